From an optimization exercise on the open Yosys and OpenROAD flow, aimed at small area; shortcuts taken in it are not production practice. Where RTL was checked, it was by simulation tests only, not by an equivalence proof against the original. Runs are listed by start time; runs that overlapped did not see each other's results, and the first one shown may already differ from the original design. The series may have gaps, and a smaller design here may also do less where the tests do not look. The RTL of runs 8, 11, 12, 19 and 21 was laid out without a check of its function. Power is estimated from default activity; no workload was simulated. The clock port is modelled as an ideal driver; clocking choices that lean on that would not hold on a real chip.

File: config.mk
export PLATFORM = sky130hd
export DESIGN_NAME = tile_stats_accum
export DESIGN_NICKNAME = tile_stats_accum
export VERILOG_FILES = /design/flow/design.v
export SDC_FILE = /design/flow/constraint.sdc
export NUM_CORES = 4
export LEC_CHECK = 0
export CAP_MARGIN = 20
export CORE_MARGIN = 2
export CORE_UTILIZATION = 40
export SLEW_MARGIN = 20
File: constraint.sdc
create_clock -name core_clock -period 8.0 [get_ports {iClk}]
set_input_delay 1.6000 -clock core_clock [delete_from_list [all_inputs] [get_ports {iClk}]]
set_output_delay 1.6000 -clock core_clock [all_outputs]
set_load 0.01 [all_outputs]
File: design.v
module tile_stats_accum #(
    parameter int PIX_WIDTH   = 8,
    parameter int IMG_WIDTH   = 640,
    parameter int IMG_HEIGHT  = 480,
    parameter int TILE_WIDTH  = 16,
    parameter int TILE_HEIGHT = 16,
    localparam int TX_W = $clog2(IMG_WIDTH / TILE_WIDTH),
    localparam int TY_W = $clog2(IMG_HEIGHT / TILE_HEIGHT)
) (
    input  logic                 iClk,
    input  logic                 iRst,
    input  logic                 iValid,
    input  logic                 iSof,
    input  logic [PIX_WIDTH-1:0] iData,
    output logic                 oValid,
    output logic [TX_W-1:0]      oTileX,
    output logic [TY_W-1:0]      oTileY,
    output logic [PIX_WIDTH-1:0] oMean,
    output logic [PIX_WIDTH-1:0] oMin,
    output logic [PIX_WIDTH-1:0] oMax,
    output logic                 oFrameDone
);
    localparam int TILES_X = IMG_WIDTH / TILE_WIDTH;
    localparam int TILES_Y = IMG_HEIGHT / TILE_HEIGHT;
    localparam int LXW     = $clog2(TILE_WIDTH);
    localparam int LYW     = $clog2(TILE_HEIGHT);
    localparam int AREA_W  = $clog2(TILE_WIDTH * TILE_HEIGHT);
    localparam int SUM_W   = PIX_WIDTH + AREA_W;
    localparam int ENT_W   = SUM_W + 2 * PIX_WIDTH;
    logic [LXW-1:0]  lx, eLx;
    logic [LYW-1:0]  ly, eLy;
    logic [TX_W-1:0] col, eCol;
    logic [TY_W-1:0] row, eRow;
    logic            sof, runEnd, lineEnd, tileRowEnd, frameEnd;
    logic            tileFirst, tileLast;
    assign sof  = iValid && iSof;
    assign eLx  = sof ? '0 : lx;
    assign eLy  = sof ? '0 : ly;
    assign eCol = sof ? '0 : col;
    assign eRow = sof ? '0 : row;
    assign runEnd     = &eLx;
    assign lineEnd    = runEnd && (eCol == TX_W'(TILES_X - 1));
    assign tileRowEnd = &eLy;
    assign frameEnd   = tileRowEnd && (eRow == TY_W'(TILES_Y - 1));
    assign tileFirst  = (eLx == '0) && (eLy == '0);
    assign tileLast   = runEnd && tileRowEnd;
    always_ff @(posedge iClk or negedge iRst) begin
        if (!iRst) begin
            lx  <= '0;
            ly  <= '0;
            col <= '0;
            row <= '0;
        end else if (iValid) begin
            lx <= eLx + LXW'(1);
            if (runEnd)
                col <= lineEnd ? '0 : eCol + TX_W'(1);
            else
                col <= eCol;
            if (lineEnd) begin
                ly <= eLy + LYW'(1);
                if (tileRowEnd)
                    row <= frameEnd ? '0 : eRow + TY_W'(1);
                else
                    row <= eRow;
            end else begin
                ly  <= eLy;
                row <= eRow;
            end
        end
    end
    logic [ENT_W-1:0] ring [TILES_X];
    logic [SUM_W-1:0]     curSum, nxtSum;
    logic [PIX_WIDTH-1:0] curMin, curMax, nxtMin, nxtMax;
    assign {curSum, curMin, curMax} = ring[0];
    always_comb begin
        nxtSum = SUM_W'(iData);
        nxtMin = iData;
        nxtMax = iData;
        if (!tileFirst) begin
            nxtSum = curSum + SUM_W'(iData);
            nxtMin = (iData < curMin) ? iData : curMin;
            nxtMax = (iData > curMax) ? iData : curMax;
        end
    end
    always_ff @(posedge iClk) begin
        if (iValid) begin
            if (runEnd) begin
                for (int i = 0; i < TILES_X - 1; i++)
                    ring[i] <= ring[i+1];
                ring[TILES_X-1] <= {nxtSum, nxtMin, nxtMax};
            end else begin
                ring[0] <= {nxtSum, nxtMin, nxtMax};
            end
        end
    end
    logic rec;
    assign rec = iValid && tileLast;
    always_ff @(posedge iClk or negedge iRst) begin
        if (!iRst) begin
            oValid     <= 1'b0;
            oTileX     <= '0;
            oTileY     <= '0;
            oMean      <= '0;
            oMin       <= '0;
            oMax       <= '0;
            oFrameDone <= 1'b0;
        end else begin
            oValid     <= rec;
            oFrameDone <= rec && lineEnd && frameEnd;
            if (rec) begin
                oTileX <= eCol;
                oTileY <= eRow;
                oMean  <= nxtSum[SUM_W-1:AREA_W];
                oMin   <= nxtMin;
                oMax   <= nxtMax;
            end
        end
    end
endmodule
File: run.sh
#!/bin/bash
# synth_recipe.tcl (not shown) runs the flow's synth.tcl, then flattens the netlist and writes it again
# the make line also repeats each setting of config.mk as NAME=value (left out here)
make -C /OpenROAD-flow-scripts/flow DESIGN_CONFIG=/design/flow/config.mk WORK_HOME=/design/flow/orfs CLKGATE_MAP_FILE= SYNTH_SCRIPT=/design/flow/synth_recipe.tcl finish
==> results of run 1 <==
[flip-flops by register name, indices dropped and copies added (netlist names)]
register / count
oTileY: 5
ring: 1280
lx: 4
oFrameDone: 1
row: 5
col: 6
oMax: 8
oTileX: 6
ly: 4
oMin: 8
oValid: 1
oMean: 8
[area by class of cell]
cell class / instances / area share, %
Antenna cell: 4 / 0.0204
Clock buffer: 149 / 6.50
Clock inverter: 80 / 1.57
Inverter: 34 / 0.263
Multi-Input combinational cell: 421 / 5.48
Sequential cell: 1336 / 81.3
Tap cell: 1391 / 3.55
Timing Repair Buffer: 62 / 1.36
[per-layer routing]
metal	GRT usage, %	up-vias	share of wire, %
met5	0	-	0.058
met4	4.08	4	2.5
met3	2.61	132	6.9
met2	13.9	403	40
met1	16.9	8344	50
li1	-	7487	-
[cells by family after synthesis]
logic type / count (synthesis) / share of synthesized area [%]
XOR/XNOR: 15 / 0.307
buffers and inverters: 60 / 0.588
AO/OA/AOI/OAI: 148 / 2.16
flip-flops: 1336 / 93.2
adder cells (fa/ha/maj): 31 / 0.925
multiplexers: 35 / 0.863
AND/OR/NAND/NOR: 192 / 1.97
[worst max-delay path, cell delays in order]
cell       delay, ps
buf_2            780
nand2_1          780
nand2_1          310
inv_1             70
ha_1             220
and3_1           290
and2_1           210
buf_4            250
nor2_1           210
nand3_1          290
o2bb2ai_1        260
a31oi_1           60
[report_power, final]
group	internal, mW	switching (mW)
combinational	0.212	0.358
clock	3.19	2.45
sequential	7.72	0.0591
total	11.1	2.87
[worst max path at each step]
stage / startpoint / to / slack [ps] / depth (start not counted)
CTS: iValid / ring[0][24] / 2890 / 9
finish: iValid / ring[0][9] / 3070 / 12
floorplan: iSof / ring[10][0] / -23840 / 3
detailed placement: iValid / ring[0][24] / 2170 / 9
global route: iValid / ring[0][9] / 2760 / 12
global placement: iSof / col[5] / 2420 / 11
[cell usage in the layout, fill, tap and decap left out, types with 12 or more instances in the layout]
cell	instances
edfxtp_1	1280
clkbuf_16	122
nand2_1	95
dfrtp_1	56
o21ai_0	51
nor2_1	47
clkdlybuf4s50_1	46
a21oi_1	33
inv_1	33
clkinv_1	33
ha_1	30
clkbuf_1	24
mux2i_1	20
clkinv_2	16
mux2_2	15
xor2_1	12
==> impl_metrics.env, run 1 <==
export IMPL_status="complete, no violations"
export IMPL_rows=119
export IMPL_synthCells=1817
export IMPL_tightest_slew_ps=1140
export IMPL_synth_area_um2=42800
export IMPL_regArea_um2=39800
export IMPL_grt_pass1_wl_um=91600
export IMPL_async_reset_ff_share_pct=4.19
export IMPL_gp_congestion=0.787
export IMPL_antenna_left=0
export IMPL_layout_cells_non_filler=3477
export IMPL_grt_total_usage_pct=10.6
export IMPL_period_share_pct=61.7
export IMPL_grt_pass1_vias=16100
export IMPL_finClkSkew_ps=35.0
export IMPL_maxCapViolCount=0
export IMPL_synth_nets=1860
export IMPL_area_growth_pct=14.7
export IMPL_grt_setup_unrepaired="false"
export IMPL_fmax_mhz=203
export IMPL_route_detailed_drc=0
export IMPL_postCtsSetupRepairBufs=0
export IMPL_fin_util_pct=46.4
export IMPL_clk_pin_slew_ps=60
export IMPL_clkLatencyLatePin_ps=690
export IMPL_finalNetCount=2019
export IMPL_grt_max_degree=201
export IMPL_ctsResizeCount=0
export IMPL_dpl_hpwl_um=29500
export IMPL_synth_avg_cell_area_um2=23.5
export IMPL_dp_cells=3244
export IMPL_routed_wl_um=58600
export IMPL_synth_largest_area_cell="edfxtp_1"
export IMPL_synth_top_area_share_pct=89.9
export IMPL_pre_cts_slack_ps=2170
export IMPL_cts_hold_buffers=0
export IMPL_worst_endpoint_required_ps=8420
export IMPL_timing_rr_start="ring[0][16]"
export IMPL_hold_path_end="ring[14][2]"
export IMPL_reg2reg_depth=8
export IMPL_yosysSeqAreaShare_pct=93.2
export IMPL_tritoncts="done"
export IMPL_worst_setup_path_end_kind="flip-flop"
export IMPL_leakage_nw=15.7
export IMPL_root_buffer="clkbuf_16"
export IMPL_multi_input_area_um2=2690
export IMPL_coreArea_um2=106000
export IMPL_rrSetupSlack_ps=5040
export IMPL_peakVddDrop_v=0.000175
export IMPL_timing_final_ws_setup_ps=3070
export IMPL_min_from="ring[15][2]"
export IMPL_startpoint_type="primary input"
export IMPL_stdcell_area_um2=49000
export IMPL_io_pins=49
export IMPL_htree_levels=3
export IMPL_powerDensity_nw_per_um2=286
export IMPL_cts_buffer_depth=3
export IMPL_fill_cells=8568
export IMPL_firstDrtPassIters=6
export IMPL_vias=16400
export IMPL_port_buffers=48
export IMPL_synthTopCellsByArea="edfxtp_1, dfrtp_1, ha_1"
export IMPL_yosysWarnings=2
export IMPL_relSlewSlack_pct=24.2
export IMPL_power_mw=14.0
export IMPL_regToRegEndpoint="ring[0][28]"
export IMPL_synth_flop_cell="edfxtp_1"
export IMPL_setup_viol=0
export IMPL_cts_buffers=121
export IMPL_die_h_um=331
export IMPL_yosys_top_cells_count="edfxtp_1, nand2_1, dfrtp_1, o21ai_0, nor2_1"
export IMPL_whs_ps=399
export IMPL_hold_violations=0
export IMPL_cts_sinks=1336
export IMPL_hp_class="reg2reg"
export IMPL_hold_depth=0
export IMPL_drt_iter0_markers=1805
export IMPL_dieArea_um2=110000
export IMPL_place_area_um2=45000
export IMPL_fin_setup_tns_ps=0
export IMPL_via_per_inst=4.71
export IMPL_min_period_ps=4930
export IMPL_synth_most_common_cell="edfxtp_1"
export IMPL_cp_arrival_ps=5350
export IMPL_cp_max_fo=46
export IMPL_wl_per_cell_um=16.9
export IMPL_finalMaxSlewViolations=0
export IMPL_initial_core_util_pct=40.4
export IMPL_antenna_found_initial=6
export IMPL_synth_edf_count=1280
export IMPL_synth_cell_types=55
export IMPL_crit_type="in2reg"
export IMPL_overflow=0
export IMPL_drive_gt1_share_pct=10.3
export IMPL_die_w_um=331
export IMPL_ys_seq_elements=1336
==> run 2: changes to the inputs <==
--- a/design.v
+++ b/design.v
@@ -69,8 +69,9 @@
         end
     end
-    logic [ENT_W-1:0] ring [TILES_X];
     logic [SUM_W-1:0]     curSum, nxtSum;
     logic [PIX_WIDTH-1:0] curMin, curMax, nxtMin, nxtMax;
-    assign {curSum, curMin, curMax} = ring[0];
+    logic [ENT_W-1:0]     acc, nxtEnt;
+    assign {curSum, curMin, curMax} = acc;
+    assign nxtEnt = {nxtSum, nxtMin, nxtMax};
     always_comb begin
         nxtSum = SUM_W'(iData);
@@ -83,14 +84,33 @@
         end
     end
-    always_ff @(posedge iClk) begin
-        if (iValid) begin
-            if (runEnd) begin
-                for (int i = 0; i < TILES_X - 1; i++)
-                    ring[i] <= ring[i+1];
-                ring[TILES_X-1] <= {nxtSum, nxtMin, nxtMax};
-            end else begin
-                ring[0] <= {nxtSum, nxtMin, nxtMax};
+    logic                 phase;
+    logic                 lxHi, lxLo;         
+    logic                 shift, shiftN;
+    logic [ENT_W-1:0]     ring [1:TILES_X-1];
+    logic [ENT_W-1:0]     ringIn;
+    assign shift  = iValid & ~iSof & lxHi;
+    assign shiftN = ~iValid | iSof | lxLo;
+    assign ringIn = nxtEnt ^ {ENT_W{phase}};
+    always_ff @(posedge iClk or negedge iRst) begin
+        if (!iRst) begin
+            phase <= 1'b0;
+            lxHi  <= 1'b0;
+            lxLo  <= 1'b1;
+        end else begin
+            phase <= ~phase;
+            if (iValid) begin
+                lxHi <= (eLx == LXW'(TILE_WIDTH - 2));
+                lxLo <= (eLx != LXW'(TILE_WIDTH - 2));
             end
         end
+    end
+    always_ff @(posedge iClk) begin
+        for (int i = 1; i < TILES_X - 1; i++)
+            ring[i] <= ~((ring[i+1] | {ENT_W{shiftN}}) & (ring[i] | {ENT_W{shift}}));
+        ring[TILES_X-1] <= ~((ringIn | {ENT_W{shiftN}}) & (ring[TILES_X-1] | {ENT_W{shift}}));
+    end
+    always_ff @(posedge iClk) begin
+        if (iValid)
+            acc <= runEnd ? (ring[1] ^ {ENT_W{phase}}) : nxtEnt;
     end
     logic rec;
==> run 2 against run 1 <==
Net effect: count of clock-buffer cells in the layout up 39; first-iteration DRC count is 6.3% lower; die area is 7.3% lower; combinational power is 100% higher; clock skew is essentially flat; largest cell class unchanged; highest routed layer is now met4.
==> impl_metrics.env, run 2 <==
export IMPL_status="complete, no violations"
export IMPL_synth_flop_cell="dfxtp_1"
export IMPL_postCtsSetupRepairBufs=0
export IMPL_timing_final_ws_setup_ps=3500
export IMPL_synth_area_um2=39600
export IMPL_clkLatencyLatePin_ps=720
export IMPL_synth_cell_types=54
export IMPL_cts_sinks=1339
export IMPL_rows=115
export IMPL_finalMaxSlewViolations=0
export IMPL_die_w_um=319
export IMPL_overflow=0
export IMPL_worst_endpoint_required_ps=8610
export IMPL_initial_core_util_pct=40.3
export IMPL_finClkSkew_ps=34.8
export IMPL_layout_cells_non_filler=4655
export IMPL_cts_buffers=132
export IMPL_fin_util_pct=46.0
export IMPL_antennaDiodeCount=0
export IMPL_powerDensity_nw_per_um2=339
export IMPL_pre_cts_slack_ps=2460
export IMPL_grt_total_usage_pct=13.5
export IMPL_hp_class="reg2reg"
export IMPL_synth_avg_cell_area_um2=11.8
export IMPL_leakage_nw=17.2
export IMPL_period_share_pct=56.2
export IMPL_synth_largest_area_cell="dfxtp_1"
export IMPL_htree_levels=4
export IMPL_antenna_found_initial=0
export IMPL_synth_most_common_cell="dfxtp_1"
export IMPL_gp_congestion=0.786
export IMPL_grt_max_degree=280
export IMPL_final_common_cell="dfxtp_1"
export IMPL_synthCells=3363
export IMPL_die_h_um=319
export IMPL_yosysSeqAreaShare_pct=69.2
export IMPL_mostFrequentLayoutCells="dfxtp_1, o22ai_1, clkbuf_16"
export IMPL_cp_arrival_ps=5110
export IMPL_largest_reg_flops=1248
export IMPL_coreArea_um2=98300
export IMPL_tritoncts="done"
export IMPL_route_detailed_drc=0
export IMPL_dpl_hpwl_um=37600
export IMPL_grt_setup_unrepaired="false"
export IMPL_crit_type="in2reg"
export IMPL_yosysWarnings=2
export IMPL_io_pins=49
export IMPL_stdcell_area_um2=45200
export IMPL_yosys_top_cells_count="dfxtp_1, o22ai_1, clkbuf_1, buf_2, nand2_1"
export IMPL_synth_edf_count=32
export IMPL_grt_pass1_vias=23200
export IMPL_root_buffer="clkbuf_16"
export IMPL_synthTopCellsByArea="dfxtp_1, o22ai_1, dfrtp_1"
export IMPL_hold_violations=0
export IMPL_cts_hold_buffers=0
export IMPL_dp_cells=4414
export IMPL_antenna_left=0
export IMPL_worst_setup_path_end_kind="flip-flop"
export IMPL_port_buffers=48
export IMPL_clk_pin_slew_ps=60
export IMPL_drt_iter0_markers=1691
export IMPL_cp_max_fo=53
export IMPL_firstDrtPassIters=5
export IMPL_maxCapViolCount=0
export IMPL_area_growth_pct=14.2
export IMPL_fin_setup_tns_ps=0
export IMPL_regMostFlops="ring"
export IMPL_routed_wl_um=70100
export IMPL_relSlewSlack_pct=23.9
export IMPL_tightest_slew_ps=1140
export IMPL_setup_viol=0
export IMPL_drive_gt1_share_pct=8.34
export IMPL_via_per_inst=5.40
export IMPL_ctsResizeCount=0
export IMPL_place_area_um2=40700
export IMPL_peakVddDrop_v=0.000159
export IMPL_vias=25100
export IMPL_startpoint_type="primary input"
export IMPL_synth_top_area_share_pct=63.1
export IMPL_fmax_mhz=222
export IMPL_min_period_ps=4500
export IMPL_dieArea_um2=102000
export IMPL_cts_buffer_depth=3
export IMPL_reg_top3="ring x1248, acc x32"
export IMPL_async_reset_ff_share_pct=4.41
export IMPL_synth_nets=3407
export IMPL_wl_per_cell_um=15.1
export IMPL_grt_pass1_wl_um=117000
export IMPL_ys_seq_elements=1339
export IMPL_finalNetCount=3306
-- run 2: layer usage --
layer	global-route usage [%]	vias up	part of all wire, %
li1	-	12800	-
met1	19.5	12000	51
met2	19.7	267	43
met3	2.76	119	3.6
met4	4.97	0	2.1
met5	0	-	0
-- run 2: critical path, stage by stage --
cell and delay (ps):
clkdlybuf4s50_1 710, nand2_1 630, nand2_1 200, inv_1 90, ha_1 170, nand3_1 140, nor2_4 520, nand3_2 120
buf_4 320, inv_2 230, mux2_2 360
-- run 2: cell type report --
| cell class | count | area [µm²] |
|---|---|---|
| clock buffer | 188 | 3950 |
| fill | 9048 | 53000 |
| multi-input combinational | 1690 | 10800 |
| sequential | 1339 | 27400 |
| inverter | 28 | 105 |
| clock inverter | 52 | 534 |
| tap | 1287 | 1610 |
| timing repair buffer | 71 | 788 |
-- run 2: final timing paths --
| path | startpoint | endpoint | slack (ps) | depth (start not counted) |
|---|---|---|---|---|
| max in group asynchronous | iRst | phase | 6400 | 2 |
| max | iSof | oMin[7] | 3500 | 11 |
| min | ring[12][27] | ring[11][27] | 400 | 1 |
| max reg2reg | lxLo | ring[26][7] | 5180 | 4 |
| min reg2reg | ring[12][27] | ring[11][27] | 400 | 1 |
| min in group asynchronous | iRst | oTileY[0] | 1040 | 2 |
-- run 2: per-stage QoR --
| stage | hold slack (ps) | total power [mW] |
|---|---|---|
| after detailed placement | 422 | 9.31 |
| after floorplan | 412 | 8.98 |
| after global routing | 413 | 16.0 |
| after global placement | 416 | 9.26 |
| after CTS | 398 | 15.5 |
| final | 401 | 15.4 |
-- run 2: kinds of logic after synthesis --
| group | share of synthesized area, % |
|---|---|
| compound gates | 21.8 |
| flops | 69.2 |
| buf+inv | 3.48 |
| simple gates | 1.89 |
| xor+xnor | 1.59 |
| mux | 1.00 |
| fa+ha+maj | 1.03 |
-- run 2: power by group --
part | switching (mW) | internal, mW
sequential | 0.460 | 7.56
clock | 2.57 | 3.62
combinational | 0.481 | 0.665
total | 3.51 | 11.8
==> run 3: changes to the inputs <==
--- a/config.mk
+++ b/config.mk
@@ -9,3 +9,6 @@
 export CORE_MARGIN = 2
 export CORE_UTILIZATION = 40
+export CTS_BUF_LIST = sky130_fd_sc_hd__clkbuf_16
+export CTS_CLUSTER_DIAMETER = 100
+export CTS_CLUSTER_SIZE = 30
 export SLEW_MARGIN = 20
==> run 3 against run 2 <==
Net effect: die area is the same; combinational power is essentially flat; clock skew grew 3.1 ps; routed wire length shrank 3.4%; clock power down 49%; cell count shrank 3.7%; still clean on timing, DRC and antenna; worst setup slack worse by 6.1 ps; area after synthesis did not move; fmax decreased by 0.13%.
==> impl_metrics.env, run 3 <==
export IMPL_timing_final_ws_setup_ps=3490
export IMPL_vias=24400
export IMPL_grt_pass1_vias=22200
export IMPL_grt_max_degree=280
export IMPL_initial_core_util_pct=40.3
export IMPL_grt_total_usage_pct=12.8
export IMPL_mostFrequentLayoutCells="dfxtp_1, o22ai_1, nand2_1"
export IMPL_async_reset_ff_share_pct=4.41
export IMPL_synthCells=3363
export IMPL_hold_violations=0
export IMPL_stdcell_area_um2=42200
export IMPL_root_buffer="clkbuf_16"
export IMPL_setup_viol=0
export IMPL_clkLatencyLatePin_ps=660
export IMPL_multi_input_area_um2=10800
export IMPL_drt_iter0_markers=1667
export IMPL_synth_flop_cell="dfxtp_1"
export IMPL_reg_top3="ring x1248, acc x32"
export IMPL_finalMaxSlewViolations=0
export IMPL_firstDrtPassIters=4
export IMPL_powerDensity_nw_per_um2=291
export IMPL_finalNetCount=3226
export IMPL_drive_gt1_share_pct=3.69
export IMPL_cp_arrival_ps=5010
export IMPL_yosysSeqAreaShare_pct=69.2
export IMPL_period_share_pct=56.3
export IMPL_status="complete, no violations"
export IMPL_route_detailed_drc=0
export IMPL_tritoncts="done"
export IMPL_rrSetupSlack_ps=5210
export IMPL_wl_per_cell_um=15.1
export IMPL_layout_cells_non_filler=4482
export IMPL_overflow=0
export IMPL_tightest_slew_ps=1290
export IMPL_finClkSkew_ps=37.9
export IMPL_antenna_found_initial=0
export IMPL_port_buffers=48
export IMPL_synthTopCellsByArea="dfxtp_1, o22ai_1, dfrtp_1"
export IMPL_cts_buffer_depth=3
export IMPL_synth_avg_cell_area_um2=11.8
export IMPL_routed_wl_um=67700
export IMPL_cts_hold_buffers=0
export IMPL_leakage_nw=15.7
export IMPL_die_h_um=319
export IMPL_final_common_cell="dfxtp_1"
export IMPL_place_area_um2=40700
export IMPL_io_pins=49
export IMPL_ys_seq_elements=1339
export IMPL_hp_class="reg2reg"
export IMPL_dpl_hpwl_um=37600
export IMPL_yosysWarnings=2
export IMPL_synth_most_common_cell="dfxtp_1"
export IMPL_yosys_top_cells_count="dfxtp_1, o22ai_1, clkbuf_1, buf_2, nand2_1"
export IMPL_min_period_ps=4510
export IMPL_ctsResizeCount=0
export IMPL_synth_area_um2=39600
export IMPL_antennaDiodeCount=0
export IMPL_cts_sinks=1339
export IMPL_cts_buffers=51
export IMPL_synth_top_area_share_pct=63.1
export IMPL_gp_congestion=0.786
export IMPL_synth_cell_types=54
export IMPL_htree_levels=2
export IMPL_dp_cells=4414
export IMPL_relSlewSlack_pct=14.1
export IMPL_die_w_um=319
export IMPL_worst_setup_path_end_kind="flip-flop"
export IMPL_pre_cts_slack_ps=2460
export IMPL_fin_setup_tns_ps=0
export IMPL_via_per_inst=5.44
export IMPL_power_mw=12.3
export IMPL_rows=115
export IMPL_worst_endpoint_required_ps=8500
export IMPL_peakVddDrop_v=0.000170
export IMPL_coreArea_um2=98300
export IMPL_cp_max_fo=19
export IMPL_area_growth_pct=6.52
export IMPL_maxCapViolCount=0
export IMPL_fill_cells=9373
export IMPL_postCtsSetupRepairBufs=0
export IMPL_clk_pin_slew_ps=110
export IMPL_crit_type="in2reg"
export IMPL_whs_ps=408
export IMPL_synth_nets=3407
export IMPL_grt_pass1_wl_um=113000
export IMPL_fmax_mhz=222
export IMPL_antenna_left=0
export IMPL_dieArea_um2=102000
export IMPL_startpoint_type="primary input"
export IMPL_fin_util_pct=42.9
export IMPL_regArea_um2=27400
export IMPL_regMostFlops="ring"
export IMPL_grt_setup_unrepaired="false"
export IMPL_largest_reg_flops=1248
export IMPL_synth_edf_count=32
export IMPL_synth_largest_area_cell="dfxtp_1"
==> run 3: cell counts after synthesis <==
Identical to the previous run, type by type.
==> run 3: where the power goes <==
| part | leakage, nW | total [mW] | internal, mW | switching, mW |
|---|---|---|---|---|
| Sequential | 12.4 | 8.01 | 7.55 | 0.457 |
| Combinational | 2.59 | 1.14 | 0.665 | 0.478 |
| Clock | 0.727 | 3.14 | 1.22 | 1.93 |
==> run 3: worst paths after layout <==
| kind | depth (start not counted) | from | end |
|---|---|---|---|
| max | 9 | iSof | ring[39][3] |
| min | 1 | ring[22][21] | ring[21][21] |
| max reg2reg | 3 | lxLo | ring[23][1] |
| min reg2reg | 1 | ring[22][21] | ring[21][21] |
| max in group asynchronous | 2 | iRst | phase |
| min in group asynchronous | 2 | iRst | oTileY[0] |
==> run 3: kinds of logic after synthesis <==
kind of cell	Yosys count	share of synthesized area, %
compound gates	1382	21.8
flops	1339	69.2
buf+inv	334	3.48
simple gates	167	1.89
xor+xnor	72	1.59
mux	37	1.00
fa+ha+maj	32	1.03
==> run 3: routing by layer <==
layer	wire length [µm]	vias to the layer above	global-route usage [%]
li1	-	12500	-
met1	35400	11600	19.3
met2	29300	162	19.2
met3	1810	77	1.72
met4	1190	0	2.84
met5	0	-	0
==> run 3: critical path: stages <==
cell	delay, ps
clkdlybuf4s50_1	710
nand2_1	630
nand2_1	200
ha_1	240
o211a_1	370
a211oi_4	610
mux2i_1	400
xnor2_1	160
o22ai_1	80
==> run 3: area by class of cell <==
type / instances / area share, %
clock buffers: 53 / 3.14
repair buffers: 72 / 1.90
flip-flops and latches: 1339 / 65.0
inverters: 28 / 0.249
well taps: 1287 / 3.82
clock inverters: 13 / 0.234
multi-input cells: 1690 / 25.6
==> run 4: changes to the inputs <==
--- a/config.mk
+++ b/config.mk
@@ -9,6 +9,6 @@
 export CORE_MARGIN = 2
 export CORE_UTILIZATION = 40
-export CTS_BUF_LIST = sky130_fd_sc_hd__clkbuf_16
-export CTS_CLUSTER_DIAMETER = 100
-export CTS_CLUSTER_SIZE = 30
+export CTS_BUF_LIST = sky130_fd_sc_hd__clkbuf_8
+export CTS_CLUSTER_DIAMETER = 60
+export CTS_CLUSTER_SIZE = 18
 export SLEW_MARGIN = 20
==> run 4 against run 3 <==
Net effect: critical path depth is the same; first-iteration DRC count shrank 4.0%; core utilization grew 0.57 points; synthesized cell count is the same; sequential share of layout area shrank 0.86 points; count of clock-buffer cells in the layout grew 54; via count grew 1.3%; cell count grew 1.9%; total power grew 4.0%; global-route usage grew 0.28 points; fmax grew 0.96%.
==> impl_metrics.env, run 4 <==
export IMPL_status="complete, no violations"
export IMPL_gp_congestion=0.786
export IMPL_finalNetCount=3270
export IMPL_whs_ps=397
export IMPL_fin_util_pct=43.5
export IMPL_routed_wl_met3_um=2210
export IMPL_yosys_top_cells_count="dfxtp_1, o22ai_1, clkbuf_1, buf_2, nand2_1"
export IMPL_hold_violations=0
export IMPL_highest_layer="met4"
export IMPL_cts_buffer_depth=3
export IMPL_synth_cell_types=54
export IMPL_rrSetupSlack_ps=5240
export IMPL_synth_nets=3407
export IMPL_initial_core_util_pct=40.3
export IMPL_timing_final_ws_setup_ps=3540
export IMPL_pre_cts_slack_ps=2460
export IMPL_grt_setup_unrepaired="false"
export IMPL_powerDensity_nw_per_um2=299
export IMPL_synth_avg_cell_area_um2=11.8
export IMPL_antenna_left=0
export IMPL_yosysSeqAreaShare_pct=69.2
export IMPL_grt_max_degree=280
export IMPL_reg_top3="ring x1248, acc x32"
export IMPL_route_detailed_drc=0
export IMPL_tritoncts="done"
export IMPL_area_growth_pct=7.94
export IMPL_power_mw=12.8
export IMPL_place_area_um2=40700
export IMPL_mostFrequentLayoutCells="dfxtp_1, o22ai_1, clkbuf_8"
export IMPL_synthCells=3363
export IMPL_clk_pin_slew_ps=110
export IMPL_yosysWarnings=2
export IMPL_crit_chain="clkdlybuf4s50_1, nand2_1, nand2_1, ha_1, o211a_1, a211oi_4, mux2i_1, xnor2_1, o22ai_1"
export IMPL_fmax_mhz=224
export IMPL_die_w_um=319
export IMPL_min_period_ps=4460
export IMPL_dieArea_um2=102000
export IMPL_dpl_hpwl_um=37600
export IMPL_synth_edf_count=32
export IMPL_htree_levels=3
export IMPL_hp_class="reg2reg"
export IMPL_routed_wl_um=68800
export IMPL_dp_cells=4414
export IMPL_tightest_slew_ps=1140
export IMPL_synth_top_area_share_pct=63.1
export IMPL_crit_type="in2reg"
export IMPL_synthTopCellsByArea="dfxtp_1, o22ai_1, dfrtp_1"
export IMPL_leakage_nw=16.0
export IMPL_vias=24700
export IMPL_via_per_inst=5.41
export IMPL_io_pins=49
export IMPL_drt_iter0_markers=1601
export IMPL_coreArea_um2=98300
export IMPL_grt_pass1_wl_um=115000
export IMPL_root_buffer="clkbuf_8"
export IMPL_maxCapViolCount=0
export IMPL_largest_reg_flops=1248
export IMPL_synth_most_common_cell="dfxtp_1"
export IMPL_rows=115
export IMPL_timing_rr_start="lxLo"
export IMPL_overflow=0
export IMPL_wl_per_cell_um=15.1
export IMPL_cts_buffers=95
export IMPL_firstDrtPassIters=5
export IMPL_async_reset_ff_share_pct=4.41
export IMPL_ys_seq_elements=1339
export IMPL_die_h_um=319
export IMPL_cpMaxStageDelayCell="clkdlybuf4s50_1"
export IMPL_m1WireLength_um=35700
export IMPL_cts_sinks=1339
export IMPL_synth_flop_cell="dfxtp_1"
export IMPL_antenna_found_initial=1
export IMPL_min_from="ring[25][2]"
export IMPL_postCtsSetupRepairBufs=0
export IMPL_grt_total_usage_pct=13.0
export IMPL_ctsResizeCount=0
export IMPL_synth_largest_area_cell="dfxtp_1"
export IMPL_finalMaxSlewViolations=0
export IMPL_stdcell_area_um2=42800
export IMPL_regMostFlops="ring"
export IMPL_setup_viol=0
export IMPL_worst_endpoint_required_ps=8580
export IMPL_dr_wl_met2_um=29600
export IMPL_layout_cells_non_filler=4565
export IMPL_grt_pass1_vias=22600
export IMPL_cp_arrival_ps=5040
export IMPL_fin_setup_tns_ps=0
export IMPL_crit_start="iSof"
export IMPL_final_common_cell="dfxtp_1"
export IMPL_synth_area_um2=39600
export IMPL_crit_top_cell="nand2_1"
export IMPL_peakVddDrop_v=0.000137
export IMPL_period_share_pct=55.8
export IMPL_critPathMaxStageDelay_ps=720
export IMPL_finClkSkew_ps=45.8
export IMPL_drive_gt1_share_pct=6.16
export IMPL_fill_cells=9362
export IMPL_startpoint_type="primary input"
export IMPL_cp_max_fo=19
export IMPL_relSlewSlack_pct=23.9
export IMPL_clkLatencyLatePin_ps=770
export IMPL_cts_hold_buffers=0
export IMPL_port_buffers=48
export IMPL_worst_setup_path_end_kind="flip-flop"
==> run 4: cell families (layout without fill, tap and decap cells) <==
family | count (synthesis) | after routing | synth area share, %
other cells | 0 | 1 | 0
buf+inv | 334 | 248 | 3.48
mux | 37 | 37 | 1.00
compound gates | 1382 | 1382 | 21.8
xor+xnor | 72 | 72 | 1.59
flops | 1339 | 1339 | 69.2
fa+ha+maj | 32 | 32 | 1.03
simple gates | 167 | 167 | 1.89
==> run 4: cell type report <==
class	count	area (µm²)	share of cell area, %
multi-input cells	1690	10800	25.3
well taps	1287	1610	3.77
diodes	1	2.50	0.00585
repair buffers	72	803	1.88
clock buffers	107	1470	3.44
inverters	28	105	0.246
clock inverters	41	513	1.20
flip-flops and latches	1339	27400	64.1
==> run 4: metal layers <==
layer | global-route usage [%] | up-vias
met1 | 19.3 | 11700
met2 | 19.4 | 217
li1 | - | 12600
met5 | 0 | -
met3 | 2.33 | 97
met4 | 3.50 | 0
==> run 4: worst paths after layout <==
path / cells past startpoint / to
setup / recovery: 9 / ring[39][2]
hold / removal: 1 / ring[24][2]
setup reg to reg: 4 / ring[26][7]
hold reg to reg: 1 / ring[24][2]
max in group asynchronous: 2 / phase
min in group asynchronous: 2 / oMin[7]
==> run 4: worst max-delay path: cells and delay by family <==
family                     cells  cell delay [ps]
xor gates and xnor gates       1              160
AOI/OAI and AO/OA              3             1080
muxes                          1              410
buffers and inverters          1              720
adders and majority gates      1              240
and+or+nand+nor                2              830
==> run 4: power by group <==
part           switching, mW  internal [mW]  total (mW)  leakage [nW]
Sequential             0.457           7.55        8.01          12.4
Combinational          0.480          0.665        1.14          2.59
Clock                   2.13           1.50        3.63          1.03
==> run 5: changes to the inputs <==
--- a/config.mk
+++ b/config.mk
@@ -9,6 +9,6 @@
 export CORE_MARGIN = 2
 export CORE_UTILIZATION = 40
-export CTS_BUF_LIST = sky130_fd_sc_hd__clkbuf_8
+export CTS_BUF_LIST = sky130_fd_sc_hd__clkbuf_16
 export CTS_CLUSTER_DIAMETER = 60
-export CTS_CLUSTER_SIZE = 18
+export CTS_CLUSTER_SIZE = 40
 export SLEW_MARGIN = 20
==> run 5 against run 4 <==
Net effect: critical endpoint unchanged; combinational power about the same; clock skew about the same; global-route usage about the same; highest routed layer unchanged; largest cell class unchanged; still clean.
==> impl_metrics.env, run 5 <==
export IMPL_coreArea_um2=98300
export IMPL_cp_max_fo=19
export IMPL_die_w_um=319
export IMPL_fill_cells=9172
export IMPL_regMostFlops="ring"
export IMPL_grt_max_degree=280
export IMPL_route_detailed_drc=0
export IMPL_synth_top_area_share_pct=63.1
export IMPL_antenna_found_initial=0
export IMPL_tightest_slew_ps=1180
export IMPL_rows=115
export IMPL_synth_flop_cell="dfxtp_1"
export IMPL_dieArea_um2=102000
export IMPL_cp_arrival_ps=5030
export IMPL_cts_hold_buffers=0
export IMPL_sw_frac_of_total_pct=25.4
export IMPL_area_growth_pct=11.2
export IMPL_synthCells=3363
export IMPL_mostFrequentLayoutCells="dfxtp_1, o22ai_1, clkbuf_16"
export IMPL_async_reset_ff_share_pct=4.41
export IMPL_drive_gt1_share_pct=6.72
export IMPL_ys_seq_elements=1339
export IMPL_relSlewSlack_pct=21.2
export IMPL_overflow=0
export IMPL_multi_input_area_um2=10800
export IMPL_clock_power_share_pct=35.3
export IMPL_hp_class="reg2reg"
export IMPL_grt_setup_unrepaired="false"
export IMPL_whs_ps=394
export IMPL_grt_pass1_vias=22500
export IMPL_peakVddDrop_v=0.000191
export IMPL_leakage_nw=16.5
export IMPL_worst_endpoint_required_ps=8480
export IMPL_fin_setup_tns_ps=0
export IMPL_firstDrtPassIters=5
export IMPL_crit_type="in2reg"
export IMPL_period_share_pct=56.8
export IMPL_via_per_inst=5.42
export IMPL_routed_wl_um=68700
export IMPL_worst_setup_path_end_kind="flip-flop"
export IMPL_final_common_cell="dfxtp_1"
export IMPL_drt_iter0_markers=1651
export IMPL_tritoncts="done"
export IMPL_io_pins=49
export IMPL_antennaDiodeCount=0
export IMPL_setup_viol=0
export IMPL_finalMaxSlewViolations=0
export IMPL_synth_largest_area_cell="dfxtp_1"
export IMPL_dpl_hpwl_um=37600
export IMPL_synth_area_um2=39600
export IMPL_grt_pass1_wl_um=115000
export IMPL_root_buffer="clkbuf_16"
export IMPL_cts_sinks=1339
export IMPL_clk_pin_slew_ps=90
export IMPL_yosysWarnings=2
export IMPL_startpoint_type="primary input"
export IMPL_seq_power_share_pct=56.6
export IMPL_synth_nets=3407
export IMPL_reg_top3="ring x1248, acc x32"
export IMPL_hold_depth=1
export IMPL_fmax_mhz=220
export IMPL_p_int_mw=10.6
export IMPL_postCtsSetupRepairBufs=0
export IMPL_vias=24800
export IMPL_yosys_top_cells_count="dfxtp_1, o22ai_1, clkbuf_1, buf_2, nand2_1"
export IMPL_powerDensity_nw_per_um2=321
export IMPL_synthTopCellsByArea="dfxtp_1, o22ai_1, dfrtp_1"
export IMPL_grt_total_usage_pct=13.0
export IMPL_largest_reg_flops=1248
export IMPL_min_period_ps=4550
export IMPL_cts_buffer_depth=3
export IMPL_yosysSeqAreaShare_pct=69.2
export IMPL_reg2reg_depth=4
export IMPL_initial_core_util_pct=40.3
export IMPL_wl_per_cell_um=15.0
export IMPL_p_sw_mw=3.59
export IMPL_port_buffers=48
export IMPL_hold_violations=0
export IMPL_status="complete, no violations"
export IMPL_cts_buffers=86
export IMPL_regArea_um2=27400
export IMPL_antenna_left=0
export IMPL_synth_cell_types=54
export IMPL_maxCapViolCount=0
export IMPL_synth_avg_cell_area_um2=11.8
export IMPL_clkLatencyLatePin_ps=680
export IMPL_synth_edf_count=32
export IMPL_gp_congestion=0.786
export IMPL_p_comb_share_pct=8.1
export IMPL_finClkSkew_ps=45.7
export IMPL_finalNetCount=3261
export IMPL_die_h_um=319
export IMPL_synth_most_common_cell="dfxtp_1"
export IMPL_ctsResizeCount=0
export IMPL_htree_levels=3
run 5: path summary, 6_finish.rpt:
path                                   from          end  slack [ps]
worst min register to register  ring[25][2]  ring[24][2]         390
min in group asynchronous              iRst    oTileX[5]        1110
worst max register to register         lxLo  ring[26][7]        5290
max in group asynchronous              iRst        phase        6350
worst max-delay path                   iSof  ring[39][2]        3450
worst min-delay path            ring[25][2]  ring[24][2]         390
run 5: cells by family (layout without fill, tap and decap cells):
family	Yosys count	count (layout)	synth area share, %
simple gates	167	167	1.89
flops	1339	1339	69.2
buf+inv	334	261	3.48
mux	37	37	1.00
compound gates	1382	1382	21.8
xor+xnor	72	72	1.59
fa+ha+maj	32	32	1.03
run 5: cell type report:
| cell class | instances | area share (%) |
|---|---|---|
| clock inverters | 74 | 2.50 |
| repair buffers | 72 | 1.82 |
| flip-flops and latches | 1339 | 62.3 |
| clock buffers | 87 | 4.94 |
| inverters | 28 | 0.239 |
| well taps | 1287 | 3.66 |
| multi-input cells | 1690 | 24.6 |
run 5: per-layer routing:
layer	vias up	track usage, %	part of all wire, %
met4	0	3.40	1.9
li1	12700	-	-
met1	11800	19.4	52
met3	94	2.21	3.3
met2	232	19.5	43
met5	-	0	0
run 5: stage by stage:
| stage | instance area [µm²] | cells | setup slack [ps] | utilization [%] | total power, mW |
|---|---|---|---|---|---|
| floorplan | 39600 | 3363 | 4000 | - | 8.98 |
| global placement | 40700 | 4414 | 2540 | 41.4 | 9.26 |
| detailed placement | 40700 | 4414 | 2460 | 41.4 | 9.31 |
| CTS | 44000 | 4575 | 3180 | 44.8 | 14.3 |
| global route | 44000 | 4577 | 3180 | 44.8 | 14.8 |
| finish | 44000 | 4577 | 3450 | 44.8 | 14.1 |
run 5: worst max-delay path, stage by stage:
cell and delay [ps]:
clkdlybuf4s50_1 720, nand2_1 630, nand2_1 200, ha_1 240, o211a_1 380, a211oi_4 620, mux2i_1 400, xnor2_1 160
o22ai_1 80
run 5: power groups by stage:
stage	logic (mW)	clock network [mW]	registers (mW)
finish	1.15	4.99	8.01
global route	1.28	5.41	8.11
CTS	1.15	5.15	8.01
detailed placement	1.15	0	8.16
global placement	1.11	0	8.15
floorplan	0.968	0	8.01
==> run 6: changes to the inputs <==
==> flow/run.sh (new file) <==
#!/bin/bash
# The standard layout, with the port buffers made from the smallest buffer cell
# instead of the one buffer_ports picks by itself. Every port still gets a buffer.
set -euo pipefail
export BUFFER_PORTS_ARGS="-buffer_cell sky130_fd_sc_hd__buf_1"
bash standard.sh > standard_flow.log 2>&1
==> standard.sh (new file) <==
#!/bin/bash
# synth_recipe.tcl (not shown) runs the flow's synth.tcl, then flattens the netlist and writes it again
# the make line also repeats each setting of config.mk as NAME=value (left out here)
make -C /OpenROAD-flow-scripts/flow DESIGN_CONFIG=/design/flow/config.mk WORK_HOME=/design/flow/orfs CLKGATE_MAP_FILE= SYNTH_SCRIPT=/design/flow/synth_recipe.tcl "${@:-finish}"
--- a/config.mk
+++ b/config.mk
@@ -8,7 +8,7 @@
 export CAP_MARGIN = 20
 export CORE_MARGIN = 2
-export CORE_UTILIZATION = 40
+export CORE_UTILIZATION = 65
 export CTS_BUF_LIST = sky130_fd_sc_hd__clkbuf_16
-export CTS_CLUSTER_DIAMETER = 60
-export CTS_CLUSTER_SIZE = 40
+export CTS_CLUSTER_DIAMETER = 100
+export CTS_CLUSTER_SIZE = 30
 export SLEW_MARGIN = 20
removed: run.sh
==> run 6 against run 5 <==
Net effect: still clean; area after synthesis stayed put; total power decreased by 13%; core utilization grew 24 points; clock skew is 29 ps lower; cell count shrank 13%; routed wire length down 3.3%; critical path type unchanged; critical endpoint is now oMin[0]; largest cell class unchanged; largest power group unchanged.
==> impl_metrics.env, run 6 <==
export IMPL_peakVddDrop_v=0.000229
export IMPL_dpl_hpwl_um=38300
export IMPL_routed_wl_um=66400
export IMPL_grt_max_degree=279
export IMPL_regMostFlops="ring"
export IMPL_cts_sinks=1339
export IMPL_min_period_ps=4680
export IMPL_final_common_cell="dfxtp_1"
export IMPL_status="complete, no violations"
export IMPL_antennaDiodeCount=0
export IMPL_clk_pin_slew_ps=110
export IMPL_sw_frac_of_total_pct=23.3
export IMPL_cts_buffer_depth=3
export IMPL_p_int_mw=9.42
export IMPL_postCtsSetupRepairBufs=0
export IMPL_synth_nets=3407
export IMPL_finalNetCount=3222
export IMPL_dieArea_um2=62900
export IMPL_relSlewSlack_pct=23.0
export IMPL_tritoncts="done"
export IMPL_crit_type="in2reg"
export IMPL_maxCapViolCount=0
export IMPL_hp_class="reg2reg"
export IMPL_rows=90
export IMPL_firstDrtPassIters=5
export IMPL_yosysWarnings=2
export IMPL_synthCells=3363
export IMPL_synth_largest_area_cell="dfxtp_1"
export IMPL_grt_setup_unrepaired="false"
export IMPL_finalMaxSlewViolations=0
export IMPL_via_per_inst=6.22
export IMPL_p_sw_mw=2.85
export IMPL_grt_pass1_wl_um=112000
export IMPL_ys_seq_elements=1339
export IMPL_synth_most_common_cell="dfxtp_1"
export IMPL_ctsResizeCount=0
export IMPL_setup_viol=0
export IMPL_async_reset_ff_share_pct=4.41
export IMPL_clock_power_share_pct=25.0
export IMPL_overflow=0
export IMPL_vias=24700
export IMPL_coreArea_um2=60200
export IMPL_reg_top3="ring x1248, acc x32"
export IMPL_seq_power_share_pct=65.3
export IMPL_largest_reg_flops=1248
export IMPL_power_mw=12.3
export IMPL_hold_violations=0
export IMPL_drt_iter0_markers=1465
export IMPL_antenna_left=0
export IMPL_period_share_pct=58.5
export IMPL_worst_setup_path_end_kind="flip-flop"
export IMPL_cts_hold_buffers=0
export IMPL_rrSetupSlack_ps=4920
export IMPL_synth_top_area_share_pct=63.1
export IMPL_whs_ps=428
export IMPL_cp_max_fo=58
export IMPL_timing_final_ws_setup_ps=3320
export IMPL_powerDensity_nw_per_um2=298
export IMPL_antenna_found_initial=0
export IMPL_synthTopCellsByArea="dfxtp_1, o22ai_1, dfrtp_1"
export IMPL_synth_area_um2=39600
export IMPL_mostFrequentLayoutCells="dfxtp_1, o22ai_1, nand2_1"
export IMPL_yosys_top_cells_count="dfxtp_1, o22ai_1, clkbuf_1, buf_2, nand2_1"
export IMPL_initial_core_util_pct=65.7
export IMPL_synth_avg_cell_area_um2=11.8
export IMPL_die_w_um=251
export IMPL_startpoint_type="primary input"
export IMPL_cts_buffers=50
export IMPL_synth_cell_types=54
export IMPL_io_pins=49
export IMPL_htree_levels=2
export IMPL_crit_start="iValid"
export IMPL_synth_edf_count=32
export IMPL_yosysSeqAreaShare_pct=69.2
export IMPL_clkLatencyLatePin_ps=640
export IMPL_drive_gt1_share_pct=3.52
export IMPL_synth_flop_cell="dfxtp_1"
export IMPL_min_from="ring[32][9]"
export IMPL_p_comb_share_pct=9.7
export IMPL_fmax_mhz=214
export IMPL_root_buffer="clkbuf_16"
export IMPL_grt_pass1_vias=22700
export IMPL_tightest_slew_ps=1160
export IMPL_wl_per_cell_um=16.7
export IMPL_route_detailed_drc=0
export IMPL_area_growth_pct=3.96
export IMPL_grt_total_usage_pct=20.5
export IMPL_finClkSkew_ps=16.6
export IMPL_timing_rr_start="lx[1]"
export IMPL_die_h_um=251
export IMPL_cp_arrival_ps=5210
export IMPL_pre_cts_slack_ps=2670
export IMPL_fin_util_pct=68.3
export IMPL_fin_setup_tns_ps=0
export IMPL_port_buffers=48
export IMPL_gp_congestion=0.808
export IMPL_worst_endpoint_required_ps=8520
export IMPL_leakage_nw=15.5
run 6: layout make-up:
| class | instances | area, µm² |
|---|---|---|
| clock buffers | 53 | 1330 |
| clock inverters | 7 | 57.6 |
| fillers | 4513 | 19100 |
| inverters | 28 | 105 |
| multi-input cells | 1690 | 10800 |
| flip-flops and latches | 1339 | 27400 |
| well taps | 782 | 978 |
| repair buffers | 69 | 465 |
run 6: cells by family (layout without fill, tap and decap cells):
kind of cell	Yosys count	after routing	synth area share (%)
XOR/XNOR	72	72	1.59
buffers and inverters	334	157	3.48
flip-flops	1339	1339	69.2
AO/OA/AOI/OAI	1382	1382	21.8
AND/OR/NAND/NOR	167	167	1.89
multiplexers	37	37	1.00
adder cells (fa/ha/maj)	32	32	1.03
run 6: metrics by stage:
step                cells  instance area (µm²)
floorplan            3363                39600
global placement     3907                39800
detailed placement   3908                39800
CTS                  3968                41200
global route         3968                41200
finish               3968                41200
run 6: worst max-delay path, stage by stage:
cell,delay [ps]
clkbuf_2,80
buf_4,320
nand2_1,550
nand2_1,200
inv_1,100
ha_1,180
nand3_1,100
nor2_1,100
buf_4,280
nand3_2,780
inv_2,490
mux2_2,380
run 6: power groups by stage:
stage | Combinational (mW) | Sequential [mW] | Clock, mW
after global routing | 1.32 | 8.11 | 3.40
after global placement | 1.14 | 8.13 | 0
final | 1.19 | 8.01 | 3.06
after floorplan | 0.968 | 8.01 | 0
after CTS | 1.20 | 8.01 | 3.17
after detailed placement | 1.19 | 8.16 | 0
run 6: routing by layer:
layer | global-route usage, % | vias up | wire length, µm
li1 | - | 12500 | -
met1 | 30.5 | 11900 | 33100
met2 | 32.4 | 222 | 30500
met3 | 2.53 | 67 | 1790
met4 | 4.60 | 0 | 988
met5 | 0 | - | 0
run 6: final timing paths:
kind	endpoint	depth (start not counted)
max	oMin[0]	12
min	ring[31][9]	1
max reg2reg	oMin[0]	9
min reg2reg	ring[31][9]	1
max in group asynchronous	phase	2
min in group asynchronous	oFrameDone	2
==> run 7: changes to the inputs <==
--- a/config.mk
+++ b/config.mk
@@ -8,5 +8,5 @@
 export CAP_MARGIN = 20
 export CORE_MARGIN = 2
-export CORE_UTILIZATION = 65
+export CORE_UTILIZATION = 40
 export CTS_BUF_LIST = sky130_fd_sc_hd__clkbuf_16
 export CTS_CLUSTER_DIAMETER = 100
==> run 7 against run 6 <==
Net effect: still clean; via count shrank 1.3%; global-route usage shrank 7.9 points; first-iteration DRC count grew 15%; worst hold slack lost 13 ps; synthesized cell count is the same; routed wire length grew 0.44%; cell count grew 13%; total power shrank 0.36%; non-clock buffer count is the same; highest routed layer unchanged.
==> impl_metrics.env, run 7 <==
export IMPL_mostFrequentLayoutCells="dfxtp_1, o22ai_1, nand2_1"
export IMPL_clk_pin_slew_ps=110
export IMPL_async_reset_ff_share_pct=4.41
export IMPL_worst_setup_path_end_kind="flip-flop"
export IMPL_relSlewSlack_pct=7.40
export IMPL_reg_top3="ring x1248, acc x32"
export IMPL_firstDrtPassIters=5
export IMPL_grt_use_met3_pct=1.86
export IMPL_synth_top_area_share_pct=63.1
export IMPL_yosysSeqAreaShare_pct=69.2
export IMPL_fin_util_pct=42.5
export IMPL_regMostFlops="ring"
export IMPL_antenna_found_initial=1
export IMPL_tritoncts="done"
export IMPL_drive_gt1_share_pct=3.54
export IMPL_setup_viol=0
export IMPL_hold_violations=0
export IMPL_io_pins=49
export IMPL_cts_hold_buffers=0
export IMPL_synthCells=3363
export IMPL_synth_largest_area_cell="dfxtp_1"
export IMPL_die_h_um=319
export IMPL_postCtsSetupRepairBufs=0
export IMPL_largest_reg_flops=1248
export IMPL_hp_class="reg2reg"
export IMPL_period_share_pct=57.9
export IMPL_area_growth_pct=5.51
export IMPL_fin_setup_tns_ps=0
export IMPL_ys_seq_elements=1339
export IMPL_grt_setup_unrepaired="false"
export IMPL_dpl_hpwl_um=36600
export IMPL_cp_arrival_ps=5110
export IMPL_synth_nets=3407
export IMPL_coreArea_um2=98300
export IMPL_initial_core_util_pct=40.3
export IMPL_cts_sinks=1339
export IMPL_worst_endpoint_required_ps=8470
export IMPL_antenna_left=0
export IMPL_synth_avg_cell_area_um2=11.8
export IMPL_synthTopCellsByArea="dfxtp_1, o22ai_1, dfrtp_1"
export IMPL_yosysWarnings=2
export IMPL_synth_area_um2=39600
export IMPL_routed_wl_um=66700
export IMPL_cp_max_fo=250
export IMPL_use_met2_pct=19.2
export IMPL_finalMaxSlewViolations=0
export IMPL_port_buffers=48
export IMPL_cts_buffers=50
export IMPL_grt_total_usage_pct=12.6
export IMPL_fmax_mhz=216
export IMPL_via_per_inst=5.44
export IMPL_maxCapViolCount=0
export IMPL_powerDensity_nw_per_um2=293
export IMPL_wl_per_cell_um=14.9
export IMPL_root_buffer="clkbuf_16"
export IMPL_status="complete, no violations"
export IMPL_pre_cts_slack_ps=2850
export IMPL_route_detailed_drc=0
export IMPL_htree_levels=2
export IMPL_yosys_top_cells_count="dfxtp_1, o22ai_1, clkbuf_1, buf_2, nand2_1"
export IMPL_dieArea_um2=102000
export IMPL_grt_use_met1_pct=18.7
export IMPL_min_period_ps=4630
export IMPL_grt_pass1_vias=22200
export IMPL_drt_iter0_markers=1687
export IMPL_grt_busiest_layer="met2"
export IMPL_startpoint_type="primary input"
export IMPL_cts_buffer_depth=3
export IMPL_stdcell_area_um2=41800
export IMPL_hold_depth=1
export IMPL_reg2reg_depth=3
export IMPL_tightest_slew_ps=1390
export IMPL_antennaDiodeCount=0
export IMPL_rows=115
export IMPL_finalNetCount=3222
export IMPL_die_w_um=319
export IMPL_vias=24400
export IMPL_grt_max_degree=274
export IMPL_peakVddDrop_v=0.000205
export IMPL_place_area_um2=40400
export IMPL_final_common_cell="dfxtp_1"
export IMPL_clkLatencyLatePin_ps=660
export IMPL_finClkSkew_ps=29.3
export IMPL_leakage_nw=15.5
export IMPL_synth_edf_count=32
export IMPL_whs_ps=415
export IMPL_grt_pass1_wl_um=112000
export IMPL_synth_most_common_cell="dfxtp_1"
export IMPL_synth_flop_cell="dfxtp_1"
export IMPL_crit_type="in2reg"
export IMPL_timing_final_ws_setup_ps=3370
export IMPL_overflow=0
export IMPL_ctsResizeCount=0
export IMPL_gp_congestion=0.795
export IMPL_synth_cell_types=54
==> run 7: cell types whose count changed in the layout (fill, tap and decap cells not counted) <==
cell       delta
clkbuf_16     -3
inv_1         +5
nor2_1        -1
inv_6         +1
nor2_2        +1
inv_16        +1
clkinv_2      +1
==> run 7: kinds of logic (layout without fill, tap and decap cells) <==
kind of cell | Yosys count | in the layout | share of synthesized area [%]
compound gates | 1382 | 1382 | 21.8
xor+xnor | 72 | 72 | 1.59
fa+ha+maj | 32 | 32 | 1.03
buf+inv | 334 | 162 | 3.48
flops | 1339 | 1339 | 69.2
mux | 37 | 37 | 1.00
simple gates | 167 | 167 | 1.89
==> run 7: path summary, 6_finish.rpt <==
path	startpoint	endpoint	slack, ps
setup / recovery	iValid	ring[24][2]	3370
hold / removal	ring[7][21]	ring[6][21]	410
setup reg to reg	lxLo	ring[26][0]	5300
hold reg to reg	ring[7][21]	ring[6][21]	410
max in group asynchronous	iRst	phase	6360
min in group asynchronous	iRst	oTileX[1]	1080
==> run 7: where the power goes <==
group | internal, mW | switching [mW] | leakage (nW) | total [mW]
clock | 1.15 | 1.92 | 0.704 | 3.07
combinational | 0.662 | 0.491 | 2.46 | 1.15
sequential | 7.55 | 0.452 | 12.4 | 8.00
==> run 7: layout make-up <==
cell class	instances	area [µm²]
multi-input cells	1690	10800
well taps	1287	1610
repair buffers	69	465
flip-flops and latches	1339	27400
inverters	28	105
fillers	9363	56500
clock inverters	15	110
clock buffers	50	1250
==> run 7: routing by layer <==
layer  part of all wire, %  routed length (µm)
met5                     0                   0
met4                   2.0                1310
met3                   2.9                1960
met2                    43               28500
met1                    52               34900
==> run 7: critical path: stages <==
cell and delay [ps]:
clkbuf_2 230, buf_4 530, nor2b_1 600, and2_4 860, buf_12 520, o22ai_1 180
==> run 7: through the flow <==
step	instances	power (mW)
2_1_floorplan	3363	8.98
3_3_place_gp	4413	9.28
3_5_place_dp	4413	9.32
4_1_cts	4478	12.4
5_1_grt	4478	12.9
6_report	4478	12.2
==> run 8: changes to the inputs <==
--- a/design.v
+++ b/design.v
@@ -69,27 +69,11 @@
         end
     end
-    logic [SUM_W-1:0]     curSum, nxtSum;
-    logic [PIX_WIDTH-1:0] curMin, curMax, nxtMin, nxtMax;
-    logic [ENT_W-1:0]     acc, nxtEnt;
-    assign {curSum, curMin, curMax} = acc;
-    assign nxtEnt = {nxtSum, nxtMin, nxtMax};
-    always_comb begin
-        nxtSum = SUM_W'(iData);
-        nxtMin = iData;
-        nxtMax = iData;
-        if (!tileFirst) begin
-            nxtSum = curSum + SUM_W'(iData);
-            nxtMin = (iData < curMin) ? iData : curMin;
-            nxtMax = (iData > curMax) ? iData : curMax;
-        end
-    end
     logic                 phase;
     logic                 lxHi, lxLo;         
     logic                 shift, shiftN;
-    logic [ENT_W-1:0]     ring [1:TILES_X-1];
-    logic [ENT_W-1:0]     ringIn;
+    logic [ENT_W-1:0]     ring [TILES_X];
+    logic [ENT_W-1:0]     nxtE, keep0;
     assign shift  = iValid & ~iSof & lxHi;
     assign shiftN = ~iValid | iSof | lxLo;
-    assign ringIn = nxtEnt ^ {ENT_W{phase}};
     always_ff @(posedge iClk or negedge iRst) begin
         if (!iRst) begin
@@ -105,12 +89,22 @@
         end
     end
+    logic [SUM_W-1:0]     curSumE, nxtSumE, addE;
+    logic [PIX_WIDTH-1:0] curMinE, curMaxE, nxtMinE, nxtMaxE, dE;
+    logic                 takeMin, takeMax;
+    assign {curSumE, curMinE, curMaxE} = ring[0];
+    assign dE      = iData ^ {PIX_WIDTH{phase}};
+    assign addE    = {{(SUM_W - PIX_WIDTH){phase}}, dE};
+    assign takeMin = tileFirst | ((dE < curMinE) ^ phase);
+    assign takeMax = tileFirst | ((dE > curMaxE) ^ phase);
+    assign nxtSumE = tileFirst ? addE : curSumE + addE + SUM_W'(phase);
+    assign nxtMinE = takeMin ? dE : curMinE;
+    assign nxtMaxE = takeMax ? dE : curMaxE;
+    assign nxtE    = {nxtSumE, nxtMinE, nxtMaxE};
+    assign keep0   = iValid ? nxtE : ring[0];
     always_ff @(posedge iClk) begin
+        ring[0] <= ~((ring[1] | {ENT_W{shiftN}}) & (keep0 | {ENT_W{shift}}));
         for (int i = 1; i < TILES_X - 1; i++)
             ring[i] <= ~((ring[i+1] | {ENT_W{shiftN}}) & (ring[i] | {ENT_W{shift}}));
-        ring[TILES_X-1] <= ~((ringIn | {ENT_W{shiftN}}) & (ring[TILES_X-1] | {ENT_W{shift}}));
-    end
-    always_ff @(posedge iClk) begin
-        if (iValid)
-            acc <= runEnd ? (ring[1] ^ {ENT_W{phase}}) : nxtEnt;
+        ring[TILES_X-1] <= ~((nxtE | {ENT_W{shiftN}}) & (ring[TILES_X-1] | {ENT_W{shift}}));
     end
     logic rec;
@@ -131,7 +125,7 @@
                 oTileX <= eCol;
                 oTileY <= eRow;
-                oMean  <= nxtSum[SUM_W-1:AREA_W];
-                oMin   <= nxtMin;
-                oMax   <= nxtMax;
+                oMean  <= nxtSumE[SUM_W-1:AREA_W] ^ {PIX_WIDTH{phase}};
+                oMin   <= nxtMinE ^ {PIX_WIDTH{phase}};
+                oMax   <= nxtMaxE ^ {PIX_WIDTH{phase}};
             end
         end
==> run 8 against run 7 <==
Net effect: still clean; combinational power rose by 18%; core utilization rose by 0.10 points; total power rose by 2.4%; critical path type unchanged; largest cell class unchanged.
==> impl_metrics.env, run 8 <==
export IMPL_cp_max_fo=20
export IMPL_synth_top_area_share_pct=64.7
export IMPL_cp_arrival_ps=4810
export IMPL_gp_congestion=0.813
export IMPL_antenna_found_initial=0
export IMPL_worst_endpoint_required_ps=8510
export IMPL_startpoint_type="primary input"
export IMPL_power_mw=12.5
export IMPL_grt_busiest_layer="met2"
export IMPL_relSlewSlack_pct=24.1
export IMPL_cts_hold_buffers=0
export IMPL_synth_edf_count=0
export IMPL_initial_core_util_pct=40.3
export IMPL_final_common_cell="dfxtp_1"
export IMPL_synth_adder_area_share_pct=1.25
export IMPL_crit_chain="buf_1, nand2_1, and2_1, inv_1, ha_1, o211ai_1, buf_4, nand2_1, mux2i_4, nand2b_1, o221ai_1"
export IMPL_fmax_mhz=232
export IMPL_leakage_nw=15.6
export IMPL_grt_total_usage_pct=12.5
export IMPL_synthCells=3416
export IMPL_synth_largest_area_cell="dfxtp_1"
export IMPL_tritoncts="done"
export IMPL_powerDensity_nw_per_um2=299
export IMPL_overflow=0
export IMPL_cts_buffer_depth=3
export IMPL_dpl_hpwl_um=37100
export IMPL_use_met2_pct=19.3
export IMPL_tightest_slew_ps=1140
export IMPL_die_w_um=319
export IMPL_htree_levels=2
export IMPL_area_growth_pct=5.70
export IMPL_synth_mux_area_fraction_pct=1.09
export IMPL_finalMaxSlewViolations=0
export IMPL_largest_reg_flops=1280
export IMPL_cts_buffers=51
export IMPL_yosys_top_cells_count="dfxtp_1, o22ai_1, clkbuf_1, nand2_1, dfrtp_1"
export IMPL_period_share_pct=53.8
export IMPL_async_reset_ff_share_pct=4.41
export IMPL_synth_flop_cell="dfxtp_1"
export IMPL_firstDrtPassIters=4
export IMPL_root_buffer="clkbuf_16"
export IMPL_crit_top_cell="nand2_1"
export IMPL_synth_cell_types=57
export IMPL_drt_iter0_markers=1549
export IMPL_synthTopCellsByArea="dfxtp_1, o22ai_1, dfrtp_1"
export IMPL_critPathMaxStageDelay_ps=730
export IMPL_routed_wl_um=66600
export IMPL_cpMaxStageDelayCell="mux2i_4"
export IMPL_ctsResizeCount=0
export IMPL_peakVddDrop_v=0.000155
export IMPL_synth_area_um2=39600
export IMPL_grt_max_degree=245
export IMPL_synth_most_common_cell="dfxtp_1"
export IMPL_route_detailed_drc=0
export IMPL_synth_comb_area_leader="compound AO/OA/AOI/OAI gates"
export IMPL_fin_util_pct=42.6
export IMPL_die_h_um=319
export IMPL_cts_sinks=1339
export IMPL_grt_use_met3_pct=1.91
export IMPL_grt_use_met1_pct=18.4
export IMPL_vias=24900
export IMPL_via_per_inst=5.51
export IMPL_ys_seq_elements=1339
export IMPL_synth_nets=3467
export IMPL_drive_gt1_share_pct=3.61
export IMPL_rrSetupSlack_ps=3860
export IMPL_synthXorXnorAreaFrac_pct=1.14
export IMPL_clk_pin_slew_ps=120
export IMPL_mostFrequentLayoutCells="dfxtp_1, o22ai_1, nand2_1"
export IMPL_rows=115
export IMPL_regMostFlops="ring"
export IMPL_hp_class="reg2reg"
export IMPL_yosysSeqAreaShare_pct=68.4
export IMPL_finalNetCount=3281
export IMPL_coreArea_um2=98300
export IMPL_grt_setup_unrepaired="false"
export IMPL_setup_viol=0
export IMPL_maxCapViolCount=0
export IMPL_grt_pass1_vias=23100
export IMPL_synth_avg_cell_area_um2=11.6
export IMPL_port_buffers=48
export IMPL_synth_simple_gate_area_share_pct=2.20
export IMPL_wl_per_cell_um=14.7
export IMPL_worst_setup_path_end_kind="flip-flop"
export IMPL_io_pins=49
export IMPL_dieArea_um2=102000
export IMPL_crit_type="in2reg"
export IMPL_grt_pass1_wl_um=113000
export IMPL_synth_compound_area_share_pct=22.6
export IMPL_hold_violations=0
export IMPL_antennaDiodeCount=0
export IMPL_clkLatencyLatePin_ps=650
export IMPL_fin_setup_tns_ps=0
export IMPL_finClkSkew_ps=34.2
export IMPL_antenna_left=0
export IMPL_postCtsSetupRepairBufs=0
export IMPL_min_period_ps=4300
export IMPL_yosysWarnings=2
export IMPL_fill_cells=9319
export IMPL_status="complete, no violations"
-- run 8: cell type report --
class	instances	area (µm²)	area share [%]
Clock inverter	9	82.6	0.197
Multi-Input combinational cell	1734	11200	26.8
Sequential cell	1339	27100	64.7
Tap cell	1287	1610	3.84
Clock buffer	51	1280	3.05
Timing Repair Buffer	74	477	1.14
Inverter	30	113	0.269
-- run 8: final timing paths --
| kind | from | to | cells past startpoint |
|---|---|---|---|
| max | iSof | ring[0][10] | 11 |
| max reg2reg | phase | oMean[4] | 10 |
| max in group asynchronous | iRst | phase | 2 |
| min reg2reg | ring[25][8] | ring[25][8] | 1 |
| min | ring[25][8] | ring[25][8] | 1 |
| min in group asynchronous | iRst | oMin[3] | 2 |
-- run 8: kinds of logic after synthesis --
kind of cell             count (synthesis)
XOR/XNOR                                49
flip-flops                            1339
multiplexers                            39
AND/OR/NAND/NOR                        184
adder cells (fa/ha/maj)                 39
AO/OA/AOI/OAI                         1423
buffers and inverters                  343
-- run 8: per-layer routing --
layer,up-vias,part of all wire [%]
met5,-,0
met4,0,1.6
met3,62,3.0
met2,204,42
met1,11800,53
li1,12800,-
-- run 8: through the flow --
step	setup WS, ps	cell area (µm²)	cells	hold slack [ps]
3_5_place_dp	3030	40500	4464	427
4_1_cts	3730	41900	4524	440
5_1_grt	3440	41900	4524	438
6_report	3700	41900	4524	438
3_3_place_gp	3090	40500	4464	417
2_1_floorplan	3780	39600	3416	405
-- run 8: power by group --
group	internal, mW	total [mW]	switching, mW
clock network	1.17	3.08	1.91
registers	7.56	8.07	0.517
logic	0.648	1.36	0.715
total	9.38	12.5	3.14
-- run 8: critical path: cells and delay by family --
kind	cells	cell delay, ps
compound gates	2	250
fa+ha+maj	1	210
buf+inv	3	640
simple gates	4	1360
mux	1	730
==> run 9: changes to the inputs <==
==> design.v: back to that of run 2 <==
--- a/config.mk
+++ b/config.mk
@@ -9,6 +9,6 @@
 export CORE_MARGIN = 2
 export CORE_UTILIZATION = 40
-export CTS_BUF_LIST = sky130_fd_sc_hd__clkbuf_16
+export CTS_BUF_LIST = sky130_fd_sc_hd__clkbuf_8 sky130_fd_sc_hd__clkbuf_16
 export CTS_CLUSTER_DIAMETER = 100
-export CTS_CLUSTER_SIZE = 30
+export CTS_CLUSTER_SIZE = 24
 export SLEW_MARGIN = 20
==> run 9 against run 8 <==
Net effect: largest cell class unchanged; register-to-register slack better by 1500 ps; critical path type unchanged; first-iteration DRC count grew 3.4%; combinational power fell by 15%.
==> impl_metrics.env, run 9 <==
export IMPL_finClkSkew_ps=39.1
export IMPL_grt_setup_unrepaired="false"
export IMPL_hold_violations=0
export IMPL_root_buffer="clkbuf_16"
export IMPL_cp_arrival_ps=5000
export IMPL_fmax_mhz=221
export IMPL_status="complete, no violations"
export IMPL_dpl_hpwl_um=36600
export IMPL_io_pins=49
export IMPL_area_growth_pct=6.36
export IMPL_largest_reg_flops=1248
export IMPL_final_common_cell="dfxtp_1"
export IMPL_hp_class="reg2reg"
export IMPL_crit_type="in2reg"
export IMPL_ys_seq_elements=1339
export IMPL_fin_setup_tns_ps=0
export IMPL_postCtsSetupRepairBufs=0
export IMPL_overflow=0
export IMPL_finalMaxSlewViolations=0
export IMPL_finalNetCount=3234
export IMPL_highest_layer="met4"
export IMPL_yosysWarnings=2
export IMPL_route_detailed_drc=0
export IMPL_grt_total_usage_pct=12.7
export IMPL_synthTopCellsByArea="dfxtp_1, o22ai_1, dfrtp_1"
export IMPL_synth_simple_gate_area_share_pct=1.89
export IMPL_via_per_inst=5.45
export IMPL_tightest_slew_ps=1170
export IMPL_drt_iter0_markers=1602
export IMPL_dp_cells=4413
export IMPL_mostFrequentLayoutCells="dfxtp_1, o22ai_1, nand2_1"
export IMPL_grt_max_degree=274
export IMPL_power_mw=12.5
export IMPL_dieArea_um2=102000
export IMPL_antenna_found_initial=1
export IMPL_synth_most_common_cell="dfxtp_1"
export IMPL_leakage_nw=15.7
export IMPL_gp_congestion=0.795
export IMPL_synth_top_area_share_pct=63.1
export IMPL_grt_pass1_wl_um=112000
export IMPL_synth_cell_types=54
export IMPL_port_buffers=48
export IMPL_relSlewSlack_pct=22.2
export IMPL_layout_cells_non_filler=4491
export IMPL_synth_flop_cell="dfxtp_1"
export IMPL_initial_core_util_pct=40.3
export IMPL_powerDensity_nw_per_um2=297
export IMPL_htree_levels=2
export IMPL_min_period_ps=4530
export IMPL_firstDrtPassIters=4
export IMPL_tritoncts="done"
export IMPL_synth_mux_area_fraction_pct=1.00
export IMPL_regMostFlops="ring"
export IMPL_yosys_top_cells_count="dfxtp_1, o22ai_1, clkbuf_1, buf_2, nand2_1"
export IMPL_synth_edf_count=32
export IMPL_drive_gt1_share_pct=3.90
export IMPL_reg_top3="ring x1248, acc x32"
export IMPL_clkLatencyLatePin_ps=670
export IMPL_ctsResizeCount=0
export IMPL_grt_pass1_vias=22500
export IMPL_synth_adder_area_share_pct=1.03
export IMPL_synth_compound_area_share_pct=21.8
export IMPL_synthXorXnorAreaFrac_pct=1.59
export IMPL_synth_avg_cell_area_um2=11.8
export IMPL_setup_viol=0
export IMPL_routed_wl_um=67000
export IMPL_routed_wl_met3_um=2240
export IMPL_cts_buffer_depth=3
export IMPL_worst_endpoint_required_ps=8470
export IMPL_startpoint_type="primary input"
export IMPL_worst_setup_path_end_kind="flip-flop"
export IMPL_dr_wl_met2_um=28900
export IMPL_async_reset_ff_share_pct=4.41
export IMPL_antennaDiodeCount=0
export IMPL_rows=115
export IMPL_synth_area_um2=39600
export IMPL_coreArea_um2=98300
export IMPL_antenna_left=0
export IMPL_vias=24500
export IMPL_cts_buffers=61
export IMPL_cts_sinks=1339
export IMPL_cts_hold_buffers=0
export IMPL_die_w_um=319
export IMPL_period_share_pct=56.7
export IMPL_yosysSeqAreaShare_pct=69.2
export IMPL_cp_max_fo=250
export IMPL_peakVddDrop_v=0.000185
export IMPL_synth_comb_area_leader="compound AO/OA/AOI/OAI gates"
export IMPL_die_h_um=319
export IMPL_maxCapViolCount=0
export IMPL_m1WireLength_um=34600
export IMPL_synth_nets=3407
export IMPL_wl_per_cell_um=14.9
export IMPL_synthCells=3363
export IMPL_clk_pin_slew_ps=90
export IMPL_synth_largest_area_cell="dfxtp_1"
run 9: layout make-up:
cell class	instances	area, µm²
sequential	1339	27400
fill	9330	56200
timing repair buffer	70	493
clock inverter	14	106
clock buffer	63	1570
multi-input combinational	1690	10800
inverter	28	105
tap	1287	1610
run 9: metal layers:
| metal | global-route usage (%) | vias up |
|---|---|---|
| li1 | - | 12600 |
| met2 | 19.3 | 219 |
| met3 | 2.04 | 77 |
| met1 | 18.7 | 11600 |
| met4 | 3.30 | 0 |
| met5 | 0 | - |
run 9: cells by family (layout without fill, tap and decap cells):
kind of cell / after synthesis / in the layout
AOI/OAI and AO/OA: 1382 / 1382
muxes: 37 / 37
adders and majority gates: 32 / 32
DFF: 1339 / 1339
and+or+nand+nor: 167 / 167
xor gates and xnor gates: 72 / 72
buffers and inverters: 334 / 175
run 9: through the flow:
stage / instance area (µm²) / util, % / hold WS [ps] / worst slack [ps]
6_report: 42100 / 42.9 / 405 / 3470
4_1_cts: 42100 / 42.8 / 397 / 3550
5_1_grt: 42100 / 42.9 / 411 / 3240
2_1_floorplan: 39600 / - / 412 / 4000
3_5_place_dp: 40400 / 41.1 / 422 / 2850
3_3_place_gp: 40400 / 41.1 / 415 / 2900
run 9: where the power goes:
part / leakage [nW] / switching, mW / total [mW] / internal, mW
combinational: 2.47 / 0.490 / 1.15 / 0.662
sequential: 12.4 / 0.452 / 8.00 / 7.55
clock: 0.857 / 1.95 / 3.35 / 1.41
total: 15.7 / 2.89 / 12.5 / 9.62
run 9: path summary, 6_finish.rpt:
kind                                 to         start  slack [ps]  depth (start not counted)
max in group asynchronous         phase          iRst        6370                          2
hold reg to reg            ring[24][21]  ring[25][21]         400                          1
hold / removal             ring[24][21]  ring[25][21]         400                          1
setup / recovery           ring[10][19]        iValid        3470                          6
min in group asynchronous     oTileX[1]          iRst        1080                          2
setup reg to reg           ring[39][26]       acc[16]        5330                          9
run 9: worst max-delay path: stages:
cell and delay, ps:
clkbuf_2 230, buf_4 540, nor2b_1 590, and2_4 850
buf_12 610, o22ai_1 190
==> run 10: changes to the inputs <==
--- a/config.mk
+++ b/config.mk
@@ -8,7 +8,7 @@
 export CAP_MARGIN = 20
 export CORE_MARGIN = 2
-export CORE_UTILIZATION = 40
-export CTS_BUF_LIST = sky130_fd_sc_hd__clkbuf_8 sky130_fd_sc_hd__clkbuf_16
-export CTS_CLUSTER_DIAMETER = 100
-export CTS_CLUSTER_SIZE = 24
+export CORE_UTILIZATION = 65
+export CTS_BUF_LIST = sky130_fd_sc_hd__clkbuf_16
+export CTS_CLUSTER_DIAMETER = 120
+export CTS_CLUSTER_SIZE = 33
 export SLEW_MARGIN = 20
==> run 10 against run 9 <==
Net effect: area after synthesis unchanged; critical path depth up 6; via count up 0.55%; count of clock-buffer cells in the layout down 15; sequential power about the same; global-route usage up 7.6 points; design area down 2.5%; first-iteration DRC count down 4.7%; largest cell class unchanged; largest power group unchanged; highest routed layer unchanged.
==> impl_metrics.env, run 10 <==
export IMPL_io_pins=49
export IMPL_fill_cells=4544
export IMPL_cts_buffers=46
export IMPL_cts_sinks=1339
export IMPL_finClkSkew_ps=13.0
export IMPL_hp_class="reg2reg"
export IMPL_final_common_cell="dfxtp_1"
export IMPL_synth_top_area_share_pct=63.1
export IMPL_routed_wl_um=65900
export IMPL_cts_buffer_depth=3
export IMPL_root_buffer="clkbuf_16"
export IMPL_die_h_um=251
export IMPL_dpl_hpwl_um=38300
export IMPL_finalMaxSlewViolations=0
export IMPL_initial_core_util_pct=65.7
export IMPL_p_int_mw=9.32
export IMPL_grt_pass1_wl_um=111000
export IMPL_synth_cell_types=54
export IMPL_synth_area_um2=39600
export IMPL_finalNetCount=3218
export IMPL_p_comb_share_pct=9.8
export IMPL_area_growth_pct=3.67
export IMPL_highest_layer="met4"
export IMPL_port_buffers=48
export IMPL_synth_largest_area_cell="dfxtp_1"
export IMPL_period_share_pct=58.6
export IMPL_mostFrequentLayoutCells="dfxtp_1, o22ai_1, nand2_1"
export IMPL_cts_hold_buffers=0
export IMPL_grt_pass1_vias=22500
export IMPL_synthTopCellsByArea="dfxtp_1, o22ai_1, dfrtp_1"
export IMPL_cp_max_fo=58
export IMPL_tritoncts="done"
export IMPL_clkLatencyLatePin_ps=630
export IMPL_worst_endpoint_required_ps=8520
export IMPL_cp_arrival_ps=5210
export IMPL_async_reset_ff_share_pct=4.41
export IMPL_drt_iter0_markers=1526
export IMPL_fin_util_pct=68.2
export IMPL_seq_power_share_pct=66.0
export IMPL_via_per_inst=6.21
export IMPL_overflow=0
export IMPL_firstDrtPassIters=5
export IMPL_grt_max_degree=279
export IMPL_die_w_um=251
export IMPL_synth_flop_cell="dfxtp_1"
export IMPL_fmax_mhz=213
export IMPL_postCtsSetupRepairBufs=0
export IMPL_coreArea_um2=60200
export IMPL_tightest_slew_ps=1130
export IMPL_status="complete, no violations"
export IMPL_leakage_nw=15.5
export IMPL_crit_type="in2reg"
export IMPL_setup_viol=0
export IMPL_regMostFlops="ring"
export IMPL_sw_frac_of_total_pct=23.3
export IMPL_fin_setup_tns_ps=0
export IMPL_synth_edf_count=32
export IMPL_clock_power_share_pct=24.2
export IMPL_route_detailed_drc=0
export IMPL_synth_nets=3407
export IMPL_powerDensity_nw_per_um2=296
export IMPL_worst_setup_path_end_kind="flip-flop"
export IMPL_wl_per_cell_um=16.6
export IMPL_ys_seq_elements=1339
export IMPL_yosys_top_cells_count="dfxtp_1, o22ai_1, clkbuf_1, buf_2, nand2_1"
export IMPL_p_sw_mw=2.83
export IMPL_synth_most_common_cell="dfxtp_1"
export IMPL_m1WireLength_um=33200
export IMPL_maxCapViolCount=0
export IMPL_gp_congestion=0.808
export IMPL_startpoint_type="primary input"
export IMPL_min_period_ps=4690
export IMPL_ctsResizeCount=0
export IMPL_antenna_found_initial=0
export IMPL_htree_levels=2
export IMPL_hold_violations=0
export IMPL_grt_setup_unrepaired="false"
export IMPL_yosysSeqAreaShare_pct=69.2
export IMPL_clk_pin_slew_ps=120
export IMPL_rows=90
export IMPL_reg_top3="ring x1248, acc x32"
export IMPL_routed_wl_met3_um=1640
export IMPL_largest_reg_flops=1248
export IMPL_synthCells=3363
export IMPL_relSlewSlack_pct=24.7
export IMPL_dieArea_um2=62900
export IMPL_dr_wl_met2_um=30200
export IMPL_yosysWarnings=2
export IMPL_vias=24600
export IMPL_antennaDiodeCount=0
export IMPL_antenna_left=0
export IMPL_drive_gt1_share_pct=3.36
export IMPL_peakVddDrop_v=0.000238
export IMPL_synth_avg_cell_area_um2=11.8
export IMPL_grt_total_usage_pct=20.3
## run 10: cell counts after synthesis
No cell type changed its count.
## run 10: routing by layer
| layer | GRT usage (%) | vias to the layer above |
|---|---|---|
| li1 | - | 12500 |
| met1 | 30.5 | 11800 |
| met3 | 2.41 | 62 |
| met4 | 3.80 | 0 |
| met2 | 32.1 | 231 |
| met5 | 0 | - |
## run 10: worst paths after layout
| check | cells after the start | slack (ps) | start | endpoint |
|---|---|---|---|---|
| hold / removal | 1 | 420 | ring[13][23] | ring[12][23] |
| hold reg to reg | 1 | 420 | ring[13][23] | ring[12][23] |
| min in group asynchronous | 2 | 1090 | iRst | oFrameDone |
| setup reg to reg | 9 | 4910 | lx[1] | oMin[0] |
| max in group asynchronous | 2 | 6360 | iRst | phase |
| setup / recovery | 12 | 3310 | iValid | oMin[0] |
## run 10: worst max-delay path, cell delays in order
cell	delay (ps)
clkbuf_2	80
buf_4	320
nand2_1	550
nand2_1	200
inv_1	100
ha_1	180
nand3_1	100
nor2_1	100
buf_4	280
nand3_2	780
inv_2	490
mux2_2	380
## run 10: final cells by class
cell class                 count  area, µm²  share of cell area [%]
sequential                  1339      27400                    66.8
multi-input combinational   1690      10800                    26.3
clock buffer                  48       1200                    2.93
tap                          782        978                    2.38
timing repair buffer          69        465                    1.13
inverter                      28        105                   0.256
clock inverter                 8       68.8                   0.168
## run 10: logic make-up (layout without fill, tap and decap cells)
family	after synthesis	after routing	synth area share, %
adder cells (fa/ha/maj)	32	32	1.03
XOR/XNOR	72	72	1.59
AND/OR/NAND/NOR	167	167	1.89
multiplexers	37	37	1.00
buffers and inverters	334	153	3.48
flip-flops	1339	1339	69.2
AO/OA/AOI/OAI	1382	1382	21.8
## run 10: power by group through the flow
stage	clock (mW)	sequential (mW)	combinational (mW)
6_report	2.94	8.01	1.19
5_1_grt	3.26	8.11	1.32
4_1_cts	3.03	8.01	1.20
3_5_place_dp	0	8.16	1.19
3_3_place_gp	0	8.13	1.14
2_1_floorplan	0	8.01	0.968
## run 10: through the flow
stage,hold WS [ps],power [mW],instance area [µm²],cells,worst slack [ps]
5_1_grt,442,12.7,41100,3964,2950
3_3_place_gp,417,9.27,39800,3907,2820
6_report,421,12.1,41100,3964,3310
2_1_floorplan,412,8.98,39600,3363,4000
4_1_cts,428,12.2,41100,3964,3350
3_5_place_dp,421,9.35,39800,3908,2670
==> run 11: changes to the inputs <==
--- a/design.v
+++ b/design.v
@@ -69,27 +69,11 @@
         end
     end
-    logic [SUM_W-1:0]     curSum, nxtSum;
-    logic [PIX_WIDTH-1:0] curMin, curMax, nxtMin, nxtMax;
-    logic [ENT_W-1:0]     acc, nxtEnt;
-    assign {curSum, curMin, curMax} = acc;
-    assign nxtEnt = {nxtSum, nxtMin, nxtMax};
-    always_comb begin
-        nxtSum = SUM_W'(iData);
-        nxtMin = iData;
-        nxtMax = iData;
-        if (!tileFirst) begin
-            nxtSum = curSum + SUM_W'(iData);
-            nxtMin = (iData < curMin) ? iData : curMin;
-            nxtMax = (iData > curMax) ? iData : curMax;
-        end
-    end
     logic                 phase;
     logic                 lxHi, lxLo;         
     logic                 shift, shiftN;
-    logic [ENT_W-1:0]     ring [1:TILES_X-1];
-    logic [ENT_W-1:0]     ringIn;
+    logic [ENT_W-1:0]     ring [TILES_X];
+    logic [ENT_W-1:0]     nxtEnt, ringIn;
     assign shift  = iValid & ~iSof & lxHi;
     assign shiftN = ~iValid | iSof | lxLo;
-    assign ringIn = nxtEnt ^ {ENT_W{phase}};
     always_ff @(posedge iClk or negedge iRst) begin
         if (!iRst) begin
@@ -105,12 +89,23 @@
         end
     end
+    logic [SUM_W-1:0]     curSum, nxtSum, addend;
+    logic [PIX_WIDTH-1:0] curMin, curMax, nxtMin, nxtMax, pix;
+    logic                 first, takeMin, takeMax;
+    assign {curSum, curMin, curMax} = ring[0] ^ {ENT_W{phase}};
+    assign first   = iValid & tileFirst;
+    assign pix     = iData & {PIX_WIDTH{iValid}};
+    assign addend  = SUM_W'(pix);
+    assign takeMin = first | (iValid & (pix < curMin));
+    assign takeMax = first | (iValid & (pix > curMax));
+    assign nxtSum  = (first ? '0 : curSum) + addend;
+    assign nxtMin  = takeMin ? pix : curMin;
+    assign nxtMax  = takeMax ? pix : curMax;
+    assign nxtEnt  = {nxtSum, nxtMin, nxtMax};
+    assign ringIn  = nxtEnt ^ {ENT_W{phase}};
     always_ff @(posedge iClk) begin
+        ring[0] <= ~((ring[1] | {ENT_W{shiftN}}) & (ringIn | {ENT_W{shift}}));
         for (int i = 1; i < TILES_X - 1; i++)
             ring[i] <= ~((ring[i+1] | {ENT_W{shiftN}}) & (ring[i] | {ENT_W{shift}}));
         ring[TILES_X-1] <= ~((ringIn | {ENT_W{shiftN}}) & (ring[TILES_X-1] | {ENT_W{shift}}));
-    end
-    always_ff @(posedge iClk) begin
-        if (iValid)
-            acc <= runEnd ? (ring[1] ^ {ENT_W{phase}}) : nxtEnt;
     end
     logic rec;
--- a/config.mk
+++ b/config.mk
@@ -8,7 +8,7 @@
 export CAP_MARGIN = 20
 export CORE_MARGIN = 2
-export CORE_UTILIZATION = 65
+export CORE_UTILIZATION = 40
 export CTS_BUF_LIST = sky130_fd_sc_hd__clkbuf_16
-export CTS_CLUSTER_DIAMETER = 120
-export CTS_CLUSTER_SIZE = 33
+export CTS_CLUSTER_DIAMETER = 100
+export CTS_CLUSTER_SIZE = 30
 export SLEW_MARGIN = 20
==> run 11 against run 10 <==
Net effect: register-to-register slack got worse by 950 ps; routed wire length rose by 4.5%; critical path type unchanged; non-clock buffer count rose by 10; worst setup slack got worse by 940 ps; flip-flop and latch count did not move; area after synthesis rose by 1.4%.
==> impl_metrics.env, run 11 <==
export IMPL_min_period_ps=5630
export IMPL_status="complete, no violations"
export IMPL_grt_max_degree=264
export IMPL_cts_buffers=52
export IMPL_root_buffer="clkbuf_16"
export IMPL_fin_util_pct=42.4
export IMPL_maxCapViolCount=0
export IMPL_grt_total_usage_pct=12.7
export IMPL_whs_ps=429
export IMPL_wl_per_cell_um=14.9
export IMPL_regMostFlops="ring"
export IMPL_drive_gt1_share_pct=3.48
export IMPL_synth_top_area_share_pct=63.8
export IMPL_final_common_cell="dfxtp_1"
export IMPL_mostFrequentLayoutCells="dfxtp_1, o22ai_1, nand2_1"
export IMPL_clkLatencyLatePin_ps=650
export IMPL_tightest_slew_ps=1130
export IMPL_cts_sinks=1339
export IMPL_highest_layer="met4"
export IMPL_period_share_pct=70.3
export IMPL_reg2reg_depth=13
export IMPL_worst_endpoint_required_ps=8530
export IMPL_io_pins=49
export IMPL_synthCells=3527
export IMPL_synth_largest_area_cell="dfxtp_1"
export IMPL_rrSetupSlack_ps=3960
export IMPL_finClkSkew_ps=51.6
export IMPL_synthTopCellsByArea="dfxtp_1, o22ai_1, dfrtp_1"
export IMPL_dp_cells=4570
export IMPL_cp_arrival_ps=6150
export IMPL_place_area_um2=41000
export IMPL_synth_nets=3572
export IMPL_die_w_um=321
export IMPL_synth_area_um2=40200
export IMPL_synth_most_common_cell="dfxtp_1"
export IMPL_grt_pass1_vias=22900
export IMPL_timing_final_ws_setup_ps=2370
export IMPL_dr_wl_met2_um=29400
export IMPL_via_per_inst=5.51
export IMPL_gp_congestion=0.839
export IMPL_die_h_um=321
export IMPL_coreArea_um2=99900
export IMPL_antenna_left=0
export IMPL_port_buffers=48
export IMPL_grt_pass1_wl_um=116000
export IMPL_largest_reg_flops=1280
export IMPL_crit_chain="buf_1, nand2_1, and2_1, inv_1, ha_1, nand3_1, a211o_4, and2_1, ha_1, and3_1, o221ai_1, a211oi_2, o21bai_2, or3_1, nand4_1, o22ai_1"
export IMPL_fin_setup_tns_ps=0
export IMPL_yosysWarnings=2
export IMPL_ctsResizeCount=0
export IMPL_cp_max_fo=62
export IMPL_leakage_nw=15.7
export IMPL_pre_cts_slack_ps=1710
export IMPL_startpoint_type="primary input"
export IMPL_relSlewSlack_pct=24.6
export IMPL_hold_path_end="ring[15][28]"
export IMPL_power_mw=14.9
export IMPL_timing_rr_start="phase"
export IMPL_min_from="ring[16][28]"
export IMPL_htree_levels=2
export IMPL_hp_class="reg2reg"
export IMPL_fmax_mhz=178
export IMPL_overflow=0
export IMPL_critPathTopFamily="simple AND/OR/NAND/NOR gates"
export IMPL_yosys_top_cells_count="dfxtp_1, o22ai_1, clkbuf_1, nand2_1, buf_2"
export IMPL_synth_avg_cell_area_um2=11.4
export IMPL_fill_cells=9464
export IMPL_critPathMaxStageDelay_ps=610
export IMPL_routed_wl_um=68900
export IMPL_clk_pin_slew_ps=110
export IMPL_grt_setup_unrepaired="false"
export IMPL_tritoncts="done"
export IMPL_ys_seq_elements=1339
export IMPL_cts_hold_buffers=0
export IMPL_area_growth_pct=5.52
export IMPL_dieArea_um2=103000
export IMPL_m1WireLength_um=36700
export IMPL_setup_viol=0
export IMPL_postCtsSetupRepairBufs=0
export IMPL_multi_input_area_um2=11600
export IMPL_yosysSeqAreaShare_pct=67.5
export IMPL_layout_cells_non_filler=4633
export IMPL_regToRegEndpoint="ring[39][28]"
export IMPL_hold_depth=1
export IMPL_powerDensity_nw_per_um2=350
export IMPL_firstDrtPassIters=5
export IMPL_cts_buffer_depth=3
export IMPL_finalMaxSlewViolations=0
export IMPL_dpl_hpwl_um=38100
export IMPL_hold_violations=0
export IMPL_stdcell_area_um2=42400
export IMPL_synth_edf_count=0
export IMPL_route_detailed_drc=0
export IMPL_vias=25500
export IMPL_rows=116
export IMPL_synth_cell_types=69
export IMPL_regArea_um2=27100
export IMPL_finalNetCount=3371
export IMPL_initial_core_util_pct=40.2
export IMPL_cpMaxStageDelayCell="nand2_1"
export IMPL_antennaDiodeCount=0
export IMPL_peakVddDrop_v=0.000199
export IMPL_crit_type="in2reg"
export IMPL_path_buf_inv=2
export IMPL_routed_wl_met3_um=1600
export IMPL_antenna_found_initial=0
export IMPL_async_reset_ff_share_pct=4.41
export IMPL_worst_setup_path_end_kind="flip-flop"
export IMPL_drt_iter0_markers=1789
export IMPL_synth_flop_cell="dfxtp_1"
==> run 11: worst max path at each step <==
stage | from | end | slack (ps) | cells after the start
floorplan | iSof | ring[39][28] | 2480 | 22
global placement | iSof | ring[39][29] | 1780 | 16
detailed placement | iSof | ring[39][28] | 1710 | 17
CTS | iSof | ring[39][28] | 2410 | 17
global route | iSof | ring[39][28] | 2010 | 17
finish | iSof | ring[39][29] | 2370 | 16
==> run 11: per-layer routing <==
layer  vias up  track usage [%]
li1      13200                -
met1     12100             19.1
met2       181             19.3
met3        83             1.66
met4         0             3.22
met5         -                0
==> run 11: final cells by class <==
class	instances	share of cell area, %
clock inverter	11	0.280
tap	1298	3.83
multi-input combinational	1833	27.4
sequential	1339	63.9
inverter	21	0.186
timing repair buffer	79	1.24
clock buffer	52	3.07
==> run 11: power by group <==
part	internal, mW	leakage, nW	switching (mW)
Combinational	0.904	3.01	0.842
Sequential	8.79	12.0	1.16
Clock	1.20	0.708	1.95
Total	10.9	15.7	3.95
==> run 11: logic make-up after synthesis <==
family / after synthesis / synth area share, %
buf+inv: 355 / 3.61
fa+ha+maj: 33 / 1.05
simple gates: 287 / 3.38
compound gates: 1434 / 22.7
xor+xnor: 71 / 1.55
flops: 1339 / 67.5
mux: 8 / 0.215
==> run 12: changes to the inputs <==
--- a/design.v
+++ b/design.v
@@ -73,5 +73,5 @@
     logic                 shift, shiftN;
     logic [ENT_W-1:0]     ring [TILES_X];
-    logic [ENT_W-1:0]     nxtEnt, ringIn;
+    logic [ENT_W-1:0]     nxtE;
     assign shift  = iValid & ~iSof & lxHi;
     assign shiftN = ~iValid | iSof | lxLo;
@@ -89,23 +89,23 @@
         end
     end
-    logic [SUM_W-1:0]     curSum, nxtSum, addend;
-    logic [PIX_WIDTH-1:0] curMin, curMax, nxtMin, nxtMax, pix;
+    logic [SUM_W-1:0]     curSumE, baseE, nxtSumE, addE;
+    logic [PIX_WIDTH-1:0] curMinE, curMaxE, nxtMinE, nxtMaxE, dE;
     logic                 first, takeMin, takeMax;
-    assign {curSum, curMin, curMax} = ring[0] ^ {ENT_W{phase}};
+    assign {curSumE, curMinE, curMaxE} = ring[0];
     assign first   = iValid & tileFirst;
-    assign pix     = iData & {PIX_WIDTH{iValid}};
-    assign addend  = SUM_W'(pix);
-    assign takeMin = first | (iValid & (pix < curMin));
-    assign takeMax = first | (iValid & (pix > curMax));
-    assign nxtSum  = (first ? '0 : curSum) + addend;
-    assign nxtMin  = takeMin ? pix : curMin;
-    assign nxtMax  = takeMax ? pix : curMax;
-    assign nxtEnt  = {nxtSum, nxtMin, nxtMax};
-    assign ringIn  = nxtEnt ^ {ENT_W{phase}};
+    assign dE      = (iData ^ {PIX_WIDTH{phase}}) & {PIX_WIDTH{iValid}};
+    assign addE    = {{(SUM_W - PIX_WIDTH){phase & iValid}}, dE};
+    assign takeMin = first | (iValid & ((dE < curMinE) ^ phase));
+    assign takeMax = first | (iValid & ((dE > curMaxE) ^ phase));
+    assign baseE   = first ? '0 : curSumE;
+    assign nxtSumE = baseE + addE + SUM_W'(phase & iValid & ~first);
+    assign nxtMinE = takeMin ? dE : curMinE;
+    assign nxtMaxE = takeMax ? dE : curMaxE;
+    assign nxtE    = {nxtSumE, nxtMinE, nxtMaxE};
     always_ff @(posedge iClk) begin
-        ring[0] <= ~((ring[1] | {ENT_W{shiftN}}) & (ringIn | {ENT_W{shift}}));
+        ring[0] <= ~((ring[1] | {ENT_W{shiftN}}) & (nxtE | {ENT_W{shift}}));
         for (int i = 1; i < TILES_X - 1; i++)
             ring[i] <= ~((ring[i+1] | {ENT_W{shiftN}}) & (ring[i] | {ENT_W{shift}}));
-        ring[TILES_X-1] <= ~((ringIn | {ENT_W{shiftN}}) & (ring[TILES_X-1] | {ENT_W{shift}}));
+        ring[TILES_X-1] <= ~((nxtE | {ENT_W{shiftN}}) & (ring[TILES_X-1] | {ENT_W{shift}}));
     end
     logic rec;
@@ -126,7 +126,7 @@
                 oTileX <= eCol;
                 oTileY <= eRow;
-                oMean  <= nxtSum[SUM_W-1:AREA_W];
-                oMin   <= nxtMin;
-                oMax   <= nxtMax;
+                oMean  <= nxtSumE[SUM_W-1:AREA_W] ^ {PIX_WIDTH{phase}};
+                oMin   <= nxtMinE ^ {PIX_WIDTH{phase}};
+                oMax   <= nxtMaxE ^ {PIX_WIDTH{phase}};
             end
         end
--- a/config.mk
+++ b/config.mk
@@ -6,4 +6,5 @@
 export NUM_CORES = 4
 export LEC_CHECK = 0
+export ABC_AREA = 1
 export CAP_MARGIN = 20
 export CORE_MARGIN = 2
==> run 12 against run 11 <==
Net effect: die area shrank 1.2%; worst setup slack lost 47 ps; largest cell class unchanged; via count down 2.1%; clock power down 3%; first-iteration DRC count decreased by 8.7%; clock skew decreased by 20 ps; area after synthesis shrank 1.2%; combinational power shrank 17%; global-route usage fell by 0.18 points; fmax shrank 0.83%.
==> impl_metrics.env, run 12 <==
export IMPL_status="complete, no violations"
export IMPL_grt_pass1_vias=22500
export IMPL_dpl_hpwl_um=35800
export IMPL_drive_gt1_share_pct=3.47
export IMPL_finalNetCount=3413
export IMPL_antenna_left=0
export IMPL_worst_endpoint_required_ps=8530
export IMPL_route_detailed_drc=0
export IMPL_synthTopCellsByArea="dfxtp_1, o22ai_1, dfrtp_1"
export IMPL_synth_top_area_share_pct=64.6
export IMPL_grt_setup_unrepaired="false"
export IMPL_peakVddDrop_v=0.000204
export IMPL_startpoint_type="primary input"
export IMPL_largest_reg_flops=1280
export IMPL_synth_flop_cell="dfxtp_1"
export IMPL_fmax_mhz=176
export IMPL_finClkSkew_ps=31.7
export IMPL_overflow=0
export IMPL_cp_arrival_ps=6210
export IMPL_drt_iter0_markers=1634
export IMPL_routed_wl_um=66400
export IMPL_yosysSeqAreaShare_pct=68.3
export IMPL_grt_total_usage_pct=12.6
export IMPL_die_h_um=319
export IMPL_relSlewSlack_pct=22.3
export IMPL_synth_most_common_cell="o22ai_1"
export IMPL_ys_seq_elements=1339
export IMPL_htree_levels=2
export IMPL_leakage_nw=16.1
export IMPL_port_buffers=48
export IMPL_regMostFlops="ring"
export IMPL_hold_violations=0
export IMPL_clkLatencyLatePin_ps=650
export IMPL_grt_max_degree=273
export IMPL_io_pins=49
export IMPL_worst_setup_path_end_kind="flip-flop"
export IMPL_yosys_top_cells_count="o22ai_1, dfxtp_1, nand2_1, buf_2, clkbuf_1"
export IMPL_firstDrtPassIters=5
export IMPL_maxCapViolCount=0
export IMPL_tritoncts="done"
export IMPL_synth_nets=3592
export IMPL_cp_max_fo=27
export IMPL_synthCells=3541
export IMPL_fin_setup_tns_ps=0
export IMPL_coreArea_um2=98400
export IMPL_period_share_pct=70.9
export IMPL_synth_cell_types=47
export IMPL_root_buffer="clkbuf_16"
export IMPL_rows=115
export IMPL_hold_path_end="ring[1][30]"
export IMPL_wl_per_cell_um=14.3
export IMPL_final_common_cell="o22ai_1"
export IMPL_dieArea_um2=102000
export IMPL_setup_viol=0
export IMPL_clk_pin_slew_ps=120
export IMPL_area_growth_pct=5.30
export IMPL_tightest_slew_ps=1170
export IMPL_postCtsSetupRepairBufs=0
export IMPL_grt_pass1_wl_um=113000
export IMPL_hold_depth=1
export IMPL_yosysWarnings=2
export IMPL_timing_rr_start="lx[1]"
export IMPL_powerDensity_nw_per_um2=305
export IMPL_mostFrequentLayoutCells="o22ai_1, dfxtp_1, nand2_1"
export IMPL_synth_area_um2=39700
export IMPL_async_reset_ff_share_pct=4.41
export IMPL_ctsResizeCount=0
export IMPL_rrSetupSlack_ps=3620
export IMPL_die_w_um=319
export IMPL_min_period_ps=5670
export IMPL_cts_sinks=1339
export IMPL_synth_avg_cell_area_um2=11.2
export IMPL_antennaDiodeCount=0
export IMPL_cts_hold_buffers=0
export IMPL_synth_largest_area_cell="dfxtp_1"
export IMPL_reg2reg_depth=22
export IMPL_gp_congestion=0.781
export IMPL_via_per_inst=5.36
export IMPL_cts_buffers=50
export IMPL_synth_edf_count=0
export IMPL_crit_type="in2reg"
export IMPL_finalMaxSlewViolations=0
export IMPL_min_from="ring[2][30]"
export IMPL_initial_core_util_pct=40.3
export IMPL_hp_class="reg2reg"
export IMPL_vias=25000
export IMPL_cts_buffer_depth=3
export IMPL_regToRegEndpoint="oMean[4]"
export IMPL_antenna_found_initial=0
export IMPL_power_mw=12.7
-- run 12: cell types whose count changed in the layout (fill, tap and decap cells not counted), sizes merged, moves of 13 or more --
| cell | change |
|---|---|
| nand2 | +103 |
| nand3 | +40 |
| nor2 | -13 |
| o22ai | +31 |
| inv | +96 |
| nor3 | -17 |
| a21oi | -15 |
| o221ai | -35 |
| xnor2 | -51 |
-- run 12: how the worst max path moves through the flow --
stage	start	slack, ps	to
after floorplan	iValid	2510	oMean[4]
after global placement	iValid	1720	oMean[4]
after detailed placement	iValid	1610	oMean[4]
after CTS	iValid	2310	oMean[4]
after global routing	iValid	1700	oMean[4]
final	iValid	2330	oMean[4]
-- run 12: cells by family after synthesis --
| logic type | Yosys count | synth area share [%] |
|---|---|---|
| fa+ha+maj | 39 | 1.27 |
| simple gates | 358 | 4.06 |
| flops | 1339 | 68.3 |
| compound gates | 1358 | 21.3 |
| buf+inv | 424 | 4.61 |
| xor+xnor | 23 | 0.526 |
-- run 12: metrics by stage --
| stage | setup slack [ps] | hold slack (ps) | std cells | util (%) | cell area, µm² |
|---|---|---|---|---|---|
| 5_1_grt | 1700 | 419 | 4658 | 42.5 | 41800 |
| 6_report | 2330 | 414 | 4658 | 42.5 | 41800 |
| 4_1_cts | 2310 | 405 | 4657 | 42.4 | 41800 |
| 3_3_place_gp | 1720 | 430 | 4596 | 41.1 | 40400 |
| 2_1_floorplan | 2510 | 420 | 3541 | - | 39700 |
| 3_5_place_dp | 1610 | 435 | 4596 | 41.1 | 40400 |
-- run 12: layer usage --
metal | global-route usage (%) | wire [µm] | vias up
met5 | 0 | 0 | -
met4 | 2.97 | 1190 | 0
met3 | 1.77 | 1550 | 77
met2 | 18.6 | 28000 | 145
met1 | 19.2 | 35700 | 11800
li1 | - | - | 12900
-- run 12: report_power, final --
part	total (mW)	switching, mW	internal, mW	leakage (nW)
sequential	8.22	0.524	7.69	12.0
clock	3.07	1.89	1.18	0.687
combinational	1.46	0.670	0.788	3.45
total	12.7	3.08	9.67	16.1
-- run 12: layout make-up --
cell class,instances,area (µm²)
Timing Repair Buffer,75,508
Sequential cell,1339,27100
Clock buffer,52,1300
Multi-Input combinational cell,1778,10800
Fill cell,9392,56600
Inverter,118,450
Tap cell,1287,1610
Clock inverter,9,61.3
-- run 12: worst max-delay path, stage by stage --
cell and delay (ps):
buf_1 120, nand2_2 200, inv_1 410, nor2_1 120, inv_1 100, ha_1 130
and3_1 200, nand4_4 80, buf_4 250, inv_1 460, nor2_1 130, fa_1 490
fa_1 480, nand3_1 100, nand2_1 90, a21oi_1 290, inv_1 100, nand2_1 70
nand2_1 70, a21boi_0 220, xor2_1 230, inv_1 110, nand2_1 70, a31oi_1 80
==> run 13: changes to the inputs <==
==> design.v: back to that of run 2 <==
==> flow/run.sh (replaced) <==
#!/bin/bash
# The standard layout, with two changes to how it is built:
# - the port buffers are made from the smallest buffer cell instead of the one
#   buffer_ports picks by itself (every port still gets a buffer);
# - clock tree synthesis adds no dummy loads to balance the tree.
set -euo pipefail
export BUFFER_PORTS_ARGS="-buffer_cell sky130_fd_sc_hd__buf_1"
export CTS_ARGS="-sink_clustering_enable -repair_clock_nets -sink_clustering_size 30 -sink_clustering_max_diameter 100 -buf_list sky130_fd_sc_hd__clkbuf_16 -dont_use_dummy_load"
bash standard.sh > standard_flow.log 2>&1
--- a/config.mk
+++ b/config.mk
@@ -6,5 +6,4 @@
 export NUM_CORES = 4
 export LEC_CHECK = 0
-export ABC_AREA = 1
 export CAP_MARGIN = 20
 export CORE_MARGIN = 2
==> run 13 against run 12 <==
Net effect: critical path depth down 18; highest routed layer unchanged; core utilization down 0.065 points; area after synthesis down 0.23%; still clean; global-route usage about the same; clock power down 3%; sequential power down 2.7%; routed wire length up 0.50%; cell count down 4.2%; worst setup slack better by 1100 ps; total power down 4.8%.
==> impl_metrics.env, run 13 <==
export IMPL_via_per_inst=5.45
export IMPL_route_detailed_drc=0
export IMPL_maxCapViolCount=0
export IMPL_synth_flop_cell="dfxtp_1"
export IMPL_synth_most_common_cell="dfxtp_1"
export IMPL_synth_largest_area_cell="dfxtp_1"
export IMPL_powerDensity_nw_per_um2=291
export IMPL_wl_per_cell_um=15.0
export IMPL_final_common_cell="dfxtp_1"
export IMPL_initial_core_util_pct=40.3
export IMPL_critPathMaxStageDelay_ps=860
export IMPL_clk_pin_slew_ps=110
export IMPL_finClkSkew_ps=66.6
export IMPL_root_buffer="clkbuf_16"
export IMPL_antenna_found_initial=1
export IMPL_synth_nets=3407
export IMPL_coreArea_um2=98300
export IMPL_dp_cells=4413
export IMPL_finalMaxSlewViolations=0
export IMPL_synthTopCellsByArea="dfxtp_1, o22ai_1, dfrtp_1"
export IMPL_synth_edf_count=32
export IMPL_grt_max_degree=274
export IMPL_rows=115
export IMPL_status="complete, no violations"
export IMPL_synth_avg_cell_area_um2=11.8
export IMPL_crit_type="in2reg"
export IMPL_peakVddDrop_v=0.000244
export IMPL_antennaDiodeCount=0
export IMPL_dieArea_um2=102000
export IMPL_hp_class="reg2reg"
export IMPL_worst_endpoint_required_ps=8430
export IMPL_grt_pass1_vias=22100
export IMPL_cp_max_fo=250
export IMPL_min_period_ps=4570
export IMPL_dpl_hpwl_um=36600
export IMPL_gp_congestion=0.795
export IMPL_grt_pass1_wl_um=112000
export IMPL_crit_chain="clkbuf_2, buf_4, nor2b_1, and2_4, buf_12, o22ai_1"
export IMPL_ys_seq_elements=1339
export IMPL_tightest_slew_ps=1230
export IMPL_overflow=0
export IMPL_firstDrtPassIters=5
export IMPL_die_h_um=319
export IMPL_yosys_top_cells_count="dfxtp_1, o22ai_1, clkbuf_1, buf_2, nand2_1"
export IMPL_synth_cell_types=54
export IMPL_relSlewSlack_pct=17.7
export IMPL_synthCells=3363
export IMPL_pre_cts_slack_ps=2850
export IMPL_cts_hold_buffers=0
export IMPL_startpoint_type="primary input"
export IMPL_yosysWarnings=2
export IMPL_die_w_um=319
export IMPL_layout_cells_non_filler=4463
export IMPL_period_share_pct=57.1
export IMPL_async_reset_ff_share_pct=4.41
export IMPL_timing_final_ws_setup_ps=3430
export IMPL_leakage_nw=15.4
export IMPL_cts_buffers=50
export IMPL_area_growth_pct=5.23
export IMPL_grt_total_usage_pct=12.6
export IMPL_cts_buffer_depth=3
export IMPL_regMostFlops="ring"
export IMPL_cp_arrival_ps=5000
export IMPL_routed_wl_um=66700
export IMPL_port_buffers=48
export IMPL_tritoncts="done"
export IMPL_cts_sinks=1339
export IMPL_finalNetCount=3222
export IMPL_worst_setup_path_end_kind="flip-flop"
export IMPL_setup_viol=0
export IMPL_reg_top3="ring x1248, acc x32"
export IMPL_synth_area_um2=39600
export IMPL_ctsResizeCount=0
export IMPL_drive_gt1_share_pct=3.40
export IMPL_yosysSeqAreaShare_pct=69.2
export IMPL_drt_iter0_markers=1657
export IMPL_clkLatencyLatePin_ps=650
export IMPL_postCtsSetupRepairBufs=0
export IMPL_grt_setup_unrepaired="false"
export IMPL_vias=24300
export IMPL_io_pins=49
export IMPL_mostFrequentLayoutCells="dfxtp_1, o22ai_1, nand2_1"
export IMPL_fmax_mhz=219
export IMPL_antenna_left=0
export IMPL_fin_setup_tns_ps=0
export IMPL_hold_violations=0
export IMPL_largest_reg_flops=1248
export IMPL_synth_top_area_share_pct=63.1
export IMPL_htree_levels=2
export IMPL_cpMaxStageDelayCell="and2_4"
==> run 13: critical path: cells and delay by family <==
kind	cells	cell delay, ps
buf+inv	3	1430
compound gates	1	180
simple gates	2	1450
==> run 13: where the power goes <==
group / switching (mW) / leakage (nW) / total, mW / internal [mW]
logic: 0.491 / 2.46 / 1.15 / 0.662
clock network: 1.86 / 0.616 / 2.99 / 1.13
registers: 0.451 / 12.4 / 8.00 / 7.55
==> run 13: cell type report <==
| type | instances | area [µm²] |
|---|---|---|
| tap | 1287 | 1610 |
| inverter | 28 | 105 |
| fill | 9370 | 56600 |
| multi-input combinational | 1690 | 10800 |
| timing repair buffer | 69 | 465 |
| clock buffer | 50 | 1250 |
| sequential | 1339 | 27400 |
==> run 13: logic make-up after synthesis <==
kind of cell,Yosys count,synth area share [%]
AOI/OAI and AO/OA,1382,21.8
DFF,1339,69.2
buffers and inverters,334,3.48
and+or+nand+nor,167,1.89
xor gates and xnor gates,72,1.59
muxes,37,1.00
adders and majority gates,32,1.03
==> run 13: stage by stage <==
| step | power [mW] | utilization [%] | instance area (µm²) | hold slack [ps] |
|---|---|---|---|---|
| floorplan | 8.98 | - | 39600 | 412 |
| global placement | 9.28 | 41.1 | 40400 | 415 |
| detailed placement | 9.32 | 41.1 | 40400 | 422 |
| CTS | 12.3 | 42.4 | 41700 | 384 |
| global route | 12.8 | 42.4 | 41700 | 399 |
| finish | 12.1 | 42.4 | 41700 | 371 |
==> run 13: path summary, 6_finish.rpt <==
path / startpoint / endpoint / slack (ps) / cells past startpoint
hold reg to reg: ring[7][21] / ring[6][21] / 370 / 1
setup reg to reg: acc[16] / ring[39][26] / 5300 / 9
max in group asynchronous: iRst / phase / 6320 / 2
setup / recovery: iValid / ring[10][19] / 3430 / 6
hold / removal: ring[7][21] / ring[6][21] / 370 / 1
min in group asynchronous: iRst / oTileX[1] / 1130 / 2
==> run 13: layer usage <==
metal  share of wire, %  up-vias  track usage, %
met3                2.8       74            1.69
met2                 43      201            19.1
met1                 52    11500            18.7
li1                   -    12500               -
met4                2.2        0            3.29
met5                  0        -               0
==> run 14: changes to the inputs <==
--- a/config.mk
+++ b/config.mk
@@ -6,5 +6,5 @@
 export NUM_CORES = 4
 export LEC_CHECK = 0
-export CAP_MARGIN = 20
+export CAP_MARGIN = 0
 export CORE_MARGIN = 2
 export CORE_UTILIZATION = 40
@@ -12,3 +12,3 @@
 export CTS_CLUSTER_DIAMETER = 100
 export CTS_CLUSTER_SIZE = 30
-export SLEW_MARGIN = 20
+export SLEW_MARGIN = 0
==> run 14 against run 13 <==
Net effect: cell count unchanged; first-iteration DRC count is the same; design area unchanged; synthesized cell count unchanged; routed wire length unchanged; core utilization stayed put; largest power group unchanged; fmax unchanged; critical endpoint unchanged; critical path depth unchanged; clock power about the same; area after synthesis did not move; global-route usage unchanged.
==> impl_metrics.env, run 14 <==
export IMPL_grt_max_degree=274
export IMPL_timing_final_ws_setup_ps=3430
export IMPL_io_pins=49
export IMPL_synth_mux_area_fraction_pct=1.00
export IMPL_synth_area_um2=39600
export IMPL_firstDrtPassIters=5
export IMPL_initial_core_util_pct=40.3
export IMPL_power_mw=12.1
export IMPL_cp_max_fo=250
export IMPL_largest_reg_flops=1248
export IMPL_startpoint_type="primary input"
export IMPL_synth_most_common_cell="dfxtp_1"
export IMPL_worst_setup_path_end_kind="flip-flop"
export IMPL_vias=24300
export IMPL_hp_class="reg2reg"
export IMPL_gp_congestion=0.795
export IMPL_cts_sinks=1339
export IMPL_grt_pass1_vias=22100
export IMPL_postCtsSetupRepairBufs=0
export IMPL_final_common_cell="dfxtp_1"
export IMPL_crit_type="in2reg"
export IMPL_worst_endpoint_required_ps=8430
export IMPL_via_per_inst=5.45
export IMPL_synthXorXnorAreaFrac_pct=1.59
export IMPL_place_area_um2=40400
export IMPL_rows=115
export IMPL_cts_buffers=50
export IMPL_yosys_top_cells_count="dfxtp_1, o22ai_1, clkbuf_1, buf_2, nand2_1"
export IMPL_dieArea_um2=102000
export IMPL_relSlewSlack_pct=17.7
export IMPL_htree_levels=2
export IMPL_synth_cell_types=54
export IMPL_grt_setup_unrepaired="false"
export IMPL_status="complete, no violations"
export IMPL_yosysWarnings=2
export IMPL_hold_violations=0
export IMPL_synth_compound_area_share_pct=21.8
export IMPL_wl_per_cell_um=15.0
export IMPL_synth_adder_area_share_pct=1.03
export IMPL_mostFrequentLayoutCells="dfxtp_1, o22ai_1, nand2_1"
export IMPL_clkLatencyLatePin_ps=650
export IMPL_route_detailed_drc=0
export IMPL_stdcell_area_um2=41700
export IMPL_pre_cts_slack_ps=2850
export IMPL_synth_flop_cell="dfxtp_1"
export IMPL_synthCells=3363
export IMPL_peakVddDrop_v=0.000244
export IMPL_coreArea_um2=98300
export IMPL_maxCapViolCount=0
export IMPL_cts_hold_buffers=0
export IMPL_clk_pin_slew_ps=110
export IMPL_finalMaxSlewViolations=0
export IMPL_synth_nets=3407
export IMPL_ctsResizeCount=0
export IMPL_overflow=0
export IMPL_finalNetCount=3222
export IMPL_tritoncts="done"
export IMPL_drive_gt1_share_pct=3.40
export IMPL_port_buffers=48
export IMPL_cts_buffer_depth=3
export IMPL_synth_avg_cell_area_um2=11.8
export IMPL_drt_iter0_markers=1657
export IMPL_cp_arrival_ps=5000
export IMPL_antenna_left=0
export IMPL_period_share_pct=57.1
export IMPL_leakage_nw=15.4
export IMPL_grt_pass1_wl_um=112000
export IMPL_synthTopCellsByArea="dfxtp_1, o22ai_1, dfrtp_1"
export IMPL_root_buffer="clkbuf_16"
export IMPL_min_period_ps=4570
export IMPL_die_h_um=319
export IMPL_synth_comb_area_leader="compound AO/OA/AOI/OAI gates"
export IMPL_antennaDiodeCount=0
export IMPL_dpl_hpwl_um=36600
export IMPL_antenna_found_initial=1
export IMPL_tightest_slew_ps=1230
export IMPL_reg_top3="ring x1248, acc x32"
export IMPL_routed_wl_um=66700
export IMPL_finClkSkew_ps=66.6
export IMPL_grt_total_usage_pct=12.6
export IMPL_powerDensity_nw_per_um2=291
export IMPL_fin_setup_tns_ps=0
export IMPL_yosysSeqAreaShare_pct=69.2
export IMPL_synth_largest_area_cell="dfxtp_1"
export IMPL_synth_top_area_share_pct=63.1
export IMPL_synth_simple_gate_area_share_pct=1.89
export IMPL_area_growth_pct=5.23
export IMPL_fin_util_pct=42.4
export IMPL_die_w_um=319
export IMPL_ys_seq_elements=1339
export IMPL_synth_edf_count=32
export IMPL_fmax_mhz=219
export IMPL_async_reset_ff_share_pct=4.41
export IMPL_setup_viol=0
export IMPL_regMostFlops="ring"
[run 14: cell counts in the layout (fill, tap and decap cells not counted)]
No cell type changed its count.
[run 14: final timing paths]
| check | start | endpoint | slack [ps] | depth (start not counted) |
|---|---|---|---|---|
| hold reg to reg | ring[7][21] | ring[6][21] | 370 | 1 |
| setup reg to reg | acc[16] | ring[39][26] | 5300 | 9 |
| hold / removal | ring[7][21] | ring[6][21] | 370 | 1 |
| setup / recovery | iValid | ring[10][19] | 3430 | 6 |
| max in group asynchronous | iRst | phase | 6320 | 2 |
| min in group asynchronous | iRst | oTileX[1] | 1130 | 2 |
[run 14: report_power, final]
part           internal (mW)  switching [mW]
combinational          0.662           0.491
clock                   1.13            1.86
sequential              7.55           0.451
total                   9.34            2.80
[run 14: cell families after synthesis]
family,after synthesis
AND/OR/NAND/NOR,167
AO/OA/AOI/OAI,1382
XOR/XNOR,72
adder cells (fa/ha/maj),32
buffers and inverters,334
flip-flops,1339
multiplexers,37
[run 14: layout make-up]
cell class | instances | area, µm²
clock buffers | 50 | 1250
inverters | 28 | 105
multi-input cells | 1690 | 10800
flip-flops and latches | 1339 | 27400
repair buffers | 69 | 465
fillers | 9370 | 56600
well taps | 1287 | 1610
[run 14: critical path: stages]
cell	delay, ps
clkbuf_2	220
buf_4	530
nor2b_1	590
and2_4	860
buf_12	680
o22ai_1	180
[run 14: layer usage]
layer / vias up / wire (µm) / GRT usage (%)
met5: - / 0 / 0
met4: 0 / 1450 / 3.29
met3: 74 / 1890 / 1.69
met2: 201 / 28500 / 19.1
met1: 11500 / 34900 / 18.7
li1: 12500 / - / -
[run 14: through the flow]
stage               instances  hold WS, ps
global placement         4413          415
CTS                      4463          384
global route             4463          399
finish                   4463          371
floorplan                3363          412
detailed placement       4413          422
==> run 15: changes to the inputs <==
==> flow/run.sh (replaced) <==
#!/bin/bash
# The standard layout with these changes to how it is built:
# - after the standard synthesis, its combinational logic is mapped again for
#   area (flow/area.abc); every register stays the instance the standard
#   synthesis made, with its name, cell type and connections;
# - the port buffers are made from the smallest buffer cell instead of the one
#   buffer_ports picks by itself (every port still gets a buffer);
# - clock tree synthesis adds no dummy loads to balance the tree.
# Each tool writes its full output to a log of its own in this folder.
set -euo pipefail
export BUFFER_PORTS_ARGS="-buffer_cell sky130_fd_sc_hd__buf_1"
export CTS_ARGS="-sink_clustering_enable -repair_clock_nets -sink_clustering_size 30 -sink_clustering_max_diameter 100 -buf_list sky130_fd_sc_hd__clkbuf_16 -dont_use_dummy_load"

res=orfs/results/$FLOW_PLATFORM/tile_stats_accum/base
plat=$FLOW_HOME/platforms/$FLOW_PLATFORM
lib=$plat/lib/sky130_fd_sc_hd__tt_025C_1v80.lib
yosys_bin=$FLOW_HOME/../tools/install/yosys/bin/yosys
[[ -x $yosys_bin ]] || yosys_bin=yosys

bash standard.sh synth > standard_synth.log 2>&1
cp $res/1_2_yosys.v standard_synth.v

# Cells the platform marks don't-use stay out of the new mapping.
dont_use=$(sed -n '/DONT_USE_CELLS += /,/^#/p' $plat/config.mk | grep -o 'sky130_fd_sc_hd__[a-z0-9_]*' | sed 's/^/-dont_use /' | tr '\n' ' ')
# Sequential cells stay black boxes, so no register is touched.
seq=$(grep -oE '^\s*sky130_fd_sc_hd__[a-z0-9_]+' standard_synth.v | sort -u | grep -E '__(df|edf|sdf|sedf|dl)' | tr '\n' ' ')
cat > resyn.ys <<EOF
read_liberty -ignore_miss_func $lib
read_verilog standard_synth.v
hierarchy -top $FLOW_TOP
blackbox $seq
flatten
hierarchy -top $FLOW_TOP
techmap
opt -fast
abc -liberty $lib $dont_use -script flow/area.abc
opt_clean
stat -liberty $lib
write_verilog -noattr -noexpr -nohex -nodec resyn.v
EOF
$yosys_bin -p "script resyn.ys" > resyn_yosys.log 2>&1

cp resyn.v $res/1_2_yosys.v
rm -f $res/1_synth.odb $res/1_synth.sdc
bash standard.sh > standard_flow.log 2>&1
==> flow/area.abc (new file) <==
strash
dch -f
map -a
mfs2
strash
dch -f
map -a
topo
--- a/config.mk
+++ b/config.mk
@@ -6,5 +6,5 @@
 export NUM_CORES = 4
 export LEC_CHECK = 0
-export CAP_MARGIN = 0
+export CAP_MARGIN = 20
 export CORE_MARGIN = 2
 export CORE_UTILIZATION = 40
@@ -12,3 +12,3 @@
 export CTS_CLUSTER_DIAMETER = 100
 export CTS_CLUSTER_SIZE = 30
-export SLEW_MARGIN = 0
+export SLEW_MARGIN = 20
==> run 15 against run 14 <==
Net effect: still clean on timing, DRC and antenna; flip-flop and latch count stayed put; area after synthesis is 4.8% lower; first-iteration DRC count is 9.9% higher; worst setup slack worse by 910 ps; routed wire length is 2.0% lower; sequential power is 2% higher; critical path type unchanged; largest cell class unchanged; highest routed layer is now met5.
==> impl_metrics.env, run 15 <==
export IMPL_cp_arrival_ps=5860
export IMPL_via_per_inst=5.43
export IMPL_gp_congestion=0.796
export IMPL_grt_pass1_wl_um=110000
export IMPL_cp_max_fo=38
export IMPL_power_mw=12.1
export IMPL_drt_iter0_markers=1821
export IMPL_cts_hold_buffers=0
export IMPL_crit_top_cell="o21ai_0"
export IMPL_drive_gt1_share_pct=2.71
export IMPL_antenna_left=0
export IMPL_dieArea_um2=96700
export IMPL_route_detailed_drc=0
export IMPL_reg_top3="ring x1248, acc x32"
export IMPL_area_growth_pct=8.79
export IMPL_period_share_pct=68.5
export IMPL_grt_setup_unrepaired="false"
export IMPL_finalNetCount=3226
export IMPL_critPathMaxStageDelay_ps=740
export IMPL_startpoint_type="primary input"
export IMPL_grt_pass1_vias=21700
export IMPL_finClkSkew_ps=46.2
export IMPL_grt_total_usage_pct=13.1
export IMPL_leakage_nw=15.0
export IMPL_timing_final_ws_setup_ps=2520
export IMPL_htree_levels=2
export IMPL_synth_avg_cell_area_um2=12.2
export IMPL_hold_violations=0
export IMPL_whs_ps=421
export IMPL_postCtsSetupRepairBufs=0
export IMPL_io_pins=49
export IMPL_pre_cts_slack_ps=1860
export IMPL_path_buf_inv=4
export IMPL_firstDrtPassIters=5
export IMPL_final_common_cell="dfxtp_1"
export IMPL_setup_viol=0
export IMPL_crit_chain="clkbuf_2, buf_4, clkinv_1, nor2_1, clkinv_1, o21ai_0, nand3_1, nand2_1, nor2_1, a31oi_1, o21ai_0, nand2_1, o21ai_0"
export IMPL_worst_endpoint_required_ps=8380
export IMPL_cts_buffer_depth=3
export IMPL_tightest_slew_ps=1170
export IMPL_wl_per_cell_um=14.6
export IMPL_port_buffers=48
export IMPL_peakVddDrop_v=0.000192
export IMPL_min_period_ps=5480
export IMPL_routed_wl_um=65400
export IMPL_clkLatencyLatePin_ps=640
export IMPL_dpl_hpwl_um=35700
export IMPL_antenna_found_initial=1
export IMPL_worst_setup_path_end_kind="flip-flop"
export IMPL_fill_cells=8880
export IMPL_mostFrequentLayoutCells="dfxtp_1, o22ai_1, nand2_1"
export IMPL_synth_area_um2=37700
export IMPL_die_w_um=311
export IMPL_place_area_um2=39700
export IMPL_status="complete, no violations"
export IMPL_grt_max_degree=260
export IMPL_maxCapViolCount=0
export IMPL_finalMaxSlewViolations=0
export IMPL_cts_sinks=1339
export IMPL_regMostFlops="ring"
export IMPL_yosysWarnings=2
export IMPL_cpMaxStageDelayCell="a31oi_1"
export IMPL_synth_nets=3101
export IMPL_rows=112
export IMPL_ctsResizeCount=0
export IMPL_regArea_um2=27400
export IMPL_fmax_mhz=183
export IMPL_die_h_um=311
export IMPL_crit_type="in2reg"
export IMPL_clk_pin_slew_ps=110
export IMPL_synthCells=3089
export IMPL_coreArea_um2=93300
export IMPL_vias=24300
export IMPL_stdcell_area_um2=41000
export IMPL_tritoncts="done"
export IMPL_powerDensity_nw_per_um2=296
export IMPL_critPathTopFamily="simple AND/OR/NAND/NOR gates"
export IMPL_overflow=0
export IMPL_root_buffer="clkbuf_16"
export IMPL_largest_reg_flops=1248
export IMPL_cts_buffers=50
export IMPL_hp_class="reg2reg"
export IMPL_multi_input_area_um2=10000
export IMPL_relSlewSlack_pct=22.0
export IMPL_initial_core_util_pct=40.4
[run 15: worst reg2reg max path, stage by stage (launching register included)]
cell and delay [ps]:
dfstp_2 540, nor2_1 140, inv_16 350, buf_4 890, buf_4 830, buf_12 690, o22ai_1 440
[run 15: final timing paths]
check	slack [ps]	from	to	cells after the start
min reg2reg	420	ring[33][15]	ring[32][15]	1
min in group asynchronous	1130	iRst	oValid	2
max reg2reg	3930	lxLo	ring[23][14]	6
max	2520	iValid	acc[12]	13
max in group asynchronous	6260	iRst	phase	2
min	420	ring[33][15]	ring[32][15]	1
[run 15: cell type report]
class	count	area share, %
Antenna cell	2	0.0122
Clock buffer	50	3.05
Inverter	68	0.662
Multi-Input combinational cell	1682	24.4
Sequential cell	1339	66.9
Tap cell	1254	3.83
Timing Repair Buffer	73	1.13
[run 15: power by group]
part | switching (mW) | total (mW) | internal, mW
logic | 0.378 | 0.971 | 0.593
clock network | 1.85 | 2.98 | 1.13
registers | 0.496 | 8.17 | 7.68
total | 2.72 | 12.1 | 9.40
[run 15: metrics by stage]
stage	utilization [%]	setup TNS [ps]	std cells
after floorplan	-	-9682330	3089
after global placement	42.6	0	4416
after detailed placement	42.6	0	4416
after CTS	43.9	0	4466
after global routing	43.9	0	4466
final	43.9	0	4468
[run 15: routing by layer]
metal	wire length (µm)	GRT usage [%]	part of all wire [%]	vias to the layer above
met5	13	0	0.020	-
met4	1030	2.89	1.6	2
met3	2230	2.05	3.4	69
met2	27100	19.2	41	229
met1	35000	20.2	54	11500
li1	-	-	-	12500
==> run 16: changes to the inputs <==
--- a/flow/run.sh
+++ b/flow/run.sh
@@ -10,5 +10,5 @@
 set -euo pipefail
 export BUFFER_PORTS_ARGS="-buffer_cell sky130_fd_sc_hd__buf_1"
-export CTS_ARGS="-sink_clustering_enable -repair_clock_nets -sink_clustering_size 30 -sink_clustering_max_diameter 100 -buf_list sky130_fd_sc_hd__clkbuf_16 -dont_use_dummy_load"
+export CTS_ARGS="-sink_clustering_enable -repair_clock_nets -sink_clustering_size 36 -sink_clustering_max_diameter 80 -buf_list sky130_fd_sc_hd__clkbuf_16 -dont_use_dummy_load"
 
 res=orfs/results/$FLOW_PLATFORM/tile_stats_accum/base
--- a/config.mk
+++ b/config.mk
@@ -8,7 +8,5 @@
 export CAP_MARGIN = 20
 export CORE_MARGIN = 2
-export CORE_UTILIZATION = 40
-export CTS_BUF_LIST = sky130_fd_sc_hd__clkbuf_16
-export CTS_CLUSTER_DIAMETER = 100
-export CTS_CLUSTER_SIZE = 30
+export CORE_UTILIZATION = 65
+export PLACE_DENSITY = 0.8
 export SLEW_MARGIN = 20
==> run 16 against run 15 <==
Net effect: critical path depth fell by 1; non-clock buffer count decreased by 1; flip-flop and latch count stayed put; core utilization grew 26 points; routed wire length grew 0.55%; area after synthesis unchanged; sequential share of layout area rose by 1.2 points; count of clock-buffer cells in the layout fell by 5; combinational power is essentially flat; critical endpoint is now acc[14]; largest power group unchanged.
==> impl_metrics.env, run 16 <==
export IMPL_cts_hold_buffers=0
export IMPL_antenna_found_initial=2
export IMPL_clkLatencyLatePin_ps=630
export IMPL_drive_gt1_share_pct=2.53
export IMPL_tightest_slew_ps=1100
export IMPL_peakVddDrop_v=0.000279
export IMPL_coreArea_um2=57500
export IMPL_worst_setup_path_end_kind="flip-flop"
export IMPL_dpl_hpwl_um=38400
export IMPL_die_w_um=245
export IMPL_relSlewSlack_pct=26.8
export IMPL_reg_top3="ring x1248, acc x32"
export IMPL_critPathTopFamily="simple AND/OR/NAND/NOR gates"
export IMPL_overflow=0
export IMPL_period_share_pct=60.8
export IMPL_drt_iter0_markers=1601
export IMPL_postCtsSetupRepairBufs=0
export IMPL_antenna_left=0
export IMPL_finClkSkew_ps=62.7
export IMPL_via_per_inst=6.19
export IMPL_rows=88
export IMPL_synth_area_um2=37700
export IMPL_fin_util_pct=70.1
export IMPL_firstDrtPassIters=5
export IMPL_die_h_um=245
export IMPL_route_detailed_drc=0
export IMPL_cts_sinks=1339
export IMPL_io_pins=49
export IMPL_finalMaxSlewViolations=0
export IMPL_grt_pass1_wl_um=110000
export IMPL_hold_violations=0
export IMPL_root_buffer="clkbuf_16"
export IMPL_leakage_nw=14.9
export IMPL_cts_buffer_depth=3
export IMPL_tritoncts="done"
export IMPL_hp_class="reg2reg"
export IMPL_critPathMaxStageDelay_ps=720
export IMPL_port_buffers=48
export IMPL_synth_avg_cell_area_um2=12.2
export IMPL_largest_reg_flops=1248
export IMPL_grt_total_usage_pct=21.6
export IMPL_cp_arrival_ps=5160
export IMPL_wl_per_cell_um=16.6
export IMPL_vias=24600
export IMPL_grt_setup_unrepaired="false"
export IMPL_setup_viol=0
export IMPL_grt_pass1_vias=22800
export IMPL_synth_nets=3101
export IMPL_area_growth_pct=6.89
export IMPL_final_common_cell="dfxtp_1"
export IMPL_htree_levels=2
export IMPL_maxCapViolCount=0
export IMPL_grt_max_degree=270
export IMPL_status="complete, no violations"
export IMPL_path_buf_inv=3
export IMPL_clk_pin_slew_ps=120
export IMPL_powerDensity_nw_per_um2=298
export IMPL_fmax_mhz=206
export IMPL_cts_buffers=45
export IMPL_startpoint_type="primary input"
export IMPL_gp_congestion=0.781
export IMPL_initial_core_util_pct=65.6
export IMPL_dieArea_um2=59900
export IMPL_min_period_ps=4860
export IMPL_mostFrequentLayoutCells="dfxtp_1, o22ai_1, nand2_1"
export IMPL_synthCells=3089
export IMPL_ctsResizeCount=0
export IMPL_worst_endpoint_required_ps=8300
export IMPL_cpMaxStageDelayCell="nor2_1"
export IMPL_crit_type="in2reg"
export IMPL_yosysWarnings=2
export IMPL_cp_max_fo=17
export IMPL_whs_ps=411
export IMPL_finalNetCount=3220
export IMPL_regMostFlops="ring"
export IMPL_crit_chain="clkbuf_2, clkinv_1, nor2_1, clkinv_1, o41ai_1, nand3_1, nand2_1, nor2_1, a31oi_2, o21ai_0, nand2_1, o21ai_0"
export IMPL_routed_wl_um=65800
export IMPL_fill_cells=4115
[run 16: final timing paths]
kind	startpoint	to	slack [ps]	depth (start not counted)
setup / recovery	iValid	acc[14]	3140	12
hold / removal	ring[15][17]	ring[14][17]	410	1
setup reg to reg	acc[16]	ring[39][30]	4520	23
hold reg to reg	ring[15][17]	ring[14][17]	410	1
max in group asynchronous	iRst	phase	6200	2
min in group asynchronous	iRst	oMax[2]	1180	2
[run 16: power breakdown]
part	internal (mW)	switching [mW]
clock	1.03	1.79
sequential	7.68	0.521
combinational	0.594	0.409
total	9.30	2.72
[run 16: metrics by stage]
stage	setup TNS, ps	power [mW]	cells	worst slack (ps)	cell area [µm²]
floorplan	-9682330	9.07	3089	-8090	37700
global placement	0	9.24	3926	2410	39100
detailed placement	0	9.35	3926	2200	39100
CTS	0	12.1	3971	2850	40300
global route	0	12.6	3972	2780	40300
finish	0	12.0	3972	3140	40300
[run 16: worst reg2reg max path, cell delays in order, from the launching register on]
cell and delay, ps:
edfxtp_1 370, clkinv_1 70, nor2_1 210, nor2_1 70, nor2_1 170, maj3_1 230
nand3_1 70, nand2_1 120, a31oi_1 140, nor2_1 150, a21oi_1 60, clkinv_1 90
nand2_1 70, nor2_1 110, clkinv_1 110, nor2_1 100, clkinv_1 100, nor2_1 220
clkinv_1 160, nor2_1 170, nand2_1 80, xor2_1 180, o21ai_0 170, o221ai_1 150
[run 16: routing by layer]
metal / wire length (µm) / track usage [%]
met2: 30500 / 34.6
met5: 12 / 0
met3: 2220 / 3.17
met1: 31800 / 30.9
met4: 1320 / 5.69
[run 16: cell type report]
cell class                      instances  area [µm²]  share of cell area [%]
Clock buffer                           45        1130                    2.80
Timing Repair Buffer                   72         475                    1.18
Multi-Input combinational cell       1682       10000                    24.9
Inverter                               68         272                   0.674
Tap cell                              765         957                    2.38
Sequential cell                      1339       27400                    68.1
Antenna cell                            1        2.50                 0.00621
==> run 17: changes to the inputs <==
--- a/flow/run.sh
+++ b/flow/run.sh
@@ -10,5 +10,5 @@
 set -euo pipefail
 export BUFFER_PORTS_ARGS="-buffer_cell sky130_fd_sc_hd__buf_1"
-export CTS_ARGS="-sink_clustering_enable -repair_clock_nets -sink_clustering_size 36 -sink_clustering_max_diameter 80 -buf_list sky130_fd_sc_hd__clkbuf_16 -dont_use_dummy_load"
+export CTS_ARGS="-sink_clustering_enable -repair_clock_nets -sink_clustering_size 34 -sink_clustering_max_diameter 80 -buf_list sky130_fd_sc_hd__clkbuf_16 -dont_use_dummy_load"
 
 res=orfs/results/$FLOW_PLATFORM/tile_stats_accum/base
==> run 17 against run 16 <==
Net effect: synthesized cell count unchanged; die area stayed put; via count shrank 0.26%; fmax decreased by 0.63%; sequential power is essentially flat; clock skew fell by 1.2 ps; worst setup slack lost 31 ps; register-to-register slack better by 20 ps; count of clock-buffer cells in the layout increased by 1; combinational power hardly changed; worst hold slack worse by 24 ps.
==> impl_metrics.env, run 17 <==
export IMPL_status="complete, no violations"
export IMPL_leakage_nw=15.0
export IMPL_largest_reg_flops=1248
export IMPL_grt_pass1_wl_um=110000
export IMPL_cp_max_fo=17
export IMPL_grt_setup_unrepaired="false"
export IMPL_dpl_hpwl_um=38400
export IMPL_die_w_um=245
export IMPL_cts_buffer_depth=3
export IMPL_startpoint_type="primary input"
export IMPL_finClkSkew_ps=61.5
export IMPL_yosysWarnings=2
export IMPL_hp_class="reg2reg"
export IMPL_finalMaxSlewViolations=0
export IMPL_cp_arrival_ps=5200
export IMPL_fmax_mhz=204
export IMPL_synth_nets=3101
export IMPL_power_mw=12.0
export IMPL_final_common_cell="dfxtp_1"
export IMPL_postCtsSetupRepairBufs=0
export IMPL_relSlewSlack_pct=28.6
export IMPL_firstDrtPassIters=5
export IMPL_cts_buffers=46
export IMPL_crit_chain="clkbuf_2, clkinv_1, nor2_1, clkinv_1, o41ai_1, nand3_1, nand2_1, nor2_1, a31oi_2, o21ai_0, nand2_1, o21ai_0"
export IMPL_powerDensity_nw_per_um2=299
export IMPL_synth_area_um2=37700
export IMPL_coreArea_um2=57500
export IMPL_finalNetCount=3221
export IMPL_area_growth_pct=6.95
export IMPL_peakVddDrop_v=0.000256
export IMPL_ctsResizeCount=0
export IMPL_die_h_um=245
export IMPL_io_pins=49
export IMPL_grt_pass1_vias=22700
export IMPL_antenna_found_initial=2
export IMPL_worst_setup_path_end_kind="flip-flop"
export IMPL_mostFrequentLayoutCells="dfxtp_1, o22ai_1, nand2_1"
export IMPL_fin_util_pct=70.1
export IMPL_fill_cells=4140
export IMPL_grt_max_degree=270
export IMPL_wl_per_cell_um=16.5
export IMPL_rows=88
export IMPL_initial_core_util_pct=65.6
export IMPL_fin_setup_tns_ps=0
export IMPL_place_area_um2=39100
export IMPL_hold_violations=0
export IMPL_synthCells=3089
export IMPL_overflow=0
export IMPL_critPathMaxStageDelay_ps=720
export IMPL_regMostFlops="ring"
export IMPL_clkLatencyLatePin_ps=640
export IMPL_via_per_inst=6.17
export IMPL_crit_type="in2reg"
export IMPL_gp_congestion=0.781
export IMPL_antenna_left=0
export IMPL_routed_wl_um=65700
export IMPL_setup_viol=0
export IMPL_clk_pin_slew_ps=120
export IMPL_synth_avg_cell_area_um2=12.2
export IMPL_tritoncts="done"
export IMPL_stdcell_area_um2=40300
export IMPL_maxCapViolCount=0
export IMPL_drt_iter0_markers=1599
export IMPL_reg_top3="ring x1248, acc x32"
export IMPL_route_detailed_drc=0
export IMPL_drive_gt1_share_pct=2.56
export IMPL_cpMaxStageDelayCell="nor2_1"
export IMPL_min_period_ps=4890
export IMPL_grt_total_usage_pct=21.6
export IMPL_dieArea_um2=59900
export IMPL_port_buffers=48
export IMPL_cts_sinks=1339
export IMPL_period_share_pct=61.2
export IMPL_worst_endpoint_required_ps=8310
export IMPL_vias=24500
export IMPL_cts_hold_buffers=0
export IMPL_htree_levels=2
export IMPL_root_buffer="clkbuf_16"
export IMPL_tightest_slew_ps=1070
## run 17: per-stage QoR
| step | cells | setup WS (ps) | hold slack (ps) |
|---|---|---|---|
| finish | 3973 | 3110 | 387 |
| global route | 3973 | 2780 | 410 |
| CTS | 3972 | 2860 | 389 |
| detailed placement | 3926 | 2200 | 435 |
| global placement | 3926 | 2410 | 432 |
| floorplan | 3089 | -8090 | 426 |
## run 17: cell type report
| type | count | area [µm²] | share of cell area (%) |
|---|---|---|---|
| diodes | 1 | 2.50 | 0.00621 |
| clock buffers | 46 | 1150 | 2.86 |
| inverters | 68 | 272 | 0.674 |
| multi-input cells | 1682 | 10000 | 24.9 |
| flip-flops and latches | 1339 | 27400 | 68.0 |
| well taps | 765 | 957 | 2.37 |
| repair buffers | 72 | 475 | 1.18 |
## run 17: power by group
part           leakage (nW)  switching [mW]  internal [mW]
Combinational          2.36           0.408          0.594
Sequential             12.0           0.521           7.68
Clock                 0.567            1.80           1.05
## run 17: path summary, 6_finish.rpt
kind | from | end | slack [ps] | cells past startpoint
hold reg to reg | ring[10][17] | ring[9][17] | 390 | 1
max in group asynchronous | iRst | phase | 6200 | 2
hold / removal | ring[10][17] | ring[9][17] | 390 | 1
setup reg to reg | acc[16] | ring[39][30] | 4540 | 23
min in group asynchronous | iRst | col[1] | 1170 | 2
setup / recovery | iValid | acc[14] | 3110 | 12
## run 17: metal layers
metal	track usage [%]	wire length, µm	up-vias
met5	0	12	-
met2	34.1	30200	269
met3	3.00	2170	75
met4	6.01	1480	2
met1	31.3	31900	11700
li1	-	-	12500
## run 17: critical path, delay by kind of cell
kind                   cells  cell delay, ps
AND/OR/NAND/NOR            5            1750
AO/OA/AOI/OAI              4            1060
buffers and inverters      3             780
==> run 18: changes to the inputs <==
--- a/flow/run.sh
+++ b/flow/run.sh
@@ -10,5 +10,5 @@
 set -euo pipefail
 export BUFFER_PORTS_ARGS="-buffer_cell sky130_fd_sc_hd__buf_1"
-export CTS_ARGS="-sink_clustering_enable -repair_clock_nets -sink_clustering_size 34 -sink_clustering_max_diameter 80 -buf_list sky130_fd_sc_hd__clkbuf_16 -dont_use_dummy_load"
+export CTS_ARGS="-sink_clustering_enable -repair_clock_nets -sink_clustering_size 30 -sink_clustering_max_diameter 100 -buf_list sky130_fd_sc_hd__clkbuf_16 -dont_use_dummy_load"
 
 res=orfs/results/$FLOW_PLATFORM/tile_stats_accum/base
--- a/config.mk
+++ b/config.mk
@@ -8,5 +8,5 @@
 export CAP_MARGIN = 20
 export CORE_MARGIN = 2
-export CORE_UTILIZATION = 65
-export PLACE_DENSITY = 0.8
+export CORE_UTILIZATION = 40
+export GPL_TIMING_DRIVEN = 0
 export SLEW_MARGIN = 20
==> run 18 against run 17 <==
Net effect: still clean; flip-flop and latch count is the same; sequential share of layout area shrank 2.9 points; register-to-register slack lost 1600 ps; worst hold slack gained 42 ps; die area grew 61%; largest power group unchanged.
==> impl_metrics.env, run 18 <==
export IMPL_status="complete, no violations"
export IMPL_startpoint_type="primary input"
export IMPL_finalNetCount=3255
export IMPL_area_growth_pct=11.7
export IMPL_cts_sinks=1339
export IMPL_relSlewSlack_pct=28.7
export IMPL_grt_pass1_wl_um=110000
export IMPL_wl_per_cell_um=14.4
export IMPL_peakVddDrop_v=0.000149
export IMPL_final_common_cell="dfxtp_1"
export IMPL_worst_endpoint_required_ps=8580
export IMPL_clk_pin_slew_ps=110
export IMPL_dpl_hpwl_um=38200
export IMPL_overflow=0
export IMPL_yosysWarnings=2
export IMPL_port_buffers=48
export IMPL_coreArea_um2=93300
export IMPL_synth_nets=3101
export IMPL_largest_reg_flops=1248
export IMPL_cp_max_fo=195
export IMPL_whs_ps=429
export IMPL_firstDrtPassIters=5
export IMPL_synth_avg_cell_area_um2=12.2
export IMPL_dieArea_um2=96700
export IMPL_grt_total_usage_pct=13.0
export IMPL_hp_class="reg2reg"
export IMPL_initial_core_util_pct=40.4
export IMPL_tightest_slew_ps=1070
export IMPL_leakage_nw=15.4
export IMPL_regArea_um2=27400
export IMPL_rrSetupSlack_ps=2910
export IMPL_min_period_ps=6760
export IMPL_rows=112
export IMPL_stdcell_area_um2=42100
export IMPL_reg_top3="ring x1248, acc x32"
export IMPL_routed_wl_um=64800
export IMPL_postCtsSetupRepairBufs=0
export IMPL_period_share_pct=84.5
export IMPL_via_per_inst=5.43
export IMPL_clkLatencyLatePin_ps=650
export IMPL_mostFrequentLayoutCells="dfxtp_1, o22ai_1, nand2_1"
export IMPL_ctsResizeCount=0
export IMPL_multi_input_area_um2=10000
export IMPL_cts_hold_buffers=0
export IMPL_cp_arrival_ps=7330
export IMPL_grt_pass1_vias=22100
export IMPL_gp_congestion=0.772
export IMPL_crit_type="in2reg"
export IMPL_tritoncts="done"
export IMPL_setup_viol=0
export IMPL_hold_violations=0
export IMPL_layout_cells_non_filler=4495
export IMPL_antenna_left=0
export IMPL_io_pins=49
export IMPL_grt_setup_unrepaired="false"
export IMPL_grt_max_degree=199
export IMPL_synth_area_um2=37700
export IMPL_drt_iter0_markers=1683
export IMPL_vias=24400
export IMPL_cts_buffer_depth=3
export IMPL_synthCells=3089
export IMPL_die_h_um=311
export IMPL_cts_buffers=50
export IMPL_antennaDiodeCount=0
export IMPL_antenna_found_initial=3
export IMPL_place_area_um2=40800
export IMPL_fmax_mhz=148
export IMPL_fill_cells=8702
export IMPL_finClkSkew_ps=44.0
export IMPL_drive_gt1_share_pct=3.67
export IMPL_powerDensity_nw_per_um2=288
export IMPL_finalMaxSlewViolations=0
export IMPL_dp_cells=4445
export IMPL_root_buffer="clkbuf_16"
export IMPL_htree_levels=2
export IMPL_power_mw=12.1
export IMPL_maxCapViolCount=0
export IMPL_worst_setup_path_end_kind="flip-flop"
export IMPL_die_w_um=311
export IMPL_regMostFlops="ring"
export IMPL_route_detailed_drc=0
run 18: layer usage:
layer / global-route usage [%] / up-vias / part of all wire, %
met5: 0 / - / 0.011
met4: 2.77 / 2 / 1.5
met3: 2.29 / 63 / 3.5
met2: 19.9 / 232 / 42
met1: 19.2 / 11500 / 53
li1: - / 12600 / -
run 18: power by group:
group	switching [mW]	internal (mW)	total [mW]
logic	0.408	0.598	1.01
clock network	1.84	1.13	2.97
registers	0.481	7.68	8.16
total	2.73	9.40	12.1
run 18: cell type report:
type	count	area share, %
Tap cell	1254	3.73
Inverter	68	0.639
Clock buffer	50	2.97
Timing Repair Buffer	102	3.63
Sequential cell	1339	65.2
Multi-Input combinational cell	1682	23.9
run 18: worst paths after layout:
path	to	cells past startpoint	from
worst max-delay path	ring[39][31]	15	iValid
worst min-delay path	ring[3][1]	1	ring[4][1]
worst max register to register	ring[39][31]	11	lxLo
worst min register to register	ring[3][1]	1	ring[4][1]
max in group asynchronous	lxLo	3	iRst
min in group asynchronous	oMin[2]	1	iRst
run 18: through the flow:
step,TNS [ps],util (%),worst slack (ps)
6_report,0,45.1,1240
5_1_grt,0,45.1,759
4_1_cts,0,45.1,1180
3_5_place_dp,0,43.7,505
3_3_place_gp,-,42.3,-17430
2_1_floorplan,-9682330,-,-8090
run 18: worst max-delay path: stages:
cell and delay [ps]:
buf_2 420, clkinv_1 290, nor2_1 180, clkinv_1 150
nor2_1 350, clkinv_8 420, buf_16 450, buf_16 370
nor2_1 920, clkinv_1 1070, nor2_1 380, clkinv_1 250
nand2_1 120, o211ai_1 90, o2111ai_1 120
==> run 19: changes to the inputs <==
--- a/design.v
+++ b/design.v
@@ -69,27 +69,11 @@
         end
     end
-    logic [SUM_W-1:0]     curSum, nxtSum;
-    logic [PIX_WIDTH-1:0] curMin, curMax, nxtMin, nxtMax;
-    logic [ENT_W-1:0]     acc, nxtEnt;
-    assign {curSum, curMin, curMax} = acc;
-    assign nxtEnt = {nxtSum, nxtMin, nxtMax};
-    always_comb begin
-        nxtSum = SUM_W'(iData);
-        nxtMin = iData;
-        nxtMax = iData;
-        if (!tileFirst) begin
-            nxtSum = curSum + SUM_W'(iData);
-            nxtMin = (iData < curMin) ? iData : curMin;
-            nxtMax = (iData > curMax) ? iData : curMax;
-        end
-    end
     logic                 phase;
     logic                 lxHi, lxLo;         
     logic                 shift, shiftN;
-    logic [ENT_W-1:0]     ring [1:TILES_X-1];
-    logic [ENT_W-1:0]     ringIn;
+    logic [ENT_W-1:0]     ring [TILES_X];
+    logic [ENT_W-1:0]     nxtEnt, ringIn;
     assign shift  = iValid & ~iSof & lxHi;
     assign shiftN = ~iValid | iSof | lxLo;
-    assign ringIn = nxtEnt ^ {ENT_W{phase}};
     always_ff @(posedge iClk or negedge iRst) begin
         if (!iRst) begin
@@ -105,12 +89,23 @@
         end
     end
+    logic [SUM_W-1:0]     curSum, nxtSum, addend;
+    logic [PIX_WIDTH-1:0] curMin, curMax, nxtMin, nxtMax, pix;
+    logic                 first, takeMin, takeMax;
+    assign {curSum, curMin, curMax} = ring[0] ^ {ENT_W{phase}};
+    assign first   = iValid & tileFirst;
+    assign pix     = iData & {PIX_WIDTH{iValid}};
+    assign addend  = SUM_W'(pix);
+    assign takeMin = first | (iValid & (pix < curMin));
+    assign takeMax = first | (iValid & (pix > curMax));
+    assign nxtSum  = (first ? '0 : curSum) + addend;
+    assign nxtMin  = takeMin ? pix : curMin;
+    assign nxtMax  = takeMax ? pix : curMax;
+    assign nxtEnt  = {nxtSum, nxtMin, nxtMax};
+    assign ringIn  = nxtEnt ^ {ENT_W{phase}};
     always_ff @(posedge iClk) begin
+        ring[0] <= ~((ring[1] | {ENT_W{shiftN}}) & (ringIn | {ENT_W{shift}}));
         for (int i = 1; i < TILES_X - 1; i++)
             ring[i] <= ~((ring[i+1] | {ENT_W{shiftN}}) & (ring[i] | {ENT_W{shift}}));
         ring[TILES_X-1] <= ~((ringIn | {ENT_W{shiftN}}) & (ring[TILES_X-1] | {ENT_W{shift}}));
-    end
-    always_ff @(posedge iClk) begin
-        if (iValid)
-            acc <= runEnd ? (ring[1] ^ {ENT_W{phase}}) : nxtEnt;
     end
     logic rec;
--- a/flow/run.sh
+++ b/flow/run.sh
@@ -2,10 +2,11 @@
 # The standard layout with these changes to how it is built:
 # - after the standard synthesis, its combinational logic is mapped again for
-#   area (flow/area.abc); every register stays the instance the standard
-#   synthesis made, with its name, cell type and connections;
+#   area with a few ABC scripts (flow/abc_*.abc), and the smallest result is
+#   kept; every register stays the instance the standard synthesis made, with
+#   its name, cell type and connections;
 # - the port buffers are made from the smallest buffer cell instead of the one
 #   buffer_ports picks by itself (every port still gets a buffer);
 # - clock tree synthesis adds no dummy loads to balance the tree.
-# Each tool writes its full output to a log of its own in this folder.
+# Each tool run writes its full output to a log of its own in this folder.
 set -euo pipefail
 export BUFFER_PORTS_ARGS="-buffer_cell sky130_fd_sc_hd__buf_1"
@@ -25,5 +26,17 @@
 # Sequential cells stay black boxes, so no register is touched.
 seq=$(grep -oE '^\s*sky130_fd_sc_hd__[a-z0-9_]+' standard_synth.v | sort -u | grep -E '__(df|edf|sdf|sedf|dl)' | tr '\n' ' ')
-cat > resyn.ys <<EOF
+
+best=standard_synth.v
+best_area=
+for script in flow/abc_*.abc; do
+  for pre in plain generic; do
+    name=resyn_$(basename $script .abc)_$pre
+    if [[ $pre == generic ]]; then
+      first="abc -g AND,NAND,OR,NOR,XOR,XNOR,MUX
+opt -fast"
+    else
+      first=""
+    fi
+    cat > $name.ys <<EOF
 read_liberty -ignore_miss_func $lib
 read_verilog standard_synth.v
@@ -34,12 +47,23 @@
 techmap
 opt -fast
-abc -liberty $lib $dont_use -script flow/area.abc
+$first
+abc -liberty $lib $dont_use -script $script
 opt_clean
 stat -liberty $lib
-write_verilog -noattr -noexpr -nohex -nodec resyn.v
+write_verilog -noattr -noexpr -nohex -nodec $name.v
 EOF
-$yosys_bin -p "script resyn.ys" > resyn_yosys.log 2>&1
+    if $yosys_bin -p "script $name.ys" > $name.log 2>&1; then
+      area=$(grep 'Chip area' $name.log | tail -1 | awk '{print $NF}')
+      echo "$name $area" >> resyn_areas.txt
+      if [[ -z $best_area ]] || awk "BEGIN {exit !($area < $best_area)}"; then
+        best=$name.v
+        best_area=$area
+      fi
+    fi
+  done
+done
+echo "kept $best $best_area" >> resyn_areas.txt
 
-cp resyn.v $res/1_2_yosys.v
+cp $best $res/1_2_yosys.v
 rm -f $res/1_synth.odb $res/1_synth.sdc
 bash standard.sh > standard_flow.log 2>&1
==> flow/abc_a.abc (new file) <==
strash
dch -f
map -a
mfs2
strash
dch -f
map -a
topo
==> flow/abc_b.abc (new file) <==
strash
dch -f
map -a
mfs2
strash
dch -f
map -a
mfs2
strash
dch -f
map -a
topo
==> flow/abc_c.abc (new file) <==
strash
ifraig
scorr
dc2
strash
dch -f
map -a
mfs2
strash
dch -f
map -a
topo
==> flow/abc_d.abc (new file) <==
strash
dch -f
amap
mfs2
strash
dch -f
map -a
topo
--- a/config.mk
+++ b/config.mk
@@ -9,4 +9,3 @@
 export CORE_MARGIN = 2
 export CORE_UTILIZATION = 40
-export GPL_TIMING_DRIVEN = 0
 export SLEW_MARGIN = 20
removed: flow/area.abc
==> run 19 against run 18 <==
Net effect: area after synthesis shrank 0.52%; worst setup slack better by 15 ps; worst hold slack worse by 45 ps; global-route usage rose by 0.52 points; routed wire length grew 2.5%; still clean on timing, DRC and antenna; design area is 2.7% lower; via count is 0.14% lower.
==> impl_metrics.env, run 19 <==
export IMPL_largest_reg_flops=1280
export IMPL_grt_total_usage_pct=13.5
export IMPL_final_common_cell="o22ai_1"
export IMPL_mostFrequentLayoutCells="o22ai_1, dfxtp_1, nand2_1"
export IMPL_rows=112
export IMPL_grt_pass1_wl_um=113000
export IMPL_cp_max_fo=19
export IMPL_htree_levels=2
export IMPL_cts_sinks=1339
export IMPL_drt_iter0_markers=1573
export IMPL_relSlewSlack_pct=21.1
export IMPL_finalMaxSlewViolations=0
export IMPL_maxCapViolCount=0
export IMPL_port_buffers=48
export IMPL_root_buffer="clkbuf_16"
export IMPL_hold_violations=0
export IMPL_synthCells=3101
export IMPL_leakage_nw=15.2
export IMPL_tritoncts="done"
export IMPL_powerDensity_nw_per_um2=301
export IMPL_overflow=0
export IMPL_routed_wl_um=66400
export IMPL_clk_pin_slew_ps=110
export IMPL_period_share_pct=84.3
export IMPL_tightest_slew_ps=1180
export IMPL_area_growth_pct=9.15
export IMPL_critPathMaxStageDelay_ps=630
export IMPL_yosysWarnings=2
export IMPL_coreArea_um2=93000
export IMPL_synth_nets=3113
export IMPL_clkLatencyLatePin_ps=660
export IMPL_wl_per_cell_um=14.8
export IMPL_grt_setup_unrepaired="false"
export IMPL_postCtsSetupRepairBufs=0
export IMPL_cts_buffers=52
export IMPL_peakVddDrop_v=0.000178
export IMPL_power_mw=12.3
export IMPL_grt_pass1_vias=23200
export IMPL_regMostFlops="ring"
export IMPL_worst_setup_path_end_kind="flip-flop"
export IMPL_io_pins=49
export IMPL_antenna_found_initial=4
export IMPL_synth_avg_cell_area_um2=12.1
export IMPL_finalNetCount=3241
export IMPL_antenna_left=0
export IMPL_finClkSkew_ps=98.8
export IMPL_cp_arrival_ps=7210
export IMPL_vias=24400
export IMPL_cts_buffer_depth=3
export IMPL_grt_max_degree=276
export IMPL_setup_viol=0
export IMPL_cpMaxStageDelayCell="buf_1"
export IMPL_route_detailed_drc=0
export IMPL_gp_congestion=0.813
export IMPL_die_h_um=310
export IMPL_via_per_inst=5.44
export IMPL_crit_type="in2reg"
export IMPL_die_w_um=310
export IMPL_dpl_hpwl_um=36700
export IMPL_dieArea_um2=96200
export IMPL_fmax_mhz=148
export IMPL_min_period_ps=6740
export IMPL_hp_class="reg2reg"
export IMPL_drive_gt1_share_pct=2.73
export IMPL_initial_core_util_pct=40.3
export IMPL_whs_ps=384
export IMPL_startpoint_type="primary input"
export IMPL_worst_endpoint_required_ps=8470
export IMPL_firstDrtPassIters=5
export IMPL_synth_area_um2=37500
export IMPL_ctsResizeCount=0
export IMPL_status="complete, no violations"
export IMPL_cts_hold_buffers=0
[run 19: cell count changes in the layout (fill, tap and decap cells not counted), moves of 10 or more]
cell,delta
buf_4,+17
o221ai_1,-21
nand2_1,-15
dfxtp_1,+32
buf_16,-35
xnor2_1,+17
o22ai_1,+60
edfxtp_1,-32
buf_12,-10
o21ai_0,-23
[run 19: report_power, final]
| part | internal [mW] | switching, mW |
|---|---|---|
| combinational | 0.535 | 0.476 |
| sequential | 7.73 | 0.556 |
| clock | 1.17 | 1.86 |
| total | 9.44 | 2.89 |
[run 19: layout make-up]
class | count | area [µm²]
flip-flops and latches | 1339 | 27100
inverters | 61 | 256
clock buffers | 52 | 1300
well taps | 1254 | 1570
diodes | 2 | 5.00
multi-input cells | 1701 | 10200
repair buffers | 74 | 492
fillers | 8798 | 52100
[run 19: path summary, 6_finish.rpt]
check | startpoint | slack [ps] | depth (start not counted) | end
setup / recovery | iValid | 1260 | 31 | ring[0][31]
hold / removal | ring[26][1] | 380 | 1 | ring[25][1]
setup reg to reg | lx[0] | 2980 | 25 | ring[0][29]
hold reg to reg | ring[26][1] | 380 | 1 | ring[25][1]
max in group asynchronous | iRst | 6240 | 1 | phase
min in group asynchronous | iRst | 1110 | 1 | oTileX[2]
[run 19: stage by stage]
step                TNS (ps)  utilization [%]  area (µm²)  cells  worst slack (ps)
finish                     0             44.0       40900   4483              1260
detailed placement         0             42.6       39600   4429               610
floorplan           -9874750                -       37500   3101             -7890
global placement           0             42.6       39600   4429               729
CTS                        0             44.0       40900   4481              1300
global route               0             44.0       40900   4481               452
[run 19: worst max-delay path, delay by kind of cell]
family                    cells  cell delay (ps)
buffers and inverters         9             2180
and+or+nand+nor              11             1680
AOI/OAI and AO/OA            10             1580
xor gates and xnor gates      1              150
[run 19: layer usage]
layer  up-vias  track usage (%)  share of wire [%]
li1      12600                -                  -
met1     11500             19.6                 53
met2       232             21.1                 41
met3        78             2.51                4.1
met4         4             2.94                1.5
met5         -                0              0.039
==> run 20: changes to the inputs <==
--- a/design.v
+++ b/design.v
@@ -103,9 +103,14 @@
     assign nxtEnt  = {nxtSum, nxtMin, nxtMax};
     assign ringIn  = nxtEnt ^ {ENT_W{phase}};
-    always_ff @(posedge iClk) begin
+    always_ff @(posedge iClk or negedge iRst) begin
+        if (!iRst) begin
+            for (int i = 0; i < TILES_X; i++)
+                ring[i] <= '0;
+        end else begin
         ring[0] <= ~((ring[1] | {ENT_W{shiftN}}) & (ringIn | {ENT_W{shift}}));
         for (int i = 1; i < TILES_X - 1; i++)
             ring[i] <= ~((ring[i+1] | {ENT_W{shiftN}}) & (ring[i] | {ENT_W{shift}}));
         ring[TILES_X-1] <= ~((ringIn | {ENT_W{shiftN}}) & (ring[TILES_X-1] | {ENT_W{shift}}));
+        end
     end
     logic rec;
==> run 20 against run 19 <==
Net effect: sequential share of layout area increased by 3.9 points; critical path type unchanged; flip-flop and latch count did not move; synthesized cell count up 0.32%; first-iteration DRC count up 43%; clock power hardly changed; largest cell class unchanged; global-route usage increased by 1.2 points; largest power group unchanged; count of clock-buffer cells in the layout fell by 2.
==> impl_metrics.env, run 20 <==
export IMPL_status="complete, no violations"
export IMPL_regArea_um2=33500
export IMPL_regToRegEndpoint="ring[0][31]"
export IMPL_peakVddDrop_v=0.000185
export IMPL_rrSetupSlack_ps=2140
export IMPL_seq_power_share_pct=65.9
export IMPL_dieArea_um2=113000
export IMPL_htree_levels=2
export IMPL_power_mw=12.7
export IMPL_drt_iter0_markers=2246
export IMPL_firstDrtPassIters=5
export IMPL_gp_congestion=0.848
export IMPL_relSlewSlack_pct=20.0
export IMPL_clk_pin_slew_ps=110
export IMPL_stdcell_area_um2=47800
export IMPL_maxCapViolCount=0
export IMPL_place_area_um2=46500
export IMPL_grt_total_usage_pct=14.8
export IMPL_crit_type="in2reg"
export IMPL_overflow=0
export IMPL_fmax_mhz=156
export IMPL_multi_input_area_um2=10300
export IMPL_sw_frac_of_total_pct=24.7
export IMPL_worst_setup_path_end_kind="flip-flop"
export IMPL_reg2reg_depth=25
export IMPL_coreArea_um2=109000
export IMPL_die_w_um=336
export IMPL_mostFrequentLayoutCells="dfrtp_1, o22ai_1, nand2_1"
export IMPL_regMostFlops="ring"
export IMPL_worst_endpoint_required_ps=8460
export IMPL_cpMaxStageDelayCell="maj3_1"
export IMPL_p_int_mw=9.53
export IMPL_startpoint_type="primary input"
export IMPL_synth_nets=3123
export IMPL_synth_area_um2=44000
export IMPL_cts_sinks=1339
export IMPL_cp_arrival_ps=6850
export IMPL_layout_cells_non_filler=4668
export IMPL_grt_setup_unrepaired="false"
export IMPL_port_buffers=48
export IMPL_yosysWarnings=2
export IMPL_ctsResizeCount=0
export IMPL_critPathMaxStageDelay_ps=490
export IMPL_via_per_inst=5.71
export IMPL_wl_per_cell_um=17.9
export IMPL_min_period_ps=6390
export IMPL_synthCells=3111
export IMPL_io_pins=49
export IMPL_root_buffer="clkbuf_16"
export IMPL_hold_path_end="ring[2][31]"
export IMPL_fin_util_pct=43.9
export IMPL_cts_buffers=50
export IMPL_tritoncts="done"
export IMPL_final_common_cell="dfrtp_1"
export IMPL_cts_hold_buffers=0
export IMPL_dp_cells=4615
export IMPL_fill_cells=9951
export IMPL_die_h_um=336
export IMPL_hp_class="reg2reg"
export IMPL_grt_pass1_wl_um=140000
export IMPL_clkLatencyLatePin_ps=660
export IMPL_dpl_hpwl_um=46100
export IMPL_grt_pass1_vias=26100
export IMPL_area_growth_pct=8.71
export IMPL_synth_avg_cell_area_um2=14.1
export IMPL_clock_power_share_pct=24.1
export IMPL_setup_viol=0
export IMPL_antenna_left=0
export IMPL_grt_max_degree=287
export IMPL_powerDensity_nw_per_um2=265
export IMPL_p_comb_share_pct=10.0
export IMPL_timing_rr_start="phase"
export IMPL_hold_depth=1
export IMPL_crit_top_cell="nor2_1"
export IMPL_vias=26700
export IMPL_finalNetCount=3267
export IMPL_initial_core_util_pct=40.4
export IMPL_tightest_slew_ps=1200
export IMPL_largest_reg_flops=1280
export IMPL_route_detailed_drc=0
export IMPL_antenna_found_initial=5
export IMPL_leakage_nw=20.6
export IMPL_p_sw_mw=3.13
export IMPL_finalMaxSlewViolations=0
export IMPL_routed_wl_um=83400
export IMPL_period_share_pct=79.9
export IMPL_cp_max_fo=15
export IMPL_hold_violations=0
export IMPL_drive_gt1_share_pct=3.47
export IMPL_fin_setup_tns_ps=0
export IMPL_min_from="ring[3][31]"
export IMPL_postCtsSetupRepairBufs=0
export IMPL_finClkSkew_ps=57.1
export IMPL_rows=121
export IMPL_cts_buffer_depth=3
## run 20: worst max-delay path: cells and delay by family
kind,cells,cell delay (ps)
AND/OR/NAND/NOR,10,1540
AO/OA/AOI/OAI,9,1390
adder cells (fa/ha/maj),2,870
buffers and inverters,8,1430
## run 20: metal layers
metal | up-vias | share of wire, % | global-route usage, %
met1 | 13700 | 52 | 24.2
met2 | 281 | 42 | 20.4
met3 | 86 | 4.5 | 2.40
met5 | - | 0.043 | 0
met4 | 6 | 1.6 | 3.01
li1 | 12600 | - | -
## run 20: power by group through the flow
stage / clock (mW) / combinational, mW / sequential [mW]
6_report: 3.05 / 1.27 / 8.34
4_1_cts: 3.18 / 1.28 / 8.35
5_1_grt: 3.42 / 1.44 / 8.48
3_3_place_gp: 0 / 1.24 / 8.47
3_5_place_dp: 0 / 1.28 / 8.48
2_1_floorplan: 0 / 0.939 / 8.35
## run 20: area by class of cell
cell class | count | area share [%]
Clock buffer | 50 | 2.62
Sequential cell | 1339 | 70.1
Inverter | 62 | 0.586
Multi-Input combinational cell | 1710 | 21.5
Timing Repair Buffer | 92 | 1.53
Antenna cell | 1 | 0.00523
Tap cell | 1414 | 3.70
## run 20: metrics by stage
stage	hold slack (ps)	setup WS, ps
2_1_floorplan	432	-10500
3_3_place_gp	442	1060
3_5_place_dp	445	1070
4_1_cts	416	1730
5_1_grt	441	1130
6_report	415	1610
## run 20: worst max-delay path by stage
stage | start | end | slack, ps
after floorplan | iValid | ring[0][0] | -10500
after global placement | iValid | ring[0][31] | 1060
after detailed placement | iValid | ring[0][31] | 1070
after CTS | iValid | ring[0][31] | 1730
after global routing | iValid | ring[0][31] | 1130
final | iValid | ring[0][31] | 1610
==> run 21: changes to the inputs <==
--- a/design.v
+++ b/design.v
@@ -103,14 +103,9 @@
     assign nxtEnt  = {nxtSum, nxtMin, nxtMax};
     assign ringIn  = nxtEnt ^ {ENT_W{phase}};
-    always_ff @(posedge iClk or negedge iRst) begin
-        if (!iRst) begin
-            for (int i = 0; i < TILES_X; i++)
-                ring[i] <= '0;
-        end else begin
+    always_ff @(posedge iClk) begin
         ring[0] <= ~((ring[1] | {ENT_W{shiftN}}) & (ringIn | {ENT_W{shift}}));
         for (int i = 1; i < TILES_X - 1; i++)
             ring[i] <= ~((ring[i+1] | {ENT_W{shiftN}}) & (ring[i] | {ENT_W{shift}}));
         ring[TILES_X-1] <= ~((ringIn | {ENT_W{shiftN}}) & (ring[TILES_X-1] | {ENT_W{shift}}));
-        end
     end
     logic rec;
--- a/flow/run.sh
+++ b/flow/run.sh
@@ -11,5 +11,5 @@
 set -euo pipefail
 export BUFFER_PORTS_ARGS="-buffer_cell sky130_fd_sc_hd__buf_1"
-export CTS_ARGS="-sink_clustering_enable -repair_clock_nets -sink_clustering_size 30 -sink_clustering_max_diameter 100 -buf_list sky130_fd_sc_hd__clkbuf_16 -dont_use_dummy_load"
+export CTS_ARGS="-sink_clustering_enable -repair_clock_nets -sink_clustering_size 34 -sink_clustering_max_diameter 80 -buf_list sky130_fd_sc_hd__clkbuf_16 -dont_use_dummy_load"
 
 res=orfs/results/$FLOW_PLATFORM/tile_stats_accum/base
--- a/config.mk
+++ b/config.mk
@@ -8,4 +8,5 @@
 export CAP_MARGIN = 20
 export CORE_MARGIN = 2
-export CORE_UTILIZATION = 40
+export CORE_UTILIZATION = 65
+export PLACE_DENSITY = 0.8
 export SLEW_MARGIN = 20
==> run 21 against run 20 <==
Net effect: sequential share of layout area is 2.6 points lower; sequential power is essentially flat; worst setup slack got worse by 250 ps; clock skew up 7.9 ps; synthesized cell count shrank 0.32%; critical path depth rose by 1; global-route usage increased by 7.3 points; routed wire length down 19%; via count down 6.9%; combinational power is 18% lower; clock power down 5%; critical endpoint is now ring[0][31].
==> impl_metrics.env, run 21 <==
export IMPL_relSlewSlack_pct=19.6
export IMPL_largest_reg_flops=1280
export IMPL_tightest_slew_ps=1210
export IMPL_hp_class="reg2reg"
export IMPL_cts_buffer_depth=3
export IMPL_powerDensity_nw_per_um2=305
export IMPL_peakVddDrop_v=0.000236
export IMPL_firstDrtPassIters=5
export IMPL_drive_gt1_share_pct=2.49
export IMPL_synth_area_um2=37500
export IMPL_antenna_left=0
export IMPL_power_mw=12.3
export IMPL_overflow=0
export IMPL_maxCapViolCount=0
export IMPL_area_growth_pct=7.14
export IMPL_postCtsSetupRepairBufs=0
export IMPL_drt_iter0_markers=1737
export IMPL_cp_arrival_ps=7090
export IMPL_grt_setup_unrepaired="false"
export IMPL_path_buf_inv=8
export IMPL_cpMaxStageDelayCell="buf_1"
export IMPL_synth_nets=3113
export IMPL_die_w_um=244
export IMPL_hold_violations=0
export IMPL_critPathMaxStageDelay_ps=480
export IMPL_fin_setup_tns_ps=0
export IMPL_hold_depth=1
export IMPL_setup_viol=0
export IMPL_reg2reg_depth=24
export IMPL_route_detailed_drc=0
export IMPL_cts_buffers=48
export IMPL_highest_layer="met4"
export IMPL_finalMaxSlewViolations=0
export IMPL_grt_pass1_vias=23100
export IMPL_dr_wl_met2_um=29900
export IMPL_routed_wl_um=67400
export IMPL_stdcell_area_um2=40200
export IMPL_mostFrequentLayoutCells="o22ai_1, dfxtp_1, nand2_1"
export IMPL_regMostFlops="ring"
export IMPL_fmax_mhz=151
export IMPL_startpoint_type="primary input"
export IMPL_finClkSkew_ps=64.9
export IMPL_finalNetCount=3233
export IMPL_cts_hold_buffers=0
export IMPL_yosysWarnings=2
export IMPL_port_buffers=48
export IMPL_dieArea_um2=59600
export IMPL_leakage_nw=15.2
export IMPL_io_pins=49
export IMPL_grt_max_degree=279
export IMPL_tritoncts="done"
export IMPL_crit_type="in2reg"
export IMPL_clkLatencyLatePin_ps=630
export IMPL_critPathTopFamily="buffers and inverters"
export IMPL_clk_pin_slew_ps=110
export IMPL_regToRegEndpoint="ring[0][29]"
export IMPL_rows=88
export IMPL_wl_per_cell_um=16.9
export IMPL_status="complete, no violations"
export IMPL_grt_total_usage_pct=22.1
export IMPL_via_per_inst=6.23
export IMPL_coreArea_um2=57400
export IMPL_min_from="ring[20][14]"
export IMPL_gp_congestion=0.838
export IMPL_root_buffer="clkbuf_16"
export IMPL_antenna_found_initial=0
export IMPL_die_h_um=244
export IMPL_ctsResizeCount=0
export IMPL_initial_core_util_pct=65.4
export IMPL_vias=24800
export IMPL_min_period_ps=6640
export IMPL_grt_pass1_wl_um=114000
export IMPL_hold_path_end="ring[19][14]"
export IMPL_synthCells=3101
export IMPL_place_area_um2=39000
export IMPL_routed_wl_met3_um=2310
export IMPL_dpl_hpwl_um=38900
export IMPL_crit_cells=30
export IMPL_antennaDiodeCount=0
export IMPL_cp_max_fo=19
export IMPL_cts_sinks=1339
export IMPL_whs_ps=377
export IMPL_synth_avg_cell_area_um2=12.1
export IMPL_worst_setup_path_end_kind="flip-flop"
export IMPL_m1WireLength_um=34200
export IMPL_htree_levels=2
export IMPL_rrSetupSlack_ps=2910
export IMPL_period_share_pct=83.0
export IMPL_worst_endpoint_required_ps=8450
export IMPL_timing_rr_start="lx[0]"
export IMPL_final_common_cell="o22ai_1"
==> run 21: cell types whose count changed in the layout (fill, tap and decap cells not counted), moves of 8 or more <==
cell / before / now
xor2_1: 41 / 17
nand2_1: 99 / 140
dfrtp_1: 1337 / 57
nor2_1: 94 / 70
xnor2_1: 9 / 35
a21oi_1: 58 / 35
buf_4: 27 / 14
dfxtp_1: 0 / 1280
o22ai_1: 1266 / 1287
nand3_1: 12 / 4
==> run 21: worst max-delay path by stage <==
stage	to	start
2_1_floorplan	ring[39][0]	iValid
3_3_place_gp	ring[0][31]	iValid
3_5_place_dp	ring[0][31]	iValid
4_1_cts	ring[0][31]	iValid
5_1_grt	ring[0][31]	iValid
6_report	ring[0][31]	iValid
==> run 21: per-layer routing <==
metal	track usage (%)	up-vias
met5	0	-
met4	4.91	0
met3	2.45	72
met2	33.5	389
met1	34.2	11800
li1	-	12500
==> run 21: area by class of cell <==
type	count	area, µm²
flip-flops and latches	1339	27100
fillers	4134	17200
multi-input cells	1701	10200
clock buffers	48	1200
well taps	765	957
repair buffers	70	447
inverters	61	256
==> run 21: report_power, final <==
group	switching, mW	internal (mW)	leakage [nW]	total (mW)
registers	0.595	7.74	11.9	8.33
logic	0.507	0.533	2.68	1.04
clock network	1.81	1.09	0.592	2.90
==> run 21: metrics by stage <==
step,std cells,setup WS (ps),util (%)
floorplan,3101,-7890,-
global placement,3936,904,67.9
detailed placement,3936,764,67.9
CTS,3984,1410,70.0
global route,3984,622,70.0
finish,3984,1360,70.0
==> run 22: changes to the inputs <==
--- a/design.v
+++ b/design.v
@@ -74,6 +74,6 @@
     logic [ENT_W-1:0]     ring [TILES_X];
     logic [ENT_W-1:0]     nxtEnt, ringIn;
-    assign shift  = iValid & ~iSof & lxHi;
-    assign shiftN = ~iValid | iSof | lxLo;
+    assign shift  = (iValid & ~iSof & lxHi) | ~iRst;
+    assign shiftN = ~iValid | iSof | lxLo | ~iRst;
     always_ff @(posedge iClk or negedge iRst) begin
         if (!iRst) begin
==> run 22 against run 21 <==
Net effect: highest routed layer is now met5; flip-flop and latch count did not move; register-to-register slack got worse by 430 ps; area after synthesis fell by 0.12%; routed wire length fell by 3.3%.
==> impl_metrics.env, run 22 <==
export IMPL_wl_per_cell_um=16.5
export IMPL_drt_iter0_markers=2051
export IMPL_tightest_slew_ps=1100
export IMPL_clk_pin_slew_ps=120
export IMPL_mostFrequentLayoutCells="o22ai_1, dfxtp_1, nand2_1"
export IMPL_coreArea_um2=56700
export IMPL_routed_wl_um=65200
export IMPL_layout_cells_non_filler=3957
export IMPL_setup_viol=0
export IMPL_pre_cts_slack_ps=322
export IMPL_peakVddDrop_v=0.000229
export IMPL_yosysWarnings=2
export IMPL_stdcell_area_um2=40100
export IMPL_io_pins=49
export IMPL_p_int_mw=8.47
export IMPL_cts_sinks=1339
export IMPL_grt_max_degree=296
export IMPL_synth_nets=3096
export IMPL_fin_util_pct=70.6
export IMPL_status="complete, no violations"
export IMPL_fill_cells=4019
export IMPL_fin_setup_tns_ps=0
export IMPL_timing_final_ws_setup_ps=756
export IMPL_htree_levels=2
export IMPL_cts_hold_buffers=0
export IMPL_relSlewSlack_pct=26.4
export IMPL_drive_gt1_share_pct=2.75
export IMPL_cts_buffers=45
export IMPL_cts_buffer_depth=3
export IMPL_crit_type="in2reg"
export IMPL_synth_area_um2=37400
export IMPL_antennaDiodeCount=0
export IMPL_via_per_inst=6.25
export IMPL_sw_frac_of_total_pct=22.1
export IMPL_worst_setup_path_end_kind="flip-flop"
export IMPL_dp_cells=3910
export IMPL_antenna_left=0
export IMPL_hold_violations=0
export IMPL_die_w_um=244
export IMPL_min_period_ps=7240
export IMPL_dieArea_um2=59500
export IMPL_grt_pass1_vias=23000
export IMPL_seq_power_share_pct=68.5
export IMPL_grt_pass1_wl_um=109000
export IMPL_clock_power_share_pct=25.8
export IMPL_period_share_pct=90.6
export IMPL_place_area_um2=38900
export IMPL_area_growth_pct=6.99
export IMPL_powerDensity_nw_per_um2=271
export IMPL_final_common_cell="o22ai_1"
export IMPL_firstDrtPassIters=7
export IMPL_finalMaxSlewViolations=0
export IMPL_power_mw=10.9
export IMPL_worst_endpoint_required_ps=8430
export IMPL_leakage_nw=15.1
export IMPL_antenna_found_initial=1
export IMPL_regMostFlops="ring"
export IMPL_gp_congestion=0.846
export IMPL_rows=87
export IMPL_maxCapViolCount=0
export IMPL_fmax_mhz=138
export IMPL_finalNetCount=3215
export IMPL_cp_arrival_ps=7680
export IMPL_ctsResizeCount=0
export IMPL_grt_setup_unrepaired="false"
export IMPL_hp_class="reg2reg"
export IMPL_tritoncts="done"
export IMPL_whs_ps=448
export IMPL_largest_reg_flops=1280
export IMPL_initial_core_util_pct=66.0
export IMPL_cp_max_fo=13
export IMPL_die_h_um=244
export IMPL_postCtsSetupRepairBufs=0
export IMPL_vias=24700
export IMPL_root_buffer="clkbuf_16"
export IMPL_port_buffers=48
export IMPL_finClkSkew_ps=36.2
export IMPL_p_comb_share_pct=5.6
export IMPL_grt_total_usage_pct=21.1
export IMPL_clkLatencyLatePin_ps=630
export IMPL_overflow=0
export IMPL_synth_avg_cell_area_um2=12.1
export IMPL_synthCells=3084
export IMPL_dpl_hpwl_um=37500
export IMPL_route_detailed_drc=0
export IMPL_startpoint_type="primary input"
export IMPL_p_sw_mw=2.40
## run 22: area by class of cell
type	count	area (µm²)	share of cell area, %
Multi-Input combinational cell	1680	10100	25.3
Inverter	65	272	0.678
Timing Repair Buffer	72	484	1.21
Sequential cell	1339	27100	67.6
Tap cell	756	946	2.36
Clock buffer	45	1130	2.81
## run 22: routing by layer
metal / GRT usage [%] / share of wire [%]
met1: 31.0 / 48
met2: 32.7 / 46
met3: 3.09 / 4.2
met4: 6.06 / 2.1
met5: 0 / 0.012
## run 22: power by group through the flow
stage | Clock (mW) | Combinational (mW) | Sequential, mW
2_1_floorplan | 0 | 0.661 | 7.54
3_3_place_gp | 0 | 0.563 | 7.57
3_5_place_dp | 0 | 0.605 | 7.59
4_1_cts | 2.88 | 0.608 | 7.45
5_1_grt | 3.10 | 0.687 | 7.51
6_report | 2.81 | 0.612 | 7.45
## run 22: worst max-delay path, stage by stage
cell	delay, ps
buf_1	700
clkinv_16	120
nor2_1	400
clkinv_1	120
buf_4	190
nand2_1	390
clkinv_1	500
nand2_1	270
nand2_1	70
a21oi_1	200
nor2_1	80
o21ai_0	270
maj3_1	260
a21oi_1	50
or2_2	300
clkinv_1	50
a21oi_1	40
or4_2	550
nand2_1	310
clkinv_1	200
nand2_1	160
nor2_1	90
clkinv_1	80
nor2_1	90
clkinv_1	80
nor2_1	70
o211ai_1	250
o22ai_1	150
## run 22: final timing paths
| path | end | depth (start not counted) | slack [ps] | from |
|---|---|---|---|---|
| min | ring[32][28] | 1 | 450 | ring[33][28] |
| min in group asynchronous | oMean[0] | 1 | 1130 | iRst |
| max reg2reg | ring[0][30] | 25 | 2480 | ly[0] |
| min reg2reg | ring[32][28] | 1 | 450 | ring[33][28] |
| max in group asynchronous | phase | 1 | 6240 | iRst |
| max | ring[0][30] | 28 | 760 | iValid |
==> run 23: changes to the inputs <==
--- a/flow/run.sh
+++ b/flow/run.sh
@@ -11,5 +11,5 @@
 set -euo pipefail
 export BUFFER_PORTS_ARGS="-buffer_cell sky130_fd_sc_hd__buf_1"
-export CTS_ARGS="-sink_clustering_enable -repair_clock_nets -sink_clustering_size 34 -sink_clustering_max_diameter 80 -buf_list sky130_fd_sc_hd__clkbuf_16 -dont_use_dummy_load"
+export CTS_ARGS="-sink_clustering_enable -repair_clock_nets -sink_clustering_size 36 -sink_clustering_max_diameter 70 -buf_list sky130_fd_sc_hd__clkbuf_16 -dont_use_dummy_load"
 
 res=orfs/results/$FLOW_PLATFORM/tile_stats_accum/base
--- a/config.mk
+++ b/config.mk
@@ -8,5 +8,5 @@
 export CAP_MARGIN = 20
 export CORE_MARGIN = 2
-export CORE_UTILIZATION = 65
-export PLACE_DENSITY = 0.8
+export CORE_UTILIZATION = 75
+export PLACE_DENSITY = 0.88
 export SLEW_MARGIN = 20
==> run 23 against run 22 <==
Net effect: still clean; sequential power hardly changed; first-iteration DRC count fell by 4.5%; flip-flop and latch count did not move; design area shrank 0.16%; count of clock-buffer cells in the layout grew 1; non-clock buffer count did not move; highest routed layer unchanged.
==> impl_metrics.env, run 23 <==
export IMPL_antenna_found_initial=1
export IMPL_antennaDiodeCount=0
export IMPL_leakage_nw=15.1
export IMPL_hold_violations=0
export IMPL_hp_class="reg2reg"
export IMPL_final_common_cell="o22ai_1"
export IMPL_startpoint_type="primary input"
export IMPL_dpl_hpwl_um=40300
export IMPL_coreArea_um2=49200
export IMPL_reg2reg_depth=25
export IMPL_layout_cells_non_filler=3866
export IMPL_yosysWarnings=2
export IMPL_initial_core_util_pct=76.2
export IMPL_fin_util_pct=81.4
export IMPL_root_buffer="clkbuf_16"
export IMPL_largest_reg_flops=1280
export IMPL_min_from="ring[37][6]"
export IMPL_route_detailed_drc=0
export IMPL_grt_setup_unrepaired="false"
export IMPL_dp_cells=3819
export IMPL_gp_congestion=0.829
export IMPL_stdcell_area_um2=40000
export IMPL_postCtsSetupRepairBufs=0
export IMPL_critPathTopFamily="simple AND/OR/NAND/NOR gates"
export IMPL_power_mw=10.9
export IMPL_period_share_pct=91.6
export IMPL_crit_top_cell="clkinv_1"
export IMPL_worst_setup_path_end_kind="flip-flop"
export IMPL_finalMaxSlewViolations=0
export IMPL_cts_sinks=1339
export IMPL_rows=81
export IMPL_tightest_slew_ps=1140
export IMPL_status="complete, no violations"
export IMPL_vias=25200
export IMPL_die_w_um=227
export IMPL_cts_buffers=46
export IMPL_fmax_mhz=137
export IMPL_drt_iter0_markers=1959
export IMPL_min_period_ps=7330
export IMPL_synth_area_um2=37400
export IMPL_area_growth_pct=6.83
export IMPL_finalNetCount=3216
export IMPL_tritoncts="done"
export IMPL_setup_viol=0
export IMPL_routed_wl_um=69200
export IMPL_grt_max_degree=261
export IMPL_regMostFlops="ring"
export IMPL_grt_pass1_wl_um=114000
export IMPL_port_buffers=48
export IMPL_timing_final_ws_setup_ps=674
export IMPL_fin_setup_tns_ps=0
export IMPL_timing_rr_start="lx[3]"
export IMPL_peakVddDrop_v=0.000201
export IMPL_powerDensity_nw_per_um2=273
export IMPL_hold_depth=1
export IMPL_synthCells=3084
export IMPL_drive_gt1_share_pct=2.78
export IMPL_critPathMaxStageDelay_ps=610
export IMPL_worst_endpoint_required_ps=8500
export IMPL_cts_hold_buffers=0
export IMPL_whs_ps=428
export IMPL_antenna_left=0
export IMPL_regToRegEndpoint="ring[0][31]"
export IMPL_wl_per_cell_um=17.9
export IMPL_ctsResizeCount=0
export IMPL_rrSetupSlack_ps=2550
export IMPL_mostFrequentLayoutCells="o22ai_1, dfxtp_1, nand2_1"
export IMPL_cpMaxStageDelayCell="buf_1"
export IMPL_path_buf_inv=8
export IMPL_finClkSkew_ps=45.0
export IMPL_synth_avg_cell_area_um2=12.1
export IMPL_firstDrtPassIters=6
export IMPL_cts_buffer_depth=3
export IMPL_htree_levels=2
export IMPL_grt_total_usage_pct=26.3
export IMPL_via_per_inst=6.51
export IMPL_synth_nets=3096
export IMPL_cp_arrival_ps=7820
export IMPL_overflow=0
export IMPL_crit_type="in2reg"
export IMPL_dieArea_um2=51700
export IMPL_io_pins=49
export IMPL_place_area_um2=38800
export IMPL_cp_max_fo=13
export IMPL_clkLatencyLatePin_ps=630
export IMPL_maxCapViolCount=0
export IMPL_clk_pin_slew_ps=120
export IMPL_die_h_um=227
export IMPL_relSlewSlack_pct=23.9
export IMPL_pre_cts_slack_ps=168
export IMPL_grt_pass1_vias=23600
export IMPL_hold_path_end="ring[36][6]"
==> run 23: changes by cell type in the layout (fill, tap and decap cells not counted) <==
cell and change:
buf_12 +4, buf_4 -3, buf_16 -1, buf_2 +1
clkbuf_16 +1, clkbuf_4 -1
==> run 23: how the worst max path moves through the flow <==
| stage | from | to | slack (ps) | cells past startpoint |
|---|---|---|---|---|
| 4_1_cts | iValid | ring[0][31] | 830 | 27 |
| 6_report | iValid | ring[0][31] | 670 | 27 |
| 2_1_floorplan | iValid | ring[39][0] | -9170 | 5 |
| 5_1_grt | iValid | oMean[7] | 130 | 28 |
| 3_5_place_dp | iValid | ring[0][31] | 170 | 27 |
| 3_3_place_gp | iValid | ring[0][30] | 510 | 27 |
==> run 23: cell type report <==
cell class / instances / area [µm²]
Timing Repair Buffer: 72 / 512
Sequential cell: 1339 / 27100
Clock buffer: 46 / 1150
Multi-Input combinational cell: 1680 / 10100
Inverter: 65 / 272
Fill cell: 2834 / 9150
Tap cell: 664 / 831
==> run 23: where the power goes <==
group	internal (mW)	switching (mW)	leakage, nW	total [mW]
registers	7.17	0.287	11.5	7.46
logic	0.268	0.352	2.97	0.620
clock network	1.05	1.80	0.567	2.85
total	8.49	2.44	15.1	10.9
==> run 23: metal layers <==
metal	vias to the layer above	share of wire (%)	wire, µm	GRT usage, %
met4	2	1.8	1240	6.83
met1	12200	46	32100	37.7
li1	12400	-	-	-
met2	488	47	32900	42.4
met5	-	0.019	13	0
met3	98	4.3	2990	4.01
==> run 24: changes to the inputs <==
--- a/flow/run.sh
+++ b/flow/run.sh
@@ -11,5 +11,5 @@
 set -euo pipefail
 export BUFFER_PORTS_ARGS="-buffer_cell sky130_fd_sc_hd__buf_1"
-export CTS_ARGS="-sink_clustering_enable -repair_clock_nets -sink_clustering_size 36 -sink_clustering_max_diameter 70 -buf_list sky130_fd_sc_hd__clkbuf_16 -dont_use_dummy_load"
+export CTS_ARGS="-sink_clustering_enable -repair_clock_nets -sink_clustering_size 34 -sink_clustering_max_diameter 80 -buf_list sky130_fd_sc_hd__clkbuf_16 -dont_use_dummy_load"
 
 res=orfs/results/$FLOW_PLATFORM/tile_stats_accum/base
==> flow/abc_e.abc (new file) <==
strash
dch -f
map -a
mfs2
strash
dch -f
map -a
mfs2
strash
dch -f
map -a
mfs2
strash
dch -f
map -a
topo
==> flow/abc_f.abc (new file) <==
strash
dc2
dch -f
map -a
mfs2
strash
dc2
dch -f
map -a
topo
==> flow/abc_g.abc (new file) <==
strash
dch -f
map -a
mfs2
strash
dch -f
amap
mfs2
strash
dch -f
map -a
topo
--- a/config.mk
+++ b/config.mk
@@ -8,5 +8,5 @@
 export CAP_MARGIN = 20
 export CORE_MARGIN = 2
-export CORE_UTILIZATION = 75
-export PLACE_DENSITY = 0.88
+export CORE_UTILIZATION = 65
+export PLACE_DENSITY = 0.8
 export SLEW_MARGIN = 20
==> run 24 against run 23 <==
Net effect: non-clock buffer count down 6; highest routed layer unchanged; clock power is essentially flat; cell count grew 2.0%; design area is essentially flat; total power increased by 0.22%; largest cell class unchanged; first-iteration DRC count increased by 0.61%; clock skew is 0.88 ps higher; critical path depth grew 2; sequential power about the same; still clean.
==> impl_metrics.env, run 24 <==
export IMPL_status="complete, no violations"
export IMPL_routed_wl_met3_um=2640
export IMPL_drt_iter0_markers=1971
export IMPL_fill_cells=3997
export IMPL_gp_congestion=0.810
export IMPL_root_buffer="clkbuf_16"
export IMPL_grt_pass1_vias=22700
export IMPL_whs_ps=414
export IMPL_antenna_left=0
export IMPL_critPathMaxStageDelay_ps=500
export IMPL_initial_core_util_pct=66.1
export IMPL_synthCells=3075
export IMPL_period_share_pct=80.0
export IMPL_die_w_um=244
export IMPL_startpoint_type="primary input"
export IMPL_port_buffers=48
export IMPL_synth_nets=3087
export IMPL_drive_gt1_share_pct=2.54
export IMPL_vias=24700
export IMPL_coreArea_um2=56600
export IMPL_sw_frac_of_total_pct=22.1
export IMPL_ctsResizeCount=0
export IMPL_final_common_cell="o22ai_1"
export IMPL_fmax_mhz=156
export IMPL_maxCapViolCount=0
export IMPL_leakage_nw=15.0
export IMPL_route_detailed_drc=0
export IMPL_clkLatencyLatePin_ps=640
export IMPL_hold_violations=0
export IMPL_p_int_mw=8.53
export IMPL_cts_hold_buffers=0
export IMPL_grt_setup_unrepaired="false"
export IMPL_tightest_slew_ps=1150
export IMPL_stdcell_area_um2=40000
export IMPL_cp_max_fo=14
export IMPL_highest_layer="met5"
export IMPL_relSlewSlack_pct=23.1
export IMPL_rows=87
export IMPL_wl_per_cell_um=16.9
export IMPL_regMostFlops="ring"
export IMPL_finClkSkew_ps=45.8
export IMPL_area_growth_pct=6.95
export IMPL_seq_power_share_pct=68.0
export IMPL_worst_endpoint_required_ps=8440
export IMPL_grt_total_usage_pct=21.7
export IMPL_clock_power_share_pct=26.0
export IMPL_power_mw=11.0
export IMPL_cpMaxStageDelayCell="clkinv_1"
export IMPL_grt_max_degree=505
export IMPL_dpl_hpwl_um=38100
export IMPL_crit_top_cell="clkinv_1"
export IMPL_via_per_inst=6.26
export IMPL_synth_area_um2=37400
export IMPL_place_area_um2=38800
export IMPL_firstDrtPassIters=5
export IMPL_yosysWarnings=2
export IMPL_tritoncts="done"
export IMPL_cts_buffer_depth=3
export IMPL_worst_setup_path_end_kind="flip-flop"
export IMPL_synth_avg_cell_area_um2=12.2
export IMPL_crit_type="in2reg"
export IMPL_largest_reg_flops=1280
export IMPL_peakVddDrop_v=0.000257
export IMPL_cp_arrival_ps=6840
export IMPL_finalNetCount=3201
export IMPL_clk_pin_slew_ps=120
export IMPL_antenna_found_initial=1
export IMPL_postCtsSetupRepairBufs=0
export IMPL_cts_sinks=1339
export IMPL_p_sw_mw=2.42
export IMPL_routed_wl_um=66700
export IMPL_cts_buffers=46
export IMPL_min_period_ps=6400
export IMPL_powerDensity_nw_per_um2=274
export IMPL_fin_setup_tns_ps=0
export IMPL_mostFrequentLayoutCells="o22ai_1, dfxtp_1, nand2_1"
export IMPL_finalMaxSlewViolations=0
export IMPL_io_pins=49
export IMPL_die_h_um=244
export IMPL_htree_levels=2
export IMPL_dieArea_um2=59500
export IMPL_hp_class="reg2reg"
export IMPL_dr_wl_met2_um=30800
export IMPL_p_comb_share_pct=6.0
export IMPL_grt_pass1_wl_um=111000
export IMPL_overflow=0
export IMPL_antennaDiodeCount=0
export IMPL_setup_viol=0
export IMPL_m1WireLength_um=32000
[run 24: cell types whose count changed in the layout (fill, tap and decap cells not counted), sizes merged, moves of 3 or more]
cell / change
nand2: -5
nor4: +3
buf: -7
a221oi: +3
nand4: -3
xor2: +3
nor2: -5
[run 24: final cells by class]
type	count	area, µm²	area share (%)
Timing Repair Buffer	66	445	1.11
Multi-Input combinational cell	1669	10100	25.2
Sequential cell	1339	27100	67.7
Inverter	67	304	0.760
Clock buffer	46	1150	2.88
Tap cell	756	946	2.36
[run 24: worst paths after layout]
path	slack, ps	start	to	cells after the start
worst max-delay path	1600	iValid	ring[39][30]	29
worst min-delay path	410	ring[37][4]	ring[36][4]	1
worst max register to register	2760	ly[2]	ring[39][30]	26
worst min register to register	410	ring[37][4]	ring[36][4]	1
max in group asynchronous	6220	iRst	phase	1
min in group asynchronous	1110	iRst	oValid	1
[run 24: power by group through the flow]
| stage | Combinational [mW] | Sequential, mW | Clock [mW] |
|---|---|---|---|
| 3_5_place_dp | 0.653 | 7.59 | 0 |
| 2_1_floorplan | 0.567 | 7.52 | 0 |
| 3_3_place_gp | 0.616 | 7.57 | 0 |
| 5_1_grt | 0.733 | 7.51 | 3.15 |
| 4_1_cts | 0.656 | 7.45 | 2.92 |
| 6_report | 0.658 | 7.45 | 2.85 |
[run 24: stage by stage]
step / instances / worst slack, ps / util (%)
6_report: 3943 / 1600 / 70.7
5_1_grt: 3943 / 1190 / 70.7
4_1_cts: 3941 / 1830 / 70.6
3_5_place_dp: 3895 / 1190 / 68.6
3_3_place_gp: 3894 / 1610 / 68.5
2_1_floorplan: 3075 / 424 / -
[run 24: routing by layer]
metal | up-vias | GRT usage [%]
met1 | 11900 | 32.1
li1 | 12400 | -
met2 | 366 | 34.1
met4 | 2 | 5.27
met3 | 80 | 2.89
met5 | - | 0
[run 24: worst max-delay path: cells and delay by family]
kind / cells / cell delay (ps)
buffers and inverters: 9 / 1610
AND/OR/NAND/NOR: 12 / 2280
adder cells (fa/ha/maj): 1 / 300
AO/OA/AOI/OAI: 7 / 1030
==> run 25: changes to the inputs <==
--- a/config.mk
+++ b/config.mk
@@ -8,5 +8,5 @@
 export CAP_MARGIN = 20
 export CORE_MARGIN = 2
-export CORE_UTILIZATION = 65
-export PLACE_DENSITY = 0.8
+export CORE_UTILIZATION = 70
+export PLACE_DENSITY = 0.85
 export SLEW_MARGIN = 20
==> run 25 against run 24 <==
Net effect: clock skew increased by 0.56 ps; register-to-register slack lost 140 ps; design area down 0.29%; highest routed layer unchanged.
==> impl_metrics.env, run 25 <==
export IMPL_relSlewSlack_pct=25.3
export IMPL_seq_power_share_pct=68.1
export IMPL_cts_sinks=1339
export IMPL_cp_arrival_ps=6990
export IMPL_finalMaxSlewViolations=0
export IMPL_clkLatencyLatePin_ps=640
export IMPL_finClkSkew_ps=46.4
export IMPL_fmax_mhz=153
export IMPL_route_detailed_drc=0
export IMPL_powerDensity_nw_per_um2=274
export IMPL_final_common_cell="o22ai_1"
export IMPL_cpMaxStageDelayCell="clkinv_1"
export IMPL_grt_setup_unrepaired="false"
export IMPL_sw_frac_of_total_pct=22.2
export IMPL_synthCells=3075
export IMPL_root_buffer="clkbuf_16"
export IMPL_antennaDiodeCount=0
export IMPL_p_comb_share_pct=6.1
export IMPL_cts_buffers=45
export IMPL_port_buffers=48
export IMPL_routed_wl_um=67800
export IMPL_path_buf_inv=9
export IMPL_period_share_pct=81.8
export IMPL_antenna_left=0
export IMPL_largest_reg_flops=1280
export IMPL_critPathTopFamily="simple AND/OR/NAND/NOR gates"
export IMPL_die_h_um=235
export IMPL_layout_cells_non_filler=3876
export IMPL_overflow=0
export IMPL_firstDrtPassIters=6
export IMPL_regMostFlops="ring"
export IMPL_vias=24900
export IMPL_worst_endpoint_required_ps=8450
export IMPL_grt_total_usage_pct=23.6
export IMPL_status="complete, no violations"
export IMPL_area_growth_pct=6.63
export IMPL_hp_class="reg2reg"
export IMPL_fin_setup_tns_ps=0
export IMPL_min_period_ps=6540
export IMPL_io_pins=49
export IMPL_coreArea_um2=52700
export IMPL_p_sw_mw=2.43
export IMPL_antenna_found_initial=1
export IMPL_leakage_nw=15.0
export IMPL_die_w_um=235
export IMPL_mostFrequentLayoutCells="o22ai_1, dfxtp_1, nand2_1"
export IMPL_crit_type="in2reg"
export IMPL_synth_nets=3087
export IMPL_tritoncts="done"
export IMPL_clk_pin_slew_ps=120
export IMPL_fill_cells=3362
export IMPL_drive_gt1_share_pct=2.57
export IMPL_maxCapViolCount=0
export IMPL_initial_core_util_pct=71.1
export IMPL_cts_hold_buffers=0
export IMPL_cts_buffer_depth=3
export IMPL_postCtsSetupRepairBufs=0
export IMPL_drt_iter0_markers=1934
export IMPL_critPathMaxStageDelay_ps=510
export IMPL_htree_levels=2
export IMPL_ctsResizeCount=0
export IMPL_wl_per_cell_um=17.5
export IMPL_tightest_slew_ps=1120
export IMPL_grt_pass1_wl_um=113000
export IMPL_rows=84
export IMPL_dp_cells=3829
export IMPL_grt_max_degree=499
export IMPL_setup_viol=0
export IMPL_power_mw=10.9
export IMPL_peakVddDrop_v=0.000230
export IMPL_yosysWarnings=2
export IMPL_synth_avg_cell_area_um2=12.2
export IMPL_worst_setup_path_end_kind="flip-flop"
export IMPL_hold_violations=0
export IMPL_synth_area_um2=37400
export IMPL_via_per_inst=6.42
export IMPL_dpl_hpwl_um=39100
export IMPL_finalNetCount=3202
export IMPL_dieArea_um2=55300
export IMPL_grt_pass1_vias=23300
export IMPL_cp_max_fo=14
export IMPL_startpoint_type="primary input"
export IMPL_gp_congestion=0.816
export IMPL_p_int_mw=8.51
export IMPL_clock_power_share_pct=25.8
## run 25: routing by layer
metal | track usage, % | vias up | part of all wire (%)
li1 | - | 12400 | -
met1 | 34.4 | 11900 | 46
met2 | 37.6 | 479 | 47
met3 | 3.76 | 101 | 4.5
met4 | 5.49 | 2 | 1.7
met5 | 0 | - | 0.018
## run 25: final cells by class
| cell class | instances | area [µm²] | share of cell area (%) |
|---|---|---|---|
| Multi-Input combinational cell | 1669 | 10100 | 25.2 |
| Sequential cell | 1339 | 27100 | 67.9 |
| Clock buffer | 45 | 1130 | 2.82 |
| Timing Repair Buffer | 68 | 433 | 1.09 |
| Tap cell | 688 | 861 | 2.16 |
| Inverter | 67 | 304 | 0.762 |
## run 25: through the flow
step,util [%],hold slack [ps],cell area [µm²],setup slack (ps)
floorplan,-,420,37400,424
global placement,73.5,433,38700,1470
detailed placement,73.5,435,38700,1020
CTS,75.6,431,39800,1680
global route,75.8,459,39900,1050
finish,75.8,428,39900,1460
## run 25: final timing paths
check                              from      endpoint  slack [ps]  cells after the start
max in group asynchronous          iRst         phase        6250                      2
min in group asynchronous          iRst        oValid        1130                      2
hold reg to reg            ring[16][26]  ring[15][26]         430                      1
hold / removal             ring[16][26]  ring[15][26]         430                      1
setup / recovery                 iValid  ring[39][30]        1460                     29
setup reg to reg                  ly[2]  ring[39][30]        2620                     26
## run 25: power groups by stage
stage	combinational, mW	clock (mW)	sequential [mW]
floorplan	0.567	0	7.52
global placement	0.611	0	7.57
detailed placement	0.653	0	7.60
CTS	0.659	2.88	7.45
global route	0.737	3.09	7.51
finish	0.664	2.83	7.45
==> run 26: changes to the inputs <==
--- a/flow/run.sh
+++ b/flow/run.sh
@@ -11,5 +11,5 @@
 set -euo pipefail
 export BUFFER_PORTS_ARGS="-buffer_cell sky130_fd_sc_hd__buf_1"
-export CTS_ARGS="-sink_clustering_enable -repair_clock_nets -sink_clustering_size 34 -sink_clustering_max_diameter 80 -buf_list sky130_fd_sc_hd__clkbuf_16 -dont_use_dummy_load"
+export CTS_ARGS="-sink_clustering_enable -repair_clock_nets -sink_clustering_size 35 -sink_clustering_max_diameter 75 -buf_list sky130_fd_sc_hd__clkbuf_16 -dont_use_dummy_load"
 
 res=orfs/results/$FLOW_PLATFORM/tile_stats_accum/base
==> run 26 against run 25 <==
Net effect: still clean on timing, DRC and antenna; sequential share of layout area shrank 0.089 points; via count decreased by 0.16%; sequential power about the same; first-iteration DRC count down 1.2%; critical path depth unchanged; global-route usage shrank 0.30 points; non-clock buffer count up 1; combinational power about the same; cell count hardly changed; register-to-register slack got worse by 40 ps; total power is 0.16% higher.
==> impl_metrics.env, run 26 <==
export IMPL_tightest_slew_ps=1200
export IMPL_regArea_um2=27100
export IMPL_reg2reg_depth=26
export IMPL_cts_buffers=46
export IMPL_firstDrtPassIters=7
export IMPL_hold_path_end="ring[35][1]"
export IMPL_powerDensity_nw_per_um2=274
export IMPL_drt_iter0_markers=1911
export IMPL_rows=84
export IMPL_die_h_um=235
export IMPL_postCtsSetupRepairBufs=0
export IMPL_regMostFlops="ring"
export IMPL_finalNetCount=3204
export IMPL_relSlewSlack_pct=20.0
export IMPL_worst_endpoint_required_ps=8470
export IMPL_worst_setup_path_end_kind="flip-flop"
export IMPL_cp_max_fo=14
export IMPL_timing_rr_start="ly[2]"
export IMPL_antennaDiodeCount=0
export IMPL_grt_max_degree=499
export IMPL_multi_input_area_um2=10100
export IMPL_drive_gt1_share_pct=2.63
export IMPL_mostFrequentLayoutCells="o22ai_1, dfxtp_1, nand2_1"
export IMPL_gp_congestion=0.816
export IMPL_grt_total_usage_pct=23.3
export IMPL_period_share_pct=81.4
export IMPL_antenna_found_initial=1
export IMPL_grt_pass1_wl_um=112000
export IMPL_area_growth_pct=6.77
export IMPL_routed_wl_um=67200
export IMPL_cts_sinks=1339
export IMPL_critPathMaxStageDelay_ps=480
export IMPL_port_buffers=48
export IMPL_crit_type="in2reg"
export IMPL_vias=24900
export IMPL_via_per_inst=6.41
export IMPL_peakVddDrop_v=0.000194
export IMPL_synth_avg_cell_area_um2=12.2
export IMPL_pre_cts_slack_ps=1020
export IMPL_grt_use_met3_pct=3.64
export IMPL_route_detailed_drc=0
export IMPL_dpl_hpwl_um=39100
export IMPL_yosysWarnings=2
export IMPL_hold_violations=0
export IMPL_fin_setup_tns_ps=0
export IMPL_cts_hold_buffers=0
export IMPL_coreArea_um2=52700
export IMPL_antenna_left=0
export IMPL_die_w_um=235
export IMPL_largest_reg_flops=1280
export IMPL_wl_per_cell_um=17.3
export IMPL_synth_area_um2=37400
export IMPL_htree_levels=2
export IMPL_synth_nets=3087
export IMPL_fin_util_pct=75.9
export IMPL_synthCells=3075
export IMPL_startpoint_type="primary input"
export IMPL_tritoncts="done"
export IMPL_finClkSkew_ps=56.7
export IMPL_setup_viol=0
export IMPL_power_mw=11.0
export IMPL_finalMaxSlewViolations=0
export IMPL_final_common_cell="o22ai_1"
export IMPL_overflow=0
export IMPL_min_from="ring[36][1]"
export IMPL_io_pins=49
export IMPL_rrSetupSlack_ps=2580
export IMPL_cts_buffer_depth=3
export IMPL_clkLatencyLatePin_ps=630
export IMPL_grt_pass1_vias=23200
export IMPL_grt_setup_unrepaired="false"
export IMPL_grt_busiest_layer="met2"
export IMPL_cp_arrival_ps=6980
export IMPL_root_buffer="clkbuf_16"
export IMPL_fill_cells=3346
export IMPL_critPathTopFamily="simple AND/OR/NAND/NOR gates"
export IMPL_hp_class="reg2reg"
export IMPL_path_buf_inv=9
export IMPL_min_period_ps=6510
export IMPL_regToRegEndpoint="ring[0][30]"
export IMPL_use_met2_pct=36.9
export IMPL_ctsResizeCount=0
export IMPL_leakage_nw=15.0
export IMPL_dieArea_um2=55300
export IMPL_grt_use_met1_pct=34.3
export IMPL_clk_pin_slew_ps=120
export IMPL_fmax_mhz=154
export IMPL_initial_core_util_pct=71.1
export IMPL_status="complete, no violations"
export IMPL_hold_depth=1
export IMPL_cpMaxStageDelayCell="clkinv_1"
export IMPL_maxCapViolCount=0
export IMPL_timing_final_ws_setup_ps=1490
[run 26: how the worst max path moves through the flow]
stage	from	end	slack [ps]	cells past startpoint
global placement	iValid	ring[39][30]	1470	29
detailed placement	iValid	ring[0][30]	1020	29
global route	iValid	ring[0][30]	1110	29
CTS	iValid	ring[0][30]	1700	29
floorplan	iValid	ring[10][0]	420	5
finish	iValid	ring[0][30]	1490	29
[run 26: layout make-up]
class                      instances  area share [%]
tap                              688            2.15
sequential                      1339            67.8
inverter                          67           0.761
clock buffer                      46            2.88
timing repair buffer              69            1.15
multi-input combinational       1669            25.2
[run 26: layer usage]
| metal | wire length [µm] | share of wire, % |
|---|---|---|
| met5 | 11 | 0.016 |
| met4 | 1100 | 1.6 |
| met3 | 2870 | 4.3 |
| met2 | 31500 | 47 |
| met1 | 31700 | 47 |
[run 26: through the flow]
stage               cell area, µm²  std cells  hold WS [ps]
finish                       39900       3878           408
global placement             38700       3829           433
detailed placement           38700       3829           435
floorplan                    37400       3075           420
global route                 39900       3878           428
CTS                          39900       3875           411
[run 26: power by group]
part,switching (mW),total [mW],internal [mW],leakage [nW]
clock network,1.80,2.85,1.05,0.567
logic,0.347,0.662,0.314,2.87
registers,0.279,7.45,7.17,11.5
total,2.43,11.0,8.53,15.0
==> run 27: changes to the inputs <==
--- a/flow/run.sh
+++ b/flow/run.sh
@@ -11,5 +11,5 @@
 set -euo pipefail
 export BUFFER_PORTS_ARGS="-buffer_cell sky130_fd_sc_hd__buf_1"
-export CTS_ARGS="-sink_clustering_enable -repair_clock_nets -sink_clustering_size 35 -sink_clustering_max_diameter 75 -buf_list sky130_fd_sc_hd__clkbuf_16 -dont_use_dummy_load"
+export CTS_ARGS="-sink_clustering_enable -repair_clock_nets -sink_clustering_size 34 -sink_clustering_max_diameter 80 -buf_list sky130_fd_sc_hd__clkbuf_16 -dont_use_dummy_load"
 
 res=orfs/results/$FLOW_PLATFORM/tile_stats_accum/base
--- a/config.mk
+++ b/config.mk
@@ -8,5 +8,5 @@
 export CAP_MARGIN = 20
 export CORE_MARGIN = 2
-export CORE_UTILIZATION = 70
-export PLACE_DENSITY = 0.85
+export CORE_UTILIZATION = 80
+export PLACE_DENSITY = 0.9
 export SLEW_MARGIN = 20
==> run 27 against run 26 <==
Net effect: global-route usage increased by 5.7 points; non-clock buffer count decreased by 3; worst setup slack got worse by 210 ps; worst hold slack improved by 24 ps; sequential power about the same; sequential share of layout area increased by 0.29 points; critical path depth unchanged; largest cell class unchanged.
==> impl_metrics.env, run 27 <==
export IMPL_grt_pass1_vias=23700
export IMPL_leakage_nw=15.0
export IMPL_p_int_mw=8.51
export IMPL_worst_endpoint_required_ps=8460
export IMPL_root_buffer="clkbuf_16"
export IMPL_htree_levels=2
export IMPL_synth_avg_cell_area_um2=12.2
export IMPL_drt_iter0_markers=2167
export IMPL_fin_util_pct=85.8
export IMPL_final_common_cell="o22ai_1"
export IMPL_antenna_left=0
export IMPL_stdcell_area_um2=39800
export IMPL_finClkSkew_ps=26.7
export IMPL_largest_reg_flops=1280
export IMPL_dpl_hpwl_um=40800
export IMPL_tightest_slew_ps=1060
export IMPL_area_growth_pct=6.32
export IMPL_clkLatencyLatePin_ps=630
export IMPL_synth_area_um2=37400
export IMPL_rows=79
export IMPL_antenna_found_initial=1
export IMPL_period_share_pct=84.0
export IMPL_grt_busiest_layer="met2"
export IMPL_cts_sinks=1339
export IMPL_hp_class="reg2reg"
export IMPL_route_detailed_drc=0
export IMPL_die_w_um=220
export IMPL_startpoint_type="primary input"
export IMPL_port_buffers=48
export IMPL_clk_pin_slew_ps=120
export IMPL_hold_violations=0
export IMPL_p_sw_mw=2.45
export IMPL_grt_setup_unrepaired="false"
export IMPL_antennaDiodeCount=0
export IMPL_overflow=0
export IMPL_clock_power_share_pct=25.7
export IMPL_wl_per_cell_um=19.3
export IMPL_fin_setup_tns_ps=0
export IMPL_cts_buffers=45
export IMPL_setup_viol=0
export IMPL_cts_hold_buffers=0
export IMPL_sw_frac_of_total_pct=22.3
export IMPL_whs_ps=432
export IMPL_postCtsSetupRepairBufs=0
export IMPL_p_comb_share_pct=6.1
export IMPL_cts_buffer_depth=3
export IMPL_initial_core_util_pct=80.7
export IMPL_peakVddDrop_v=0.000331
export IMPL_critPathMaxStageDelay_ps=480
export IMPL_ctsResizeCount=0
export IMPL_via_per_inst=6.71
export IMPL_grt_total_usage_pct=29.1
export IMPL_fmax_mhz=149
export IMPL_vias=25400
export IMPL_finalMaxSlewViolations=0
export IMPL_regMostFlops="ring"
export IMPL_worst_setup_path_end_kind="flip-flop"
export IMPL_yosysWarnings=2
export IMPL_synth_nets=3087
export IMPL_use_met2_pct=49.3
export IMPL_grt_max_degree=425
export IMPL_dieArea_um2=48500
export IMPL_routed_wl_um=73400
export IMPL_place_area_um2=38600
export IMPL_status="complete, no violations"
export IMPL_cp_max_fo=14
export IMPL_cpMaxStageDelayCell="nand2_1"
export IMPL_grt_use_met3_pct=3.79
export IMPL_drive_gt1_share_pct=2.51
export IMPL_io_pins=49
export IMPL_firstDrtPassIters=6
export IMPL_maxCapViolCount=0
export IMPL_coreArea_um2=46400
export IMPL_grt_use_met1_pct=39.3
export IMPL_min_period_ps=6720
export IMPL_gp_congestion=0.848
export IMPL_seq_power_share_pct=68.2
export IMPL_grt_pass1_wl_um=117000
export IMPL_synthCells=3075
export IMPL_die_h_um=220
export IMPL_finalNetCount=3200
export IMPL_mostFrequentLayoutCells="o22ai_1, dfxtp_1, nand2_1"
export IMPL_relSlewSlack_pct=29.1
export IMPL_tritoncts="done"
export IMPL_powerDensity_nw_per_um2=276
export IMPL_crit_type="in2reg"
export IMPL_cp_arrival_ps=7180
## run 27: cell types whose count changed in the layout (fill, tap and decap cells not counted), sizes merged
cell | previous run | this run
buf | 69 | 66
clkbuf | 46 | 45
## run 27: per-layer routing
layer  vias to the layer above  share of wire (%)
li1                      12300                  -
met1                     12400                 43
met2                       594                 50
met3                       135                4.6
met4                         2                2.3
met5                         -              0.025
## run 27: area by class of cell
class / instances / area, µm²
inverter: 67 / 304
sequential: 1339 / 27100
multi-input combinational: 1669 / 10100
tap: 607 / 759
timing repair buffer: 66 / 423
fill: 2248 / 6580
clock buffer: 45 / 1130
## run 27: path summary, 6_finish.rpt
check	from	end	slack (ps)	cells after the start
max	iValid	ring[0][30]	1280	29
min	ring[38][5]	ring[37][5]	430	1
max reg2reg	ly[2]	ring[0][30]	2880	26
min reg2reg	ring[38][5]	ring[37][5]	430	1
max in group asynchronous	iRst	phase	6220	2
min in group asynchronous	iRst	oMean[0]	1170	2
## run 27: per-stage QoR
step | setup WS (ps) | power (mW) | std cells
5_1_grt | 795 | 11.3 | 3793
3_5_place_dp | 837 | 8.25 | 3746
3_3_place_gp | 1300 | 8.17 | 3746
2_1_floorplan | 424 | 8.09 | 3075
6_report | 1280 | 11.0 | 3793
4_1_cts | 1440 | 11.0 | 3791
## run 27: critical path: cells and delay by family
family | cells | cell delay, ps
AOI/OAI and AO/OA | 7 | 1030
adders and majority gates | 1 | 300
buffers and inverters | 9 | 1900
and+or+nand+nor | 12 | 2360
## run 27: power groups by stage
stage | logic, mW | registers (mW) | clock network (mW)
after global routing | 0.739 | 7.53 | 3.07
after CTS | 0.666 | 7.47 | 2.84
after floorplan | 0.567 | 7.52 | 0
final | 0.673 | 7.47 | 2.81
after global placement | 0.606 | 7.57 | 0
after detailed placement | 0.653 | 7.60 | 0

==> port drivers added, routing unchanged <==
The flow's constraints put no driver on any port. The routed layouts listed below were extracted and timed again, unchanged, in two steps. Step 1: set_driving_cell puts a clkbuf_16 on iClk and a buf_2 on each other input, an assumption about the parent block. Step 2 moves the port delays by t, midway between the first and last clock arrival at a register: inputs arrive t later, outputs are due t later. That takes back most of the time a late clock gives input paths. a / b / c = ideal / step 1 / step 2; a / b = the first two.
| run | t (ns) | setup slack, ns | latest minus earliest clock arrival (ns) |
|---|---|---|---|
| run 1 | 0.734 | 3.067 / 3.081 / 2.347 | 0.042 / 0.043 |
| run 2 | 0.766 | 3.500 / 3.529 / 2.764 | 0.042 / 0.041 |
| run 3 | 0.698 | 3.494 / 3.525 / 2.827 | 0.046 / 0.046 |
| run 4 | 0.783 | 3.537 / 3.563 / 2.780 | 0.082 / 0.082 |
| run 5 | 0.712 | 3.453 / 3.482 / 2.770 | 0.067 / 0.067 |
| run 6 | 0.697 | 3.317 / 3.359 / 2.662 | 0.023 / 0.023 |
| run 7 | 0.703 | 3.365 / 3.379 / 2.677 | 0.037 / 0.037 |
| run 8 | 0.696 | 3.695 / 3.723 / 3.027 | 0.037 / 0.037 |
| run 9 | 0.714 | 3.466 / 3.483 / 2.769 | 0.049 / 0.049 |
| run 10 | 0.682 | 3.312 / 3.351 / 2.668 | 0.018 / 0.017 |
| run 11 | 0.699 | 2.373 / 2.402 / 1.704 | 0.067 / 0.067 |
| run 12 | 0.705 | 2.326 / 2.370 / 1.665 | 0.037 / 0.038 |
| run 13 | 0.676 | 3.429 / 3.444 / 2.768 | 0.074 / 0.074 |
| run 14 | 0.676 | 3.429 / 3.444 / 2.768 | 0.074 / 0.074 |
| run 15 | 0.681 | 2.523 / 2.559 / 1.878 | 0.058 / 0.058 |
| run 16 | 0.665 | 3.139 / 3.176 / 2.511 | 0.064 / 0.064 |
| run 17 | 0.670 | 3.108 / 3.144 / 2.474 | 0.064 / 0.063 |
| run 18 | 0.690 | 1.244 / 1.249 / 0.559 | 0.053 / 0.053 |
| run 19 | 0.681 | 1.258 / 1.294 / 0.613 | 0.108 / 0.108 |
| run 20 | 0.704 | 1.610 / 1.642 / 0.938 | 0.064 / 0.064 |
| run 21 | 0.657 | 1.358 / 1.389 / 0.731 | 0.074 / 0.073 |
| run 22 | 0.667 | 0.756 / 0.786 / 0.118 | 0.044 / 0.043 |
| run 23 | 0.670 | 0.674 / 0.671 / 0.001 | 0.049 / 0.049 |
| run 24 | 0.672 | 1.601 / 1.636 / 0.964 | 0.046 / 0.046 |
| run 25 | 0.682 | 1.459 / 1.492 / 0.810 | 0.053 / 0.053 |
| run 26 | 0.666 | 1.489 / 1.518 / 0.852 | 0.063 / 0.062 |
| run 27 | 0.672 | 1.279 / 1.317 / 0.645 | 0.036 / 0.036 |
After both steps setup and hold are still met in every run listed. For run 4, which loses most, drivers alone change the setup slack by +0.026 ns; drivers and shift together by -0.757 ns.
